This design comes from an exercise in tuning for small area, a short achievable clock period and few clock cycles per item on the open sky130 flow, not from production work. At most, simulation tests tie the RTL to the original design; equivalence was not proved. Order is by start time. A run may have started before the one above it ended, and the first run may already hold edits. Some runs may be left out. An edit can pass the tests and still lose a function that they never use. The RTL of runs 4 to 6, 10, 12, 15, 16, 18, 29, 30 and 33 was laid out without a check of its function.

File: design/flow/config.mk
export PLATFORM = sky130hd
export DESIGN_NAME = sonar_range_proximity_blinker_unit
export DESIGN_NICKNAME = sonar_range_proximity_blinker_unit
export VERILOG_FILES = /design/flow/design.v
export SDC_FILE = /design/flow/constraint.sdc
export NUM_CORES = 4
export LEC_CHECK = 0
export CAP_MARGIN = 20
export CORE_MARGIN = 2
export CORE_UTILIZATION = 40
export SLEW_MARGIN = 20
File: design/flow/constraint.sdc
create_clock -name core_clock -period 7.0 [get_ports {clk}]
set_input_delay 1.4000 -clock core_clock [delete_from_list [all_inputs] [get_ports {clk}]]
set_output_delay 1.4000 -clock core_clock [all_outputs]
set_load 0.01 [all_outputs]
File: design/flow/design.v
package srpb_pkg;
  localparam int COUNT_WIDTH = 16;
  localparam int VAL_WIDTH   = 16;
  localparam int CM_CFG_W    = 10;
  localparam int FRAC_BITS   = 10;
  localparam int MUL_A_W     = (COUNT_WIDTH > VAL_WIDTH) ? COUNT_WIDTH : VAL_WIDTH;
  localparam int MUL_B_W     = 10;
  localparam int PROD_W      = MUL_A_W + MUL_B_W;
  localparam int CFG_IDX_W   = 3;
  localparam int CFG_DATA_W  = 16;
  localparam logic [MUL_B_W-1:0]   DIST_SCALE_Q10 = MUL_B_W'(878);
  localparam logic [VAL_WIDTH-1:0] SAT_VAL        = '1;
  localparam logic [VAL_WIDTH-1:0] RST_TRIGGER_INTERVAL = VAL_WIDTH'(4000);
  localparam logic [CM_CFG_W-1:0]  RST_NEAR_LIMIT_CM    = CM_CFG_W'(10);
  localparam logic [CM_CFG_W-1:0]  RST_FAR_LIMIT_CM     = CM_CFG_W'(100);
  localparam logic [VAL_WIDTH-1:0] RST_NEAR_HALF_PERIOD = VAL_WIDTH'(2000);
  localparam logic [VAL_WIDTH-1:0] RST_FAR_HALF_PERIOD  = VAL_WIDTH'(20000);
  localparam logic [CM_CFG_W-1:0]  RST_TICKS_PER_CM     = CM_CFG_W'(200);
  localparam logic [VAL_WIDTH-1:0] RST_HALF_PERIOD      = VAL_WIDTH'(20000);
  typedef enum logic [CFG_IDX_W-1:0] {
    CFG_TRIGGER_INTERVAL = 3'd0,
    CFG_NEAR_LIMIT_CM    = 3'd1,
    CFG_FAR_LIMIT_CM     = 3'd2,
    CFG_NEAR_HALF_PERIOD = 3'd3,
    CFG_FAR_HALF_PERIOD  = 3'd4,
    CFG_TICKS_PER_CM     = 3'd5
  } srpb_cfg_idx_t;
  typedef enum logic [1:0] {
    ST_IDLE,
    ST_RANGE,
    ST_SCALE,
    ST_FINISH
  } srpb_state_t;
  typedef struct packed {
    logic action;
    logic echo_level;
  } srpb_item_t;
  typedef struct packed {
    logic                 trigger_out;
    logic                 led_out;
    logic [VAL_WIDTH-1:0] distance_cm;
    logic                 distance_new;
  } srpb_result_t;
endpackage
module srpb_mul (
  input  logic                         clk,
  input  logic                         en,
  input  logic [srpb_pkg::MUL_A_W-1:0] a,
  input  logic [srpb_pkg::MUL_B_W-1:0] b,
  output logic [srpb_pkg::PROD_W-1:0]  prod
);
  always_ff @(posedge clk) begin
    if (en) begin
      prod <= srpb_pkg::PROD_W'(a) * srpb_pkg::PROD_W'(b);
    end
  end
endmodule
module sonar_range_proximity_blinker_unit (
  input  logic                                clk,
  input  logic                                rst,
  input  logic                                item_valid,
  output logic                                item_stall,
  input  srpb_pkg::srpb_item_t                item,
  output logic                                result_valid,
  input  logic                                result_stall,
  output srpb_pkg::srpb_result_t              result,
  input  logic                                cfg_valid,
  output logic                                cfg_ready,
  input  logic [srpb_pkg::CFG_IDX_W-1:0]      cfg_index,
  input  logic [srpb_pkg::CFG_DATA_W-1:0]     cfg_data
);
  localparam int CW = srpb_pkg::COUNT_WIDTH;
  localparam int VW = srpb_pkg::VAL_WIDTH;
  localparam int MW = srpb_pkg::MUL_A_W;
  localparam int PW = srpb_pkg::PROD_W;
  localparam int FB = srpb_pkg::FRAC_BITS;
  localparam int KW = srpb_pkg::CM_CFG_W;
  logic [VW-1:0] trigger_interval;
  logic [KW-1:0] near_limit_cm;
  logic [KW-1:0] far_limit_cm;
  logic [VW-1:0] near_half_period;
  logic [VW-1:0] far_half_period;
  logic [KW-1:0] ticks_per_cm;
  logic [CW-1:0] trigger_count;
  logic          pulse_pending;
  logic          trigger_level;
  logic [CW-1:0] echo_count;
  logic [VW-1:0] distance_cm;
  logic [VW-1:0] half_period;
  logic [CW-1:0] blink_count;
  logic          led_state;
  logic          near_hit;
  logic          mid_hit;
  srpb_pkg::srpb_state_t state, state_next;
  logic [CW-1:0] trigger_count_next;
  logic          pulse_pending_next;
  logic          trigger_level_next;
  logic [CW-1:0] blink_count_next;
  logic          led_state_next;
  logic [CW-1:0] trigger_inc;
  logic [CW-1:0] blink_inc;
  logic          item_accept;
  logic          res_free;
  logic          is_tick;
  logic          is_rise;
  logic          is_fall;
  logic          mul_en;
  logic          mul_scale;
  logic          finish_load;
  logic [MW-1:0] mul_a;
  logic [srpb_pkg::MUL_B_W-1:0] mul_b;
  logic [PW-1:0] prod;
  logic [MW-1:0] whole_cm;
  logic [VW-1:0] whole_cm_sat;
  logic [VW-1:0] scaled_sat;
  assign cfg_ready   = 1'b1;
  assign res_free    = !result_valid || !result_stall;
  assign item_accept = item_valid && !item_stall;
  assign is_tick     = !item.action;
  assign is_rise     = item.action && item.echo_level;
  assign is_fall     = item.action && !item.echo_level;
  always_comb begin
    state_next = state;
    unique case (state)
      srpb_pkg::ST_IDLE: begin
        if (item_accept && is_fall) state_next = srpb_pkg::ST_RANGE;
      end
      srpb_pkg::ST_RANGE:  state_next = srpb_pkg::ST_SCALE;
      srpb_pkg::ST_SCALE:  state_next = srpb_pkg::ST_FINISH;
      srpb_pkg::ST_FINISH: begin
        if (res_free) state_next = srpb_pkg::ST_IDLE;
      end
      default: state_next = srpb_pkg::ST_IDLE;
    endcase
  end
  always_comb begin
    item_stall  = 1'b1;
    mul_en      = 1'b0;
    mul_scale   = 1'b0;
    finish_load = 1'b0;
    unique case (state)
      srpb_pkg::ST_IDLE:   item_stall = !res_free;
      srpb_pkg::ST_RANGE:  mul_en = 1'b1;
      srpb_pkg::ST_SCALE: begin
        mul_en    = 1'b1;
        mul_scale = 1'b1;
      end
      srpb_pkg::ST_FINISH: finish_load = res_free;
      default: item_stall = 1'b1;
    endcase
  end
  assign whole_cm = prod[PW-1:FB];
  assign mul_a = mul_scale ? whole_cm : MW'(echo_count);
  assign mul_b = mul_scale ? ticks_per_cm : srpb_pkg::DIST_SCALE_Q10;
  srpb_mul u_mul (
    .clk  (clk),
    .en   (mul_en),
    .a    (mul_a),
    .b    (mul_b),
    .prod (prod)
  );
  assign whole_cm_sat = (whole_cm > MW'(srpb_pkg::SAT_VAL)) ? srpb_pkg::SAT_VAL
                                                             : VW'(whole_cm);
  assign scaled_sat   = (prod > PW'(srpb_pkg::SAT_VAL)) ? srpb_pkg::SAT_VAL : VW'(prod);
  always_comb begin
    trigger_inc        = trigger_count + CW'(1);
    blink_inc          = blink_count + CW'(1);
    trigger_count_next = trigger_inc;
    pulse_pending_next = pulse_pending;
    trigger_level_next = trigger_level;
    blink_count_next   = blink_inc;
    led_state_next     = led_state;
    if (pulse_pending) begin
      trigger_level_next = 1'b0;
      pulse_pending_next = 1'b0;
    end
    if (MW'(trigger_inc) >= MW'(trigger_interval)) begin
      trigger_level_next = 1'b1;
      trigger_count_next = '0;
      pulse_pending_next = 1'b1;
    end
    if (MW'(blink_inc) >= MW'(half_period)) begin
      blink_count_next = '0;
      led_state_next   = !led_state;
    end
  end
  always_ff @(posedge clk) begin
    if (rst) begin
      trigger_interval <= srpb_pkg::RST_TRIGGER_INTERVAL;
      near_limit_cm    <= srpb_pkg::RST_NEAR_LIMIT_CM;
      far_limit_cm     <= srpb_pkg::RST_FAR_LIMIT_CM;
      near_half_period <= srpb_pkg::RST_NEAR_HALF_PERIOD;
      far_half_period  <= srpb_pkg::RST_FAR_HALF_PERIOD;
      ticks_per_cm     <= srpb_pkg::RST_TICKS_PER_CM;
    end else if (cfg_valid && cfg_ready) begin
      case (cfg_index)
        srpb_pkg::CFG_TRIGGER_INTERVAL: trigger_interval <= cfg_data;
        srpb_pkg::CFG_NEAR_LIMIT_CM:    near_limit_cm    <= cfg_data[KW-1:0];
        srpb_pkg::CFG_FAR_LIMIT_CM:     far_limit_cm     <= cfg_data[KW-1:0];
        srpb_pkg::CFG_NEAR_HALF_PERIOD: near_half_period <= cfg_data;
        srpb_pkg::CFG_FAR_HALF_PERIOD:  far_half_period  <= cfg_data;
        srpb_pkg::CFG_TICKS_PER_CM:     ticks_per_cm     <= cfg_data[KW-1:0];
        default: ;
      endcase
    end
  end
  always_ff @(posedge clk) begin
    if (rst) begin
      state         <= srpb_pkg::ST_IDLE;
      trigger_count <= '0;
      pulse_pending <= 1'b0;
      trigger_level <= 1'b0;
      echo_count    <= '0;
      distance_cm   <= '0;
      half_period   <= srpb_pkg::RST_HALF_PERIOD;
      blink_count   <= '0;
      led_state     <= 1'b0;
      result_valid  <= 1'b0;
      near_hit      <= 1'b0;
      mid_hit       <= 1'b0;
    end else begin
      state <= state_next;
      if (item_accept && is_tick) begin
        trigger_count <= trigger_count_next;
        pulse_pending <= pulse_pending_next;
        trigger_level <= trigger_level_next;
        echo_count    <= echo_count + CW'(1);
        blink_count   <= blink_count_next;
        led_state     <= led_state_next;
      end
      if (item_accept && is_rise) begin
        echo_count <= '0;
      end
      if (state == srpb_pkg::ST_SCALE) begin
        distance_cm <= whole_cm_sat;
        near_hit    <= prod <= PW'({near_limit_cm, FB'(0)});
        mid_hit     <= prod <  PW'({far_limit_cm, FB'(0)});
      end
      if (finish_load) begin
        priority if (near_hit) begin
          half_period <= near_half_period;
        end else if (mid_hit) begin
          half_period <= scaled_sat;
        end else begin
          half_period <= far_half_period;
        end
      end
      if ((item_accept && !is_fall) || finish_load) begin
        result_valid <= 1'b1;
      end else if (!result_stall) begin
        result_valid <= 1'b0;
      end
    end
  end
  always_ff @(posedge clk) begin
    if (item_accept && is_tick) begin
      result.trigger_out  <= trigger_level_next;
      result.led_out      <= led_state_next;
      result.distance_cm  <= distance_cm;
      result.distance_new <= 1'b0;
    end else if (item_accept && is_rise) begin
      result.trigger_out  <= trigger_level;
      result.led_out      <= led_state;
      result.distance_cm  <= distance_cm;
      result.distance_new <= 1'b0;
    end else if (finish_load) begin
      result.trigger_out  <= trigger_level;
      result.led_out      <= led_state;
      result.distance_cm  <= distance_cm;
      result.distance_new <= 1'b1;
    end
  end
endmodule
File: design/flow/run.sh
#!/bin/bash
# synth_recipe.tcl (not shown) runs the flow's synth.tcl, then flattens the netlist and writes it again
# the make line also repeats each setting of config.mk as NAME=value (left out here)
make -C /OpenROAD-flow-scripts/flow DESIGN_CONFIG=/design/flow/config.mk WORK_HOME=/design/flow/orfs CLKGATE_MAP_FILE= SYNTH_SCRIPT=/design/flow/synth_recipe.tcl finish
==> flow_metrics.py, run 1 <==
metrics = {
    "synthesis": {
        "synth_mux_area_frac": 0.00204,
        "synth_comb_area_leader": "adder cells",
        "synthArstFlopShare": 0,
        "ys_seq_area_frac": 0.317,
        "synth_seq_cells": 211,
        "synth-simple-area-share": 0.193,
        "synth-adder-area-share": 0.251,
        "syn_avg_cell_area_um2": 8.52,
        "synth_compound_area_frac": 0.117,
        "ys_types": 59,
        "syn_inst": 1728,
        "synth-edff-count": 44,
        "syn_area_um2": 14700,
        "synthXorXnorAreaFrac": 0.0541,
        "synthFlopType": "dfxtp_1",
        "yosys_warnings": 2,
        "syn_nets": 1983,
    },
    "finish": {
        "final_common_cell": "nand2_1",
        "layout.nets": 2027,
        "area_delta_synth_final_pct": 13.3,
        "drive_gt1_frac": 0.0486,
        "final_cell_mix": "330 x nand2_1, 193 x inv_1, 166 x dfxtp_1",
        "fillerInstances": 3596,
        "diodes": 0,
    },
    "routing": {
        "first_pass_iters": 5,
        "detail_route.drc_violations": 0,
        "vias_per_cell": 5.28,
        "ant_nets": 0,
        "drt-initial-drc-count": 838,
        "vias": 11900,
        "wl_per_cell_um": 17.2,
        "totalWireLength_um": 38800,
    },
    "global_route": {
        "groute.usage.overall": 0.206,
        "grt_pass1_vias": 11800,
        "gr-total-overflow": 0,
        "antenna_found_initial": 0,
        "grt_pass1_wl_um": 62800,
        "grt_max_degree": 74,
    },
    "cts": {
        "clk_pin_slew_ns": 0.06,
        "htree_levels": 1,
        "holdBufCountCts": 0,
        "clkLatencyLatePin_ns": 0.53,
        "postCtsResizedCells": 0,
        "root_buffer": "clkbuf_16",
        "cts_tree": "done",
        "cts_buffers": 25,
        "cts_max_path_buffers": 3,
        "clock_sinks": 211,
        "post_cts_buffers": 0,
    },
    "worst_setup_path": {
        "cp_slowest_stage_delay_ns": 0.55,
        "r2r_setup_slack_ns": 0.41,
        "reg2reg_from": "state[0]",
        "critical_path.top_delay_family": "adder cells",
        "path_buf_inv": 8,
        "cp_slowest_cell": "fa_1",
        "critPathMaxFanout": 73,
        "ff2ff_path_depth": 25,
        "cp-end-kind": "flop",
        "rr_endpoint": "u_mul.prod[15]",
        "worstPathRequired_ns": 7.27,
        "crit_path_start_kind": "flop",
        "crit_start": "state[0]",
        "cp.depth": 25,
        "crit_end": "u_mul.prod[15]",
        "cpMostUsedCell": "inv_1",
        "cp.arrival_ns": 6.86,
        "worstSetupPathType": "reg -> reg",
    },
    "sta": {
        "setup_viol": 0,
        "worst_pin_slew_ns": 0.821,
        "maxSlewViolCount": 0,
        "slew_headroom": 0.453,
        "rsz0062_at_grt": "no",
        "clock.fmax_mhz": 152,
        "setup_tns_ns": 0,
        "period_share": 0.941,
        "hold_viol": 0,
        "period_needed_ns": 6.59,
        "finalClockSkew_ns": 0.0155,
    },
    "placed_design": {
        "dp_hpwl_um": 29300,
        "port_buffers": 46,
        "globalplace.congestion": 0.895,
    },
    "floorplanning": {
        "die_w_um": 196,
        "die_h_um": 196,
        "initial_core_util": 0.404,
        "die_area_um2": 38400,
        "ios": 48,
        "num_rows": 70,
        "core_area_um2": 36400,
    },
    "outcome": {
        "status": "timing/DRC/antenna clean",
    },
    "worst_hold_path": {
        "holdCritPathClass": "reg -> reg",
        "min_from": "distance_cm[10]",
    },
    "flow_run": {
        "maxCapViolations": 0,
    },
}
## flip-flops by register name (all words and copies together), names as in the netlist, 16 cells and up
register          count
distance_cm          16
u_mul.prod           26
trigger_count        16
half_period          16
blink_count          16
trigger_interval     16
result               19
far_half_period      16
echo_count           16
near_half_period     16
## layout make-up
cell class                 instances  area, um2  area share
timing repair buffer              80        727      0.0435
sequential                       211       4670       0.279
clock buffer                      36        728      0.0436
multi-input combinational       1259       9110       0.545
tap                              468        586      0.0351
inverter                         195        732      0.0438
clock inverter                     9        150     0.00899
## stage by stage
| step | cells | utilization | instance area [um2] | setup WS (ns) | hold slack [ns] |
|---|---|---|---|---|---|
| 6_report | 2258 | 0.458 | 16700 | 0.413 | 0.428 |
| 4_1_cts | 2257 | 0.458 | 16700 | 0.445 | 0.429 |
| 2_1_floorplan | 1728 | - | 14700 | 0.769 | 0.408 |
| 3_3_place_gp | 2211 | 0.433 | 15800 | 0.542 | 0.422 |
| 5_1_grt | 2258 | 0.458 | 16700 | 0.0881 | 0.449 |
| 3_5_place_dp | 2212 | 0.434 | 15800 | 0.461 | 0.415 |
## layer usage
| layer | track usage | vias to the layer above | routed length [um] | share of wire |
|---|---|---|---|---|
| li1 | - | 5778 | - | - |
| met1 | 0.275 | 5775 | 17400 | 0.45 |
| met2 | 0.348 | 295 | 18400 | 0.47 |
| met3 | 0.0277 | 65 | 2000 | 0.051 |
| met4 | 0.0659 | 0 | 1100 | 0.028 |
| met5 | 0 | - | 0 | 0 |
## synthesized netlist by cell type (15+ instances only)
cell / n / area share
xor2_1: 37 / 0.022
and3_1: 37 / 0.016
o211ai_1: 26 / 0.013
nand3_1: 46 / 0.016
nor2_1: 145 / 0.037
ha_1: 119 / 0.10
nor3_1: 16 / 0.0054
clkbuf_1: 55 / 0.014
inv_1: 193 / 0.049
nand2b_1: 16 / 0.0068
and2_1: 15 / 0.0064
fa_1: 110 / 0.15
o22ai_1: 16 / 0.0068
nand2_1: 330 / 0.084
a21oi_1: 110 / 0.037
a21o_1: 25 / 0.013
nand4_1: 16 / 0.0068
dfxtp_1: 167 / 0.23
edfxtp_1: 44 / 0.090
xnor2_1: 54 / 0.032
o21ai_0: 52 / 0.018
## how the worst min path moves through the flow
stage                            end  slack [ns]  cells after the start
final                     result[11]        0.43                      0
after global routing      result[11]        0.45                      0
after CTS                 result[11]        0.43                      0
after detailed placement  result[11]        0.42                      0
after global placement    result[16]        0.42                      0
after floorplan           result[16]        0.41                      0
## cells by family (layout without fill, tap and decap cells)
kind of cell / count (synthesis) / count (layout)
AOI/OAI and AO/OA: 282 / 282
xor gates and xnor gates: 91 / 91
adders and majority gates: 229 / 229
buffers and inverters: 258 / 320
DFF: 211 / 211
muxes: 3 / 3
other: 1 / 1
and+or+nand+nor: 653 / 653
Testbench counts, summed over its fixed seeds: cycles 97,538, items 96,000.
Power of run 1 is not shown: the default activity estimate is doubtful for this run.
==> run 2, diff against run 1 <==
==> design/flow/design.v (replaced) <==
package srpb_pkg;
  localparam int COUNT_WIDTH = 16;
  localparam int VAL_WIDTH   = 16;
  localparam int CM_CFG_W    = 10;
  localparam int FRAC_BITS   = 10;
  localparam int CFG_IDX_W   = 3;
  localparam int CFG_DATA_W  = 16;
  localparam logic [FRAC_BITS-1:0] DIST_SCALE_Q10 = FRAC_BITS'(878);
  localparam logic [VAL_WIDTH-1:0] ECHO_LAST_INT  = VAL_WIDTH'(56191);
  localparam logic [FRAC_BITS-1:0] ECHO_LAST_FRAC = FRAC_BITS'(146);
  localparam logic [VAL_WIDTH-1:0] RST_TRIGGER_INTERVAL = VAL_WIDTH'(4000);
  localparam logic [CM_CFG_W-1:0]  RST_NEAR_LIMIT_CM    = CM_CFG_W'(10);
  localparam logic [CM_CFG_W-1:0]  RST_FAR_LIMIT_CM     = CM_CFG_W'(100);
  localparam logic [VAL_WIDTH-1:0] RST_NEAR_HALF_PERIOD = VAL_WIDTH'(2000);
  localparam logic [VAL_WIDTH-1:0] RST_FAR_HALF_PERIOD  = VAL_WIDTH'(20000);
  localparam logic [CM_CFG_W-1:0]  RST_TICKS_PER_CM     = CM_CFG_W'(200);
  localparam logic [VAL_WIDTH-1:0] RST_HALF_PERIOD      = VAL_WIDTH'(20000);
  typedef enum logic [CFG_IDX_W-1:0] {
    CFG_TRIGGER_INTERVAL = 3'd0,
    CFG_NEAR_LIMIT_CM    = 3'd1,
    CFG_FAR_LIMIT_CM     = 3'd2,
    CFG_NEAR_HALF_PERIOD = 3'd3,
    CFG_FAR_HALF_PERIOD  = 3'd4,
    CFG_TICKS_PER_CM     = 3'd5
  } srpb_cfg_idx_t;
  typedef struct packed {
    logic action;
    logic echo_level;
  } srpb_item_t;
  typedef struct packed {
    logic                 trigger_out;
    logic                 led_out;
    logic [VAL_WIDTH-1:0] distance_cm;
    logic                 distance_new;
  } srpb_result_t;
endpackage
module srpb_mul (
  input  logic [srpb_pkg::VAL_WIDTH-1:0] acc,
  input  logic [srpb_pkg::VAL_WIDTH-1:0] a,
  input  logic                           bit_i,
  output logic [srpb_pkg::VAL_WIDTH-1:0] acc_next
);
  localparam int VW = srpb_pkg::VAL_WIDTH;
  logic [VW:0] sum;
  assign sum      = {1'b0, acc[VW-2:0], 1'b0} + {1'b0, (bit_i ? a : VW'(0))};
  assign acc_next = (acc[VW-1] || sum[VW]) ? '1 : sum[VW-1:0];
endmodule
module sonar_range_proximity_blinker_unit (
  input  logic                                clk,
  input  logic                                rst,
  input  logic                                item_valid,
  output logic                                item_stall,
  input  srpb_pkg::srpb_item_t                item,
  output logic                                result_valid,
  input  logic                                result_stall,
  output srpb_pkg::srpb_result_t              result,
  input  logic                                cfg_valid,
  output logic                                cfg_ready,
  input  logic [srpb_pkg::CFG_IDX_W-1:0]      cfg_index,
  input  logic [srpb_pkg::CFG_DATA_W-1:0]     cfg_data
);
  localparam int CW = srpb_pkg::COUNT_WIDTH;
  localparam int VW = srpb_pkg::VAL_WIDTH;
  localparam int FB = srpb_pkg::FRAC_BITS;
  localparam int KW = srpb_pkg::CM_CFG_W;
  logic [VW-1:0] trigger_interval;
  logic [KW-1:0] near_limit_cm;
  logic [KW-1:0] far_limit_cm;
  logic [VW-1:0] near_half_period;
  logic [VW-1:0] far_half_period;
  logic [KW-1:0] ticks_per_cm;
  logic [CW-1:0] trigger_count;
  logic          pulse_pending;
  logic          trigger_level;
  logic [VW-1:0] echo_int;       
  logic [FB-1:0] echo_frac;      
  logic [VW-1:0] distance_cm;
  logic [VW-1:0] half_period;
  logic [CW-1:0] blink_count;
  logic          led_state;
  logic          distance_new;
  logic          pending;        
  logic          rv_q;           
  logic          stall_q;        
  logic          ib_valid;       
  srpb_pkg::srpb_item_t ib_item;
  logic [3:0]    scale_left;     
  logic          busy;           
  logic          accept;
  logic          can_proc;
  logic          proc;
  srpb_pkg::srpb_item_t src;
  logic          do_tick;
  logic          do_rise;
  logic          do_fall;
  logic [CW-1:0] trigger_inc;
  logic [CW-1:0] blink_inc;
  logic          trigger_hit;
  logic          blink_hit;
  logic          echo_last;
  logic [FB:0]   frac_sum;
  logic          near_hit;
  logic          mid_hit;
  logic [3:0]    tpc_msb;
  logic [VW-1:0] scale_next;
  logic [3:0]    scale_left_next;
  logic          pending_next;
  logic          ib_valid_next;
  assign cfg_ready    = 1'b1;
  assign item_stall   = stall_q;
  assign result_valid = rv_q;
  assign result       = {trigger_level, led_state, distance_cm, distance_new};
  assign accept   = item_valid && !stall_q;
  assign can_proc = !busy && (!pending || !result_stall);
  assign src      = ib_valid ? ib_item : item;
  assign proc     = (ib_valid || accept) && can_proc;
  assign do_tick  = proc && !src.action;
  assign do_rise  = proc && src.action && src.echo_level;
  assign do_fall  = proc && src.action && !src.echo_level;
  assign trigger_inc = trigger_count + CW'(1);
  assign blink_inc   = blink_count + CW'(1);
  assign trigger_hit = trigger_inc >= trigger_interval;
  assign blink_hit   = blink_inc >= half_period;
  assign frac_sum  = {1'b0, echo_frac} + {1'b0, srpb_pkg::DIST_SCALE_Q10};
  assign echo_last = (echo_int == srpb_pkg::ECHO_LAST_INT) &&
                     (echo_frac == srpb_pkg::ECHO_LAST_FRAC);
  assign near_hit = (echo_int[VW-1:KW] == '0) &&
                    ({echo_int[KW-1:0], |echo_frac} <= {near_limit_cm, 1'b0});
  assign mid_hit  = (echo_int[VW-1:KW] == '0) && (echo_int[KW-1:0] < far_limit_cm);
  always_comb begin
    tpc_msb = 4'd0;
    for (int i = 1; i < KW; i++) begin
      if (ticks_per_cm[i]) tpc_msb = 4'(i);
    end
  end
  srpb_mul u_mul (
    .acc      (half_period),
    .a        (distance_cm),
    .bit_i    (ticks_per_cm[scale_left - 4'd1]),
    .acc_next (scale_next)
  );
  always_comb begin
    scale_left_next = scale_left;
    if (busy) scale_left_next = scale_left - 4'd1;
    else if (do_fall && !near_hit && mid_hit) scale_left_next = tpc_msb;
  end
  always_comb begin
    pending_next = pending;
    if (proc) pending_next = 1'b1;
    else if (rv_q && !result_stall) pending_next = 1'b0;
  end
  always_comb begin
    ib_valid_next = ib_valid;
    if (proc) ib_valid_next = 1'b0;
    else if (accept) ib_valid_next = 1'b1;
  end
  always_ff @(posedge clk) begin
    if (rst) begin
      trigger_interval <= srpb_pkg::RST_TRIGGER_INTERVAL;
      near_limit_cm    <= srpb_pkg::RST_NEAR_LIMIT_CM;
      far_limit_cm     <= srpb_pkg::RST_FAR_LIMIT_CM;
      near_half_period <= srpb_pkg::RST_NEAR_HALF_PERIOD;
      far_half_period  <= srpb_pkg::RST_FAR_HALF_PERIOD;
      ticks_per_cm     <= srpb_pkg::RST_TICKS_PER_CM;
    end else if (cfg_valid) begin
      case (cfg_index)
        srpb_pkg::CFG_TRIGGER_INTERVAL: trigger_interval <= cfg_data;
        srpb_pkg::CFG_NEAR_LIMIT_CM:    near_limit_cm    <= cfg_data[KW-1:0];
        srpb_pkg::CFG_FAR_LIMIT_CM:     far_limit_cm     <= cfg_data[KW-1:0];
        srpb_pkg::CFG_NEAR_HALF_PERIOD: near_half_period <= cfg_data;
        srpb_pkg::CFG_FAR_HALF_PERIOD:  far_half_period  <= cfg_data;
        srpb_pkg::CFG_TICKS_PER_CM:     ticks_per_cm     <= cfg_data[KW-1:0];
        default: ;
      endcase
    end
  end
  always_ff @(posedge clk) begin
    if (rst) begin
      trigger_count <= '0;
      pulse_pending <= 1'b0;
      trigger_level <= 1'b0;
      echo_int      <= '0;
      echo_frac     <= '0;
      distance_cm   <= '0;
      half_period   <= srpb_pkg::RST_HALF_PERIOD;
      blink_count   <= '0;
      led_state     <= 1'b0;
      distance_new  <= 1'b0;
      pending       <= 1'b0;
      rv_q          <= 1'b0;
      stall_q       <= 1'b0;
      ib_valid      <= 1'b0;
      scale_left    <= '0;
      busy          <= 1'b0;
    end else begin
      if (do_tick) begin
        trigger_count <= trigger_hit ? '0 : trigger_inc;
        pulse_pending <= trigger_hit;
        trigger_level <= trigger_hit || (trigger_level && !pulse_pending);
        blink_count   <= blink_hit ? '0 : blink_inc;
        led_state     <= led_state ^ blink_hit;
        if (echo_last) begin
          echo_int  <= '0;
          echo_frac <= '0;
        end else begin
          echo_int  <= echo_int + VW'(frac_sum[FB]);
          echo_frac <= frac_sum[FB-1:0];
        end
      end
      if (do_rise) begin
        echo_int  <= '0;
        echo_frac <= '0;
      end
      if (proc) distance_new <= do_fall;
      if (do_fall) begin
        distance_cm <= echo_int;
        if (near_hit)                half_period <= near_half_period;
        else if (!mid_hit)           half_period <= far_half_period;
        else if (ticks_per_cm == '0) half_period <= '0;
        else                         half_period <= echo_int;
      end
      if (busy) half_period <= scale_next;
      scale_left <= scale_left_next;
      busy       <= scale_left_next != 4'd0;
      pending    <= pending_next;
      rv_q       <= pending_next && scale_left_next == 4'd0;
      ib_valid   <= ib_valid_next;
      stall_q    <= ib_valid_next || scale_left_next != 4'd0;
    end
  end
  always_ff @(posedge clk) begin
    if (accept && !proc) ib_item <= item;
  end
endmodule
==> flow_metrics.py, run 2 <==
metrics = {
    "outcome": {
        "status": "timing/DRC/antenna clean",
    },
    "worst_setup_path": {
        "crit_path_start_kind": "flop",
        "critPathMaxFanout": 16,
        "worstPathCellList": "inv_1 -> ha_1 -> mux4_2 -> a21oi_1 -> a21oi_2 -> and2_1 -> ha_1 -> fa_1 -> a21oi_1 -> o211ai_1 -> o41ai_1 -> o211ai_1 -> o41a_1 -> xor2_1 -> o21ai_0 -> a31oi_1",
        "cp-end-kind": "flop",
        "worstPathRequired_ns": 7.28,
        "cp_slowest_cell": "o41ai_1",
        "reg2reg_from": "scale_left[0]",
        "worstSetupPathType": "reg -> reg",
        "rr_endpoint": "half_period[15]",
        "cp_slowest_stage_delay_ns": 0.53,
        "ff2ff_path_depth": 16,
        "cp.arrival_ns": 4.85,
        "r2r_setup_slack_ns": 2.43,
    },
    "global_route": {
        "gr-total-overflow": 0,
        "grt_use_met1": 0.277,
        "grt_use_met3": 0.0306,
        "grt_pass1_wl_um": 43000,
        "grt_max_degree": 92,
        "groute.usage.overall": 0.207,
        "antenna_found_initial": 0,
        "grt_pass1_vias": 8067,
        "grt-busiest-layer": "met2",
        "met2_usage": 0.350,
    },
    "finish": {
        "final_cell_mix": "256 x nand2_1, 180 x dfxtp_1, 107 x a21oi_1",
        "final_area_um2": 11200,
        "final_common_cell": "nand2_1",
        "area_delta_synth_final_pct": 13.0,
        "diodes": 0,
        "drive_gt1_frac": 0.0480,
        "fillerInstances": 2413,
        "layout.nets": 1357,
    },
    "sta": {
        "hold_viol": 0,
        "clock.fmax_mhz": 219,
        "worst_pin_slew_ns": 1.01,
        "setup_viol": 0,
        "period_share": 0.653,
        "maxSlewViolCount": 0,
        "period_needed_ns": 4.57,
        "setup_tns_ns": 0,
        "rsz0062_at_grt": "no",
        "slew_headroom": 0.324,
        "finalClockSkew_ns": 0.0110,
    },
    "synthesis": {
        "yosys_warnings": 1,
        "syn_inst": 1238,
        "yosys-top-cells-count": "256 x nand2_1, 180 x dfxtp_1, 108 x a21oi_1",
        "synth-edff-count": 2,
        "synth_top_area_frac": 0.365,
        "syn_area_um2": 9880,
        "synth_area_leader_cell": "dfxtp_1",
        "syn_nets": 1337,
        "ys_top_cells_by_area": "dfxtp_1 36%, nand2_1 9.7%, ha_1 9.1%",
        "synth_most_common_cell": "nand2_1",
        "syn_avg_cell_area_um2": 7.98,
        "synthArstFlopShare": 0,
        "synthFlopType": "dfxtp_1",
        "ys_seq_area_frac": 0.371,
        "synth_seq_cells": 182,
        "ys_types": 66,
    },
    "routing": {
        "totalWireLength_um": 26200,
        "drt-initial-drc-count": 553,
        "ant_nets": 0,
        "vias_per_cell": 5.31,
        "detail_route.drc_violations": 0,
        "wl_per_cell_um": 16.5,
        "first_pass_iters": 5,
        "vias": 8472,
    },
    "cts": {
        "clkLatencyLatePin_ns": 0.44,
        "cts_tree": "done",
        "holdBufCountCts": 0,
        "cts_max_path_buffers": 2,
        "clk_pin_slew_ns": 0.07,
        "root_buffer": "clkbuf_16",
        "post_cts_buffers": 0,
        "htree_levels": 4,
        "cts_buffers": 17,
        "clock_sinks": 182,
        "postCtsResizedCells": 0,
    },
    "floorplanning": {
        "die_w_um": 161,
        "die_h_um": 161,
        "num_rows": 57,
        "ios": 48,
        "initial_core_util": 0.406,
        "core_area_um2": 24300,
        "die_area_um2": 26000,
    },
    "placed_design": {
        "globalplace.congestion": 0.849,
        "port_buffers": 46,
        "dp_hpwl_um": 18800,
        "placed_cell_area_um2": 10600,
    },
    "worst_hold_path": {
        "holdCritPathClass": "reg -> reg",
        "hold_path_depth": 2,
        "min_from": "far_limit_cm[3]",
        "hold_end": "far_limit_cm[3]",
    },
    "flow_run": {
        "maxCapViolations": 0,
    },
}
[run 2: layout make-up]
type                    count  area [um2]  share of cell area
multi-input cells         939        5790               0.518
clock buffers              19         454              0.0407
well taps                 324         405              0.0363
clock inverters            13        95.1             0.00852
repair buffers             55         526              0.0471
inverters                  63         236              0.0212
flip-flops and latches    182        3660               0.328
[run 2: logic make-up after synthesis]
family	synth area share
and+or+nand+nor	0.231
AOI/OAI and AO/OA	0.183
DFF	0.371
buffers and inverters	0.0471
xor gates and xnor gates	0.0683
adders and majority gates	0.0932
muxes	0.00557
other	0.000380
[run 2: how the worst max path moves through the flow]
stage / slack (ns) / startpoint / depth (start not counted) / endpoint
after CTS: 2.25 / scale_left[0] / 16 / half_period[15]
after global placement: 2.44 / scale_left[0] / 16 / half_period[15]
after detailed placement: 2.27 / scale_left[0] / 16 / half_period[15]
after floorplan: 2.95 / scale_left[0] / 17 / half_period[15]
after global routing: 2.08 / scale_left[0] / 16 / half_period[15]
final: 2.43 / scale_left[0] / 16 / half_period[15]
[run 2: routing by layer]
metal	vias up	share of wire
li1	4346	-
met1	3946	0.47
met2	153	0.48
met5	-	0
met4	0	0.019
met3	27	0.032
[run 2: stage by stage]
step                      hold slack [ns]  utilization  cells  setup WS (ns)
final                               0.457        0.459   1595           2.43
after global routing                0.476        0.459   1595           2.08
after CTS                           0.458        0.459   1595           2.25
after detailed placement            0.447        0.436   1563           2.27
after global placement              0.443        0.436   1563           2.44
after floorplan                     0.432            -   1238           2.95
[run 2: worst max-delay path: cells and delay by family, from the launching register on]
family	cells	cell delay, ns
xor+xnor	1	0.17
compound gates	9	2.16
simple gates	1	0.23
flops	1	0.45
buf+inv	1	0.12
fa+ha+maj	3	0.98
mux	1	0.31
Testbench counts for the RTL of run 2, summed over its fixed seeds: cycles 96,220, items 96,000.
Power of run 2 is not shown: the default activity estimate is doubtful for this run.
==> run 3, diff against run 2 <==
--- a/design/flow/config.mk
+++ b/design/flow/config.mk
@@ -5,7 +5,9 @@
 export SDC_FILE = /design/flow/constraint.sdc
 export NUM_CORES = 4
 export LEC_CHECK = 0
+export ABC_CLOCK_PERIOD_IN_PS = 2400
 export CAP_MARGIN = 20
 export CORE_MARGIN = 2
 export CORE_UTILIZATION = 40
+export SETUP_SLACK_MARGIN = 4.6
 export SLEW_MARGIN = 20
==> flow_metrics.py, run 3 <==
metrics = {
    "outcome": {
        "status": "timing/DRC/antenna clean",
    },
    "routing": {
        "drt-initial-drc-count": 693,
        "totalWireLength_um": 31400,
        "wl_per_cell_um": 18.1,
        "first_pass_iters": 6,
        "vias_per_cell": 5.48,
        "ant_nets": 0,
        "vias": 9476,
        "detail_route.drc_violations": 0,
    },
    "sta": {
        "setup_viol": 0,
        "finalClockSkew_ns": 0.0111,
        "clock.fmax_mhz": 273,
        "hold_viol": 0,
        "slew_headroom": 0.367,
        "fin_ws_ns": 3.33,
        "maxSlewViolCount": 0,
        "rsz0062_at_grt": "yes",
        "period_needed_ns": 3.67,
        "worst_pin_slew_ns": 0.940,
        "setup_tns_ns": 0,
        "period_share": 0.524,
    },
    "global_route": {
        "groute.usage.overall": 0.236,
        "grt_pass1_vias": 9019,
        "antenna_found_initial": 0,
        "grt_max_degree": 76,
        "grt_pass1_wl_um": 48300,
        "gr-total-overflow": 0,
    },
    "flow_run": {
        "maxCapViolations": 0,
    },
    "synthesis": {
        "synth_seq_cells": 182,
        "synth_area_leader_cell": "dfxtp_1",
        "syn_inst": 1238,
        "synth_most_common_cell": "nand2_1",
        "ys_top_cells_by_area": "dfxtp_1 36%, nand2_1 9.7%, ha_1 9.1%",
        "yosys_warnings": 1,
        "synthFlopType": "dfxtp_1",
        "syn_avg_cell_area_um2": 7.98,
        "syn_area_um2": 9880,
        "ys_types": 66,
        "synth-edff-count": 2,
        "synth_top_area_frac": 0.365,
        "synthArstFlopShare": 0,
        "ys_seq_area_frac": 0.371,
        "syn_nets": 1337,
        "yosys-top-cells-count": "256 x nand2_1, 180 x dfxtp_1, 108 x a21oi_1",
    },
    "cts": {
        "holdBufCountCts": 0,
        "clkLatencyLatePin_ns": 0.44,
        "root_buffer": "clkbuf_16",
        "cts_buffers": 17,
        "cts_max_path_buffers": 2,
        "clock_sinks": 182,
        "htree_levels": 4,
        "clk_pin_slew_ns": 0.07,
        "cts_tree": "done",
    },
    "worst_setup_path": {
        "worstSetupPathType": "reg -> reg",
        "reg2reg_from": "scale_left[1]",
        "rr_endpoint": "half_period[15]",
        "r2r_setup_slack_ns": 3.33,
        "cp.arrival_ns": 3.96,
        "crit_path_start_kind": "flop",
        "worstPathRequired_ns": 7.30,
        "critPathMaxFanout": 3,
        "cp-end-kind": "flop",
        "ff2ff_path_depth": 16,
    },
    "worst_hold_path": {
        "holdCritPathClass": "reg -> reg",
        "hold_end": "near_half_period[13]",
        "min_from": "near_half_period[13]",
        "hold_path_depth": 2,
    },
    "floorplanning": {
        "die_w_um": 161,
        "initial_core_util": 0.406,
        "ios": 48,
        "die_area_um2": 26000,
        "die_h_um": 161,
        "num_rows": 57,
        "core_area_um2": 24300,
    },
    "finish": {
        "area_delta_synth_final_pct": 36.9,
        "final_cell_mix": "248 x nand2_1, 139 x dfxtp_1, 99 x buf_4",
        "drive_gt1_frac": 0.293,
        "diodes": 0,
        "final_common_cell": "nand2_1",
        "final_area_um2": 13500,
        "layout.nets": 1490,
        "fillerInstances": 2223,
        "finalCoreUtilization": 0.556,
    },
    "placed_design": {
        "pre_cts_ws_ns": 2.75,
        "dp_hpwl_um": 19200,
        "port_buffers": 46,
        "globalplace.congestion": 0.819,
        "placed_cell_area_um2": 11000,
    },
}
run 3: changes by cell type in the layout (fill, tap and decap cells not counted), sizes merged, moves of 2 or more:
cell           previous run  this run
clkbuf                   19        17
clkdlybuf4s50            45        16
inv                      69        67
a41o                      1         4
dlygate4sd2               0         2
clkdlybuf4s15             0         3
clkinvlp                  3         5
buf                      10       160
run 3: through the flow:
step / cells / hold slack, ns
after detailed placement: 1565 / 0.448
after floorplan: 1238 / 0.432
after global placement: 1564 / 0.443
after CTS: 1692 / 0.457
after global routing: 1728 / 0.470
final: 1728 / 0.457
run 3: repair_timing:
item | 4_1_cts | 5_1_grt
setup buffers | 86 | 35
resized for setup | 270 | 92
pin swaps | 81 | 47
endpoints found under the setup margin | 190 | 92
cloned | 9 | 1
run 3: how the worst max path moves through the flow:
stage,start,to
global placement,item[1],stall_q
detailed placement,item[1],stall_q
CTS,scale_left[0],half_period[15]
global route,scale_left[0],half_period[15]
finish,scale_left[1],half_period[15]
floorplan,scale_left[0],half_period[15]
run 3: routing by layer:
layer,wire length (um),part of all wire,track usage,vias up
li1,-,-,-,4646
met1,13600,0.43,0.300,4547
met2,15300,0.49,0.404,233
met3,1480,0.047,0.0370,50
met4,947,0.030,0.0877,0
met5,0,0,0,-
run 3: final cells by class:
cell class,count,area (um2),share of cell area
clock buffers,17,425,0.0314
clock inverters,15,129,0.00953
inverters,63,243,0.0179
multi-input cells,946,6970,0.515
flip-flops and latches,182,3750,0.278
well taps,324,405,0.0300
repair buffers,181,1600,0.119
run 3: worst max-delay path, cell delays in order (launching register included):
cell      delay [ns]
dfxtp_2         0.35
inv_2           0.06
ha_4            0.28
mux4_2          0.32
a21oi_4         0.19
a21oi_4         0.11
and2_4          0.18
ha_2            0.18
fa_2            0.36
a21oi_2         0.17
o211ai_1        0.12
o41ai_2         0.31
o211ai_1        0.18
o41a_1          0.34
xor2_1          0.15
o21ai_1         0.13
a31oi_1         0.09
run 3: logic make-up after synthesis:
group	Yosys count	share of synthesized area
compound gates	282	0.183
other cells	1	0.000380
flops	182	0.371
xor+xnor	77	0.0683
simple gates	503	0.231
mux	3	0.00557
fa+ha+maj	73	0.0932
buf+inv	117	0.0471
Power of run 3 is not shown: the default activity estimate is doubtful for this run.
==> run 4, diff against run 3 <==
--- a/design/flow/design.v
+++ b/design/flow/design.v
@@ -69,14 +69,14 @@
   logic [VW-1:0] near_half_period;
   logic [VW-1:0] far_half_period;
   logic [KW-1:0] ticks_per_cm;
-  logic [CW-1:0] trigger_count;
+  logic [CW-1:0] trigger_next;   
   logic          pulse_pending;
   logic          trigger_level;
   logic [VW-1:0] echo_int;       
   logic [FB-1:0] echo_frac;      
   logic [VW-1:0] distance_cm;
   logic [VW-1:0] half_period;
-  logic [CW-1:0] blink_count;
+  logic [CW-1:0] blink_next;     
   logic          led_state;
   logic          distance_new;
   logic          pending;        
@@ -86,6 +86,7 @@
   srpb_pkg::srpb_item_t ib_item;
   logic [3:0]    scale_left;     
   logic          busy;           
+  logic          scale_bit;      
   logic          accept;
   logic          can_proc;
   logic          proc;
@@ -98,10 +99,12 @@
   logic          trigger_hit;
   logic          blink_hit;
   logic          echo_last;
-  logic [FB:0]   frac_sum;
+  logic          echo_carry;
   logic          near_hit;
   logic          mid_hit;
   logic [3:0]    tpc_msb;
+  logic          tpc_msb_bit;
+  logic          scale_bit_next;
   logic [VW-1:0] scale_next;
   logic [3:0]    scale_left_next;
   logic          pending_next;
@@ -117,26 +120,37 @@
   assign do_tick  = proc && !src.action;
   assign do_rise  = proc && src.action && src.echo_level;
   assign do_fall  = proc && src.action && !src.echo_level;
-  assign trigger_inc = trigger_count + CW'(1);
-  assign blink_inc   = blink_count + CW'(1);
-  assign trigger_hit = trigger_inc >= trigger_interval;
-  assign blink_hit   = blink_inc >= half_period;
-  assign frac_sum  = {1'b0, echo_frac} + {1'b0, srpb_pkg::DIST_SCALE_Q10};
+  assign trigger_inc = trigger_next + CW'(1);
+  assign blink_inc   = blink_next + CW'(1);
+  assign trigger_hit = trigger_next >= trigger_interval;
+  assign blink_hit   = blink_next >= half_period;
+  assign echo_carry = echo_frac >= FB'(1024 - 878);
   assign echo_last = (echo_int == srpb_pkg::ECHO_LAST_INT) &&
                      (echo_frac == srpb_pkg::ECHO_LAST_FRAC);
   assign near_hit = (echo_int[VW-1:KW] == '0) &&
                     ({echo_int[KW-1:0], |echo_frac} <= {near_limit_cm, 1'b0});
   assign mid_hit  = (echo_int[VW-1:KW] == '0) && (echo_int[KW-1:0] < far_limit_cm);
   always_comb begin
-    tpc_msb = 4'd0;
+    tpc_msb     = 4'd0;
+    tpc_msb_bit = 1'b0;
     for (int i = 1; i < KW; i++) begin
-      if (ticks_per_cm[i]) tpc_msb = 4'(i);
-    end
+      if (ticks_per_cm[i]) begin
+        tpc_msb     = 4'(i);
+        tpc_msb_bit = ticks_per_cm[i-1];
+      end
+    end
+  end
+  always_comb begin
+    scale_bit_next = 1'b0;
+    for (int i = 0; i < KW - 1; i++) begin
+      if (scale_left == 4'(i + 2)) scale_bit_next = ticks_per_cm[i];
+    end
+    if (!busy) scale_bit_next = tpc_msb_bit;
   end
   srpb_mul u_mul (
     .acc      (half_period),
     .a        (distance_cm),
-    .bit_i    (ticks_per_cm[scale_left - 4'd1]),
+    .bit_i    (scale_bit),
     .acc_next (scale_next)
   );
   always_comb begin
@@ -176,14 +190,14 @@
   end
   always_ff @(posedge clk) begin
     if (rst) begin
-      trigger_count <= '0;
+      trigger_next  <= CW'(1);
       pulse_pending <= 1'b0;
       trigger_level <= 1'b0;
       echo_int      <= '0;
       echo_frac     <= '0;
       distance_cm   <= '0;
       half_period   <= srpb_pkg::RST_HALF_PERIOD;
-      blink_count   <= '0;
+      blink_next    <= CW'(1);
       led_state     <= 1'b0;
       distance_new  <= 1'b0;
       pending       <= 1'b0;
@@ -194,17 +208,17 @@
       busy          <= 1'b0;
     end else begin
       if (do_tick) begin
-        trigger_count <= trigger_hit ? '0 : trigger_inc;
+        trigger_next  <= trigger_hit ? CW'(1) : trigger_inc;
         pulse_pending <= trigger_hit;
         trigger_level <= trigger_hit || (trigger_level && !pulse_pending);
-        blink_count   <= blink_hit ? '0 : blink_inc;
+        blink_next    <= blink_hit ? CW'(1) : blink_inc;
         led_state     <= led_state ^ blink_hit;
         if (echo_last) begin
           echo_int  <= '0;
           echo_frac <= '0;
         end else begin
-          echo_int  <= echo_int + VW'(frac_sum[FB]);
-          echo_frac <= frac_sum[FB-1:0];
+          if (echo_carry) echo_int <= echo_int + VW'(1);
+          echo_frac <= echo_frac + srpb_pkg::DIST_SCALE_Q10;
         end
       end
       if (do_rise) begin
@@ -230,5 +244,6 @@
   end
   always_ff @(posedge clk) begin
     if (accept && !proc) ib_item <= item;
+    scale_bit <= scale_bit_next;
   end
 endmodule
==> flow_metrics.py, run 4 <==
metrics = {
    "synthesis": {
        "yosys_warnings": 1,
        "synth_area_leader_cell": "dfxtp_1",
        "syn_avg_cell_area_um2": 7.93,
        "syn_nets": 1344,
        "synth-edff-count": 2,
        "synth_seq_cells": 183,
        "synth_top_area_frac": 0.368,
        "ys_top_cells_by_area": "dfxtp_1 37%, ha_1 9.4%, nand2_1 8.8%",
        "syn_area_um2": 9860,
        "ys_seq_area_frac": 0.374,
        "syn_inst": 1243,
        "yosys-top-cells-count": "230 x nand2_1, 181 x dfxtp_1, 113 x a21oi_1",
        "synth_most_common_cell": "nand2_1",
        "synthFlopType": "dfxtp_1",
        "ys_types": 68,
        "synthArstFlopShare": 0,
    },
    "cts": {
        "root_buffer": "clkbuf_16",
        "holdBufCountCts": 0,
        "cts_max_path_buffers": 2,
        "cts_buffers": 17,
        "cts_tree": "done",
        "clock_sinks": 183,
        "clkLatencyLatePin_ns": 0.44,
        "htree_levels": 4,
        "clk_pin_slew_ns": 0.07,
    },
    "floorplanning": {
        "num_rows": 57,
        "die_w_um": 161,
        "die_h_um": 161,
        "die_area_um2": 25900,
        "core_area_um2": 24200,
        "initial_core_util": 0.406,
        "ios": 48,
    },
    "worst_setup_path": {
        "worstPathRequired_ns": 7.30,
        "cp_slowest_cell": "nor4_4",
        "crit_path_start_kind": "input pin",
        "cp_slowest_stage_delay_ns": 0.32,
        "worstSetupPathType": "in -> reg",
        "cp.arrival_ns": 2.98,
        "worstPathCellList": "buf_8 -> nor3b_4 -> o221a_4 -> o41ai_2 -> o21ba_4 -> and2_4 -> a211oi_4 -> nor4_4 -> a21oi_1",
        "cp-end-kind": "flop",
        "critPathMaxFanout": 5,
    },
    "routing": {
        "vias": 9149,
        "vias_per_cell": 5.41,
        "ant_nets": 0,
        "drt-initial-drc-count": 661,
        "totalWireLength_um": 29500,
        "detail_route.drc_violations": 0,
        "wl_per_cell_um": 17.5,
        "first_pass_iters": 5,
    },
    "sta": {
        "worst_pin_slew_ns": 0.610,
        "finalClockSkew_ns": 0.0185,
        "hold_viol": 0,
        "period_share": 0.383,
        "clock.fmax_mhz": 373,
        "setup_viol": 0,
        "period_needed_ns": 2.68,
        "setup_tns_ns": 0,
        "slew_headroom": 0.593,
        "rsz0062_at_grt": "yes",
        "fin_ws_ns": 4.32,
        "maxSlewViolCount": 0,
    },
    "finish": {
        "final_cell_mix": "221 x nand2_1, 148 x dfxtp_1, 102 x a21oi_1",
        "area_delta_synth_final_pct": 32.3,
        "diodes": 0,
        "final_common_cell": "nand2_1",
        "layout.nets": 1455,
        "drive_gt1_frac": 0.241,
    },
    "global_route": {
        "antenna_found_initial": 0,
        "grt_pass1_wl_um": 45800,
        "grt_max_degree": 62,
        "groute.usage.overall": 0.223,
        "gr-total-overflow": 0,
        "grt_pass1_vias": 8480,
    },
    "placed_design": {
        "dp_hpwl_um": 18000,
        "port_buffers": 46,
        "globalplace.congestion": 0.821,
        "pre_cts_ws_ns": 2.67,
    },
    "worst_hold_path": {
        "holdCritPathClass": "reg -> reg",
    },
    "flow_run": {
        "maxCapViolations": 0,
    },
    "outcome": {
        "status": "timing/DRC/antenna clean",
    },
}
## run 4: cell types whose count changed after synthesis, moves of 7 or more
| cell | before | now |
|---|---|---|
| and3_1 | 26 | 18 |
| xor2_1 | 48 | 40 |
| nand3_1 | 50 | 57 |
| a31oi_1 | 17 | 9 |
| a32o_1 | 8 | 0 |
| nor2_1 | 75 | 99 |
| nand2_1 | 256 | 230 |
| nand2b_1 | 13 | 21 |
| mux2i_1 | 1 | 8 |
## run 4: cells by family after synthesis
kind of cell,synth area share
compound gates,0.164
xor+xnor,0.0560
fa+ha+maj,0.0960
buf+inv,0.0503
flops,0.374
mux,0.0104
other cells,0.000380
simple gates,0.250
## run 4: repair_timing
item	CTS	global route
gates resized for setup	211	129
cloned	8	2
setup buffers	38	41
endpoints found under the setup margin	193	167
pin swaps	28	78
## run 4: cell type report
type / instances / area, um2
Fill cell: 2252 / 11200
Multi-Input combinational cell: 943 / 6680
Sequential cell: 183 / 3740
Timing Repair Buffer: 141 / 1360
Clock buffer: 19 / 433
Tap cell: 324 / 405
Inverter: 68 / 255
Clock inverter: 12 / 166
## run 4: stage by stage
step / utilization / hold slack, ns / instance area [um2] / instances
floorplan: - / 0.432 / 10100 / 1243
global placement: 0.444 / 0.442 / 10800 / 1570
detailed placement: 0.444 / 0.443 / 10800 / 1570
CTS: 0.504 / 0.453 / 12200 / 1647
global route: 0.538 / 0.468 / 13000 / 1690
finish: 0.538 / 0.453 / 13000 / 1690
## run 4: final timing paths
kind,cells past startpoint,start,to,slack [ns]
min reg2reg,2,far_half_period[6],far_half_period[6],0.45
max,9,item[0],stall_q,4.32
max reg2reg,10,echo_int[13],stall_q,4.37
min,2,far_half_period[6],far_half_period[6],0.45
## run 4: worst max-delay path: cells and delay by family
kind | cells | cell delay, ns
buffers and inverters | 1 | 0.10
AOI/OAI and AO/OA | 5 | 0.77
and+or+nand+nor | 3 | 0.72
## run 4: metal layers
metal	GRT usage	up-vias	share of wire
met3	0.0419	55	0.049
met5	0	-	0
met4	0.0743	0	0.030
met2	0.361	217	0.46
met1	0.301	4365	0.46
li1	-	4512	-
Power of run 4 is not shown: the default activity estimate is doubtful for this run.
==> run 5, diff against run 4 <==
--- a/design/flow/design.v
+++ b/design/flow/design.v
@@ -79,21 +79,26 @@
   logic [CW-1:0] blink_next;     
   logic          led_state;
   logic          distance_new;
+  logic          h_tick;
+  logic          h_rise;
+  logic          h_fall;
+  logic          e_valid;
+  srpb_pkg::srpb_item_t e_item;
+  logic          stall_q;        
   logic          pending;        
   logic          rv_q;           
-  logic          stall_q;        
-  logic          ib_valid;       
-  srpb_pkg::srpb_item_t ib_item;
   logic [3:0]    scale_left;     
   logic          busy;           
   logic          scale_bit;      
-  logic          accept;
-  logic          can_proc;
+  logic          push;
+  logic          res_ok;
   logic          proc;
-  srpb_pkg::srpb_item_t src;
   logic          do_tick;
   logic          do_rise;
   logic          do_fall;
+  logic          head_free;
+  srpb_pkg::srpb_item_t nh_item;
+  logic          nh_valid;
   logic [CW-1:0] trigger_inc;
   logic [CW-1:0] blink_inc;
   logic          trigger_hit;
@@ -102,31 +107,33 @@
   logic          echo_carry;
   logic          near_hit;
   logic          mid_hit;
+  logic          will_scale;
   logic [3:0]    tpc_msb;
   logic          tpc_msb_bit;
   logic          scale_bit_next;
   logic [VW-1:0] scale_next;
-  logic [3:0]    scale_left_next;
+  logic          busy_next;
   logic          pending_next;
-  logic          ib_valid_next;
   assign cfg_ready    = 1'b1;
   assign item_stall   = stall_q;
   assign result_valid = rv_q;
   assign result       = {trigger_level, led_state, distance_cm, distance_new};
-  assign accept   = item_valid && !stall_q;
-  assign can_proc = !busy && (!pending || !result_stall);
-  assign src      = ib_valid ? ib_item : item;
-  assign proc     = (ib_valid || accept) && can_proc;
-  assign do_tick  = proc && !src.action;
-  assign do_rise  = proc && src.action && src.echo_level;
-  assign do_fall  = proc && src.action && !src.echo_level;
+  assign res_ok  = !(pending && result_stall);
+  assign proc    = (h_tick || h_rise || h_fall) && !busy && res_ok;
+  assign do_tick = h_tick && !busy && res_ok;
+  assign do_rise = h_rise && !busy && res_ok;
+  assign do_fall = h_fall && !busy && res_ok;
+  assign push      = item_valid && !stall_q;
+  assign head_free = !(h_tick || h_rise || h_fall) || proc;
+  assign nh_valid  = e_valid || push;
+  assign nh_item   = e_valid ? e_item : item;
   assign trigger_inc = trigger_next + CW'(1);
   assign blink_inc   = blink_next + CW'(1);
   assign trigger_hit = trigger_next >= trigger_interval;
   assign blink_hit   = blink_next >= half_period;
   assign echo_carry = echo_frac >= FB'(1024 - 878);
-  assign echo_last = (echo_int == srpb_pkg::ECHO_LAST_INT) &&
-                     (echo_frac == srpb_pkg::ECHO_LAST_FRAC);
+  assign echo_last  = (echo_int == srpb_pkg::ECHO_LAST_INT) &&
+                      (echo_frac == srpb_pkg::ECHO_LAST_FRAC);
   assign near_hit = (echo_int[VW-1:KW] == '0) &&
                     ({echo_int[KW-1:0], |echo_frac} <= {near_limit_cm, 1'b0});
   assign mid_hit  = (echo_int[VW-1:KW] == '0) && (echo_int[KW-1:0] < far_limit_cm);
@@ -140,6 +147,7 @@
       end
     end
   end
+  assign will_scale = !near_hit && mid_hit && (tpc_msb != 4'd0);
   always_comb begin
     scale_bit_next = 1'b0;
     for (int i = 0; i < KW - 1; i++) begin
@@ -153,21 +161,8 @@
     .bit_i    (scale_bit),
     .acc_next (scale_next)
   );
-  always_comb begin
-    scale_left_next = scale_left;
-    if (busy) scale_left_next = scale_left - 4'd1;
-    else if (do_fall && !near_hit && mid_hit) scale_left_next = tpc_msb;
-  end
-  always_comb begin
-    pending_next = pending;
-    if (proc) pending_next = 1'b1;
-    else if (rv_q && !result_stall) pending_next = 1'b0;
-  end
-  always_comb begin
-    ib_valid_next = ib_valid;
-    if (proc) ib_valid_next = 1'b0;
-    else if (accept) ib_valid_next = 1'b1;
-  end
+  assign busy_next    = busy ? (scale_left != 4'd1) : (do_fall && will_scale);
+  assign pending_next = proc || (pending && !(rv_q && !result_stall));
   always_ff @(posedge clk) begin
     if (rst) begin
       trigger_interval <= srpb_pkg::RST_TRIGGER_INTERVAL;
@@ -200,10 +195,13 @@
       blink_next    <= CW'(1);
       led_state     <= 1'b0;
       distance_new  <= 1'b0;
+      h_tick        <= 1'b0;
+      h_rise        <= 1'b0;
+      h_fall        <= 1'b0;
+      e_valid       <= 1'b0;
+      stall_q       <= 1'b0;
       pending       <= 1'b0;
       rv_q          <= 1'b0;
-      stall_q       <= 1'b0;
-      ib_valid      <= 1'b0;
       scale_left    <= '0;
       busy          <= 1'b0;
     end else begin
@@ -232,18 +230,29 @@
         else if (!mid_hit)           half_period <= far_half_period;
         else if (ticks_per_cm == '0) half_period <= '0;
         else                         half_period <= echo_int;
-      end
-      if (busy) half_period <= scale_next;
-      scale_left <= scale_left_next;
-      busy       <= scale_left_next != 4'd0;
-      pending    <= pending_next;
-      rv_q       <= pending_next && scale_left_next == 4'd0;
-      ib_valid   <= ib_valid_next;
-      stall_q    <= ib_valid_next || scale_left_next != 4'd0;
+        scale_left <= tpc_msb;
+      end
+      if (busy) begin
+        half_period <= scale_next;
+        scale_left  <= scale_left - 4'd1;
+      end
+      busy    <= busy_next;
+      pending <= pending_next;
+      rv_q    <= pending_next && !busy_next;
+      if (head_free) begin
+        h_tick  <= nh_valid && !nh_item.action;
+        h_rise  <= nh_valid && nh_item.action && nh_item.echo_level;
+        h_fall  <= nh_valid && nh_item.action && !nh_item.echo_level;
+        e_valid <= e_valid && push;
+        stall_q <= e_valid && push;
+      end else begin
+        e_valid <= e_valid || push;
+        stall_q <= e_valid || push;
+      end
     end
   end
   always_ff @(posedge clk) begin
-    if (accept && !proc) ib_item <= item;
+    if (push && (e_valid || !head_free)) e_item <= item;
     scale_bit <= scale_bit_next;
   end
 endmodule
--- a/design/flow/config.mk
+++ b/design/flow/config.mk
@@ -5,9 +5,9 @@
 export SDC_FILE = /design/flow/constraint.sdc
 export NUM_CORES = 4
 export LEC_CHECK = 0
-export ABC_CLOCK_PERIOD_IN_PS = 2400
+export ABC_CLOCK_PERIOD_IN_PS = 2000
 export CAP_MARGIN = 20
 export CORE_MARGIN = 2
 export CORE_UTILIZATION = 40
-export SETUP_SLACK_MARGIN = 4.6
+export SETUP_SLACK_MARGIN = 4.3
 export SLEW_MARGIN = 20
==> flow_metrics.py, run 5 <==
metrics = {
    "sta": {
        "setup_viol": 0,
        "worst_pin_slew_ns": 0.974,
        "maxSlewViolCount": 0,
        "slew_headroom": 0.350,
        "finalClockSkew_ns": 0.0118,
        "period_share": 0.382,
        "period_needed_ns": 2.67,
        "setup_tns_ns": 0,
        "hold_viol": 0,
        "clock.fmax_mhz": 374,
        "rsz0062_at_grt": "yes",
    },
    "routing": {
        "ant_nets": 0,
        "first_pass_iters": 5,
        "drt-initial-drc-count": 656,
        "wl_per_cell_um": 17.1,
        "vias_per_cell": 5.33,
        "vias": 8686,
        "totalWireLength_um": 27800,
        "detail_route.drc_violations": 0,
    },
    "global_route": {
        "groute.usage.overall": 0.211,
        "gr-total-overflow": 0,
        "grt_pass1_wl_um": 43700,
        "grt_pass1_vias": 7992,
        "antenna_found_initial": 0,
        "grt_max_degree": 82,
    },
    "cts": {
        "root_buffer": "clkbuf_16",
        "cts_tree": "done",
        "clkLatencyLatePin_ns": 0.44,
        "clock_sinks": 185,
        "holdBufCountCts": 0,
        "cts_max_path_buffers": 2,
        "htree_levels": 4,
        "clk_pin_slew_ns": 0.07,
        "cts_buffers": 17,
    },
    "worst_setup_path": {
        "critPathMaxFanout": 7,
        "cp_slowest_stage_delay_ns": 0.51,
        "worstPathRequired_ns": 7.30,
        "crit_path_start_kind": "flop",
        "worstSetupPathType": "reg -> reg",
        "cp.arrival_ns": 2.97,
        "cp-end-kind": "flop",
        "path_buf_inv": 2,
        "cp_slowest_cell": "or4_4",
        "worstPathCellList": "buf_6 -> and2_4 -> ha_4 -> or4_4 -> o22a_4 -> a211oi_4 -> buf_4 -> nor2_2 -> o21ai_0 -> a31oi_1",
        "critical_path.top_delay_family": "compound AO/OA/AOI/OAI gates",
    },
    "synthesis": {
        "syn_nets": 1339,
        "synthArstFlopShare": 0,
        "ys_top_cells_by_area": "dfxtp_1 36%, ha_1 9.2%, nand2_1 8.4%",
        "synth_top_area_frac": 0.365,
        "synth_seq_cells": 185,
        "ys_seq_area_frac": 0.371,
        "syn_avg_cell_area_um2": 8.11,
        "synth-edff-count": 2,
        "syn_area_um2": 10000,
        "synthFlopType": "dfxtp_1",
        "yosys_warnings": 1,
        "synth_area_leader_cell": "dfxtp_1",
        "ys_types": 76,
        "syn_inst": 1238,
        "yosys-top-cells-count": "224 x nand2_1, 183 x dfxtp_1, 108 x a21oi_1",
        "synth_most_common_cell": "nand2_1",
    },
    "placed_design": {
        "port_buffers": 46,
        "globalplace.congestion": 0.814,
        "dp_hpwl_um": 18800,
    },
    "finish": {
        "final_common_cell": "nand2_1",
        "drive_gt1_frac": 0.130,
        "area_delta_synth_final_pct": 18.9,
        "fillerInstances": 2383,
        "seq_area_um2": 3740,
        "layout.nets": 1392,
        "final_cell_mix": "221 x nand2_1, 174 x dfxtp_1, 105 x a21oi_1",
        "multi_input_area_um2": 6070,
    },
    "floorplanning": {
        "num_rows": 57,
        "die_h_um": 162,
        "core_area_um2": 24500,
        "die_area_um2": 26400,
        "die_w_um": 162,
        "initial_core_util": 0.411,
        "ios": 48,
    },
    "outcome": {
        "status": "timing/DRC/antenna clean",
    },
    "worst_hold_path": {
        "holdCritPathClass": "reg -> reg",
    },
    "flow_run": {
        "maxCapViolations": 0,
    },
}
-- run 5: final cells by class --
cell class,count,area share
diodes,1,0.000210
clock buffers,20,0.0382
clock inverters,12,0.0137
inverters,67,0.0211
multi-input cells,929,0.508
flip-flops and latches,185,0.313
well taps,324,0.0339
repair buffers,91,0.0716
-- run 5: final timing paths --
path | from | endpoint | slack, ns | depth (start not counted)
worst min register to register | far_half_period[3] | far_half_period[3] | 0.45 | 2
worst max-delay path | scale_bit | half_period[3] | 4.33 | 10
worst min-delay path | far_half_period[3] | far_half_period[3] | 0.45 | 2
worst max register to register | scale_bit | half_period[3] | 4.33 | 10
-- run 5: cell families (layout without fill, tap and decap cells) --
kind of cell,count (synthesis),after routing,share of synthesized area
buffers and inverters,126,190,0.0558
XOR/XNOR,62,62,0.0541
flip-flops,185,185,0.371
AO/OA/AOI/OAI,262,262,0.171
other,1,2,0.000373
AND/OR/NAND/NOR,515,517,0.242
multiplexers,12,12,0.0123
adder cells (fa/ha/maj),75,75,0.0942
-- run 5: worst register-to-register path, cell delays in order (launching register included) --
cell and delay, ns:
dfxtp_4 0.35, buf_6 0.13, and2_4 0.16, ha_4 0.16, or4_4 0.51, o22a_4 0.26
a211oi_4 0.36, buf_4 0.19, nor2_2 0.07, o21ai_0 0.23, a31oi_1 0.10
-- run 5: per-stage QoR --
step / cells / cell area [um2] / util / hold slack, ns / setup slack, ns
after floorplan: 1238 / 10100 / - / 0.431 / 4.32
after global placement: 1555 / 10700 / 0.436 / 0.439 / 2.83
after detailed placement: 1555 / 10700 / 0.436 / 0.443 / 2.70
after CTS: 1602 / 11600 / 0.473 / 0.452 / 4.30
after global routing: 1628 / 11900 / 0.488 / 0.472 / 4.19
final: 1629 / 11900 / 0.488 / 0.452 / 4.33
-- run 5: repair_timing --
item	CTS	global route
endpoints found under the setup margin	172	78
resized for setup	69	53
setup buffers	12	26
pin swaps	8	16
cloned	3	0
-- run 5: per-layer routing --
metal  GRT usage  wire length (um)  vias to the layer above
met5           0                 0                        -
met4      0.0688               679                        0
met3      0.0265               941                       35
met2       0.342             12900                      166
met1       0.291             13300                     4090
li1            -                 -                     4395
Power of run 5 is not shown: the default activity estimate is doubtful for this run.
==> run 6, diff against run 5 <==
--- a/design/flow/config.mk
+++ b/design/flow/config.mk
@@ -9,5 +9,5 @@
 export CAP_MARGIN = 20
 export CORE_MARGIN = 2
 export CORE_UTILIZATION = 40
-export SETUP_SLACK_MARGIN = 4.3
+export SETUP_SLACK_MARGIN = 4.6
 export SLEW_MARGIN = 20
==> flow_metrics.py, run 6 <==
metrics = {
    "outcome": {
        "status": "timing/DRC/antenna clean",
    },
    "sta": {
        "clock.fmax_mhz": 389,
        "finalClockSkew_ns": 0.00966,
        "slew_headroom": 0.408,
        "rsz0062_at_grt": "yes",
        "setup_viol": 0,
        "fin_ws_ns": 4.43,
        "maxSlewViolCount": 0,
        "worst_pin_slew_ns": 0.884,
        "period_needed_ns": 2.57,
        "period_share": 0.367,
        "hold_viol": 0,
        "setup_tns_ns": 0,
    },
    "synthesis": {
        "synthFlopType": "dfxtp_1",
        "synth_top_area_frac": 0.365,
        "synth-edff-count": 2,
        "yosys-top-cells-count": "224 x nand2_1, 183 x dfxtp_1, 108 x a21oi_1",
        "synthArstFlopShare": 0,
        "syn_inst": 1238,
        "ys_top_cells_by_area": "dfxtp_1 36%, ha_1 9.2%, nand2_1 8.4%",
        "yosys_warnings": 1,
        "ys_seq_area_frac": 0.371,
        "syn_area_um2": 10000,
        "synth_seq_cells": 185,
        "ys_types": 76,
        "synth_area_leader_cell": "dfxtp_1",
        "syn_nets": 1339,
        "synth_most_common_cell": "nand2_1",
        "syn_avg_cell_area_um2": 8.11,
    },
    "finish": {
        "final_common_cell": "nand2_1",
        "drive_gt1_frac": 0.237,
        "multi_input_area_um2": 6550,
        "final_cells": 1678,
        "layout.nets": 1442,
        "area_delta_synth_final_pct": 28.3,
        "fillerInstances": 2230,
        "seq_area_um2": 3780,
        "final_cell_mix": "217 x nand2_1, 147 x dfxtp_1, 103 x a21oi_1",
        "finalCoreUtilization": 0.527,
    },
    "worst_setup_path": {
        "cp-end-kind": "flop",
        "worstSetupPathType": "reg -> reg",
        "r2r_setup_slack_ns": 4.43,
        "worstPathRequired_ns": 7.30,
        "cp.arrival_ns": 2.87,
        "crit_path_start_kind": "flop",
        "critPathMaxFanout": 8,
    },
    "cts": {
        "cts_max_path_buffers": 2,
        "htree_levels": 4,
        "cts_tree": "done",
        "clock_sinks": 185,
        "root_buffer": "clkbuf_16",
        "holdBufCountCts": 0,
        "cts_buffers": 17,
        "clk_pin_slew_ns": 0.07,
        "clkLatencyLatePin_ns": 0.43,
    },
    "placed_design": {
        "port_buffers": 46,
        "dp_hpwl_um": 18900,
        "globalplace.congestion": 0.844,
        "pre_cts_ws_ns": 2.84,
        "place_inst": 1556,
    },
    "routing": {
        "met2WireLength_um": 14900,
        "totalWireLength_um": 30500,
        "ant_nets": 0,
        "vias": 9224,
        "first_pass_iters": 7,
        "drt-initial-drc-count": 666,
        "vias_per_cell": 5.50,
        "detail_route.drc_violations": 0,
        "wl_met3_um": 1400,
        "highest_layer": "met4",
        "met1_length_um": 13500,
        "wl_per_cell_um": 18.2,
    },
    "floorplanning": {
        "die_h_um": 162,
        "ios": 48,
        "initial_core_util": 0.411,
        "die_area_um2": 26400,
        "num_rows": 57,
        "die_w_um": 162,
        "core_area_um2": 24500,
    },
    "global_route": {
        "antenna_found_initial": 1,
        "grt_pass1_vias": 8803,
        "gr-total-overflow": 0,
        "groute.usage.overall": 0.231,
        "grt_pass1_wl_um": 48100,
        "grt_max_degree": 88,
    },
    "worst_hold_path": {
        "holdCritPathClass": "reg -> reg",
    },
    "flow_run": {
        "maxCapViolations": 0,
    },
}
## run 6: final timing paths
kind              depth (start not counted)                start                  end
setup / recovery                          9            scale_bit      half_period[11]
hold reg to reg                           2  trigger_interval[2]  trigger_interval[2]
setup reg to reg                          9            scale_bit      half_period[11]
hold / removal                            2  trigger_interval[2]  trigger_interval[2]
## run 6: what timing repair did
action                     CTS  global route
pin swaps                   38            36
hold endpoints to repair     0             0
setup buffers               55            26
cloned                       7             2
setup endpoints to repair  203           128
gates resized for setup    227           104
## run 6: area by class of cell
type	count	area share
multi-input combinational	931	0.508
sequential	185	0.294
timing repair buffer	139	0.103
clock buffer	21	0.0374
tap	324	0.0315
inverter	67	0.0195
clock inverter	10	0.00641
antenna	1	0.000194
## run 6: kinds of logic (layout without fill, tap and decap cells)
| kind of cell | after synthesis | in the layout | share of synthesized area |
|---|---|---|---|
| compound gates | 262 | 263 | 0.171 |
| xor+xnor | 62 | 62 | 0.0541 |
| fa+ha+maj | 75 | 75 | 0.0942 |
| buf+inv | 126 | 237 | 0.0558 |
| flops | 185 | 185 | 0.371 |
| mux | 12 | 12 | 0.0123 |
| other cells | 1 | 2 | 0.000373 |
| simple gates | 515 | 518 | 0.242 |
## run 6: through the flow
step,area (um2),hold WS (ns)
2_1_floorplan,10200,0.431
3_3_place_gp,10700,0.442
3_5_place_dp,10700,0.447
4_1_cts,12300,0.456
5_1_grt,12900,0.475
6_report,12900,0.456
## run 6: worst max-delay path, cell delays in order (launching register included)
cell and delay (ns):
dfxtp_4 0.40, buf_6 0.16, and2_4 0.14, ha_4 0.16, or4_4 0.41, o22a_4 0.23, a211oi_4 0.30, nor2_4 0.12
o41ai_2 0.38, o211ai_1 0.13
## run 6: metal layers
layer	global-route usage	vias to the layer above
met4	0.0760	0
met3	0.0318	57
met1	0.306	4404
met5	0	-
met2	0.389	246
li1	-	4517
Power of run 6 is not shown: the default activity estimate is doubtful for this run.
==> run 7, diff against run 6 <==
--- a/design/flow/design.v
+++ b/design/flow/design.v
@@ -36,13 +36,13 @@
 endpackage
 module srpb_mul (
   input  logic [srpb_pkg::VAL_WIDTH-1:0] acc,
-  input  logic [srpb_pkg::VAL_WIDTH-1:0] a,
+  input  logic [srpb_pkg::CM_CFG_W-1:0]  a,
   input  logic                           bit_i,
   output logic [srpb_pkg::VAL_WIDTH-1:0] acc_next
 );
   localparam int VW = srpb_pkg::VAL_WIDTH;
   logic [VW:0] sum;
-  assign sum      = {1'b0, acc[VW-2:0], 1'b0} + {1'b0, (bit_i ? a : VW'(0))};
+  assign sum      = {1'b0, acc[VW-2:0], 1'b0} + {1'b0, VW'(bit_i ? a : '0)};
   assign acc_next = (acc[VW-1] || sum[VW]) ? '1 : sum[VW-1:0];
 endmodule
 module sonar_range_proximity_blinker_unit (
@@ -157,7 +157,7 @@
   end
   srpb_mul u_mul (
     .acc      (half_period),
-    .a        (distance_cm),
+    .a        (distance_cm[KW-1:0]),
     .bit_i    (scale_bit),
     .acc_next (scale_next)
   );
==> design/flow/flow/run.sh (new file) <==
#!/bin/bash
# The standard layout, with the port buffers made from plain buffers
# (sky130_fd_sc_hd__buf_4) instead of the delay cell buffer_ports picks by default
set -euo pipefail
bash standard.sh "BUFFER_PORTS_ARGS=-buffer_cell sky130_fd_sc_hd__buf_4" finish > flow.log 2>&1
==> design/flow/standard.sh (new file) <==
#!/bin/bash
# synth_recipe.tcl (not shown) runs the flow's synth.tcl, then flattens the netlist and writes it again
# the make line also repeats each setting of config.mk as NAME=value (left out here)
make -C /OpenROAD-flow-scripts/flow DESIGN_CONFIG=/design/flow/config.mk WORK_HOME=/design/flow/orfs CLKGATE_MAP_FILE= SYNTH_SCRIPT=/design/flow/synth_recipe.tcl "${@:-finish}"
--- a/design/flow/config.mk
+++ b/design/flow/config.mk
@@ -9,5 +9,5 @@
 export CAP_MARGIN = 20
 export CORE_MARGIN = 2
 export CORE_UTILIZATION = 40
-export SETUP_SLACK_MARGIN = 4.6
+export SETUP_SLACK_MARGIN = 4.3
 export SLEW_MARGIN = 20
removed: design/flow/run.sh
==> flow_metrics.py, run 7 <==
metrics = {
    "outcome": {
        "status": "timing/DRC/antenna clean",
    },
    "finish": {
        "area_delta_synth_final_pct": 13.3,
        "final_common_cell": "nand2_1",
        "layout.nets": 1349,
        "final_cell_mix": "249 x nand2_1, 177 x dfxtp_1, 106 x a21oi_1",
        "diodes": 0,
        "fillerInstances": 2436,
        "drive_gt1_frac": 0.118,
    },
    "synthesis": {
        "synth_mux_area_frac": 0.00443,
        "synthFlopType": "dfxtp_1",
        "yosys_warnings": 1,
        "synth_compound_area_frac": 0.194,
        "yosys-top-cells-count": "250 x nand2_1, 183 x dfxtp_1, 107 x a21oi_1",
        "synth-adder-area-share": 0.0881,
        "synth_most_common_cell": "nand2_1",
        "syn_avg_cell_area_um2": 8.04,
        "synthArstFlopShare": 0,
        "synth-simple-area-share": 0.229,
        "synthXorXnorAreaFrac": 0.0532,
        "ys_types": 86,
        "synth-edff-count": 2,
        "synth_area_leader_cell": "dfxtp_1",
        "ys_seq_area_frac": 0.377,
        "synth_seq_cells": 185,
        "ys_top_cells_by_area": "dfxtp_1 37%, nand2_1 9.5%, ha_1 8.6%",
        "synth_comb_area_leader": "simple AND/OR/NAND/NOR gates",
        "syn_nets": 1325,
        "syn_inst": 1230,
        "synth_top_area_frac": 0.371,
        "syn_area_um2": 9880,
    },
    "cts": {
        "clock_sinks": 185,
        "htree_levels": 4,
        "cts_max_path_buffers": 2,
        "clkLatencyLatePin_ns": 0.43,
        "cts_buffers": 17,
        "cts_tree": "done",
        "root_buffer": "clkbuf_16",
        "clk_pin_slew_ns": 0.07,
    },
    "placed_design": {
        "dp_hpwl_um": 18700,
        "globalplace.congestion": 0.855,
        "port_buffers": 46,
    },
    "worst_setup_path": {
        "cp_slowest_stage_delay_ns": 0.70,
        "cp-end-kind": "flop",
        "worstPathRequired_ns": 7.36,
        "crit_path_start_kind": "input pin",
        "path_buf_inv": 1,
        "worstSetupPathType": "in -> reg",
        "reg2reg_from": "scale_bit",
        "cp_slowest_cell": "and3_1",
        "worstPathCellList": "buf_4 -> nor2b_1 -> and3_1 -> nand2_1 -> a21oi_1",
        "crit_start": "cfg_valid",
        "critPathMaxFanout": 17,
        "critical_path.top_delay_family": "simple AND/OR/NAND/NOR gates",
        "cp.arrival_ns": 2.98,
    },
    "global_route": {
        "antenna_found_initial": 0,
        "groute.usage.overall": 0.214,
        "grt_pass1_vias": 8200,
        "grt_pass1_wl_um": 44300,
        "grt_max_degree": 72,
        "gr-total-overflow": 0,
    },
    "sta": {
        "finalClockSkew_ns": 0.0103,
        "period_share": 0.375,
        "setup_tns_ns": 0,
        "setup_viol": 0,
        "period_needed_ns": 2.63,
        "hold_viol": 0,
        "maxSlewViolCount": 0,
        "worst_pin_slew_ns": 1.07,
        "clock.fmax_mhz": 381,
        "rsz0062_at_grt": "no",
        "slew_headroom": 0.287,
    },
    "floorplanning": {
        "ios": 48,
        "die_w_um": 161,
        "core_area_um2": 24300,
        "die_area_um2": 26000,
        "num_rows": 57,
        "initial_core_util": 0.406,
        "die_h_um": 161,
    },
    "routing": {
        "wl_per_cell_um": 17.2,
        "drt-initial-drc-count": 756,
        "first_pass_iters": 6,
        "vias_per_cell": 5.41,
        "ant_nets": 0,
        "totalWireLength_um": 27400,
        "vias": 8609,
        "detail_route.drc_violations": 0,
    },
    "worst_hold_path": {
        "min_from": "near_half_period[12]",
        "holdCritPathClass": "reg -> reg",
    },
    "flow_run": {
        "maxCapViolations": 0,
    },
}
-- run 7: worst paths after layout --
check | endpoint | slack, ns | depth (start not counted)
hold / removal | near_half_period[12] | 0.45 | 2
setup reg to reg | half_period[12] | 4.43 | 10
setup / recovery | near_half_period[14] | 4.37 | 5
hold reg to reg | near_half_period[12] | 0.45 | 2
-- run 7: kinds of logic (layout without fill, tap and decap cells) --
family | Yosys count | in the layout
AND/OR/NAND/NOR | 495 | 497
AO/OA/AOI/OAI | 286 | 286
flip-flops | 185 | 185
buffers and inverters | 131 | 165
adder cells (fa/ha/maj) | 69 | 69
XOR/XNOR | 60 | 60
multiplexers | 3 | 3
other | 1 | 1
-- run 7: layer usage --
metal | part of all wire | wire (um) | track usage
met3 | 0.041 | 1140 | 0.0360
met4 | 0.020 | 559 | 0.0682
met2 | 0.46 | 12600 | 0.348
met1 | 0.48 | 13000 | 0.291
met5 | 0 | 0 | 0
-- run 7: what timing repair did --
| item | CTS | global route |
|---|---|---|
| endpoints found under the setup margin | 78 | 47 |
| hold buffers | 0 | 0 |
| cloned | 2 | 0 |
| pin swaps | 3 | 11 |
| setup buffers | 4 | 5 |
| resized for setup | 11 | 26 |
-- run 7: area by class of cell --
cell class                      count  area [um2]  area share
Sequential cell                   185        3730       0.333
Clock buffer                       21         460      0.0411
Inverter                           74         278      0.0248
Clock inverter                     10        96.3     0.00860
Multi-Input combinational cell    916        5770       0.515
Timing Repair Buffer               60         454      0.0405
Tap cell                          324         405      0.0362
-- run 7: metrics by stage --
step	instance area [um2]	utilization	hold WS [ns]	cells	setup slack (ns)
after floorplan	9900	-	0.432	1230	4.29
after global placement	10400	0.429	0.438	1548	3.19
after detailed placement	10400	0.429	0.443	1548	3.17
after CTS	11100	0.455	0.452	1585	4.30
after global routing	11200	0.461	0.472	1590	4.30
final	11200	0.461	0.454	1590	4.37
-- run 7: tightest hold or removal path: cells and delay by family, from the launching register on --
family	cells	cell delay, ns
flops	1	0.31
simple gates	1	0.05
compound gates	1	0.05
Testbench counts for the RTL of run 7, summed over its fixed seeds: cycles 96,228, items 96,000.
Power of run 7 is not shown: the default activity estimate is doubtful for this run.
==> run 8, diff against run 7 <==
--- a/design/flow/config.mk
+++ b/design/flow/config.mk
@@ -9,5 +9,5 @@
 export CAP_MARGIN = 20
 export CORE_MARGIN = 2
 export CORE_UTILIZATION = 40
-export SETUP_SLACK_MARGIN = 4.3
+export SETUP_SLACK_MARGIN = 4.5
 export SLEW_MARGIN = 20
==> flow_metrics.py, run 8 <==
metrics = {
    "global_route": {
        "grt_pass1_wl_um": 44700,
        "groute.usage.overall": 0.214,
        "antenna_found_initial": 0,
        "gr-total-overflow": 0,
        "grt_pass1_vias": 8287,
        "grt_max_degree": 78,
    },
    "worst_hold_path": {
        "holdCritPathClass": "reg -> reg",
        "hold_end": "far_half_period[4]",
        "hold_path_depth": 2,
        "min_from": "far_half_period[4]",
    },
    "synthesis": {
        "syn_nets": 1325,
        "synthArstFlopShare": 0,
        "synth_most_common_cell": "nand2_1",
        "synth_top_area_frac": 0.371,
        "synth_seq_cells": 185,
        "syn_avg_cell_area_um2": 8.04,
        "ys_top_cells_by_area": "dfxtp_1 37%, nand2_1 9.5%, ha_1 8.6%",
        "syn_inst": 1230,
        "ys_types": 86,
        "synth_area_leader_cell": "dfxtp_1",
        "yosys-top-cells-count": "250 x nand2_1, 183 x dfxtp_1, 107 x a21oi_1",
        "syn_area_um2": 9880,
        "yosys_warnings": 1,
        "synth-edff-count": 2,
        "ys_seq_area_frac": 0.377,
        "synthFlopType": "dfxtp_1",
    },
    "placed_design": {
        "port_buffers": 46,
        "globalplace.congestion": 0.825,
        "dp_hpwl_um": 18500,
    },
    "sta": {
        "clock.fmax_mhz": 387,
        "setup_viol": 0,
        "finalClockSkew_ns": 0.00950,
        "period_share": 0.369,
        "maxSlewViolCount": 0,
        "worst_pin_slew_ns": 0.885,
        "period_needed_ns": 2.59,
        "setup_tns_ns": 0,
        "slew_headroom": 0.409,
        "rsz0062_at_grt": "yes",
        "hold_viol": 0,
    },
    "floorplanning": {
        "die_w_um": 161,
        "core_area_um2": 24300,
        "die_h_um": 161,
        "die_area_um2": 26000,
        "num_rows": 57,
        "ios": 48,
        "initial_core_util": 0.406,
    },
    "cts": {
        "htree_levels": 4,
        "cts_buffers": 17,
        "root_buffer": "clkbuf_16",
        "cts_tree": "done",
        "clkLatencyLatePin_ns": 0.44,
        "clock_sinks": 185,
        "clk_pin_slew_ns": 0.07,
        "cts_max_path_buffers": 2,
        "holdBufCountCts": 0,
    },
    "finish": {
        "layout.nets": 1371,
        "drive_gt1_frac": 0.173,
        "diodes": 0,
        "final_cell_mix": "246 x nand2_1, 168 x dfxtp_1, 103 x a21oi_1",
        "final_common_cell": "nand2_1",
        "fillerInstances": 2329,
        "area_delta_synth_final_pct": 19.4,
    },
    "worst_setup_path": {
        "r2r_setup_slack_ns": 4.54,
        "worstPathCellList": "buf_8 -> a21oi_4 -> and2_4 -> and4_4 -> buf_4 -> nand3_4 -> nor3_2 -> xnor2_1 -> a211oi_2",
        "rr_endpoint": "half_period[13]",
        "crit_path_start_kind": "input pin",
        "cp_slowest_cell": "and4_4",
        "reg2reg_from": "scale_bit",
        "worstPathRequired_ns": 7.30,
        "worstSetupPathType": "in -> reg",
        "cp-end-kind": "flop",
        "cp.arrival_ns": 2.89,
        "path_buf_inv": 2,
        "cp_slowest_stage_delay_ns": 0.26,
        "critPathMaxFanout": 6,
        "ff2ff_path_depth": 11,
        "critical_path.top_delay_family": "simple AND/OR/NAND/NOR gates",
    },
    "outcome": {
        "status": "timing/DRC/antenna clean",
    },
    "routing": {
        "wl_per_cell_um": 17.5,
        "vias": 8883,
        "vias_per_cell": 5.51,
        "ant_nets": 0,
        "detail_route.drc_violations": 0,
        "totalWireLength_um": 28300,
        "drt-initial-drc-count": 657,
        "first_pass_iters": 6,
    },
    "flow_run": {
        "maxCapViolations": 0,
    },
}
run 8: stage by stage:
step                cells  instance area, um2  utilization  hold slack (ns)  worst slack (ns)
floorplan            1230                9980            -            0.432              4.32
global placement     1548               10500        0.431            0.442              3.46
detailed placement   1548               10500        0.431            0.445              3.39
CTS                  1590               11300        0.464            0.456              4.45
global route         1613               11800        0.485            0.476              4.29
finish               1613               11800        0.485            0.456              4.41
run 8: worst max-delay path by stage:
stage          cells past startpoint          from  slack [ns]               end
2_1_floorplan                      7  result_stall        4.32  trigger_next[15]
3_3_place_gp                       5  result_stall        3.46      echo_int[10]
3_5_place_dp                       5  result_stall        3.39      echo_frac[2]
4_1_cts                            8  result_stall        4.45  trigger_next[14]
5_1_grt                            8  result_stall        4.29  trigger_next[14]
6_report                           9  result_stall        4.41  trigger_next[15]
run 8: final cells by class:
| type | instances | area, um2 | area share |
|---|---|---|---|
| Sequential cell | 185 | 3750 | 0.318 |
| Clock buffer | 19 | 433 | 0.0367 |
| Inverter | 74 | 278 | 0.0235 |
| Timing Repair Buffer | 79 | 637 | 0.0540 |
| Multi-Input combinational cell | 919 | 6120 | 0.519 |
| Tap cell | 324 | 405 | 0.0343 |
| Clock inverter | 13 | 178 | 0.0151 |
run 8: layer usage:
metal	share of wire	up-vias	global-route usage	wire length, um
met3	0.053	38	0.0378	1510
met2	0.47	228	0.357	13400
met1	0.46	4220	0.288	12900
met5	0	-	0	0
met4	0.017	0	0.0540	476
li1	-	4397	-	-
run 8: logic make-up (layout without fill, tap and decap cells):
kind of cell	Yosys count	after routing	share of synthesized area
xor+xnor	60	60	0.0532
flops	185	185	0.377
simple gates	495	498	0.229
compound gates	286	288	0.194
buf+inv	131	185	0.0542
mux	3	3	0.00443
fa+ha+maj	69	69	0.0881
other cells	1	1	0.000379
run 8: timing repair:
action,4_1_cts,5_1_grt
pin swaps,16,25
gates cloned,2,3
setup endpoints to repair,74,98
setup buffers,8,20
gates resized for setup,29,70
run 8: tightest hold or removal path, stage by stage, from the launching register on:
cell and delay, ns:
dfxtp_1 0.31, nand2_1 0.05, a21oi_1 0.05
Power of run 8 is not shown: the default activity estimate is doubtful for this run.
==> run 9, diff against run 8 <==
==> design/flow/flow/run.sh (replaced) <==
#!/bin/bash
# The standard layout, with the port buffers made from plain buffers
# (sky130_fd_sc_hd__buf_2) instead of the delay cell buffer_ports picks by default
set -euo pipefail
bash standard.sh "BUFFER_PORTS_ARGS=-buffer_cell sky130_fd_sc_hd__buf_2" finish > flow.log 2>&1
--- a/design/flow/config.mk
+++ b/design/flow/config.mk
@@ -9,5 +9,5 @@
 export CAP_MARGIN = 20
 export CORE_MARGIN = 2
 export CORE_UTILIZATION = 40
-export SETUP_SLACK_MARGIN = 4.5
+export SETUP_SLACK_MARGIN = 4.3
 export SLEW_MARGIN = 20
==> flow_metrics.py, run 9 <==
metrics = {
    "outcome": {
        "status": "timing/DRC/antenna clean",
    },
    "worst_setup_path": {
        "crit_start": "result_stall",
        "reg2reg_from": "echo_int[4]",
        "path_buf_inv": 2,
        "cp-end-kind": "flop",
        "worstPathRequired_ns": 7.35,
        "cp.arrival_ns": 2.98,
        "cp_slowest_cell": "and4_4",
        "critical_path.top_delay_family": "simple AND/OR/NAND/NOR gates",
        "worstPathCellList": "buf_2 -> a21oi_4 -> and2_4 -> buf_12 -> and4_4 -> nand4_1 -> nor2_1 -> xnor2_1 -> a211oi_1",
        "cp_slowest_stage_delay_ns": 0.24,
        "crit_path_start_kind": "input pin",
        "cp.depth": 9,
        "ff2ff_path_depth": 8,
        "critPathMaxFanout": 10,
        "worstSetupPathType": "in -> reg",
    },
    "cts": {
        "clk_pin_slew_ns": 0.07,
        "cts_buffers": 17,
        "cts_max_path_buffers": 2,
        "cts_tree": "done",
        "htree_levels": 4,
        "holdBufCountCts": 0,
        "clock_sinks": 185,
        "root_buffer": "clkbuf_16",
        "clkLatencyLatePin_ns": 0.44,
    },
    "sta": {
        "rsz0062_at_grt": "yes",
        "clock.fmax_mhz": 380,
        "setup_viol": 0,
        "period_needed_ns": 2.63,
        "finalClockSkew_ns": 0.0122,
        "setup_tns_ns": 0,
        "fin_ws_ns": 4.37,
        "hold_viol": 0,
        "period_share": 0.376,
        "maxSlewViolCount": 0,
        "worst_pin_slew_ns": 1.10,
        "slew_headroom": 0.269,
    },
    "synthesis": {
        "syn_inst": 1230,
        "synth_most_common_cell": "nand2_1",
        "synth_comb_area_leader": "simple AND/OR/NAND/NOR gates",
        "syn_avg_cell_area_um2": 8.04,
        "synth_seq_cells": 185,
        "synthXorXnorAreaFrac": 0.0532,
        "synth_mux_area_frac": 0.00443,
        "synthArstFlopShare": 0,
        "syn_nets": 1325,
        "syn_area_um2": 9880,
        "synth-edff-count": 2,
        "yosys-top-cells-count": "250 x nand2_1, 183 x dfxtp_1, 107 x a21oi_1",
        "synth-simple-area-share": 0.229,
        "ys_seq_area_frac": 0.377,
        "synth_compound_area_frac": 0.194,
        "ys_types": 86,
        "ys_top_cells_by_area": "dfxtp_1 37%, nand2_1 9.5%, ha_1 8.6%",
        "synthFlopType": "dfxtp_1",
        "yosys_warnings": 1,
        "synth_top_area_frac": 0.371,
        "synth_area_leader_cell": "dfxtp_1",
        "synth-adder-area-share": 0.0881,
    },
    "finish": {
        "final_cell_mix": "249 x nand2_1, 178 x dfxtp_1, 106 x a21oi_1",
        "fillerInstances": 2396,
        "diodes": 0,
        "drive_gt1_frac": 0.118,
        "area_delta_synth_final_pct": 13.6,
        "final_common_cell": "nand2_1",
        "layout.nets": 1346,
    },
    "floorplanning": {
        "ios": 48,
        "die_w_um": 161,
        "num_rows": 57,
        "die_h_um": 161,
        "core_area_um2": 24300,
        "initial_core_util": 0.406,
        "die_area_um2": 26000,
    },
    "placed_design": {
        "globalplace.congestion": 0.861,
        "dp_hpwl_um": 18500,
        "pre_cts_ws_ns": 3.37,
        "port_buffers": 46,
    },
    "routing": {
        "drt-initial-drc-count": 722,
        "vias_per_cell": 5.39,
        "first_pass_iters": 4,
        "wl_per_cell_um": 17.1,
        "ant_nets": 0,
        "totalWireLength_um": 27200,
        "detail_route.drc_violations": 0,
        "vias": 8567,
    },
    "worst_hold_path": {
        "holdCritPathClass": "reg -> reg",
        "min_from": "far_half_period[1]",
        "hold_path_depth": 2,
    },
    "global_route": {
        "grt_pass1_vias": 8356,
        "grt_pass1_wl_um": 44000,
        "groute.usage.overall": 0.210,
        "grt_max_degree": 85,
        "antenna_found_initial": 0,
        "gr-total-overflow": 0,
    },
    "flow_run": {
        "maxCapViolations": 0,
    },
}
-- run 9: changes by cell type in the layout (fill, tap and decap cells not counted), moves of 4 or more --
| cell | delta |
|---|---|
| buf_2 | +45 |
| nor2_1 | +6 |
| ha_4 | -6 |
| clkinv_2 | -5 |
| nor2_2 | -4 |
| ha_1 | +8 |
| dfxtp_1 | +10 |
| buf_4 | -65 |
| dfxtp_2 | -8 |
| nor3_1 | +4 |
-- run 9: repair_timing --
action | 4_1_cts | 5_1_grt
endpoints found under the setup margin | 78 | 84
gates cloned | 1 | 2
gates resized for setup | 17 | 26
setup buffers | 2 | 3
pin swaps | 4 | 6
-- run 9: layout make-up --
| cell class | instances | area, um2 | share of cell area |
|---|---|---|---|
| Inverter | 74 | 278 | 0.0247 |
| Clock buffer | 17 | 425 | 0.0379 |
| Multi-Input combinational cell | 914 | 5770 | 0.514 |
| Tap cell | 324 | 405 | 0.0361 |
| Clock inverter | 15 | 188 | 0.0167 |
| Sequential cell | 185 | 3730 | 0.332 |
| Timing Repair Buffer | 59 | 427 | 0.0380 |
-- run 9: logic make-up (layout without fill, tap and decap cells) --
| kind of cell | count (synthesis) | after routing |
|---|---|---|
| XOR/XNOR | 60 | 60 |
| AO/OA/AOI/OAI | 286 | 286 |
| other | 1 | 1 |
| AND/OR/NAND/NOR | 495 | 495 |
| flip-flops | 185 | 185 |
| multiplexers | 3 | 3 |
| buffers and inverters | 131 | 165 |
| adder cells (fa/ha/maj) | 69 | 69 |
-- run 9: routing by layer --
metal  share of wire  up-vias  GRT usage  wire [um]
met1            0.47     4045      0.275      12800
li1                -     4335          -          -
met4           0.016        0     0.0544        444
met5               0        -          0          0
met3           0.044       24     0.0370       1190
met2            0.47      163      0.359      12700
-- run 9: stage by stage --
| stage | hold WS, ns | instances | util | cell area, um2 |
|---|---|---|---|---|
| 2_1_floorplan | 0.432 | 1230 | - | 9900 |
| 3_3_place_gp | 0.440 | 1548 | 0.424 | 10300 |
| 3_5_place_dp | 0.444 | 1548 | 0.424 | 10300 |
| 4_1_cts | 0.455 | 1583 | 0.454 | 11000 |
| 5_1_grt | 0.478 | 1588 | 0.462 | 11200 |
| 6_report | 0.453 | 1588 | 0.462 | 11200 |
-- run 9: path summary, 6_finish.rpt --
path	slack (ns)	end
worst max-delay path	4.37	trigger_next[14]
worst min register to register	0.45	far_half_period[1]
worst max register to register	4.39	half_period[12]
worst min-delay path	0.45	far_half_period[1]
-- run 9: tightest hold or removal path, cell delays in order, from the launching register on --
cell and delay (ns):
dfxtp_1 0.31, nand2_1 0.05, a21oi_1 0.05
Power of run 9 is not shown: the default activity estimate is doubtful for this run.
==> run 10, diff against run 9 <==
--- a/design/flow/design.v
+++ b/design/flow/design.v
@@ -38,12 +38,13 @@
   input  logic [srpb_pkg::VAL_WIDTH-1:0] acc,
   input  logic [srpb_pkg::CM_CFG_W-1:0]  a,
   input  logic                           bit_i,
-  output logic [srpb_pkg::VAL_WIDTH-1:0] acc_next
+  output logic [srpb_pkg::VAL_WIDTH-1:0] sum,
+  output logic                           ovf
 );
   localparam int VW = srpb_pkg::VAL_WIDTH;
-  logic [VW:0] sum;
-  assign sum      = {1'b0, acc[VW-2:0], 1'b0} + {1'b0, VW'(bit_i ? a : '0)};
-  assign acc_next = (acc[VW-1] || sum[VW]) ? '1 : sum[VW-1:0];
+  logic carry;
+  assign {carry, sum} = {1'b0, acc[VW-2:0], 1'b0} + {1'b0, VW'(bit_i ? a : '0)};
+  assign ovf          = acc[VW-1] || carry;
 endmodule
 module sonar_range_proximity_blinker_unit (
   input  logic                                clk,
@@ -76,6 +77,7 @@
   logic [FB-1:0] echo_frac;      
   logic [VW-1:0] distance_cm;
   logic [VW-1:0] half_period;
+  logic          half_ovf;       
   logic [CW-1:0] blink_next;     
   logic          led_state;
   logic          distance_new;
@@ -111,7 +113,8 @@
   logic [3:0]    tpc_msb;
   logic          tpc_msb_bit;
   logic          scale_bit_next;
-  logic [VW-1:0] scale_next;
+  logic [VW-1:0] scale_sum;
+  logic          scale_ovf;
   logic          busy_next;
   logic          pending_next;
   assign cfg_ready    = 1'b1;
@@ -130,7 +133,7 @@
   assign trigger_inc = trigger_next + CW'(1);
   assign blink_inc   = blink_next + CW'(1);
   assign trigger_hit = trigger_next >= trigger_interval;
-  assign blink_hit   = blink_next >= half_period;
+  assign blink_hit   = half_ovf ? (blink_next == '1) : (blink_next >= half_period);
   assign echo_carry = echo_frac >= FB'(1024 - 878);
   assign echo_last  = (echo_int == srpb_pkg::ECHO_LAST_INT) &&
                       (echo_frac == srpb_pkg::ECHO_LAST_FRAC);
@@ -156,10 +159,11 @@
     if (!busy) scale_bit_next = tpc_msb_bit;
   end
   srpb_mul u_mul (
-    .acc      (half_period),
-    .a        (distance_cm[KW-1:0]),
-    .bit_i    (scale_bit),
-    .acc_next (scale_next)
+    .acc   (half_period),
+    .a     (distance_cm[KW-1:0]),
+    .bit_i (scale_bit),
+    .sum   (scale_sum),
+    .ovf   (scale_ovf)
   );
   assign busy_next    = busy ? (scale_left != 4'd1) : (do_fall && will_scale);
   assign pending_next = proc || (pending && !(rv_q && !result_stall));
@@ -192,6 +196,7 @@
       echo_frac     <= '0;
       distance_cm   <= '0;
       half_period   <= srpb_pkg::RST_HALF_PERIOD;
+      half_ovf      <= 1'b0;
       blink_next    <= CW'(1);
       led_state     <= 1'b0;
       distance_new  <= 1'b0;
@@ -230,10 +235,12 @@
         else if (!mid_hit)           half_period <= far_half_period;
         else if (ticks_per_cm == '0) half_period <= '0;
         else                         half_period <= echo_int;
+        half_ovf <= 1'b0;
         scale_left <= tpc_msb;
       end
       if (busy) begin
-        half_period <= scale_next;
+        half_period <= scale_sum;
+        half_ovf    <= half_ovf || scale_ovf;
         scale_left  <= scale_left - 4'd1;
       end
       busy    <= busy_next;
==> design/flow/flow/run.sh (replaced) <==
#!/bin/bash
# The standard layout, with the port buffers made from plain buffers
# (sky130_fd_sc_hd__buf_4) instead of the delay cell buffer_ports picks by default
set -euo pipefail
bash standard.sh "BUFFER_PORTS_ARGS=-buffer_cell sky130_fd_sc_hd__buf_4" finish > flow.log 2>&1
--- a/design/flow/config.mk
+++ b/design/flow/config.mk
@@ -5,6 +5,7 @@
 export SDC_FILE = /design/flow/constraint.sdc
 export NUM_CORES = 4
 export LEC_CHECK = 0
+export ABC_AREA = 1
 export ABC_CLOCK_PERIOD_IN_PS = 2000
 export CAP_MARGIN = 20
 export CORE_MARGIN = 2
==> flow_metrics.py, run 10 <==
metrics = {
    "synthesis": {
        "ys_top_cells_by_area": "dfxtp_1 35%, nand2_1 11%, ha_1 8.1%",
        "syn_nets": 1638,
        "synthArstFlopShare": 0,
        "syn_avg_cell_area_um2": 6.85,
        "synth_area_leader_cell": "dfxtp_1",
        "synth_seq_cells": 186,
        "ys_seq_area_frac": 0.354,
        "yosys_warnings": 1,
        "ys_types": 48,
        "syn_area_um2": 10600,
        "yosys-top-cells-count": "323 x nand2_1, 208 x inv_1, 184 x dfxtp_1",
        "syn_inst": 1543,
        "synth_top_area_frac": 0.349,
        "synthFlopType": "dfxtp_1",
        "synth_most_common_cell": "nand2_1",
        "synth-edff-count": 2,
    },
    "global_route": {
        "grt_max_degree": 75,
        "grt_pass1_wl_um": 46800,
        "grt_pass1_vias": 8929,
        "gr-total-overflow": 0,
        "groute.usage.overall": 0.209,
        "antenna_found_initial": 0,
    },
    "placed_design": {
        "place_inst": 1873,
        "globalplace.congestion": 0.837,
        "port_buffers": 46,
        "dp_hpwl_um": 20500,
    },
    "sta": {
        "slew_headroom": 0.557,
        "finalClockSkew_ns": 0.0108,
        "period_share": 0.368,
        "setup_viol": 0,
        "setup_tns_ns": 0,
        "hold_viol": 0,
        "maxSlewViolCount": 0,
        "rsz0062_at_grt": "yes",
        "worst_pin_slew_ns": 0.661,
        "clock.fmax_mhz": 388,
        "period_needed_ns": 2.58,
    },
    "finish": {
        "final_cell_mix": "321 x nand2_1, 205 x inv_1, 180 x dfxtp_1",
        "final_common_cell": "nand2_1",
        "fillerInstances": 2716,
        "final_cells": 1910,
        "layout.nets": 1657,
        "area_delta_synth_final_pct": 12.0,
        "diodes": 0,
        "finalCoreUtilization": 0.455,
        "drive_gt1_frac": 0.0806,
    },
    "flow_run": {
        "maxCapViolations": 0,
    },
    "floorplanning": {
        "ios": 48,
        "num_rows": 59,
        "die_w_um": 167,
        "die_area_um2": 27700,
        "initial_core_util": 0.407,
        "die_h_um": 167,
        "core_area_um2": 26000,
    },
    "routing": {
        "ant_nets": 0,
        "detail_route.drc_violations": 0,
        "totalWireLength_um": 28700,
        "drt-initial-drc-count": 635,
        "wl_per_cell_um": 15.0,
        "vias_per_cell": 5.11,
        "vias": 9767,
        "first_pass_iters": 6,
    },
    "cts": {
        "clock_sinks": 186,
        "cts_max_path_buffers": 2,
        "htree_levels": 4,
        "clk_pin_slew_ns": 0.07,
        "cts_buffers": 17,
        "clkLatencyLatePin_ns": 0.43,
        "cts_tree": "done",
        "root_buffer": "clkbuf_16",
        "holdBufCountCts": 0,
    },
    "worst_setup_path": {
        "cp_slowest_stage_delay_ns": 0.54,
        "critPathMaxFanout": 25,
        "cp.arrival_ns": 2.92,
        "worstPathCellList": "buf_4 -> a31oi_1 -> clkinvlp_4 -> a21oi_1",
        "cp-end-kind": "flop",
        "crit_path_start_kind": "input pin",
        "worstPathRequired_ns": 7.35,
        "cp_slowest_cell": "a31oi_1",
        "worstSetupPathType": "in -> reg",
    },
    "outcome": {
        "status": "timing/DRC/antenna clean",
    },
    "worst_hold_path": {
        "holdCritPathClass": "reg -> reg",
    },
}
run 10: worst paths after layout:
check                                    startpoint                  end  slack (ns)  depth (start not counted)
worst min-delay path            near_half_period[7]  near_half_period[7]        0.45                          2
worst max register to register          echo_int[4]      half_period[10]        4.52                         14
worst max-delay path                            rst          echo_int[1]        4.42                          4
worst min register to register  near_half_period[7]  near_half_period[7]        0.45                          2
run 10: routing by layer:
layer  up-vias  global-route usage  share of wire
li1       5044                   -              -
met1      4489               0.283           0.47
met2       193               0.344           0.47
met3        41              0.0266          0.038
met4         0              0.0697          0.024
met5         -                   0              0
run 10: worst max-delay path: cells and delay by family:
family,cells,cell delay (ns)
compound gates,2,0.77
buf+inv,2,0.73
run 10: final cells by class:
cell class,instances,area (um2),share of cell area
Tap cell,335,419,0.0354
Sequential cell,186,3750,0.317
Inverter,215,831,0.0702
Timing Repair Buffer,54,413,0.0349
Timing Repair inverter,1,7.51,0.000634
Clock buffer,20,457,0.0386
Multi-Input combinational cell,1087,5790,0.490
Clock inverter,12,164,0.0139
run 10: kinds of logic after synthesis:
group / synth area share
compound gates: 0.138
buf+inv: 0.101
xor+xnor: 0.0290
simple gates: 0.293
flops: 0.354
fa+ha+maj: 0.0824
mux: 0.00189
other cells: 0.000355
run 10: per-stage QoR:
stage,instance area [um2],hold WS (ns),setup WS (ns)
4_1_cts,11800,0.451,4.31
5_1_grt,11800,0.473,4.28
6_report,11800,0.449,4.42
2_1_floorplan,10600,0.420,4.41
3_5_place_dp,11100,0.434,3.48
3_3_place_gp,11100,0.430,3.56
run 10: what timing repair did:
action,4_1_cts,5_1_grt
hold endpoints to repair,0,0
cloned,2,0
pin swaps,1,0
endpoints found under the setup margin,103,67
setup buffers,3,0
resized for setup,12,12
Power of run 10 is not shown: the default activity estimate is doubtful for this run.
==> run 11, diff against run 10 <==
==> design/flow/design.v: back to that of run 7 <==
==> flow_metrics.py, run 11 <==
metrics = {
    "outcome": {
        "status": "timing/DRC/antenna clean",
    },
    "worst_setup_path": {
        "cp_slowest_cell": "inv_4",
        "crit_path_start_kind": "input pin",
        "reg2reg_from": "echo_int[9]",
        "cp-end-kind": "flop",
        "critPathMaxFanout": 15,
        "worstSetupPathType": "in -> reg",
        "worstPathCellList": "buf_4 -> nand2_2 -> nand3_4 -> buf_12 -> clkinv_1 -> nand2_2 -> inv_4 -> nand2_1 -> nor2_2 -> xor2_1 -> nor2_1",
        "cpMostUsedCell": "nand2_2",
        "critical_path.top_delay_family": "simple AND/OR/NAND/NOR gates",
        "path_buf_inv": 4,
        "worstPathRequired_ns": 7.31,
        "cp_slowest_stage_delay_ns": 0.21,
        "cp.arrival_ns": 2.94,
        "crit_start": "result_stall",
    },
    "cts": {
        "clkLatencyLatePin_ns": 0.44,
        "cts_buffers": 17,
        "htree_levels": 4,
        "root_buffer": "clkbuf_16",
        "clock_sinks": 185,
        "clk_pin_slew_ns": 0.07,
        "cts_tree": "done",
        "cts_max_path_buffers": 2,
    },
    "synthesis": {
        "ys_types": 53,
        "ys_seq_area_frac": 0.368,
        "synth-simple-area-share": 0.272,
        "synth_top_area_frac": 0.362,
        "yosys-top-cells-count": "294 x nand2_1, 183 x dfxtp_1, 175 x inv_1",
        "synth_most_common_cell": "nand2_1",
        "syn_inst": 1423,
        "syn_avg_cell_area_um2": 7.12,
        "synthFlopType": "dfxtp_1",
        "synth_seq_cells": 185,
        "syn_area_um2": 10100,
        "synthArstFlopShare": 0,
        "syn_nets": 1518,
        "synth_area_leader_cell": "dfxtp_1",
        "synth_comb_area_leader": "simple AND/OR/NAND/NOR gates",
        "synth_mux_area_frac": 0.00198,
        "synth-adder-area-share": 0.0860,
        "synthXorXnorAreaFrac": 0.0294,
        "synth_compound_area_frac": 0.152,
        "ys_top_cells_by_area": "dfxtp_1 36%, nand2_1 11%, ha_1 8.4%",
        "synth-edff-count": 2,
        "yosys_warnings": 1,
    },
    "sta": {
        "period_share": 0.376,
        "clock.fmax_mhz": 380,
        "setup_tns_ns": 0,
        "slew_headroom": 0.440,
        "rsz0062_at_grt": "yes",
        "setup_viol": 0,
        "whs_ns": 0.452,
        "finalClockSkew_ns": 0.0112,
        "period_needed_ns": 2.63,
        "maxSlewViolCount": 0,
        "hold_viol": 0,
        "worst_pin_slew_ns": 0.838,
    },
    "global_route": {
        "grt_pass1_vias": 8525,
        "gr-total-overflow": 0,
        "grt_max_degree": 48,
        "grt_pass1_wl_um": 45300,
        "antenna_found_initial": 0,
        "groute.usage.overall": 0.215,
    },
    "finish": {
        "diodes": 0,
        "layout.nets": 1543,
        "final_cell_mix": "290 x nand2_1, 182 x dfxtp_1, 173 x inv_1",
        "final_area_um2": 11400,
        "drive_gt1_frac": 0.0917,
        "final_common_cell": "nand2_1",
        "area_delta_synth_final_pct": 12.9,
    },
    "routing": {
        "vias_per_cell": 5.23,
        "drt-initial-drc-count": 787,
        "totalWireLength_um": 28000,
        "vias": 9369,
        "wl_per_cell_um": 15.6,
        "detail_route.drc_violations": 0,
        "first_pass_iters": 7,
        "ant_nets": 0,
    },
    "flow_run": {
        "maxCapViolations": 0,
    },
    "placed_design": {
        "port_buffers": 46,
        "dp_hpwl_um": 19800,
        "globalplace.congestion": 0.902,
        "placed_cell_area_um2": 10700,
    },
    "floorplanning": {
        "die_area_um2": 26600,
        "die_h_um": 163,
        "ios": 48,
        "die_w_um": 163,
        "initial_core_util": 0.404,
        "num_rows": 58,
        "core_area_um2": 25000,
    },
    "worst_hold_path": {
        "holdCritPathClass": "reg -> reg",
        "min_from": "far_half_period[8]",
    },
}
[run 11: changes by cell type after synthesis, sizes merged, moves of 7 or more]
| cell | delta |
|---|---|
| nand3 | -37 |
| inv | -31 |
| nand2 | -31 |
| a21oi | +7 |
| nor3 | +11 |
| nor2 | -40 |
| o211ai | +7 |
| and2 | -8 |
| o21ai | -7 |
[run 11: timing repair]
| action | CTS | global route |
|---|---|---|
| gates cloned | 1 | 1 |
| endpoints found under the setup margin | 116 | 72 |
| setup buffers | 0 | 3 |
| gates resized for setup | 14 | 15 |
| endpoints found under the hold margin | 0 | 0 |
| hold buffers | 0 | 0 |
[run 11: cells by family after synthesis]
group                      Yosys count
adders and majority gates           69
muxes                                2
AOI/OAI and AO/OA                  288
buffers and inverters              232
xor gates and xnor gates            34
DFF                                185
and+or+nand+nor                    612
other                                1
[run 11: path summary, 6_finish.rpt]
kind / endpoint / slack [ns] / depth (start not counted)
worst max-delay path: echo_int[8] / 4.37 / 11
worst min-delay path: far_half_period[8] / 0.45 / 2
worst max register to register: half_period[5] / 4.49 / 12
worst min register to register: far_half_period[8] / 0.45 / 2
[run 11: final cells by class]
| type | instances | area [um2] |
|---|---|---|
| fillers | 2580 | 13600 |
| multi-input cells | 1007 | 5550 |
| flip-flops and latches | 185 | 3720 |
| inverters | 184 | 723 |
| clock buffers | 18 | 439 |
| well taps | 330 | 413 |
| repair buffers | 52 | 407 |
| clock inverters | 14 | 159 |
| repair inverters | 1 | 7.51 |
[run 11: metal layers]
| layer | vias to the layer above | global-route usage | wire length, um |
|---|---|---|---|
| li1 | 4763 | - | - |
| met1 | 4329 | 0.305 | 13500 |
| met2 | 245 | 0.348 | 12700 |
| met3 | 32 | 0.0300 | 1370 |
| met4 | 0 | 0.0507 | 463 |
| met5 | - | 0 | 0 |
[run 11: metrics by stage]
stage          instances  setup slack [ns]   util
5_1_grt             1791              4.27  0.456
6_report            1791              4.37  0.456
3_5_place_dp        1754              3.26  0.427
4_1_cts             1787              4.13  0.453
3_3_place_gp        1754              3.37  0.427
2_1_floorplan       1423              4.45      -
[run 11: worst reg2reg max path, delay by kind of cell (launching register included)]
family	cells	cell delay, ns
AND/OR/NAND/NOR	7	0.76
flip-flops	1	0.62
AO/OA/AOI/OAI	2	0.43
adder cells (fa/ha/maj)	1	0.34
buffers and inverters	2	0.30
Testbench counts for the RTL of run 11, summed over its fixed seeds: cycles 96,228, items 96,000.
Power of run 11 is not shown: the default activity estimate is doubtful for this run.
==> run 12, diff against run 11 <==
==> design/flow/design.v: back to that of run 10 <==
--- a/design/flow/config.mk
+++ b/design/flow/config.mk
@@ -5,7 +5,6 @@
 export SDC_FILE = /design/flow/constraint.sdc
 export NUM_CORES = 4
 export LEC_CHECK = 0
-export ABC_AREA = 1
 export ABC_CLOCK_PERIOD_IN_PS = 2000
 export CAP_MARGIN = 20
 export CORE_MARGIN = 2
==> flow_metrics.py, run 12 <==
metrics = {
    "outcome": {
        "status": "timing/DRC/antenna clean",
    },
    "worst_setup_path": {
        "cp_slowest_cell": "dfxtp_2",
        "worstSetupPathType": "reg -> reg",
        "critical_path.top_delay_family": "compound AO/OA/AOI/OAI gates",
        "cp_slowest_stage_delay_ns": 0.51,
        "cp.arrival_ns": 2.91,
        "cp-end-kind": "flop",
        "ff2ff_path_depth": 6,
        "r2r_setup_slack_ns": 4.40,
        "rr_endpoint": "half_period[4]",
        "critPathMaxFanout": 9,
        "worstPathRequired_ns": 7.31,
        "worstPathCellList": "ha_1 -> a221o_1 -> or3_1 -> o22ai_4 -> nand2_1 -> o221a_2",
        "reg2reg_from": "echo_int[9]",
        "crit_path_start_kind": "flop",
        "path_buf_inv": 0,
    },
    "worst_hold_path": {
        "holdCritPathClass": "reg -> reg",
        "min_from": "far_half_period[1]",
        "hold_end": "far_half_period[1]",
        "hold_path_depth": 2,
    },
    "synthesis": {
        "syn_nets": 1314,
        "synthFlopType": "dfxtp_1",
        "yosys-top-cells-count": "232 x nand2_1, 184 x dfxtp_1, 102 x a21oi_1",
        "ys_seq_area_frac": 0.383,
        "syn_area_um2": 9780,
        "synthArstFlopShare": 0,
        "ys_top_cells_by_area": "dfxtp_1 38%, nand2_1 8.9%, ha_1 8.7%",
        "synth_area_leader_cell": "dfxtp_1",
        "ys_types": 74,
        "syn_inst": 1219,
        "synth_top_area_frac": 0.376,
        "synth_seq_cells": 186,
        "synth_most_common_cell": "nand2_1",
        "yosys_warnings": 1,
        "syn_avg_cell_area_um2": 8.03,
        "synth-edff-count": 2,
    },
    "floorplanning": {
        "core_area_um2": 24200,
        "initial_core_util": 0.405,
        "die_w_um": 160,
        "num_rows": 57,
        "ios": 48,
        "die_area_um2": 25700,
        "die_h_um": 160,
    },
    "finish": {
        "seq_area_um2": 3750,
        "drive_gt1_frac": 0.107,
        "fillerInstances": 2382,
        "layout.nets": 1338,
        "diodes": 0,
        "final_common_cell": "nand2_1",
        "final_cell_mix": "231 x nand2_1, 177 x dfxtp_1, 101 x a21oi_1",
        "multi_input_area_um2": 5660,
        "area_delta_synth_final_pct": 14.1,
        "finalCoreUtilization": 0.462,
    },
    "routing": {
        "totalWireLength_um": 27000,
        "vias": 8521,
        "wl_per_cell_um": 17.1,
        "first_pass_iters": 5,
        "detail_route.drc_violations": 0,
        "vias_per_cell": 5.39,
        "ant_nets": 0,
        "drt-initial-drc-count": 745,
    },
    "sta": {
        "worst_pin_slew_ns": 0.977,
        "clock.fmax_mhz": 385,
        "period_share": 0.371,
        "hold_viol": 0,
        "setup_tns_ns": 0,
        "slew_headroom": 0.343,
        "period_needed_ns": 2.60,
        "setup_viol": 0,
        "maxSlewViolCount": 0,
        "rsz0062_at_grt": "yes",
        "finalClockSkew_ns": 0.0276,
    },
    "global_route": {
        "met2_usage": 0.339,
        "grt_pass1_wl_um": 43400,
        "gr-total-overflow": 0,
        "grt-busiest-layer": "met2",
        "groute.usage.overall": 0.212,
        "antenna_found_initial": 0,
        "grt_use_met3": 0.0387,
        "grt_pass1_vias": 8143,
        "grt_max_degree": 61,
        "grt_use_met1": 0.288,
    },
    "cts": {
        "root_buffer": "clkbuf_16",
        "clk_pin_slew_ns": 0.08,
        "holdBufCountCts": 0,
        "clkLatencyLatePin_ns": 0.44,
        "cts_tree": "done",
        "cts_buffers": 17,
        "clock_sinks": 186,
        "htree_levels": 4,
        "cts_max_path_buffers": 2,
    },
    "placed_design": {
        "dp_hpwl_um": 19300,
        "globalplace.congestion": 0.859,
        "port_buffers": 46,
    },
    "flow_run": {
        "maxCapViolations": 0,
    },
}
-- run 12: cell types whose count changed in the layout (fill, tap and decap cells not counted), moves of 28 or more --
cell      previous run  this run
o21ai_0            116        25
xnor2_1              9        39
nand3_1             88        40
a21oi_1            129       101
inv_1              173        71
nor2_1             119        89
nand2_1            290       231
a211oi_1             4        32
-- run 12: kinds of logic after synthesis --
family	Yosys count	synth area share
xor gates and xnor gates	62	0.0555
buffers and inverters	131	0.0528
AOI/OAI and AO/OA	269	0.182
muxes	12	0.0123
DFF	186	0.383
adders and majority gates	69	0.0890
other	1	0.000383
and+or+nand+nor	489	0.225
-- run 12: routing by layer --
layer  vias to the layer above  part of all wire
met5                         -                 0
met4                         0             0.023
met2                       208              0.45
li1                       4287                 -
met3                        38             0.045
met1                      3988              0.48
-- run 12: timing repair --
| item | 4_1_cts | 5_1_grt |
|---|---|---|
| setup endpoints to repair | 70 | 29 |
| resized for setup | 18 | 13 |
| gates cloned | 0 | 0 |
| pin swaps | 0 | 2 |
| setup buffers | 0 | 11 |
-- run 12: worst max-delay path by stage --
| stage | start | endpoint | slack [ns] | depth (start not counted) |
|---|---|---|---|---|
| 2_1_floorplan | cfg_index[1] | far_limit_cm[4] | 4.30 | 6 |
| 3_3_place_gp | result_stall | trigger_next[1] | 3.36 | 5 |
| 3_5_place_dp | result_stall | trigger_next[1] | 3.30 | 5 |
| 4_1_cts | echo_int[5] | rv_q | 4.32 | 7 |
| 5_1_grt | busy | half_period[8] | 4.27 | 5 |
| 6_report | echo_int[9] | half_period[4] | 4.40 | 6 |
-- run 12: layout make-up --
class                   count  area share
multi-input cells         902       0.507
flip-flops and latches    186       0.336
repair buffers             63      0.0430
clock buffers              17      0.0381
well taps                 324      0.0363
inverters                  73      0.0251
clock inverters            15      0.0143
-- run 12: per-stage QoR --
| step | hold slack (ns) | cell area, um2 | instances | worst slack, ns |
|---|---|---|---|---|
| floorplan | 0.433 | 9820 | 1219 | 4.30 |
| global placement | 0.443 | 10400 | 1537 | 3.36 |
| detailed placement | 0.447 | 10400 | 1537 | 3.30 |
| CTS | 0.457 | 11000 | 1569 | 4.32 |
| global route | 0.476 | 11200 | 1580 | 4.27 |
| finish | 0.454 | 11200 | 1580 | 4.40 |
-- run 12: worst min-delay path: cells and delay by family, from the launching register on --
family	cells	cell delay, ns
AO/OA/AOI/OAI	1	0.05
flip-flops	1	0.31
AND/OR/NAND/NOR	1	0.05
Power of run 12 is not shown: the default activity estimate is doubtful for this run.
==> run 13, diff against run 12 <==
==> design/flow/design.v: back to that of run 7 <==
==> design/flow/flow/run.sh (replaced) <==
#!/bin/bash
# The standard layout, with the port buffers made from plain buffers
# (sky130_fd_sc_hd__buf_2) instead of the delay cell buffer_ports picks by default
set -euo pipefail
bash standard.sh "BUFFER_PORTS_ARGS=-buffer_cell sky130_fd_sc_hd__buf_2" finish > flow.log 2>&1
--- a/design/flow/config.mk
+++ b/design/flow/config.mk
@@ -9,5 +9,6 @@
 export CAP_MARGIN = 20
 export CORE_MARGIN = 2
 export CORE_UTILIZATION = 40
+export CTS_BUF_LIST = sky130_fd_sc_hd__clkbuf_4 sky130_fd_sc_hd__clkbuf_8
 export SETUP_SLACK_MARGIN = 4.3
 export SLEW_MARGIN = 20
==> flow_metrics.py, run 13 <==
metrics = {
    "sta": {
        "slew_headroom": 0.275,
        "setup_viol": 0,
        "maxSlewViolCount": 0,
        "rsz0062_at_grt": "yes",
        "worst_pin_slew_ns": 1.09,
        "period_needed_ns": 2.63,
        "setup_tns_ns": 0,
        "clock.fmax_mhz": 381,
        "finalClockSkew_ns": 0.0130,
        "hold_viol": 0,
        "fin_ws_ns": 4.37,
        "period_share": 0.375,
        "whs_ns": 0.458,
    },
    "synthesis": {
        "syn_avg_cell_area_um2": 8.04,
        "synth_top_area_frac": 0.371,
        "synth_most_common_cell": "nand2_1",
        "synth_compound_area_frac": 0.194,
        "synthArstFlopShare": 0,
        "yosys-top-cells-count": "250 x nand2_1, 183 x dfxtp_1, 107 x a21oi_1",
        "synthXorXnorAreaFrac": 0.0532,
        "synth_mux_area_frac": 0.00443,
        "synth_comb_area_leader": "simple AND/OR/NAND/NOR gates",
        "synth-adder-area-share": 0.0881,
        "ys_types": 86,
        "synth_area_leader_cell": "dfxtp_1",
        "synth_seq_cells": 185,
        "syn_inst": 1230,
        "ys_seq_area_frac": 0.377,
        "ys_top_cells_by_area": "dfxtp_1 37%, nand2_1 9.5%, ha_1 8.6%",
        "synth-edff-count": 2,
        "syn_nets": 1325,
        "synthFlopType": "dfxtp_1",
        "synth-simple-area-share": 0.229,
        "syn_area_um2": 9880,
        "yosys_warnings": 1,
    },
    "finish": {
        "final_cell_mix": "249 x nand2_1, 178 x dfxtp_1, 106 x a21oi_1",
        "area_delta_synth_final_pct": 10.4,
        "layout.nets": 1342,
        "drive_gt1_frac": 0.112,
        "diodes": 0,
        "finalCoreUtilization": 0.449,
        "fillerInstances": 2434,
        "final_common_cell": "nand2_1",
    },
    "worst_setup_path": {
        "crit_path_start_kind": "input pin",
        "worstPathCellList": "buf_2 -> a21oi_4 -> and2_4 -> buf_12 -> and4_4 -> nand4_1 -> nor2_1 -> xnor2_1 -> a211oi_1",
        "cp.arrival_ns": 3.01,
        "worstPathRequired_ns": 7.39,
        "cp_slowest_stage_delay_ns": 0.25,
        "worstSetupPathType": "in -> reg",
        "ff2ff_path_depth": 6,
        "cp_slowest_cell": "and4_4",
        "cp-end-kind": "flop",
        "critPathMaxFanout": 20,
        "r2r_setup_slack_ns": 4.39,
    },
    "global_route": {
        "gr-total-overflow": 0,
        "grt_pass1_wl_um": 43300,
        "grt_pass1_vias": 8271,
        "grt_max_degree": 85,
        "antenna_found_initial": 0,
        "groute.usage.overall": 0.207,
    },
    "cts": {
        "clock_sinks": 185,
        "holdBufCountCts": 0,
        "cts_max_path_buffers": 2,
        "clkLatencyLatePin_ns": 0.48,
        "root_buffer": "clkbuf_8",
        "cts_tree": "done",
        "clk_pin_slew_ns": 0.10,
        "cts_buffers": 17,
        "htree_levels": 4,
    },
    "routing": {
        "vias": 8537,
        "vias_per_cell": 5.39,
        "first_pass_iters": 5,
        "highest_layer": "met4",
        "totalWireLength_um": 26500,
        "detail_route.drc_violations": 0,
        "drt-initial-drc-count": 677,
        "ant_nets": 0,
        "met2WireLength_um": 12500,
        "met1_length_um": 12600,
        "wl_per_cell_um": 16.7,
        "wl_met3_um": 1040,
    },
    "placed_design": {
        "port_buffers": 46,
        "dp_hpwl_um": 18500,
        "pre_cts_ws_ns": 3.37,
        "globalplace.congestion": 0.861,
    },
    "flow_run": {
        "maxCapViolations": 0,
    },
    "floorplanning": {
        "core_area_um2": 24300,
        "initial_core_util": 0.406,
        "die_h_um": 161,
        "num_rows": 57,
        "die_w_um": 161,
        "die_area_um2": 26000,
        "ios": 48,
    },
    "worst_hold_path": {
        "hold_path_depth": 2,
        "holdCritPathClass": "reg -> reg",
    },
    "outcome": {
        "status": "timing/DRC/antenna clean",
    },
}
run 13: final cells by class:
type,count,area (um2),share of cell area
clock buffer,17,234,0.0214
multi-input combinational,914,5730,0.525
sequential,185,3730,0.342
tap,324,405,0.0371
inverter,74,278,0.0255
clock inverter,15,188,0.0172
timing repair buffer,55,344,0.0315
run 13: worst max-delay path, delay by kind of cell:
family | cells | cell delay (ns)
compound gates | 2 | 0.39
buf+inv | 2 | 0.29
xor+xnor | 1 | 0.08
simple gates | 4 | 0.84
run 13: worst paths after layout:
check / endpoint / start
max: trigger_next[14] / result_stall
min: far_half_period[0] / far_half_period[0]
max reg2reg: half_period[12] / echo_int[11]
min reg2reg: far_half_period[0] / far_half_period[0]
run 13: cell families after synthesis:
group,count (synthesis)
xor+xnor,60
compound gates,286
simple gates,495
fa+ha+maj,69
buf+inv,131
other cells,1
mux,3
flops,185
run 13: stage by stage:
| stage | instance area (um2) | instances |
|---|---|---|
| 5_1_grt | 10900 | 1584 |
| 4_1_cts | 10800 | 1582 |
| 3_5_place_dp | 10300 | 1548 |
| 3_3_place_gp | 10300 | 1548 |
| 2_1_floorplan | 9900 | 1230 |
| 6_report | 10900 | 1584 |
run 13: what timing repair did:
| item | 4_1_cts | 5_1_grt |
|---|---|---|
| setup endpoints to repair | 72 | 69 |
| gates cloned | 0 | 1 |
| setup buffers | 2 | 1 |
| pin swaps | 2 | 2 |
| resized for setup | 13 | 19 |
run 13: metal layers:
layer,global-route usage,vias up
met1,0.272,4020
met2,0.354,165
met5,0,-
li1,-,4328
met4,0.0544,0
met3,0.0334,24
Testbench counts for the RTL of run 13, summed over its fixed seeds: cycles 96,228, items 96,000.
Power of run 13 is not shown: the default activity estimate is doubtful for this run.
==> run 14, diff against run 13 <==
--- a/design/flow/config.mk
+++ b/design/flow/config.mk
@@ -9,6 +9,7 @@
 export CAP_MARGIN = 20
 export CORE_MARGIN = 2
 export CORE_UTILIZATION = 40
-export CTS_BUF_LIST = sky130_fd_sc_hd__clkbuf_4 sky130_fd_sc_hd__clkbuf_8
+export CTS_BUF_LIST = sky130_fd_sc_hd__clkbuf_8
+export PLACE_DENSITY = 0.75
 export SETUP_SLACK_MARGIN = 4.3
 export SLEW_MARGIN = 20
==> flow_metrics.py, run 14 <==
metrics = {
    "synthesis": {
        "synth-simple-area-share": 0.229,
        "syn_inst": 1230,
        "syn_area_um2": 9880,
        "synth-adder-area-share": 0.0881,
        "synth_comb_area_leader": "simple AND/OR/NAND/NOR gates",
        "synth_area_leader_cell": "dfxtp_1",
        "synth_most_common_cell": "nand2_1",
        "synth_compound_area_frac": 0.194,
        "synthXorXnorAreaFrac": 0.0532,
        "synthArstFlopShare": 0,
        "syn_nets": 1325,
        "yosys_warnings": 1,
        "synth_top_area_frac": 0.371,
        "synthFlopType": "dfxtp_1",
        "ys_types": 86,
        "synth_seq_cells": 185,
        "ys_seq_area_frac": 0.377,
        "syn_avg_cell_area_um2": 8.04,
        "synth-edff-count": 2,
        "yosys-top-cells-count": "250 x nand2_1, 183 x dfxtp_1, 107 x a21oi_1",
        "synth_mux_area_frac": 0.00443,
        "ys_top_cells_by_area": "dfxtp_1 37%, nand2_1 9.5%, ha_1 8.6%",
    },
    "outcome": {
        "status": "timing/DRC/antenna clean",
    },
    "finish": {
        "fillerInstances": 2382,
        "final_cell_mix": "249 x nand2_1, 179 x dfxtp_1, 107 x a21oi_1",
        "layout.nets": 1346,
        "drive_gt1_frac": 0.110,
        "final_common_cell": "nand2_1",
        "area_delta_synth_final_pct": 10.1,
    },
    "global_route": {
        "grt_pass1_vias": 8240,
        "groute.usage.overall": 0.204,
        "grt_max_degree": 80,
        "grt_pass1_wl_um": 42500,
        "antenna_found_initial": 2,
        "gr-total-overflow": 0,
    },
    "placed_design": {
        "globalplace.congestion": 0.868,
        "port_buffers": 46,
        "dp_hpwl_um": 18100,
    },
    "worst_setup_path": {
        "cp.arrival_ns": 2.99,
        "r2r_setup_slack_ns": 4.40,
        "cp-end-kind": "flop",
        "reg2reg_from": "echo_int[0]",
        "crit_path_start_kind": "input pin",
        "ff2ff_path_depth": 9,
        "worstPathRequired_ns": 7.38,
        "worstSetupPathType": "in -> reg",
        "rr_endpoint": "half_period[12]",
        "critPathMaxFanout": 29,
    },
    "sta": {
        "finalClockSkew_ns": 0.0116,
        "worst_pin_slew_ns": 1.03,
        "maxSlewViolCount": 0,
        "setup_viol": 0,
        "rsz0062_at_grt": "yes",
        "period_needed_ns": 2.61,
        "hold_viol": 0,
        "clock.fmax_mhz": 383,
        "setup_tns_ns": 0,
        "period_share": 0.373,
        "slew_headroom": 0.314,
    },
    "routing": {
        "first_pass_iters": 5,
        "ant_nets": 0,
        "totalWireLength_um": 26300,
        "vias_per_cell": 5.57,
        "detail_route.drc_violations": 0,
        "wl_per_cell_um": 16.5,
        "vias": 8864,
        "drt-initial-drc-count": 934,
    },
    "floorplanning": {
        "num_rows": 57,
        "ios": 48,
        "initial_core_util": 0.406,
        "die_w_um": 161,
        "die_area_um2": 26000,
        "core_area_um2": 24300,
        "die_h_um": 161,
    },
    "cts": {
        "clock_sinks": 185,
        "cts_tree": "done",
        "clkLatencyLatePin_ns": 0.49,
        "clk_pin_slew_ns": 0.09,
        "holdBufCountCts": 0,
        "cts_buffers": 17,
        "htree_levels": 4,
        "cts_max_path_buffers": 2,
        "root_buffer": "clkbuf_8",
    },
    "worst_hold_path": {
        "hold_end": "near_half_period[12]",
        "min_from": "near_half_period[12]",
        "holdCritPathClass": "reg -> reg",
        "hold_path_depth": 2,
    },
    "flow_run": {
        "maxCapViolations": 0,
    },
}
run 14: cell counts after synthesis:
No cell type changed its count.
run 14: layout make-up:
class | count | area, um2 | area share
flip-flops and latches | 185 | 3730 | 0.343
inverters | 74 | 278 | 0.0255
clock inverters | 13 | 154 | 0.0141
clock buffers | 19 | 262 | 0.0240
well taps | 324 | 405 | 0.0372
multi-input cells | 916 | 5720 | 0.526
repair buffers | 57 | 328 | 0.0301
diodes | 2 | 5.00 | 0.000460
run 14: how the worst max path moves through the flow:
stage,startpoint,end,slack [ns],depth (start not counted)
after CTS,scale_bit,half_period[11],4.31,11
after floorplan,result_stall,echo_int[10],4.29,7
final,result_stall,rv_q,4.39,7
after global placement,result_stall,echo_int[10],3.24,8
after global routing,distance_cm[1],half_period[11],4.23,11
after detailed placement,result_stall,echo_int[15],3.24,8
run 14: stage by stage:
step           cell area [um2]  hold WS, ns  utilization  cells  setup WS (ns)
6_report                 10900        0.453        0.448   1590           4.39
5_1_grt                  10900        0.474        0.447   1588           4.23
4_1_cts                  10800        0.457        0.444   1584           4.31
3_5_place_dp             10300        0.444        0.424   1547           3.24
3_3_place_gp             10300        0.439        0.424   1547           3.24
2_1_floorplan             9900        0.432            -   1230           4.29
run 14: per-layer routing:
| layer | part of all wire | vias to the layer above | GRT usage |
|---|---|---|---|
| li1 | - | 4338 | - |
| met1 | 0.45 | 4136 | 0.270 |
| met2 | 0.45 | 337 | 0.326 |
| met3 | 0.075 | 53 | 0.0444 |
| met4 | 0.029 | 0 | 0.0751 |
| met5 | 0 | - | 0 |
run 14: logic make-up (layout without fill, tap and decap cells):
logic type	Yosys count	in the layout
flops	185	185
buf+inv	131	163
compound gates	286	286
simple gates	495	497
fa+ha+maj	69	69
mux	3	3
xor+xnor	60	60
other cells	1	3
run 14: worst max-delay path, cell delays in order:
cell	delay [ns]
buf_2	0.12
a21oi_4	0.25
and2_1	0.19
buf_4	0.33
o21ai_0	0.22
a211o_1	0.33
and3_1	0.15
run 14: timing repair:
| item | 4_1_cts | 5_1_grt |
|---|---|---|
| gates resized for setup | 9 | 16 |
| pin swaps | 3 | 4 |
| cloned | 2 | 0 |
| endpoints found under the setup margin | 76 | 23 |
| setup buffers | 3 | 4 |
Power of run 14 is not shown: the default activity estimate is doubtful for this run.
==> run 15, diff against run 14 <==
==> design/flow/design.v: back to that of run 10 <==
--- a/design/flow/config.mk
+++ b/design/flow/config.mk
@@ -9,7 +9,6 @@
 export CAP_MARGIN = 20
 export CORE_MARGIN = 2
 export CORE_UTILIZATION = 40
-export CTS_BUF_LIST = sky130_fd_sc_hd__clkbuf_8
-export PLACE_DENSITY = 0.75
+export CTS_BUF_LIST = sky130_fd_sc_hd__clkbuf_4 sky130_fd_sc_hd__clkbuf_8
 export SETUP_SLACK_MARGIN = 4.3
 export SLEW_MARGIN = 20
==> flow_metrics.py, run 15 <==
metrics = {
    "finish": {
        "drive_gt1_frac": 0.0980,
        "area_delta_synth_final_pct": 10.6,
        "final_cells": 1569,
        "final_common_cell": "nand2_1",
        "diodes": 0,
        "layout.nets": 1328,
        "final_cell_mix": "231 x nand2_1, 179 x dfxtp_1, 101 x a21oi_1",
        "fillerInstances": 2425,
    },
    "worst_hold_path": {
        "holdCritPathClass": "reg -> reg",
    },
    "worst_setup_path": {
        "cp-end-kind": "flop",
        "critPathMaxFanout": 53,
        "cp.arrival_ns": 3.00,
        "worstPathRequired_ns": 7.38,
        "crit_path_start_kind": "input pin",
        "r2r_setup_slack_ns": 4.40,
        "worstSetupPathType": "in -> reg",
    },
    "sta": {
        "clock.fmax_mhz": 381,
        "finalClockSkew_ns": 0.0187,
        "period_share": 0.375,
        "setup_tns_ns": 0,
        "setup_viol": 0,
        "slew_headroom": 0.332,
        "worst_pin_slew_ns": 0.994,
        "period_needed_ns": 2.62,
        "rsz0062_at_grt": "yes",
        "maxSlewViolCount": 0,
        "hold_viol": 0,
    },
    "synthesis": {
        "synth-edff-count": 2,
        "ys_seq_area_frac": 0.383,
        "yosys-top-cells-count": "232 x nand2_1, 184 x dfxtp_1, 102 x a21oi_1",
        "synth_most_common_cell": "nand2_1",
        "ys_types": 74,
        "synthArstFlopShare": 0,
        "yosys_warnings": 1,
        "syn_inst": 1219,
        "syn_avg_cell_area_um2": 8.03,
        "syn_nets": 1314,
        "ys_top_cells_by_area": "dfxtp_1 38%, nand2_1 8.9%, ha_1 8.7%",
        "synth_seq_cells": 186,
        "syn_area_um2": 9780,
        "synthFlopType": "dfxtp_1",
        "synth_top_area_frac": 0.376,
        "synth_area_leader_cell": "dfxtp_1",
    },
    "outcome": {
        "status": "timing/DRC/antenna clean",
    },
    "routing": {
        "vias_per_cell": 5.41,
        "detail_route.drc_violations": 0,
        "wl_per_cell_um": 17.0,
        "ant_nets": 0,
        "totalWireLength_um": 26600,
        "drt-initial-drc-count": 620,
        "first_pass_iters": 5,
        "vias": 8484,
    },
    "global_route": {
        "grt_pass1_vias": 7886,
        "groute.usage.overall": 0.206,
        "antenna_found_initial": 0,
        "grt_max_degree": 61,
        "grt_pass1_wl_um": 42500,
        "gr-total-overflow": 0,
    },
    "floorplanning": {
        "die_w_um": 160,
        "num_rows": 57,
        "core_area_um2": 24200,
        "die_h_um": 160,
        "die_area_um2": 25700,
        "initial_core_util": 0.405,
        "ios": 48,
    },
    "cts": {
        "cts_max_path_buffers": 2,
        "clk_pin_slew_ns": 0.09,
        "root_buffer": "clkbuf_8",
        "cts_tree": "done",
        "clock_sinks": 186,
        "htree_levels": 4,
        "cts_buffers": 17,
        "clkLatencyLatePin_ns": 0.46,
    },
    "placed_design": {
        "globalplace.congestion": 0.857,
        "place_inst": 1537,
        "dp_hpwl_um": 19100,
        "port_buffers": 46,
    },
    "flow_run": {
        "maxCapViolations": 0,
    },
}
==> run 15: changes by cell type in the layout (fill, tap and decap cells not counted), moves of 6 or more <==
cell      previous run  this run
a211oi_1            23        32
a21o_1              15         9
a21oi_1            107       101
a31oi_1             14         5
inv_1               77        71
mux2i_1              1        12
nand2_1            249       231
nor2_1              71        89
nor3_1              35        29
o21a_1               4        11
o21ai_0             33        25
xnor2_1             31        39
xor2_1              29        23
==> run 15: kinds of logic (layout without fill, tap and decap cells) <==
family | count (synthesis) | after routing | synth area share
simple gates | 489 | 489 | 0.225
compound gates | 269 | 269 | 0.182
flops | 186 | 186 | 0.383
buf+inv | 131 | 157 | 0.0528
fa+ha+maj | 69 | 69 | 0.0890
xor+xnor | 62 | 62 | 0.0555
mux | 12 | 12 | 0.0123
other cells | 1 | 1 | 0.000383
==> run 15: critical path, cell delays in order <==
cell and delay [ns]:
buf_6 0.20, inv_4 0.39, nand2_1 0.21, o21bai_2 0.31, buf_4 0.23, a211oi_1 0.20
==> run 15: cell type report <==
| class | count | area [um2] | share of cell area |
|---|---|---|---|
| Clock buffer | 22 | 284 | 0.0263 |
| Inverter | 73 | 278 | 0.0257 |
| Clock inverter | 9 | 135 | 0.0125 |
| Multi-Input combinational cell | 902 | 5680 | 0.525 |
| Timing Repair Buffer | 53 | 289 | 0.0267 |
| Tap cell | 324 | 405 | 0.0375 |
| Sequential cell | 186 | 3750 | 0.347 |
==> run 15: path summary, 6_finish.rpt <==
kind / from / to / depth (start not counted)
setup / recovery: rst / echo_frac[2] / 6
hold / removal: near_half_period[13] / near_half_period[13] / 2
setup reg to reg: scale_bit / half_period[9] / 9
hold reg to reg: near_half_period[13] / near_half_period[13] / 2
==> run 15: repair_timing <==
item / 4_1_cts / 5_1_grt
setup buffers: 0 / 1
resized for setup: 16 / 12
hold buffers: 0 / 0
pin swaps: 0 / 2
hold endpoints to repair: 0 / 0
endpoints found under the setup margin: 66 / 49
==> run 15: per-stage QoR <==
step / util / hold WS (ns) / area (um2) / setup slack (ns)
6_report: 0.447 / 0.460 / 10800 / 4.38
5_1_grt: 0.447 / 0.479 / 10800 / 4.18
4_1_cts: 0.445 / 0.460 / 10800 / 4.25
3_5_place_dp: 0.425 / 0.447 / 10300 / 3.30
3_3_place_gp: 0.425 / 0.443 / 10300 / 3.34
2_1_floorplan: - / 0.433 / 9820 / 4.30
==> run 15: routing by layer <==
layer | track usage | up-vias | wire length (um)
met5 | 0 | - | 0
met4 | 0.0598 | 0 | 444
met3 | 0.0300 | 25 | 1190
met2 | 0.335 | 202 | 12300
met1 | 0.286 | 3988 | 12700
li1 | - | 4269 | -
Power of run 15 is not shown: the default activity estimate is doubtful for this run.
==> run 16, diff against run 15 <==
--- a/design/flow/design.v
+++ b/design/flow/design.v
@@ -23,6 +23,55 @@
     CFG_FAR_HALF_PERIOD  = 3'd4,
     CFG_TICKS_PER_CM     = 3'd5
   } srpb_cfg_idx_t;
+  function automatic logic ge16(input logic [15:0] a, input logic [15:0] b);
+    logic [15:0] g;
+    logic [15:0] t;
+    g = a & ~b;
+    t = a | ~b;
+    for (int n = 16; n > 1; n = n / 2) begin
+      for (int k = 0; k < n / 2; k++) begin
+        g[k] = g[2*k+1] | (t[2*k+1] & g[2*k]);
+        t[k] = t[2*k+1] & t[2*k];
+      end
+    end
+    ge16 = g[0] | t[0];
+  endfunction
+  function automatic logic [16:0] add16(input logic [15:0] a, input logic [15:0] b,
+                                        input logic ci);
+    logic [15:0] g;
+    logic [15:0] t;
+    logic [15:0] p;
+    logic [15:0] gn;
+    logic [15:0] tn;
+    logic [16:0] c;
+    g = a & b;
+    t = a | b;
+    p = t & ~g;
+    g[0] = g[0] | (t[0] & ci);
+    for (int d = 1; d < 16; d = d * 2) begin
+      gn = g;
+      tn = t;
+      for (int i = d; i < 16; i++) begin
+        gn[i] = g[i] | (t[i] & g[i-d]);
+        tn[i] = t[i] & t[i-d];
+      end
+      g = gn;
+      t = tn;
+    end
+    c = {g, ci};
+    add16 = {c[16], p ^ c[15:0]};
+  endfunction
+  function automatic logic [15:0] inc16(input logic [15:0] a);
+    logic [15:0] t;
+    logic [15:0] tn;
+    t = a;
+    for (int d = 1; d < 16; d = d * 2) begin
+      tn = t;
+      for (int i = d; i < 16; i++) tn[i] = t[i] & t[i-d];
+      t = tn;
+    end
+    inc16 = a ^ {t[14:0], 1'b1};
+  endfunction
   typedef struct packed {
     logic action;
     logic echo_level;
@@ -43,7 +92,7 @@
 );
   localparam int VW = srpb_pkg::VAL_WIDTH;
   logic carry;
-  assign {carry, sum} = {1'b0, acc[VW-2:0], 1'b0} + {1'b0, VW'(bit_i ? a : '0)};
+  assign {carry, sum} = srpb_pkg::add16({acc[VW-2:0], 1'b0}, VW'(bit_i ? a : '0), 1'b0);
   assign ovf          = acc[VW-1] || carry;
 endmodule
 module sonar_range_proximity_blinker_unit (
@@ -130,16 +179,17 @@
   assign head_free = !(h_tick || h_rise || h_fall) || proc;
   assign nh_valid  = e_valid || push;
   assign nh_item   = e_valid ? e_item : item;
-  assign trigger_inc = trigger_next + CW'(1);
-  assign blink_inc   = blink_next + CW'(1);
-  assign trigger_hit = trigger_next >= trigger_interval;
-  assign blink_hit   = half_ovf ? (blink_next == '1) : (blink_next >= half_period);
+  assign trigger_inc = srpb_pkg::inc16(trigger_next);
+  assign blink_inc   = srpb_pkg::inc16(blink_next);
+  assign trigger_hit = srpb_pkg::ge16(trigger_next, trigger_interval);
+  assign blink_hit   = half_ovf ? (blink_next == '1) : srpb_pkg::ge16(blink_next, half_period);
   assign echo_carry = echo_frac >= FB'(1024 - 878);
   assign echo_last  = (echo_int == srpb_pkg::ECHO_LAST_INT) &&
                       (echo_frac == srpb_pkg::ECHO_LAST_FRAC);
   assign near_hit = (echo_int[VW-1:KW] == '0) &&
-                    ({echo_int[KW-1:0], |echo_frac} <= {near_limit_cm, 1'b0});
-  assign mid_hit  = (echo_int[VW-1:KW] == '0) && (echo_int[KW-1:0] < far_limit_cm);
+                    srpb_pkg::ge16(VW'({near_limit_cm, 1'b0}), VW'({echo_int[KW-1:0], |echo_frac}));
+  assign mid_hit  = (echo_int[VW-1:KW] == '0) &&
+                    !srpb_pkg::ge16(VW'(echo_int[KW-1:0]), VW'(far_limit_cm));
   always_comb begin
     tpc_msb     = 4'd0;
     tpc_msb_bit = 1'b0;
@@ -220,7 +270,7 @@
           echo_int  <= '0;
           echo_frac <= '0;
         end else begin
-          if (echo_carry) echo_int <= echo_int + VW'(1);
+          if (echo_carry) echo_int <= srpb_pkg::inc16(echo_int);
           echo_frac <= echo_frac + srpb_pkg::DIST_SCALE_Q10;
         end
       end
--- a/design/flow/config.mk
+++ b/design/flow/config.mk
@@ -9,6 +9,7 @@
 export CAP_MARGIN = 20
 export CORE_MARGIN = 2
 export CORE_UTILIZATION = 40
-export CTS_BUF_LIST = sky130_fd_sc_hd__clkbuf_4 sky130_fd_sc_hd__clkbuf_8
+export CTS_BUF_LIST = sky130_fd_sc_hd__clkbuf_8
+export PLACE_DENSITY = 0.75
 export SETUP_SLACK_MARGIN = 4.3
 export SLEW_MARGIN = 20
==> flow_metrics.py, run 16 <==
metrics = {
    "worst_setup_path": {
        "reg2reg_from": "echo_int[11]",
        "cp-end-kind": "flop",
        "cp_slowest_stage_delay_ns": 0.30,
        "critPathMaxFanout": 7,
        "critical_path.top_delay_family": "simple AND/OR/NAND/NOR gates",
        "ff2ff_path_depth": 7,
        "cp.arrival_ns": 3.04,
        "r2r_setup_slack_ns": 4.36,
        "rr_endpoint": "half_period[14]",
        "crit_path_start_kind": "input pin",
        "worstPathRequired_ns": 7.36,
        "cp_slowest_cell": "nor3_2",
        "worstSetupPathType": "in -> reg",
        "path_buf_inv": 2,
        "crit_start": "result_stall",
        "worstPathCellList": "buf_2 -> a21oi_4 -> and2_4 -> buf_4 -> o2111ai_2 -> nor3_2 -> nand3_1 -> xor2_1 -> nor2_1",
    },
    "synthesis": {
        "synth_comb_area_leader": "simple AND/OR/NAND/NOR gates",
        "synth_area_leader_cell": "dfxtp_1",
        "syn_inst": 1231,
        "synth-edff-count": 2,
        "synthXorXnorAreaFrac": 0.0506,
        "synth-adder-area-share": 0.0426,
        "synth-simple-area-share": 0.263,
        "synth_mux_area_frac": 0.00868,
        "yosys_warnings": 2,
        "synth_compound_area_frac": 0.184,
        "yosys-top-cells-count": "265 x nand2_1, 184 x dfxtp_1, 115 x a21oi_1",
        "syn_area_um2": 9520,
        "syn_nets": 1283,
        "synth_top_area_frac": 0.387,
        "synth_seq_cells": 186,
        "synthArstFlopShare": 0,
        "syn_avg_cell_area_um2": 7.73,
        "ys_types": 81,
        "synth_most_common_cell": "nand2_1",
        "synthFlopType": "dfxtp_1",
        "ys_seq_area_frac": 0.393,
        "ys_top_cells_by_area": "dfxtp_1 39%, nand2_1 10%, a21oi_1 6.0%",
    },
    "sta": {
        "worst_pin_slew_ns": 1.17,
        "hold_viol": 0,
        "slew_headroom": 0.218,
        "maxSlewViolCount": 0,
        "period_share": 0.383,
        "fin_ws_ns": 4.32,
        "setup_viol": 0,
        "whs_ns": 0.455,
        "setup_tns_ns": 0,
        "period_needed_ns": 2.68,
        "finalClockSkew_ns": 0.0180,
        "rsz0062_at_grt": "yes",
        "clock.fmax_mhz": 373,
    },
    "finish": {
        "seq_area_um2": 3750,
        "diodes": 0,
        "final_common_cell": "nand2_1",
        "layout.nets": 1315,
        "fillerInstances": 2347,
        "drive_gt1_frac": 0.122,
        "final_cell_mix": "262 x nand2_1, 181 x dfxtp_1, 112 x a21oi_1",
        "area_delta_synth_final_pct": 11.0,
        "finalCoreUtilization": 0.451,
        "multi_input_area_um2": 5380,
    },
    "routing": {
        "drt-initial-drc-count": 706,
        "vias": 8847,
        "detail_route.drc_violations": 0,
        "ant_nets": 0,
        "wl_per_cell_um": 16.7,
        "vias_per_cell": 5.55,
        "totalWireLength_um": 26600,
        "first_pass_iters": 5,
    },
    "cts": {
        "clock_sinks": 186,
        "clkLatencyLatePin_ns": 0.48,
        "clk_pin_slew_ns": 0.09,
        "cts_max_path_buffers": 2,
        "cts_tree": "done",
        "htree_levels": 4,
        "root_buffer": "clkbuf_8",
        "cts_buffers": 17,
        "holdBufCountCts": 0,
    },
    "global_route": {
        "gr-total-overflow": 0,
        "grt_max_degree": 76,
        "groute.usage.overall": 0.212,
        "antenna_found_initial": 0,
        "grt_pass1_wl_um": 41800,
        "grt_pass1_vias": 7901,
    },
    "worst_hold_path": {
        "min_from": "distance_cm[14]",
        "hold_path_depth": 2,
        "holdCritPathClass": "reg -> reg",
        "hold_end": "distance_cm[14]",
    },
    "floorplanning": {
        "die_w_um": 158,
        "ios": 48,
        "die_area_um2": 25000,
        "core_area_um2": 23400,
        "initial_core_util": 0.407,
        "num_rows": 56,
        "die_h_um": 158,
    },
    "outcome": {
        "status": "timing/DRC/antenna clean",
    },
    "flow_run": {
        "maxCapViolations": 0,
    },
    "placed_design": {
        "globalplace.congestion": 0.895,
        "port_buffers": 46,
        "dp_hpwl_um": 18000,
        "pre_cts_ws_ns": 3.24,
    },
}
[run 16: metrics by stage]
step | cells | area (um2)
6_report | 1595 | 10600
5_1_grt | 1595 | 10600
4_1_cts | 1579 | 10300
3_5_place_dp | 1545 | 9950
3_3_place_gp | 1545 | 9950
2_1_floorplan | 1231 | 9540
[run 16: how the worst max path moves through the flow]
| stage | slack, ns | cells past startpoint | end |
|---|---|---|---|
| 3_5_place_dp | 3.24 | 8 | echo_int[14] |
| 4_1_cts | 4.11 | 8 | echo_int[14] |
| 3_3_place_gp | 3.30 | 8 | echo_int[14] |
| 5_1_grt | 4.27 | 9 | echo_int[15] |
| 2_1_floorplan | 4.30 | 8 | echo_int[12] |
| 6_report | 4.32 | 9 | echo_int[15] |
[run 16: layer usage]
layer	share of wire	global-route usage	wire length [um]	vias up
li1	-	-	-	4277
met1	0.46	0.292	12200	4202
met2	0.45	0.331	12000	331
met3	0.077	0.0509	2050	37
met4	0.015	0.0609	405	0
met5	0	0	0	-
[run 16: layout make-up]
type                            count  area share
Clock buffer                       18      0.0235
Clock inverter                     14     0.00936
Inverter                           73      0.0259
Multi-Input combinational cell    917       0.509
Sequential cell                   186       0.355
Tap cell                          319      0.0378
Timing Repair Buffer               68      0.0394
[run 16: cells by family after synthesis]
| family | after synthesis |
|---|---|
| simple gates | 553 |
| compound gates | 265 |
| flops | 186 |
| buf+inv | 130 |
| xor+xnor | 55 |
| fa+ha+maj | 33 |
| mux | 8 |
| other cells | 1 |
[run 16: worst reg2reg max path, stage by stage, from the launching register on]
cell and delay (ns):
dfxtp_1 0.43, nor4_4 0.32, nand2_2 0.15, or4_4 0.57, a21oi_4 0.26, or2_1 0.41
o21ai_0 0.23, a2bb2oi_1 0.17
[run 16: what timing repair did]
action | 4_1_cts | 5_1_grt
setup buffers | 1 | 15
pin swaps | 2 | 10
gates resized for setup | 9 | 18
endpoints found under the setup margin | 55 | 41
gates cloned | 1 | 1
Power of run 16 is not shown: the default activity estimate is doubtful for this run.
==> run 17, diff against run 16 <==
--- a/design/flow/design.v
+++ b/design/flow/design.v
@@ -36,42 +36,6 @@
     end
     ge16 = g[0] | t[0];
   endfunction
-  function automatic logic [16:0] add16(input logic [15:0] a, input logic [15:0] b,
-                                        input logic ci);
-    logic [15:0] g;
-    logic [15:0] t;
-    logic [15:0] p;
-    logic [15:0] gn;
-    logic [15:0] tn;
-    logic [16:0] c;
-    g = a & b;
-    t = a | b;
-    p = t & ~g;
-    g[0] = g[0] | (t[0] & ci);
-    for (int d = 1; d < 16; d = d * 2) begin
-      gn = g;
-      tn = t;
-      for (int i = d; i < 16; i++) begin
-        gn[i] = g[i] | (t[i] & g[i-d]);
-        tn[i] = t[i] & t[i-d];
-      end
-      g = gn;
-      t = tn;
-    end
-    c = {g, ci};
-    add16 = {c[16], p ^ c[15:0]};
-  endfunction
-  function automatic logic [15:0] inc16(input logic [15:0] a);
-    logic [15:0] t;
-    logic [15:0] tn;
-    t = a;
-    for (int d = 1; d < 16; d = d * 2) begin
-      tn = t;
-      for (int i = d; i < 16; i++) tn[i] = t[i] & t[i-d];
-      t = tn;
-    end
-    inc16 = a ^ {t[14:0], 1'b1};
-  endfunction
   typedef struct packed {
     logic action;
     logic echo_level;
@@ -92,7 +56,7 @@
 );
   localparam int VW = srpb_pkg::VAL_WIDTH;
   logic carry;
-  assign {carry, sum} = srpb_pkg::add16({acc[VW-2:0], 1'b0}, VW'(bit_i ? a : '0), 1'b0);
+  assign {carry, sum} = {1'b0, acc[VW-2:0], 1'b0} + {1'b0, VW'(bit_i ? a : '0)};
   assign ovf          = acc[VW-1] || carry;
 endmodule
 module sonar_range_proximity_blinker_unit (
@@ -179,8 +143,8 @@
   assign head_free = !(h_tick || h_rise || h_fall) || proc;
   assign nh_valid  = e_valid || push;
   assign nh_item   = e_valid ? e_item : item;
-  assign trigger_inc = srpb_pkg::inc16(trigger_next);
-  assign blink_inc   = srpb_pkg::inc16(blink_next);
+  assign trigger_inc = trigger_next + CW'(1);
+  assign blink_inc   = blink_next + CW'(1);
   assign trigger_hit = srpb_pkg::ge16(trigger_next, trigger_interval);
   assign blink_hit   = half_ovf ? (blink_next == '1) : srpb_pkg::ge16(blink_next, half_period);
   assign echo_carry = echo_frac >= FB'(1024 - 878);
@@ -270,7 +234,7 @@
           echo_int  <= '0;
           echo_frac <= '0;
         end else begin
-          if (echo_carry) echo_int <= srpb_pkg::inc16(echo_int);
+          if (echo_carry) echo_int <= echo_int + VW'(1);
           echo_frac <= echo_frac + srpb_pkg::DIST_SCALE_Q10;
         end
       end
==> flow_metrics.py, run 17 <==
metrics = {
    "outcome": {
        "status": "timing/DRC/antenna clean",
    },
    "sta": {
        "maxSlewViolCount": 0,
        "rsz0062_at_grt": "yes",
        "setup_viol": 0,
        "setup_tns_ns": 0,
        "worst_pin_slew_ns": 1.04,
        "finalClockSkew_ns": 0.0122,
        "period_needed_ns": 2.65,
        "slew_headroom": 0.304,
        "clock.fmax_mhz": 377,
        "period_share": 0.379,
        "hold_viol": 0,
    },
    "synthesis": {
        "syn_avg_cell_area_um2": 7.67,
        "syn_inst": 1218,
        "ys_top_cells_by_area": "dfxtp_1 39%, nand2_1 10%, a21oi_1 6.4%",
        "synth_seq_cells": 186,
        "ys_seq_area_frac": 0.401,
        "yosys-top-cells-count": "260 x nand2_1, 184 x dfxtp_1, 120 x a21oi_1",
        "yosys_warnings": 1,
        "synth_top_area_frac": 0.394,
        "synth_area_leader_cell": "dfxtp_1",
        "syn_area_um2": 9340,
        "ys_types": 74,
        "synth_most_common_cell": "nand2_1",
        "synthFlopType": "dfxtp_1",
        "synth-edff-count": 2,
        "synthArstFlopShare": 0,
        "syn_nets": 1262,
    },
    "worst_setup_path": {
        "cp_slowest_cell": "and4_4",
        "crit_path_start_kind": "input pin",
        "worstPathRequired_ns": 7.37,
        "cp.arrival_ns": 3.02,
        "worstPathCellList": "buf_8 -> a21oi_4 -> and2_4 -> buf_12 -> nand4_1 -> nor3_4 -> and4_4 -> nand4_1 -> xnor2_1 -> nor2b_1",
        "worstSetupPathType": "in -> reg",
        "cp-end-kind": "flop",
        "cp_slowest_stage_delay_ns": 0.27,
        "cpMostUsedCell": "nand4_1",
        "critPathMaxFanout": 5,
    },
    "floorplanning": {
        "die_h_um": 157,
        "initial_core_util": 0.410,
        "num_rows": 55,
        "ios": 48,
        "die_w_um": 157,
        "die_area_um2": 24600,
        "core_area_um2": 22800,
    },
    "finish": {
        "seq_area_um2": 3750,
        "multi_input_area_um2": 5240,
        "area_delta_synth_final_pct": 13.8,
        "fillerInstances": 2228,
        "final_cell_mix": "259 x nand2_1, 179 x dfxtp_1, 118 x a21oi_1",
        "diodes": 0,
        "final_common_cell": "nand2_1",
        "layout.nets": 1301,
        "drive_gt1_frac": 0.120,
        "final_cells": 1582,
    },
    "cts": {
        "clkLatencyLatePin_ns": 0.49,
        "root_buffer": "clkbuf_8",
        "htree_levels": 4,
        "clk_pin_slew_ns": 0.09,
        "cts_tree": "done",
        "cts_max_path_buffers": 2,
        "holdBufCountCts": 0,
        "clock_sinks": 186,
        "cts_buffers": 17,
    },
    "global_route": {
        "antenna_found_initial": 0,
        "grt_pass1_wl_um": 40100,
        "groute.usage.overall": 0.205,
        "grt_pass1_vias": 7776,
        "gr-total-overflow": 0,
        "grt_max_degree": 99,
    },
    "routing": {
        "detail_route.drc_violations": 0,
        "ant_nets": 0,
        "vias": 8683,
        "drt-initial-drc-count": 881,
        "first_pass_iters": 6,
        "vias_per_cell": 5.49,
        "wl_per_cell_um": 16.1,
        "totalWireLength_um": 25400,
    },
    "worst_hold_path": {
        "holdCritPathClass": "reg -> reg",
    },
    "placed_design": {
        "globalplace.congestion": 0.939,
        "place_inst": 1522,
        "dp_hpwl_um": 17300,
        "port_buffers": 46,
    },
    "flow_run": {
        "maxCapViolations": 0,
    },
}
[run 17: worst paths after layout]
kind | from | end | cells past startpoint | slack, ns
worst max register to register | scale_bit | half_period[12] | 10 | 4.37
worst min register to register | distance_cm[10] | distance_cm[10] | 2 | 0.46
worst max-delay path | result_stall | blink_next[13] | 10 | 4.35
worst min-delay path | distance_cm[10] | distance_cm[10] | 2 | 0.46
[run 17: cell type report]
class,instances,share of cell area
Inverter,66,0.0233
Timing Repair Buffer,81,0.0509
Clock inverter,13,0.0191
Tap cell,313,0.0369
Multi-Input combinational cell,905,0.493
Sequential cell,186,0.353
Clock buffer,18,0.0233
[run 17: kinds of logic after synthesis]
family,after synthesis,share of synthesized area
adders and majority gates,27,0.0350
DFF,186,0.401
xor gates and xnor gates,55,0.0516
muxes,3,0.00322
AOI/OAI and AO/OA,273,0.185
buffers and inverters,128,0.0560
and+or+nand+nor,545,0.268
other,1,0.000402
[run 17: worst max-delay path, delay by kind of cell]
family,cells,cell delay (ns)
buf+inv,2,0.20
compound gates,1,0.18
simple gates,6,1.08
xor+xnor,1,0.14
[run 17: per-stage QoR]
stage / setup slack (ns) / area, um2 / utilization / hold WS (ns)
6_report: 4.35 / 10600 / 0.466 / 0.456
5_1_grt: 4.22 / 10600 / 0.466 / 0.482
4_1_cts: 4.30 / 10400 / 0.456 / 0.456
3_5_place_dp: 3.44 / 9770 / 0.429 / 0.443
3_3_place_gp: 3.50 / 9770 / 0.429 / 0.440
2_1_floorplan: 4.05 / 9370 / - / 0.429
[run 17: metal layers]
layer,GRT usage,share of wire,up-vias
met5,0,0,-
met4,0.0712,0.025,0
met3,0.0324,0.058,44
met2,0.330,0.46,288
met1,0.278,0.45,4100
li1,-,-,4251
[run 17: what timing repair did]
action	CTS	global route
resized for setup	19	29
setup endpoints to repair	46	44
setup buffers	14	13
gates cloned	1	1
pin swaps	8	19
Testbench counts for the RTL of run 17, summed over its fixed seeds: cycles 96,228, items 96,000.
Power of run 17 is not shown: the default activity estimate is doubtful for this run.
==> run 18, diff against run 17 <==
--- a/design/flow/design.v
+++ b/design/flow/design.v
@@ -36,6 +36,42 @@
     end
     ge16 = g[0] | t[0];
   endfunction
+  function automatic logic [16:0] add16(input logic [15:0] a, input logic [15:0] b,
+                                        input logic ci);
+    logic [15:0] g;
+    logic [15:0] t;
+    logic [15:0] p;
+    logic [15:0] gn;
+    logic [15:0] tn;
+    logic [16:0] c;
+    g = a & b;
+    t = a | b;
+    p = t & ~g;
+    g[0] = g[0] | (t[0] & ci);
+    for (int d = 1; d < 16; d = d * 2) begin
+      gn = g;
+      tn = t;
+      for (int i = d; i < 16; i++) begin
+        gn[i] = g[i] | (t[i] & g[i-d]);
+        tn[i] = t[i] & t[i-d];
+      end
+      g = gn;
+      t = tn;
+    end
+    c = {g, ci};
+    add16 = {c[16], p ^ c[15:0]};
+  endfunction
+  function automatic logic [15:0] inc16(input logic [15:0] a);
+    logic [15:0] t;
+    logic [15:0] tn;
+    t = a;
+    for (int d = 1; d < 16; d = d * 2) begin
+      tn = t;
+      for (int i = d; i < 16; i++) tn[i] = t[i] & t[i-d];
+      t = tn;
+    end
+    inc16 = a ^ {t[14:0], 1'b1};
+  endfunction
   typedef struct packed {
     logic action;
     logic echo_level;
@@ -56,7 +92,7 @@
 );
   localparam int VW = srpb_pkg::VAL_WIDTH;
   logic carry;
-  assign {carry, sum} = {1'b0, acc[VW-2:0], 1'b0} + {1'b0, VW'(bit_i ? a : '0)};
+  assign {carry, sum} = srpb_pkg::add16({acc[VW-2:0], 1'b0}, VW'(bit_i ? a : '0), 1'b0);
   assign ovf          = acc[VW-1] || carry;
 endmodule
 module sonar_range_proximity_blinker_unit (
@@ -143,8 +179,8 @@
   assign head_free = !(h_tick || h_rise || h_fall) || proc;
   assign nh_valid  = e_valid || push;
   assign nh_item   = e_valid ? e_item : item;
-  assign trigger_inc = trigger_next + CW'(1);
-  assign blink_inc   = blink_next + CW'(1);
+  assign trigger_inc = srpb_pkg::inc16(trigger_next);
+  assign blink_inc   = srpb_pkg::inc16(blink_next);
   assign trigger_hit = srpb_pkg::ge16(trigger_next, trigger_interval);
   assign blink_hit   = half_ovf ? (blink_next == '1) : srpb_pkg::ge16(blink_next, half_period);
   assign echo_carry = echo_frac >= FB'(1024 - 878);
@@ -234,7 +270,7 @@
           echo_int  <= '0;
           echo_frac <= '0;
         end else begin
-          if (echo_carry) echo_int <= echo_int + VW'(1);
+          if (echo_carry) echo_int <= srpb_pkg::inc16(echo_int);
           echo_frac <= echo_frac + srpb_pkg::DIST_SCALE_Q10;
         end
       end
--- a/design/flow/config.mk
+++ b/design/flow/config.mk
@@ -6,10 +6,10 @@
 export NUM_CORES = 4
 export LEC_CHECK = 0
 export ABC_CLOCK_PERIOD_IN_PS = 2000
-export CAP_MARGIN = 20
+export CAP_MARGIN = 50
 export CORE_MARGIN = 2
 export CORE_UTILIZATION = 40
 export CTS_BUF_LIST = sky130_fd_sc_hd__clkbuf_8
 export PLACE_DENSITY = 0.75
 export SETUP_SLACK_MARGIN = 4.3
-export SLEW_MARGIN = 20
+export SLEW_MARGIN = 70
==> flow_metrics.py, run 18 <==
metrics = {
    "synthesis": {
        "synth_most_common_cell": "nand2_1",
        "synth_top_area_frac": 0.387,
        "yosys-top-cells-count": "265 x nand2_1, 184 x dfxtp_1, 115 x a21oi_1",
        "synthXorXnorAreaFrac": 0.0506,
        "ys_types": 81,
        "synthArstFlopShare": 0,
        "syn_nets": 1283,
        "syn_inst": 1231,
        "synth_compound_area_frac": 0.184,
        "ys_top_cells_by_area": "dfxtp_1 39%, nand2_1 10%, a21oi_1 6.0%",
        "syn_area_um2": 9520,
        "syn_avg_cell_area_um2": 7.73,
        "synth-simple-area-share": 0.263,
        "synthFlopType": "dfxtp_1",
        "synth-edff-count": 2,
        "synth_area_leader_cell": "dfxtp_1",
        "ys_seq_area_frac": 0.393,
        "yosys_warnings": 2,
        "synth_seq_cells": 186,
        "synth_comb_area_leader": "simple AND/OR/NAND/NOR gates",
        "synth-adder-area-share": 0.0426,
        "synth_mux_area_frac": 0.00868,
    },
    "sta": {
        "period_needed_ns": 2.66,
        "period_share": 0.380,
        "hold_viol": 0,
        "setup_tns_ns": 0,
        "rsz0062_at_grt": "yes",
        "finalClockSkew_ns": 0.0134,
        "setup_viol": 0,
        "maxSlewViolCount": 0,
        "clock.fmax_mhz": 376,
    },
    "placed_design": {
        "port_buffers": 46,
        "globalplace.congestion": 0.895,
        "placed_cell_area_um2": 10200,
        "place_inst": 1554,
        "dp_hpwl_um": 18500,
    },
    "worst_setup_path": {
        "crit_path_start_kind": "input pin",
        "worstSetupPathType": "in -> reg",
        "worstPathRequired_ns": 7.41,
        "cp.arrival_ns": 3.07,
        "ff2ff_path_depth": 9,
        "cp-end-kind": "flop",
        "critPathMaxFanout": 38,
    },
    "finish": {
        "area_delta_synth_final_pct": 13.0,
        "finalCoreUtilization": 0.460,
        "final_cells": 1596,
        "layout.nets": 1316,
        "final_area_um2": 10800,
        "fillerInstances": 2313,
        "final_cell_mix": "261 x nand2_1, 177 x dfxtp_1, 109 x a21oi_1",
        "drive_gt1_frac": 0.134,
        "multi_input_area_um2": 5450,
        "final_common_cell": "nand2_1",
        "diodes": 0,
        "seq_area_um2": 3760,
    },
    "cts": {
        "root_buffer": "clkbuf_8",
        "clk_pin_slew_ns": 0.09,
        "cts_buffers": 17,
        "cts_tree": "done",
        "htree_levels": 4,
        "clkLatencyLatePin_ns": 0.50,
        "cts_max_path_buffers": 2,
        "clock_sinks": 186,
    },
    "routing": {
        "ant_nets": 0,
        "drt-initial-drc-count": 724,
        "first_pass_iters": 7,
        "totalWireLength_um": 26200,
        "vias": 8795,
        "vias_per_cell": 5.51,
        "detail_route.drc_violations": 0,
        "wl_per_cell_um": 16.4,
    },
    "floorplanning": {
        "die_h_um": 158,
        "num_rows": 56,
        "ios": 48,
        "die_area_um2": 25000,
        "initial_core_util": 0.407,
        "die_w_um": 158,
        "core_area_um2": 23400,
    },
    "worst_hold_path": {
        "holdCritPathClass": "reg -> reg",
        "hold_path_depth": 2,
    },
    "outcome": {
        "status": "timing/DRC/antenna clean",
    },
    "global_route": {
        "grt_pass1_vias": 8113,
        "gr-total-overflow": 0,
        "groute.usage.overall": 0.212,
        "antenna_found_initial": 0,
        "grt_pass1_wl_um": 42000,
        "grt_max_degree": 39,
    },
    "flow_run": {
        "maxCapViolations": 0,
    },
}
==> run 18: critical path: stages <==
cell and delay (ns):
buf_4 0.22, inv_1 0.11, buf_6 0.32, nand2_1 0.30
o21bai_1 0.24, buf_4 0.22, a211oi_1 0.23
==> run 18: what timing repair did <==
action / CTS / global route
setup buffers: 2 / 5
gates resized for setup: 3 / 9
hold buffers: 0 / 0
setup endpoints to repair: 12 / 25
pin swaps: 2 / 6
endpoints found under the hold margin: 0 / 0
gates cloned: 0 / 1
==> run 18: area by class of cell <==
class                           instances  area share
Multi-Input combinational cell        916       0.507
Sequential cell                       186       0.349
Timing Repair Buffer                   70      0.0415
Tap cell                              319      0.0371
Inverter                               73      0.0256
Clock buffer                           17      0.0218
Clock inverter                         15      0.0177
==> run 18: worst paths after layout <==
| kind | startpoint | to | slack (ns) |
|---|---|---|---|
| min reg2reg | distance_cm[14] | distance_cm[14] | 0.46 |
| max reg2reg | echo_int[6] | half_period[11] | 4.42 |
| min | distance_cm[14] | distance_cm[14] | 0.46 |
| max | rst | echo_frac[2] | 4.34 |
==> run 18: kinds of logic after synthesis <==
family | count (synthesis)
flip-flops | 186
multiplexers | 8
XOR/XNOR | 55
AND/OR/NAND/NOR | 553
other | 1
adder cells (fa/ha/maj) | 33
AO/OA/AOI/OAI | 265
buffers and inverters | 130
==> run 18: through the flow <==
step                setup slack, ns  hold slack [ns]
global placement               3.30            0.438
finish                         4.34            0.455
CTS                            4.28            0.459
floorplan                      4.30            0.432
global route                   4.29            0.483
detailed placement             3.69            0.445
==> run 18: metal layers <==
layer | global-route usage | part of all wire | up-vias
met5 | 0 | 0 | -
met2 | 0.337 | 0.45 | 343
met1 | 0.288 | 0.46 | 4133
met3 | 0.0512 | 0.072 | 42
met4 | 0.0622 | 0.018 | 0
li1 | - | - | 4277
Power of run 18 is not shown: the default activity estimate is doubtful for this run.
==> run 19, diff against run 18 <==
--- a/design/flow/design.v
+++ b/design/flow/design.v
@@ -36,42 +36,6 @@
     end
     ge16 = g[0] | t[0];
   endfunction
-  function automatic logic [16:0] add16(input logic [15:0] a, input logic [15:0] b,
-                                        input logic ci);
-    logic [15:0] g;
-    logic [15:0] t;
-    logic [15:0] p;
-    logic [15:0] gn;
-    logic [15:0] tn;
-    logic [16:0] c;
-    g = a & b;
-    t = a | b;
-    p = t & ~g;
-    g[0] = g[0] | (t[0] & ci);
-    for (int d = 1; d < 16; d = d * 2) begin
-      gn = g;
-      tn = t;
-      for (int i = d; i < 16; i++) begin
-        gn[i] = g[i] | (t[i] & g[i-d]);
-        tn[i] = t[i] & t[i-d];
-      end
-      g = gn;
-      t = tn;
-    end
-    c = {g, ci};
-    add16 = {c[16], p ^ c[15:0]};
-  endfunction
-  function automatic logic [15:0] inc16(input logic [15:0] a);
-    logic [15:0] t;
-    logic [15:0] tn;
-    t = a;
-    for (int d = 1; d < 16; d = d * 2) begin
-      tn = t;
-      for (int i = d; i < 16; i++) tn[i] = t[i] & t[i-d];
-      t = tn;
-    end
-    inc16 = a ^ {t[14:0], 1'b1};
-  endfunction
   typedef struct packed {
     logic action;
     logic echo_level;
@@ -92,7 +56,7 @@
 );
   localparam int VW = srpb_pkg::VAL_WIDTH;
   logic carry;
-  assign {carry, sum} = srpb_pkg::add16({acc[VW-2:0], 1'b0}, VW'(bit_i ? a : '0), 1'b0);
+  assign {carry, sum} = {1'b0, acc[VW-2:0], 1'b0} + {1'b0, VW'(bit_i ? a : '0)};
   assign ovf          = acc[VW-1] || carry;
 endmodule
 module sonar_range_proximity_blinker_unit (
@@ -179,8 +143,8 @@
   assign head_free = !(h_tick || h_rise || h_fall) || proc;
   assign nh_valid  = e_valid || push;
   assign nh_item   = e_valid ? e_item : item;
-  assign trigger_inc = srpb_pkg::inc16(trigger_next);
-  assign blink_inc   = srpb_pkg::inc16(blink_next);
+  assign trigger_inc = trigger_next + CW'(1);
+  assign blink_inc   = blink_next + CW'(1);
   assign trigger_hit = srpb_pkg::ge16(trigger_next, trigger_interval);
   assign blink_hit   = half_ovf ? (blink_next == '1) : srpb_pkg::ge16(blink_next, half_period);
   assign echo_carry = echo_frac >= FB'(1024 - 878);
@@ -270,7 +234,7 @@
           echo_int  <= '0;
           echo_frac <= '0;
         end else begin
-          if (echo_carry) echo_int <= srpb_pkg::inc16(echo_int);
+          if (echo_carry) echo_int <= echo_int + VW'(1);
           echo_frac <= echo_frac + srpb_pkg::DIST_SCALE_Q10;
         end
       end
--- a/design/flow/config.mk
+++ b/design/flow/config.mk
@@ -6,10 +6,10 @@
 export NUM_CORES = 4
 export LEC_CHECK = 0
 export ABC_CLOCK_PERIOD_IN_PS = 2000
-export CAP_MARGIN = 50
+export CAP_MARGIN = 20
 export CORE_MARGIN = 2
 export CORE_UTILIZATION = 40
 export CTS_BUF_LIST = sky130_fd_sc_hd__clkbuf_8
 export PLACE_DENSITY = 0.75
-export SETUP_SLACK_MARGIN = 4.3
-export SLEW_MARGIN = 70
+export SETUP_SLACK_MARGIN = 4.45
+export SLEW_MARGIN = 20
==> flow_metrics.py, run 19 <==
metrics = {
    "synthesis": {
        "synth_mux_area_frac": 0.00322,
        "synth-simple-area-share": 0.268,
        "synth_seq_cells": 186,
        "ys_types": 74,
        "syn_area_um2": 9340,
        "ys_seq_area_frac": 0.401,
        "synth_area_leader_cell": "dfxtp_1",
        "yosys_warnings": 1,
        "synthFlopType": "dfxtp_1",
        "yosys-top-cells-count": "260 x nand2_1, 184 x dfxtp_1, 120 x a21oi_1",
        "synth-edff-count": 2,
        "ys_top_cells_by_area": "dfxtp_1 39%, nand2_1 10%, a21oi_1 6.4%",
        "synthArstFlopShare": 0,
        "syn_inst": 1218,
        "synth-adder-area-share": 0.0350,
        "synth_compound_area_frac": 0.185,
        "synth_most_common_cell": "nand2_1",
        "synth_comb_area_leader": "simple AND/OR/NAND/NOR gates",
        "syn_nets": 1262,
        "synth_top_area_frac": 0.394,
        "syn_avg_cell_area_um2": 7.67,
        "synthXorXnorAreaFrac": 0.0516,
    },
    "outcome": {
        "status": "timing/DRC/antenna clean",
    },
    "global_route": {
        "gr-total-overflow": 0,
        "antenna_found_initial": 0,
        "groute.usage.overall": 0.206,
        "grt_max_degree": 88,
        "grt_pass1_wl_um": 40300,
        "grt_pass1_vias": 8014,
    },
    "floorplanning": {
        "die_w_um": 157,
        "die_area_um2": 24600,
        "core_area_um2": 22800,
        "die_h_um": 157,
        "num_rows": 55,
        "initial_core_util": 0.410,
        "ios": 48,
    },
    "cts": {
        "clkLatencyLatePin_ns": 0.48,
        "cts_buffers": 17,
        "root_buffer": "clkbuf_8",
        "cts_max_path_buffers": 2,
        "htree_levels": 4,
        "clk_pin_slew_ns": 0.09,
        "cts_tree": "done",
        "clock_sinks": 186,
        "holdBufCountCts": 0,
    },
    "sta": {
        "maxSlewViolCount": 0,
        "period_share": 0.371,
        "clock.fmax_mhz": 385,
        "slew_headroom": 0.531,
        "worst_pin_slew_ns": 0.702,
        "finalClockSkew_ns": 0.0107,
        "setup_tns_ns": 0,
        "hold_viol": 0,
        "period_needed_ns": 2.60,
        "rsz0062_at_grt": "yes",
        "setup_viol": 0,
    },
    "worst_hold_path": {
        "holdCritPathClass": "reg -> reg",
        "hold_end": "distance_cm[12]",
        "hold_path_depth": 2,
        "min_from": "distance_cm[12]",
    },
    "routing": {
        "first_pass_iters": 7,
        "detail_route.drc_violations": 0,
        "wl_per_cell_um": 16.2,
        "vias_per_cell": 5.50,
        "vias": 8713,
        "ant_nets": 0,
        "totalWireLength_um": 25700,
        "drt-initial-drc-count": 819,
    },
    "finish": {
        "area_delta_synth_final_pct": 15.0,
        "drive_gt1_frac": 0.137,
        "fillerInstances": 2227,
        "diodes": 0,
        "layout.nets": 1303,
        "final_cell_mix": "259 x nand2_1, 178 x dfxtp_1, 118 x a21oi_1",
        "final_common_cell": "nand2_1",
    },
    "worst_setup_path": {
        "worstPathRequired_ns": 7.37,
        "reg2reg_from": "echo_frac[2]",
        "worstSetupPathType": "in -> reg",
        "critPathMaxFanout": 4,
        "ff2ff_path_depth": 8,
        "rr_endpoint": "rv_q",
        "crit_path_start_kind": "input pin",
        "cp.arrival_ns": 2.97,
        "r2r_setup_slack_ns": 4.40,
        "cp-end-kind": "flop",
    },
    "placed_design": {
        "globalplace.congestion": 0.874,
        "port_buffers": 46,
        "dp_hpwl_um": 17200,
    },
    "flow_run": {
        "maxCapViolations": 0,
    },
}
==> run 19: changes by cell type in the layout (fill, tap and decap cells not counted), sizes merged, moves of 7 or more <==
| cell | before | now |
|---|---|---|
| a222oi | 0 | 7 |
| buf | 70 | 81 |
| ha | 25 | 17 |
| inv | 80 | 70 |
| nand2b | 25 | 16 |
| nand3 | 45 | 26 |
| nand3b | 2 | 23 |
| nor2 | 103 | 114 |
| nor3 | 25 | 17 |
| o211ai | 14 | 7 |
| o221ai | 9 | 2 |
| o22ai | 9 | 18 |
==> run 19: kinds of logic (layout without fill, tap and decap cells) <==
family,Yosys count,after routing
buffers and inverters,128,179
other,1,1
multiplexers,3,3
AND/OR/NAND/NOR,545,547
AO/OA/AOI/OAI,273,273
flip-flops,186,186
adder cells (fa/ha/maj),27,28
XOR/XNOR,55,55
==> run 19: worst max path at each step <==
stage | cells after the start | endpoint | start
after global routing | 12 | half_period[11] | scale_bit
after floorplan | 9 | blink_next[13] | result_stall
final | 9 | blink_next[13] | result_stall
after global placement | 9 | blink_next[13] | result_stall
after detailed placement | 9 | blink_next[13] | result_stall
after CTS | 8 | rv_q | echo_frac[2]
==> run 19: cell type report <==
type | instances | area, um2 | area share
clock buffer | 17 | 234 | 0.0218
timing repair buffer | 81 | 544 | 0.0507
tap | 313 | 392 | 0.0365
inverter | 66 | 248 | 0.0231
sequential | 186 | 3760 | 0.350
multi-input combinational | 907 | 5410 | 0.503
clock inverter | 15 | 158 | 0.0147
==> run 19: timing repair <==
| action | in CTS | in global routing |
|---|---|---|
| gates resized for setup | 32 | 47 |
| setup endpoints to repair | 74 | 69 |
| cloned | 2 | 1 |
| setup buffers | 15 | 14 |
| pin swaps | 18 | 25 |
==> run 19: metal layers <==
metal,track usage,share of wire,up-vias
met5,0,0,-
met4,0.0799,0.022,0
met3,0.0302,0.064,47
met2,0.337,0.48,292
met1,0.275,0.44,4112
li1,-,-,4262
==> run 19: per-stage QoR <==
| stage | hold slack, ns | utilization | setup slack, ns | area (um2) | std cells |
|---|---|---|---|---|---|
| after detailed placement | 0.443 | 0.429 | 2.91 | 9770 | 1521 |
| after global placement | 0.440 | 0.429 | 3.03 | 9770 | 1521 |
| final | 0.455 | 0.471 | 4.40 | 10700 | 1585 |
| after global routing | 0.474 | 0.471 | 4.31 | 10700 | 1585 |
| after floorplan | 0.429 | - | 4.05 | 9400 | 1218 |
| after CTS | 0.456 | 0.457 | 4.42 | 10400 | 1570 |
==> run 19: critical path, cell delays in order <==
cell	delay (ns)
buf_8	0.10
a21oi_4	0.22
and2_4	0.19
nand4_1	0.13
nor3_2	0.23
and4_4	0.27
nand4_1	0.10
xnor2_1	0.16
nor2b_2	0.16
Testbench counts for the RTL of run 19, summed over its fixed seeds: cycles 96,228, items 96,000.
Power of run 19 is not shown: the default activity estimate is doubtful for this run.
==> run 20, diff against run 19 <==
--- a/design/flow/config.mk
+++ b/design/flow/config.mk
@@ -10,6 +10,6 @@
 export CORE_MARGIN = 2
 export CORE_UTILIZATION = 40
 export CTS_BUF_LIST = sky130_fd_sc_hd__clkbuf_8
-export PLACE_DENSITY = 0.75
-export SETUP_SLACK_MARGIN = 4.45
+export PLACE_DENSITY = 0.95
+export SETUP_SLACK_MARGIN = 4.3
 export SLEW_MARGIN = 20
==> flow_metrics.py, run 20 <==
metrics = {
    "routing": {
        "ant_nets": 0,
        "totalWireLength_um": 25500,
        "detail_route.drc_violations": 0,
        "first_pass_iters": 8,
        "wl_per_cell_um": 16.2,
        "vias": 8986,
        "drt-initial-drc-count": 958,
        "vias_per_cell": 5.70,
    },
    "synthesis": {
        "ys_types": 74,
        "ys_top_cells_by_area": "dfxtp_1 39%, nand2_1 10%, a21oi_1 6.4%",
        "yosys_warnings": 1,
        "synth_seq_cells": 186,
        "syn_avg_cell_area_um2": 7.67,
        "yosys-top-cells-count": "260 x nand2_1, 184 x dfxtp_1, 120 x a21oi_1",
        "synth_top_area_frac": 0.394,
        "syn_nets": 1262,
        "syn_inst": 1218,
        "synthArstFlopShare": 0,
        "synth_area_leader_cell": "dfxtp_1",
        "syn_area_um2": 9340,
        "synthFlopType": "dfxtp_1",
        "synth-edff-count": 2,
        "synth_most_common_cell": "nand2_1",
        "ys_seq_area_frac": 0.401,
    },
    "worst_setup_path": {
        "cp-end-kind": "flop",
        "cp.arrival_ns": 3.09,
        "critPathMaxFanout": 7,
        "worstPathRequired_ns": 7.37,
        "ff2ff_path_depth": 8,
        "reg2reg_from": "echo_frac[1]",
        "crit_path_start_kind": "input pin",
        "rr_endpoint": "half_period[5]",
        "worstSetupPathType": "in -> reg",
        "r2r_setup_slack_ns": 4.33,
    },
    "placed_design": {
        "dp_hpwl_um": 17300,
        "globalplace.congestion": 0.870,
        "port_buffers": 46,
    },
    "global_route": {
        "antenna_found_initial": 0,
        "groute.usage.overall": 0.204,
        "grt_pass1_wl_um": 40400,
        "gr-total-overflow": 0,
        "grt_pass1_vias": 8340,
        "grt_max_degree": 107,
    },
    "worst_hold_path": {
        "hold_end": "trigger_interval[0]",
        "hold_path_depth": 2,
        "min_from": "trigger_interval[0]",
        "holdCritPathClass": "reg -> reg",
    },
    "outcome": {
        "status": "timing/DRC/antenna clean",
    },
    "cts": {
        "cts_buffers": 17,
        "clkLatencyLatePin_ns": 0.48,
        "htree_levels": 4,
        "holdBufCountCts": 0,
        "cts_tree": "done",
        "clk_pin_slew_ns": 0.09,
        "root_buffer": "clkbuf_8",
        "cts_max_path_buffers": 2,
        "clock_sinks": 186,
    },
    "floorplanning": {
        "num_rows": 55,
        "ios": 48,
        "die_w_um": 157,
        "die_area_um2": 24600,
        "die_h_um": 157,
        "initial_core_util": 0.410,
        "core_area_um2": 22800,
    },
    "finish": {
        "final_cell_mix": "260 x nand2_1, 181 x dfxtp_1, 119 x a21oi_1",
        "layout.nets": 1295,
        "final_common_cell": "nand2_1",
        "drive_gt1_frac": 0.109,
        "fillerInstances": 2080,
        "area_delta_synth_final_pct": 12.2,
        "diodes": 0,
    },
    "sta": {
        "clock.fmax_mhz": 368,
        "hold_viol": 0,
        "setup_viol": 0,
        "rsz0062_at_grt": "yes",
        "maxSlewViolCount": 0,
        "period_share": 0.389,
        "setup_tns_ns": 0,
        "worst_pin_slew_ns": 1.03,
        "finalClockSkew_ns": 0.00999,
        "slew_headroom": 0.310,
        "period_needed_ns": 2.72,
    },
    "flow_run": {
        "maxCapViolations": 0,
    },
}
==> run 20: cell type report <==
type / instances / area (um2) / share of cell area
Tap cell: 313 / 392 / 0.0374
Timing Repair Buffer: 76 / 508 / 0.0485
Clock inverter: 11 / 121 / 0.0116
Clock buffer: 20 / 275 / 0.0263
Sequential cell: 186 / 3750 / 0.358
Multi-Input combinational cell: 904 / 5180 / 0.495
Inverter: 66 / 248 / 0.0236
==> run 20: worst max path at each step <==
stage,start,to,slack [ns],depth (start not counted)
floorplan,result_stall,blink_next[13],4.05,9
global placement,result_stall,blink_next[13],3.55,10
detailed placement,result_stall,blink_next[13],3.41,10
CTS,result_stall,blink_next[13],4.23,10
global route,result_stall,blink_next[13],4.23,10
finish,result_stall,blink_next[13],4.28,10
==> run 20: repair_timing <==
action / CTS / global route
gates cloned: 0 / 1
gates resized for setup: 13 / 18
pin swaps: 5 / 8
setup endpoints to repair: 33 / 31
setup buffers: 8 / 13
==> run 20: metrics by stage <==
stage | worst slack [ns] | std cells | utilization | instance area, um2 | hold WS (ns)
after CTS | 4.23 | 1562 | 0.452 | 10300 | 0.455
after floorplan | 4.05 | 1218 | - | 9370 | 0.429
after global placement | 3.55 | 1523 | 0.429 | 9780 | 0.441
after global routing | 4.23 | 1576 | 0.460 | 10500 | 0.473
final | 4.28 | 1576 | 0.460 | 10500 | 0.455
after detailed placement | 3.41 | 1523 | 0.429 | 9780 | 0.442
==> run 20: metal layers <==
metal	part of all wire	track usage	vias up	wire, um
met4	0.045	0.108	0	1150
met5	0	0	-	0
li1	-	-	4243	-
met2	0.47	0.338	464	11900
met1	0.40	0.249	4175	10200
met3	0.085	0.0410	104	2160
==> run 20: logic make-up (layout without fill, tap and decap cells) <==
group / Yosys count / after routing / share of synthesized area
simple gates: 545 / 545 / 0.268
compound gates: 273 / 273 / 0.185
flops: 186 / 186 / 0.401
buf+inv: 128 / 173 / 0.0560
xor+xnor: 55 / 55 / 0.0516
fa+ha+maj: 27 / 27 / 0.0350
mux: 3 / 3 / 0.00322
other cells: 1 / 1 / 0.000402
==> run 20: worst max-delay path: stages <==
cell and delay [ns]:
buf_2 0.12, a21oi_4 0.21, and2_4 0.20, buf_12 0.11
nand4_1 0.14, nor3_2 0.25, and4_4 0.28, nand4_1 0.10
xnor2_1 0.14, nor2b_1 0.13
Power of run 20 is not shown: the default activity estimate is doubtful for this run.
==> run 21, diff against run 20 <==
--- a/design/flow/config.mk
+++ b/design/flow/config.mk
@@ -8,8 +8,8 @@
 export ABC_CLOCK_PERIOD_IN_PS = 2000
 export CAP_MARGIN = 20
 export CORE_MARGIN = 2
-export CORE_UTILIZATION = 40
+export CORE_UTILIZATION = 60
 export CTS_BUF_LIST = sky130_fd_sc_hd__clkbuf_8
-export PLACE_DENSITY = 0.95
+export PLACE_DENSITY = 0.9
 export SETUP_SLACK_MARGIN = 4.3
 export SLEW_MARGIN = 20
==> flow_metrics.py, run 21 <==
metrics = {
    "sta": {
        "whs_ns": 0.457,
        "worst_pin_slew_ns": 1.07,
        "slew_headroom": 0.285,
        "hold_viol": 0,
        "clock.fmax_mhz": 360,
        "finalClockSkew_ns": 0.0118,
        "rsz0062_at_grt": "yes",
        "period_needed_ns": 2.78,
        "maxSlewViolCount": 0,
        "period_share": 0.397,
        "setup_viol": 0,
        "setup_tns_ns": 0,
    },
    "worst_setup_path": {
        "cp-end-kind": "flop",
        "worstSetupPathType": "reg -> reg",
        "cp.depth": 7,
        "path_buf_inv": 0,
        "worstPathRequired_ns": 7.33,
        "rr_endpoint": "half_period[2]",
        "worstPathCellList": "or3_4 -> nor4b_4 -> o21ai_1 -> a32o_2 -> maj3_4 -> o32ai_1 -> o22ai_1",
        "crit_path_start_kind": "flop",
        "crit_end": "half_period[2]",
        "cp_slowest_stage_delay_ns": 0.47,
        "reg2reg_from": "echo_frac[1]",
        "cp.arrival_ns": 3.12,
        "critical_path.top_delay_family": "compound AO/OA/AOI/OAI gates",
        "r2r_setup_slack_ns": 4.22,
        "cp_slowest_cell": "o32ai_1",
        "critPathMaxFanout": 8,
        "ff2ff_path_depth": 7,
        "crit_start": "echo_frac[1]",
    },
    "synthesis": {
        "synth-simple-area-share": 0.268,
        "synth-adder-area-share": 0.0350,
        "syn_area_um2": 9340,
        "synth_seq_cells": 186,
        "synth_top_area_frac": 0.394,
        "ys_seq_area_frac": 0.401,
        "yosys-top-cells-count": "260 x nand2_1, 184 x dfxtp_1, 120 x a21oi_1",
        "syn_nets": 1262,
        "syn_avg_cell_area_um2": 7.67,
        "ys_top_cells_by_area": "dfxtp_1 39%, nand2_1 10%, a21oi_1 6.4%",
        "synth_mux_area_frac": 0.00322,
        "synthXorXnorAreaFrac": 0.0516,
        "syn_inst": 1218,
        "synth_compound_area_frac": 0.185,
        "synth-edff-count": 2,
        "ys_types": 74,
        "synth_comb_area_leader": "simple AND/OR/NAND/NOR gates",
        "synthArstFlopShare": 0,
        "synth_area_leader_cell": "dfxtp_1",
        "synthFlopType": "dfxtp_1",
        "yosys_warnings": 1,
        "synth_most_common_cell": "nand2_1",
    },
    "routing": {
        "wl_per_cell_um": 17.2,
        "detail_route.drc_violations": 0,
        "first_pass_iters": 7,
        "drt-initial-drc-count": 981,
        "vias_per_cell": 6.17,
        "vias": 8978,
        "ant_nets": 0,
        "totalWireLength_um": 24900,
    },
    "finish": {
        "multi_input_area_um2": 5220,
        "seq_area_um2": 3750,
        "final_cell_mix": "259 x nand2_1, 181 x dfxtp_1, 118 x a21oi_1",
        "layout.nets": 1300,
        "area_delta_synth_final_pct": 10.9,
        "fillerInstances": 1193,
        "drive_gt1_frac": 0.114,
        "diodes": 0,
        "final_common_cell": "nand2_1",
    },
    "floorplanning": {
        "initial_core_util": 0.614,
        "die_area_um2": 16600,
        "die_h_um": 129,
        "num_rows": 45,
        "ios": 48,
        "die_w_um": 129,
        "core_area_um2": 15200,
    },
    "outcome": {
        "status": "timing/DRC/antenna clean",
    },
    "cts": {
        "cts_buffers": 17,
        "clock_sinks": 186,
        "clk_pin_slew_ns": 0.09,
        "root_buffer": "clkbuf_8",
        "holdBufCountCts": 0,
        "cts_max_path_buffers": 2,
        "cts_tree": "done",
        "clkLatencyLatePin_ns": 0.48,
        "htree_levels": 4,
    },
    "global_route": {
        "grt_pass1_wl_um": 38200,
        "grt_max_degree": 90,
        "gr-total-overflow": 0,
        "antenna_found_initial": 0,
        "groute.usage.overall": 0.287,
        "grt_pass1_vias": 7981,
    },
    "placed_design": {
        "globalplace.congestion": 0.934,
        "port_buffers": 46,
        "dp_hpwl_um": 16300,
    },
    "worst_hold_path": {
        "holdCritPathClass": "reg -> reg",
    },
    "flow_run": {
        "maxCapViolations": 0,
    },
}
-- run 21: worst min-delay path by stage --
stage / startpoint / endpoint / slack [ns] / depth (start not counted)
finish: trigger_interval[0] / trigger_interval[0] / 0.46 / 2
global route: near_half_period[1] / near_half_period[1] / 0.48 / 2
CTS: distance_cm[15] / distance_cm[15] / 0.46 / 2
detailed placement: near_half_period[15] / near_half_period[15] / 0.44 / 2
global placement: far_half_period[2] / far_half_period[2] / 0.44 / 2
floorplan: far_half_period[5] / far_half_period[5] / 0.43 / 2
-- run 21: layer usage --
metal / vias to the layer above / track usage / part of all wire
met2: 442 / 0.472 / 0.47
met3: 82 / 0.0541 / 0.077
met1: 4189 / 0.373 / 0.42
met5: - / 0 / 0
met4: 0 / 0.118 / 0.037
li1: 4265 / - / -
-- run 21: stage by stage --
| stage | setup WS [ns] | cells | utilization | area (um2) |
|---|---|---|---|---|
| after floorplan | 4.05 | 1218 | - | 9370 |
| after global placement | 3.47 | 1396 | 0.632 | 9610 |
| after detailed placement | 3.40 | 1396 | 0.632 | 9610 |
| after CTS | 4.30 | 1433 | 0.663 | 10100 |
| after global routing | 4.19 | 1454 | 0.681 | 10400 |
| final | 4.22 | 1454 | 0.681 | 10400 |
-- run 21: area by class of cell --
type                       count  share of cell area
inverter                      66              0.0239
multi-input combinational    905               0.504
sequential                   186               0.362
clock inverter                10              0.0103
timing repair buffer          80              0.0514
tap                          188              0.0227
clock buffer                  19              0.0253
-- run 21: worst min-delay path, stage by stage, from the launching register on --
cell,delay [ns]
dfxtp_1,0.31
nand2_1,0.05
a21oi_1,0.05
-- run 21: logic make-up (layout without fill, tap and decap cells) --
group / Yosys count / count (layout)
DFF: 186 / 186
AOI/OAI and AO/OA: 273 / 273
other: 1 / 1
muxes: 3 / 3
adders and majority gates: 27 / 28
and+or+nand+nor: 545 / 545
xor gates and xnor gates: 55 / 55
buffers and inverters: 128 / 175
-- run 21: timing repair --
item | CTS | global route
endpoints found under the setup margin | 57 | 31
gates cloned | 0 | 2
gates resized for setup | 15 | 26
pin swaps | 6 | 15
setup buffers | 8 | 19
endpoints found under the hold margin | 0 | 0
Power of run 21 is not shown: the default activity estimate is doubtful for this run.
==> run 22, diff against run 21 <==
--- a/design/flow/config.mk
+++ b/design/flow/config.mk
@@ -8,8 +8,8 @@
 export ABC_CLOCK_PERIOD_IN_PS = 2000
 export CAP_MARGIN = 20
 export CORE_MARGIN = 2
-export CORE_UTILIZATION = 60
+export CORE_UTILIZATION = 40
 export CTS_BUF_LIST = sky130_fd_sc_hd__clkbuf_8
-export PLACE_DENSITY = 0.9
+export PLACE_DENSITY = 0.85
 export SETUP_SLACK_MARGIN = 4.3
 export SLEW_MARGIN = 20
==> flow_metrics.py, run 22 <==
metrics = {
    "synthesis": {
        "synth_seq_cells": 186,
        "synth_mux_area_frac": 0.00322,
        "synth_top_area_frac": 0.394,
        "ys_top_cells_by_area": "dfxtp_1 39%, nand2_1 10%, a21oi_1 6.4%",
        "synth_most_common_cell": "nand2_1",
        "synth_area_leader_cell": "dfxtp_1",
        "synth-edff-count": 2,
        "syn_inst": 1218,
        "synthFlopType": "dfxtp_1",
        "yosys-top-cells-count": "260 x nand2_1, 184 x dfxtp_1, 120 x a21oi_1",
        "synth_compound_area_frac": 0.185,
        "synth-simple-area-share": 0.268,
        "ys_seq_area_frac": 0.401,
        "syn_nets": 1262,
        "ys_types": 74,
        "synth-adder-area-share": 0.0350,
        "syn_avg_cell_area_um2": 7.67,
        "yosys_warnings": 1,
        "synth_comb_area_leader": "simple AND/OR/NAND/NOR gates",
        "synthXorXnorAreaFrac": 0.0516,
        "synthArstFlopShare": 0,
        "syn_area_um2": 9340,
    },
    "worst_setup_path": {
        "worstPathCellList": "or3_4 -> nor4b_4 -> o21ai_1 -> a32o_2 -> maj3_4 -> nor2_8 -> buf_12 -> a21boi_2 -> a221oi_2",
        "critPathMaxFanout": 8,
        "cp-end-kind": "flop",
        "path_buf_inv": 1,
        "cp.arrival_ns": 3.05,
        "cp_slowest_stage_delay_ns": 0.43,
        "worstSetupPathType": "reg -> reg",
        "critical_path.top_delay_family": "simple AND/OR/NAND/NOR gates",
        "crit_path_start_kind": "flop",
        "worstPathRequired_ns": 7.40,
        "cp_slowest_cell": "maj3_4",
    },
    "cts": {
        "cts_tree": "done",
        "clock_sinks": 186,
        "holdBufCountCts": 0,
        "clkLatencyLatePin_ns": 0.48,
        "cts_max_path_buffers": 2,
        "htree_levels": 4,
        "cts_buffers": 17,
        "clk_pin_slew_ns": 0.10,
        "root_buffer": "clkbuf_8",
    },
    "placed_design": {
        "place_inst": 1521,
        "dp_hpwl_um": 16800,
        "port_buffers": 46,
        "globalplace.congestion": 0.902,
        "placed_cell_area_um2": 9760,
    },
    "finish": {
        "area_delta_synth_final_pct": 12.0,
        "final_common_cell": "nand2_1",
        "fillerInstances": 2116,
        "final_cells": 1571,
        "final_area_um2": 10500,
        "multi_input_area_um2": 5200,
        "final_cell_mix": "259 x nand2_1, 182 x dfxtp_1, 118 x a21oi_1",
        "layout.nets": 1289,
        "seq_area_um2": 3750,
        "diodes": 0,
        "drive_gt1_frac": 0.107,
    },
    "floorplanning": {
        "die_w_um": 157,
        "num_rows": 55,
        "ios": 48,
        "die_h_um": 157,
        "core_area_um2": 22800,
        "die_area_um2": 24600,
        "initial_core_util": 0.410,
    },
    "sta": {
        "period_share": 0.378,
        "maxSlewViolCount": 0,
        "slew_headroom": 0.289,
        "rsz0062_at_grt": "yes",
        "period_needed_ns": 2.65,
        "finalClockSkew_ns": 0.0127,
        "hold_viol": 0,
        "clock.fmax_mhz": 378,
        "setup_tns_ns": 0,
        "setup_viol": 0,
        "worst_pin_slew_ns": 1.07,
    },
    "global_route": {
        "grt_max_degree": 82,
        "groute.usage.overall": 0.198,
        "grt_pass1_vias": 7989,
        "gr-total-overflow": 0,
        "antenna_found_initial": 0,
        "grt_use_met3": 0.0385,
        "met2_usage": 0.320,
        "grt-busiest-layer": "met2",
        "grt_use_met1": 0.258,
        "grt_pass1_wl_um": 39400,
    },
    "flow_run": {
        "maxCapViolations": 0,
    },
    "outcome": {
        "status": "timing/DRC/antenna clean",
    },
    "worst_hold_path": {
        "holdCritPathClass": "reg -> reg",
    },
    "routing": {
        "detail_route.drc_violations": 0,
        "vias_per_cell": 5.59,
        "first_pass_iters": 7,
        "vias": 8777,
        "drt-initial-drc-count": 917,
        "wl_per_cell_um": 15.7,
        "totalWireLength_um": 24700,
        "ant_nets": 0,
    },
}
run 22: cell counts after synthesis:
No cell type changed its count.
run 22: cell type report:
type	count	area share
Multi-Input combinational cell	905	0.497
Sequential cell	186	0.359
Timing Repair Buffer	69	0.0446
Tap cell	313	0.0374
Clock buffer	18	0.0237
Inverter	66	0.0237
Clock inverter	14	0.0151
run 22: repair_timing:
action	in CTS	in global routing
setup endpoints to repair	53	28
setup buffers	6	10
gates resized for setup	13	21
gates cloned	0	2
pin swaps	5	11
run 22: worst min-delay path: stages (launching register included):
cell and delay, ns:
dfxtp_1 0.32, nand2_1 0.05, a21oi_1 0.05
run 22: metrics by stage:
stage          utilization  worst slack (ns)  hold WS [ns]
2_1_floorplan            -              4.05         0.429
6_report             0.459              4.35         0.456
3_5_place_dp         0.429              3.37         0.447
5_1_grt              0.459              4.26         0.476
3_3_place_gp         0.429              3.47         0.440
4_1_cts              0.451              4.31         0.460
run 22: path summary, 6_finish.rpt:
check	startpoint	to	slack, ns	cells after the start
min reg2reg	far_limit_cm[9]	far_limit_cm[9]	0.46	2
min	far_limit_cm[9]	far_limit_cm[9]	0.46	2
max reg2reg	echo_frac[1]	half_period[13]	4.35	9
max	echo_frac[1]	half_period[13]	4.35	9
run 22: layer usage:
metal,vias up,part of all wire
met2,382,0.47
met5,-,0
met4,0,0.031
met3,68,0.073
li1,4224,-
met1,4103,0.43
run 22: logic make-up after synthesis:
logic type / count (synthesis)
AO/OA/AOI/OAI: 273
other: 1
adder cells (fa/ha/maj): 27
flip-flops: 186
AND/OR/NAND/NOR: 545
multiplexers: 3
XOR/XNOR: 55
buffers and inverters: 128
Power of run 22 is not shown: the default activity estimate is doubtful for this run.
==> run 23, diff against run 22 <==
--- a/design/flow/config.mk
+++ b/design/flow/config.mk
@@ -10,6 +10,8 @@
 export CORE_MARGIN = 2
 export CORE_UTILIZATION = 40
 export CTS_BUF_LIST = sky130_fd_sc_hd__clkbuf_8
+export CTS_CLUSTER_DIAMETER = 80
+export CTS_CLUSTER_SIZE = 30
 export PLACE_DENSITY = 0.85
 export SETUP_SLACK_MARGIN = 4.3
 export SLEW_MARGIN = 20
==> flow_metrics.py, run 23 <==
metrics = {
    "worst_setup_path": {
        "cp.arrival_ns": 3.05,
        "r2r_setup_slack_ns": 4.35,
        "reg2reg_from": "echo_frac[1]",
        "worstPathCellList": "or3_4 -> nor4b_4 -> o21ai_1 -> a32o_2 -> maj3_4 -> nor2_8 -> buf_12 -> a21boi_2 -> a221oi_2",
        "crit_end": "half_period[13]",
        "rr_endpoint": "half_period[13]",
        "ff2ff_path_depth": 9,
        "worstPathRequired_ns": 7.40,
        "cp.depth": 9,
        "critical_path.top_delay_family": "simple AND/OR/NAND/NOR gates",
        "crit_start": "echo_frac[1]",
        "cp_slowest_cell": "maj3_4",
        "critPathMaxFanout": 8,
        "path_buf_inv": 1,
        "cp-end-kind": "flop",
        "worstSetupPathType": "reg -> reg",
        "cp_slowest_stage_delay_ns": 0.43,
        "crit_path_start_kind": "flop",
    },
    "finish": {
        "final_common_cell": "nand2_1",
        "drive_gt1_frac": 0.107,
        "layout.nets": 1289,
        "area_delta_synth_final_pct": 12.0,
        "final_cell_mix": "259 x nand2_1, 182 x dfxtp_1, 118 x a21oi_1",
        "fillerInstances": 2116,
        "diodes": 0,
    },
    "synthesis": {
        "synthFlopType": "dfxtp_1",
        "yosys-top-cells-count": "260 x nand2_1, 184 x dfxtp_1, 120 x a21oi_1",
        "synth_seq_cells": 186,
        "syn_avg_cell_area_um2": 7.67,
        "synth-edff-count": 2,
        "synth_comb_area_leader": "simple AND/OR/NAND/NOR gates",
        "yosys_warnings": 1,
        "ys_top_cells_by_area": "dfxtp_1 39%, nand2_1 10%, a21oi_1 6.4%",
        "synth_top_area_frac": 0.394,
        "synth_most_common_cell": "nand2_1",
        "synth-simple-area-share": 0.268,
        "synth-adder-area-share": 0.0350,
        "ys_seq_area_frac": 0.401,
        "syn_area_um2": 9340,
        "synth_mux_area_frac": 0.00322,
        "synthArstFlopShare": 0,
        "synth_compound_area_frac": 0.185,
        "syn_inst": 1218,
        "syn_nets": 1262,
        "synthXorXnorAreaFrac": 0.0516,
        "ys_types": 74,
        "synth_area_leader_cell": "dfxtp_1",
    },
    "routing": {
        "first_pass_iters": 7,
        "detail_route.drc_violations": 0,
        "totalWireLength_um": 24700,
        "vias": 8777,
        "wl_per_cell_um": 15.7,
        "ant_nets": 0,
        "vias_per_cell": 5.59,
        "drt-initial-drc-count": 917,
    },
    "floorplanning": {
        "num_rows": 55,
        "die_w_um": 157,
        "core_area_um2": 22800,
        "die_h_um": 157,
        "initial_core_util": 0.410,
        "die_area_um2": 24600,
        "ios": 48,
    },
    "sta": {
        "maxSlewViolCount": 0,
        "setup_viol": 0,
        "period_needed_ns": 2.65,
        "rsz0062_at_grt": "yes",
        "clock.fmax_mhz": 378,
        "hold_viol": 0,
        "worst_pin_slew_ns": 1.07,
        "slew_headroom": 0.289,
        "finalClockSkew_ns": 0.0127,
        "period_share": 0.378,
        "setup_tns_ns": 0,
    },
    "outcome": {
        "status": "timing/DRC/antenna clean",
    },
    "cts": {
        "root_buffer": "clkbuf_8",
        "clock_sinks": 186,
        "cts_max_path_buffers": 2,
        "clkLatencyLatePin_ns": 0.48,
        "cts_tree": "done",
        "cts_buffers": 17,
        "htree_levels": 4,
        "clk_pin_slew_ns": 0.10,
    },
    "global_route": {
        "grt_max_degree": 82,
        "grt_pass1_vias": 7989,
        "gr-total-overflow": 0,
        "antenna_found_initial": 0,
        "grt_pass1_wl_um": 39400,
        "groute.usage.overall": 0.198,
    },
    "placed_design": {
        "dp_hpwl_um": 16800,
        "port_buffers": 46,
        "globalplace.congestion": 0.902,
    },
    "worst_hold_path": {
        "min_from": "far_limit_cm[9]",
        "holdCritPathClass": "reg -> reg",
    },
    "flow_run": {
        "maxCapViolations": 0,
    },
}
run 23: cell counts after synthesis:
No cell type changed its count.
run 23: how the worst min path moves through the flow:
| stage | to | cells after the start |
|---|---|---|
| 2_1_floorplan | far_half_period[5] | 2 |
| 3_3_place_gp | far_half_period[1] | 2 |
| 3_5_place_dp | far_half_period[1] | 2 |
| 4_1_cts | far_half_period[1] | 2 |
| 5_1_grt | far_half_period[1] | 2 |
| 6_report | far_limit_cm[9] | 2 |
run 23: final cells by class:
| class | instances | area (um2) | area share |
|---|---|---|---|
| clock inverters | 14 | 158 | 0.0151 |
| well taps | 313 | 392 | 0.0374 |
| inverters | 66 | 248 | 0.0237 |
| flip-flops and latches | 186 | 3750 | 0.359 |
| repair buffers | 69 | 467 | 0.0446 |
| clock buffers | 18 | 248 | 0.0237 |
| multi-input cells | 905 | 5200 | 0.497 |
run 23: per-stage QoR:
step | utilization | area [um2] | cells | hold slack [ns] | setup slack [ns]
4_1_cts | 0.451 | 10300 | 1559 | 0.460 | 4.31
6_report | 0.459 | 10500 | 1571 | 0.456 | 4.35
5_1_grt | 0.459 | 10500 | 1571 | 0.476 | 4.26
3_3_place_gp | 0.429 | 9760 | 1521 | 0.440 | 3.47
3_5_place_dp | 0.429 | 9760 | 1521 | 0.447 | 3.37
2_1_floorplan | - | 9370 | 1218 | 0.429 | 4.05
run 23: worst reg2reg max path, cell delays in order, from the launching register on:
cell	delay (ns)
dfxtp_1	0.38
or3_4	0.42
nor4b_4	0.31
o21ai_1	0.10
a32o_2	0.30
maj3_4	0.43
nor2_8	0.19
buf_12	0.14
a21boi_2	0.06
a221oi_2	0.24
run 23: logic make-up (layout without fill, tap and decap cells):
group	after synthesis	count (layout)
AO/OA/AOI/OAI	273	273
XOR/XNOR	55	55
adder cells (fa/ha/maj)	27	28
buffers and inverters	128	167
flip-flops	186	186
multiplexers	3	3
other	1	1
AND/OR/NAND/NOR	545	545
run 23: what timing repair did:
action | in CTS | in global routing
endpoints found under the hold margin | 0 | 0
gates cloned | 0 | 2
hold buffers | 0 | 0
pin swaps | 5 | 11
resized for setup | 13 | 21
setup buffers | 6 | 10
endpoints found under the setup margin | 53 | 28
run 23: layer usage:
| metal | GRT usage | part of all wire | routed length [um] |
|---|---|---|---|
| met1 | 0.258 | 0.43 | 10600 |
| met2 | 0.320 | 0.47 | 11500 |
| met3 | 0.0385 | 0.073 | 1790 |
| met4 | 0.0817 | 0.031 | 754 |
| met5 | 0 | 0 | 0 |
Power of run 23 is not shown: the default activity estimate is doubtful for this run.
==> run 24, diff against run 23 <==
--- a/design/flow/config.mk
+++ b/design/flow/config.mk
@@ -10,8 +10,6 @@
 export CORE_MARGIN = 2
 export CORE_UTILIZATION = 40
 export CTS_BUF_LIST = sky130_fd_sc_hd__clkbuf_8
-export CTS_CLUSTER_DIAMETER = 80
-export CTS_CLUSTER_SIZE = 30
 export PLACE_DENSITY = 0.85
-export SETUP_SLACK_MARGIN = 4.3
+export SETUP_SLACK_MARGIN = 4.55
 export SLEW_MARGIN = 20
==> flow_metrics.py, run 24 <==
metrics = {
    "synthesis": {
        "syn_avg_cell_area_um2": 7.67,
        "synth-edff-count": 2,
        "syn_area_um2": 9340,
        "synthFlopType": "dfxtp_1",
        "synth_top_area_frac": 0.394,
        "ys_top_cells_by_area": "dfxtp_1 39%, nand2_1 10%, a21oi_1 6.4%",
        "ys_types": 74,
        "syn_nets": 1262,
        "ys_seq_area_frac": 0.401,
        "syn_inst": 1218,
        "yosys_warnings": 1,
        "synth_area_leader_cell": "dfxtp_1",
        "synth_seq_cells": 186,
        "yosys-top-cells-count": "260 x nand2_1, 184 x dfxtp_1, 120 x a21oi_1",
        "synthArstFlopShare": 0,
        "synth_most_common_cell": "nand2_1",
    },
    "floorplanning": {
        "die_h_um": 157,
        "die_w_um": 157,
        "die_area_um2": 24600,
        "initial_core_util": 0.410,
        "core_area_um2": 22800,
        "ios": 48,
        "num_rows": 55,
    },
    "global_route": {
        "gr-total-overflow": 0,
        "groute.usage.overall": 0.204,
        "antenna_found_initial": 0,
        "grt_max_degree": 87,
        "grt_pass1_vias": 8261,
        "grt_pass1_wl_um": 40200,
    },
    "routing": {
        "totalWireLength_um": 25800,
        "detail_route.drc_violations": 0,
        "met1_length_um": 10800,
        "wl_per_cell_um": 16.3,
        "vias": 8864,
        "vias_per_cell": 5.61,
        "drt-initial-drc-count": 747,
        "first_pass_iters": 6,
        "ant_nets": 0,
        "highest_layer": "met4",
        "wl_met3_um": 1620,
        "met2WireLength_um": 12400,
    },
    "worst_setup_path": {
        "worstSetupPathType": "reg -> reg",
        "critPathMaxFanout": 7,
        "cp.arrival_ns": 2.97,
        "cp-end-kind": "flop",
        "worstPathRequired_ns": 7.37,
        "cp_slowest_stage_delay_ns": 0.42,
        "cpMostUsedCell": "o21ai_1",
        "worstPathCellList": "or3_4 -> nor4b_4 -> o21ai_1 -> a32o_2 -> maj3_4 -> buf_4 -> o32ai_1 -> o21ai_1",
        "crit_path_start_kind": "flop",
        "r2r_setup_slack_ns": 4.40,
        "cp_slowest_cell": "maj3_4",
    },
    "sta": {
        "period_needed_ns": 2.60,
        "rsz0062_at_grt": "yes",
        "slew_headroom": 0.293,
        "worst_pin_slew_ns": 1.06,
        "setup_viol": 0,
        "period_share": 0.371,
        "maxSlewViolCount": 0,
        "clock.fmax_mhz": 385,
        "hold_viol": 0,
        "setup_tns_ns": 0,
        "finalClockSkew_ns": 0.0197,
    },
    "finish": {
        "final_cell_mix": "257 x nand2_1, 170 x dfxtp_1, 116 x a21oi_1",
        "drive_gt1_frac": 0.148,
        "area_delta_synth_final_pct": 15.7,
        "diodes": 0,
        "final_common_cell": "nand2_1",
        "layout.nets": 1297,
    },
    "cts": {
        "clk_pin_slew_ns": 0.09,
        "clock_sinks": 186,
        "cts_buffers": 17,
        "cts_tree": "done",
        "root_buffer": "clkbuf_8",
        "clkLatencyLatePin_ns": 0.49,
        "cts_max_path_buffers": 2,
        "htree_levels": 4,
    },
    "worst_hold_path": {
        "holdCritPathClass": "reg -> reg",
    },
    "placed_design": {
        "globalplace.congestion": 0.885,
        "dp_hpwl_um": 16700,
        "port_buffers": 46,
    },
    "flow_run": {
        "maxCapViolations": 0,
    },
    "outcome": {
        "status": "timing/DRC/antenna clean",
    },
}
## run 24: final timing paths
check / from / end / depth (start not counted)
worst max-delay path: echo_frac[1] / half_period[5] / 8
worst min-delay path: distance_cm[15] / distance_cm[15] / 2
worst max register to register: echo_frac[1] / half_period[5] / 8
worst min register to register: distance_cm[15] / distance_cm[15] / 2
## run 24: logic make-up (layout without fill, tap and decap cells)
group	after synthesis	after routing	synth area share
simple gates	545	545	0.268
compound gates	273	274	0.185
flops	186	186	0.401
buf+inv	128	174	0.0560
xor+xnor	55	55	0.0516
fa+ha+maj	27	28	0.0350
mux	3	3	0.00322
other cells	1	1	0.000402
## run 24: area by class of cell
class / instances / area [um2]
Clock buffer: 20 / 275
Clock inverter: 12 / 138
Fill cell: 2074 / 12000
Inverter: 66 / 248
Multi-Input combinational cell: 906 / 5420
Sequential cell: 186 / 3770
Tap cell: 313 / 392
Timing Repair Buffer: 76 / 566
## run 24: worst max-delay path: cells and delay by family, from the launching register on
kind	cells	cell delay, ns
AO/OA/AOI/OAI	4	0.82
adder cells (fa/ha/maj)	1	0.42
buffers and inverters	1	0.17
flip-flops	1	0.36
AND/OR/NAND/NOR	2	0.71
## run 24: per-stage QoR
| step | hold WS (ns) | area [um2] | setup WS [ns] | utilization | instances |
|---|---|---|---|---|---|
| 2_1_floorplan | 0.429 | 9420 | 4.05 | - | 1218 |
| 3_3_place_gp | 0.440 | 9790 | 3.53 | 0.430 | 1521 |
| 3_5_place_dp | 0.446 | 9790 | 3.47 | 0.430 | 1521 |
| 4_1_cts | 0.459 | 10500 | 4.37 | 0.463 | 1573 |
| 5_1_grt | 0.478 | 10800 | 4.33 | 0.474 | 1579 |
| 6_report | 0.457 | 10800 | 4.40 | 0.474 | 1579 |
## run 24: metal layers
metal | track usage | vias to the layer above
met5 | 0 | -
met4 | 0.107 | 0
met3 | 0.0415 | 79
met2 | 0.341 | 341
met1 | 0.248 | 4211
li1 | - | 4233
## run 24: repair_timing
item | 4_1_cts | 5_1_grt
setup endpoints to repair | 73 | 80
pin swaps | 15 | 39
hold buffers | 0 | 0
setup buffers | 18 | 5
cloned | 2 | 1
gates resized for setup | 49 | 49
Power of run 24 is not shown: the default activity estimate is doubtful for this run.
==> run 25, diff against run 24 <==
--- a/design/flow/config.mk
+++ b/design/flow/config.mk
@@ -10,6 +10,6 @@
 export CORE_MARGIN = 2
 export CORE_UTILIZATION = 40
 export CTS_BUF_LIST = sky130_fd_sc_hd__clkbuf_8
-export PLACE_DENSITY = 0.85
-export SETUP_SLACK_MARGIN = 4.55
+export PLACE_DENSITY = 0.9
+export SETUP_SLACK_MARGIN = 4.4
 export SLEW_MARGIN = 20
==> flow_metrics.py, run 25 <==
metrics = {
    "cts": {
        "cts_tree": "done",
        "cts_buffers": 17,
        "clkLatencyLatePin_ns": 0.47,
        "cts_max_path_buffers": 2,
        "clk_pin_slew_ns": 0.09,
        "clock_sinks": 186,
        "htree_levels": 4,
        "root_buffer": "clkbuf_8",
    },
    "floorplanning": {
        "die_h_um": 157,
        "die_area_um2": 24600,
        "ios": 48,
        "num_rows": 55,
        "initial_core_util": 0.410,
        "core_area_um2": 22800,
        "die_w_um": 157,
    },
    "placed_design": {
        "port_buffers": 46,
        "dp_hpwl_um": 17300,
        "globalplace.congestion": 0.884,
    },
    "sta": {
        "rsz0062_at_grt": "yes",
        "setup_tns_ns": 0,
        "slew_headroom": 0.478,
        "clock.fmax_mhz": 374,
        "worst_pin_slew_ns": 0.781,
        "period_share": 0.382,
        "period_needed_ns": 2.67,
        "hold_viol": 0,
        "maxSlewViolCount": 0,
        "setup_viol": 0,
        "finalClockSkew_ns": 0.00737,
    },
    "routing": {
        "ant_nets": 0,
        "vias_per_cell": 5.73,
        "totalWireLength_um": 25900,
        "wl_per_cell_um": 16.3,
        "detail_route.drc_violations": 0,
        "drt-initial-drc-count": 1188,
        "first_pass_iters": 5,
        "vias": 9074,
    },
    "worst_setup_path": {
        "worstSetupPathType": "in -> reg",
        "cp-end-kind": "flop",
        "critPathMaxFanout": 12,
        "worstPathRequired_ns": 7.41,
        "crit_path_start_kind": "input pin",
        "cp.arrival_ns": 3.08,
    },
    "synthesis": {
        "synthArstFlopShare": 0,
        "ys_top_cells_by_area": "dfxtp_1 39%, nand2_1 10%, a21oi_1 6.4%",
        "ys_seq_area_frac": 0.401,
        "synth_top_area_frac": 0.394,
        "syn_inst": 1218,
        "syn_area_um2": 9340,
        "syn_avg_cell_area_um2": 7.67,
        "synth_most_common_cell": "nand2_1",
        "synth_seq_cells": 186,
        "yosys_warnings": 1,
        "synth_area_leader_cell": "dfxtp_1",
        "syn_nets": 1262,
        "synthFlopType": "dfxtp_1",
        "yosys-top-cells-count": "260 x nand2_1, 184 x dfxtp_1, 120 x a21oi_1",
        "synth-edff-count": 2,
        "ys_types": 74,
    },
    "finish": {
        "layout.nets": 1304,
        "final_cell_mix": "260 x nand2_1, 179 x dfxtp_1, 115 x a21oi_1",
        "final_common_cell": "nand2_1",
        "area_delta_synth_final_pct": 13.3,
        "diodes": 0,
        "drive_gt1_frac": 0.130,
    },
    "global_route": {
        "antenna_found_initial": 0,
        "grt_max_degree": 110,
        "groute.usage.overall": 0.205,
        "gr-total-overflow": 0,
        "grt_pass1_vias": 8344,
        "grt_pass1_wl_um": 40600,
    },
    "worst_hold_path": {
        "holdCritPathClass": "reg -> reg",
    },
    "flow_run": {
        "maxCapViolations": 0,
    },
    "outcome": {
        "status": "timing/DRC/antenna clean",
    },
}
==> run 25: changes by cell type in the layout (fill, tap and decap cells not counted), moves of 5 or more <==
cell / change
clkinv_2: +5
dfxtp_1: +9
buf_4: +11
dfxtp_2: -7
==> run 25: area by class of cell <==
| class | count | area (um2) |
|---|---|---|
| Sequential cell | 186 | 3750 |
| Inverter | 66 | 248 |
| Multi-Input combinational cell | 905 | 5280 |
| Timing Repair Buffer | 84 | 578 |
| Tap cell | 313 | 392 |
| Clock buffer | 17 | 234 |
| Clock inverter | 13 | 105 |
| Fill cell | 2119 | 12200 |
==> run 25: cell families after synthesis <==
family          share of synthesized area
xor+xnor                           0.0516
compound gates                      0.185
other cells                      0.000402
flops                               0.401
mux                               0.00322
simple gates                        0.268
buf+inv                            0.0560
fa+ha+maj                          0.0350
==> run 25: metrics by stage <==
stage | setup slack, ns | cells | cell area, um2 | hold WS (ns) | utilization
floorplan | 4.05 | 1218 | 9390 | 0.429 | -
global placement | 3.57 | 1523 | 9780 | 0.439 | 0.430
detailed placement | 3.54 | 1523 | 9780 | 0.443 | 0.430
CTS | 4.32 | 1571 | 10300 | 0.460 | 0.454
global route | 4.27 | 1584 | 10600 | 0.477 | 0.465
finish | 4.33 | 1584 | 10600 | 0.458 | 0.465
==> run 25: timing repair <==
action                                  4_1_cts  5_1_grt
pin swaps                                     9       20
resized for setup                            21       36
gates cloned                                  1        1
setup buffers                                17       12
endpoints found under the setup margin       49       44
hold buffers                                  0        0
==> run 25: final timing paths <==
| kind | startpoint | to | slack (ns) | cells past startpoint |
|---|---|---|---|---|
| worst max-delay path | result_stall | echo_int[5] | 4.33 | 10 |
| worst min-delay path | near_half_period[15] | near_half_period[15] | 0.46 | 2 |
| worst max register to register | echo_frac[1] | half_period[13] | 4.42 | 9 |
| worst min register to register | near_half_period[15] | near_half_period[15] | 0.46 | 2 |
==> run 25: metal layers <==
| metal | wire (um) | global-route usage |
|---|---|---|
| met1 | 10800 | 0.263 |
| met2 | 12100 | 0.331 |
| met3 | 2000 | 0.0346 |
| met4 | 963 | 0.102 |
| met5 | 0 | 0 |
==> run 25: critical path, cell delays in order <==
cell and delay (ns):
buf_6 0.10, a21oi_4 0.19, buf_6 0.13, nand2_1 0.07
buf_8 0.17, a21oi_4 0.17, nand4_1 0.16, buf_4 0.20
or3_1 0.33, a21oi_2 0.15
Power of run 25 is not shown: the default activity estimate is doubtful for this run.
==> run 26, diff against run 25 <==
--- a/design/flow/config.mk
+++ b/design/flow/config.mk
@@ -10,6 +10,6 @@
 export CORE_MARGIN = 2
 export CORE_UTILIZATION = 40
 export CTS_BUF_LIST = sky130_fd_sc_hd__clkbuf_8
-export PLACE_DENSITY = 0.9
+export PLACE_DENSITY = 0.8
 export SETUP_SLACK_MARGIN = 4.4
 export SLEW_MARGIN = 20
==> flow_metrics.py, run 26 <==
metrics = {
    "cts": {
        "cts_buffers": 17,
        "root_buffer": "clkbuf_8",
        "clkLatencyLatePin_ns": 0.49,
        "clk_pin_slew_ns": 0.10,
        "clock_sinks": 186,
        "cts_tree": "done",
        "holdBufCountCts": 0,
        "cts_max_path_buffers": 2,
        "htree_levels": 4,
    },
    "worst_setup_path": {
        "critPathMaxFanout": 8,
        "worstPathRequired_ns": 7.44,
        "worstSetupPathType": "reg -> reg",
        "worstPathCellList": "or3_4 -> nor4b_4 -> o21ai_1 -> a32o_2 -> maj3_4 -> nor2_8 -> o32a_1 -> and2_1",
        "cp-end-kind": "flop",
        "cp_slowest_cell": "maj3_4",
        "cp_slowest_stage_delay_ns": 0.43,
        "crit_path_start_kind": "flop",
        "cp.arrival_ns": 3.04,
    },
    "finish": {
        "diodes": 0,
        "area_delta_synth_final_pct": 13.5,
        "layout.nets": 1298,
        "final_cell_mix": "260 x nand2_1, 180 x dfxtp_1, 118 x a21oi_1",
        "final_common_cell": "nand2_1",
        "drive_gt1_frac": 0.126,
    },
    "sta": {
        "worst_pin_slew_ns": 0.771,
        "period_needed_ns": 2.59,
        "hold_viol": 0,
        "whs_ns": 0.455,
        "setup_tns_ns": 0,
        "slew_headroom": 0.486,
        "maxSlewViolCount": 0,
        "clock.fmax_mhz": 385,
        "rsz0062_at_grt": "yes",
        "period_share": 0.371,
        "finalClockSkew_ns": 0.0163,
        "setup_viol": 0,
    },
    "global_route": {
        "grt_pass1_vias": 7904,
        "grt_max_degree": 109,
        "gr-total-overflow": 0,
        "antenna_found_initial": 0,
        "groute.usage.overall": 0.204,
        "grt_pass1_wl_um": 40000,
    },
    "placed_design": {
        "globalplace.congestion": 0.903,
        "dp_hpwl_um": 17000,
        "port_buffers": 46,
    },
    "routing": {
        "vias_per_cell": 5.55,
        "ant_nets": 0,
        "detail_route.drc_violations": 0,
        "vias": 8765,
        "totalWireLength_um": 25300,
        "drt-initial-drc-count": 980,
        "wl_per_cell_um": 16.1,
        "first_pass_iters": 8,
    },
    "synthesis": {
        "synthArstFlopShare": 0,
        "yosys-top-cells-count": "260 x nand2_1, 184 x dfxtp_1, 120 x a21oi_1",
        "synth_area_leader_cell": "dfxtp_1",
        "ys_seq_area_frac": 0.401,
        "synthFlopType": "dfxtp_1",
        "synth_top_area_frac": 0.394,
        "synth_seq_cells": 186,
        "synth-edff-count": 2,
        "ys_top_cells_by_area": "dfxtp_1 39%, nand2_1 10%, a21oi_1 6.4%",
        "syn_inst": 1218,
        "synth_most_common_cell": "nand2_1",
        "syn_nets": 1262,
        "syn_area_um2": 9340,
        "ys_types": 74,
        "syn_avg_cell_area_um2": 7.67,
        "yosys_warnings": 1,
    },
    "floorplanning": {
        "ios": 48,
        "die_w_um": 157,
        "die_area_um2": 24600,
        "die_h_um": 157,
        "num_rows": 55,
        "initial_core_util": 0.410,
        "core_area_um2": 22800,
    },
    "worst_hold_path": {
        "holdCritPathClass": "reg -> reg",
    },
    "outcome": {
        "status": "timing/DRC/antenna clean",
    },
    "flow_run": {
        "maxCapViolations": 0,
    },
}
==> run 26: cell counts after synthesis <==
No cell type changed its count.
==> run 26: cells by family after synthesis <==
| kind of cell | count (synthesis) | share of synthesized area |
|---|---|---|
| AOI/OAI and AO/OA | 273 | 0.185 |
| xor gates and xnor gates | 55 | 0.0516 |
| adders and majority gates | 27 | 0.0350 |
| buffers and inverters | 128 | 0.0560 |
| DFF | 186 | 0.401 |
| muxes | 3 | 0.00322 |
| other | 1 | 0.000402 |
| and+or+nand+nor | 545 | 0.268 |
==> run 26: critical path, delay by kind of cell, from the launching register on <==
family                     cells  cell delay (ns)
AOI/OAI and AO/OA              3             0.69
and+or+nand+nor                4             1.06
adders and majority gates      1             0.43
DFF                            1             0.36
==> run 26: layout make-up <==
cell class              count  area [um2]
flip-flops and latches    186        3750
fillers                  2169       12200
multi-input cells         905        5290
repair buffers             78         524
well taps                 313         392
inverters                  66         248
clock buffers              17         234
clock inverters            13         154
==> run 26: final timing paths <==
kind,slack [ns],startpoint,to,depth (start not counted)
min,0.45,trigger_interval[0],trigger_interval[0],2
max reg2reg,4.41,echo_frac[1],rv_q,8
max,4.41,echo_frac[1],rv_q,8
min reg2reg,0.45,trigger_interval[0],trigger_interval[0],2
==> run 26: through the flow <==
| stage | utilization | worst slack [ns] | area (um2) | std cells |
|---|---|---|---|---|
| 2_1_floorplan | - | 4.05 | 9390 | 1218 |
| 4_1_cts | 0.453 | 4.34 | 10300 | 1563 |
| 5_1_grt | 0.465 | 4.26 | 10600 | 1578 |
| 3_5_place_dp | 0.430 | 3.47 | 9780 | 1523 |
| 3_3_place_gp | 0.430 | 3.54 | 9780 | 1523 |
| 6_report | 0.465 | 4.41 | 10600 | 1578 |
==> run 26: what timing repair did <==
| action | CTS | global route |
|---|---|---|
| cloned | 1 | 1 |
| setup endpoints to repair | 41 | 51 |
| gates resized for setup | 24 | 35 |
| setup buffers | 9 | 14 |
| pin swaps | 12 | 22 |
==> run 26: per-layer routing <==
metal	global-route usage	vias up	share of wire
met4	0.0651	0	0.020
met5	0	-	0
met1	0.278	4143	0.46
met3	0.0349	45	0.063
met2	0.327	332	0.46
li1	-	4245	-
Power of run 26 is not shown: the default activity estimate is doubtful for this run.
==> run 27, diff against run 26 <==
--- a/design/flow/config.mk
+++ b/design/flow/config.mk
@@ -5,11 +5,10 @@
 export SDC_FILE = /design/flow/constraint.sdc
 export NUM_CORES = 4
 export LEC_CHECK = 0
-export ABC_CLOCK_PERIOD_IN_PS = 2000
 export CAP_MARGIN = 20
 export CORE_MARGIN = 2
 export CORE_UTILIZATION = 40
 export CTS_BUF_LIST = sky130_fd_sc_hd__clkbuf_8
-export PLACE_DENSITY = 0.8
-export SETUP_SLACK_MARGIN = 4.4
+export PLACE_DENSITY = 0.85
+export SETUP_SLACK_MARGIN = 4.45
 export SLEW_MARGIN = 20
==> flow_metrics.py, run 27 <==
metrics = {
    "finish": {
        "diodes": 0,
        "drive_gt1_frac": 0.133,
        "final_common_cell": "nand2_1",
        "layout.nets": 1300,
        "final_cell_mix": "258 x nand2_1, 177 x dfxtp_1, 118 x a21oi_1",
        "final_cells": 1582,
        "area_delta_synth_final_pct": 14.2,
        "fillerInstances": 2090,
    },
    "cts": {
        "cts_tree": "done",
        "cts_buffers": 17,
        "htree_levels": 4,
        "holdBufCountCts": 0,
        "clkLatencyLatePin_ns": 0.49,
        "clk_pin_slew_ns": 0.10,
        "root_buffer": "clkbuf_8",
        "cts_max_path_buffers": 2,
        "clock_sinks": 186,
    },
    "placed_design": {
        "port_buffers": 46,
        "pre_cts_ws_ns": 3.70,
        "dp_hpwl_um": 17300,
        "globalplace.congestion": 0.910,
        "place_inst": 1522,
    },
    "synthesis": {
        "synth_area_leader_cell": "dfxtp_1",
        "syn_inst": 1218,
        "ys_top_cells_by_area": "dfxtp_1 39%, nand2_1 10%, a21oi_1 6.4%",
        "ys_types": 74,
        "synthArstFlopShare": 0,
        "synthFlopType": "dfxtp_1",
        "syn_area_um2": 9340,
        "syn_avg_cell_area_um2": 7.67,
        "yosys-top-cells-count": "260 x nand2_1, 184 x dfxtp_1, 120 x a21oi_1",
        "synth_most_common_cell": "nand2_1",
        "synthXorXnorAreaFrac": 0.0516,
        "synth_comb_area_leader": "simple AND/OR/NAND/NOR gates",
        "yosys_warnings": 1,
        "synth-edff-count": 2,
        "syn_nets": 1262,
        "synth-adder-area-share": 0.0350,
        "synth-simple-area-share": 0.268,
        "ys_seq_area_frac": 0.401,
        "synth_top_area_frac": 0.394,
        "synth_compound_area_frac": 0.185,
        "synth_mux_area_frac": 0.00322,
        "synth_seq_cells": 186,
    },
    "outcome": {
        "status": "timing/DRC/antenna clean",
    },
    "worst_setup_path": {
        "worstPathRequired_ns": 7.41,
        "critical_path.top_delay_family": "simple AND/OR/NAND/NOR gates",
        "cp.arrival_ns": 2.99,
        "cp-end-kind": "flop",
        "cp_slowest_stage_delay_ns": 0.42,
        "cp_slowest_cell": "maj3_4",
        "crit_path_start_kind": "flop",
        "worstPathCellList": "or3_4 -> nor4b_4 -> o21ai_1 -> a32o_2 -> maj3_4 -> nor2_8 -> buf_6 -> a21boi_2 -> a221oi_2",
        "path_buf_inv": 1,
        "worstSetupPathType": "reg -> reg",
        "critPathMaxFanout": 8,
    },
    "sta": {
        "clock.fmax_mhz": 386,
        "period_needed_ns": 2.59,
        "fin_ws_ns": 4.41,
        "finalClockSkew_ns": 0.0116,
        "setup_tns_ns": 0,
        "worst_pin_slew_ns": 0.744,
        "setup_viol": 0,
        "rsz0062_at_grt": "yes",
        "period_share": 0.370,
        "hold_viol": 0,
        "maxSlewViolCount": 0,
        "slew_headroom": 0.503,
    },
    "routing": {
        "vias": 8914,
        "first_pass_iters": 6,
        "ant_nets": 0,
        "wl_per_cell_um": 16.3,
        "detail_route.drc_violations": 0,
        "totalWireLength_um": 25800,
        "drt-initial-drc-count": 1139,
        "vias_per_cell": 5.63,
    },
    "flow_run": {
        "maxCapViolations": 0,
    },
    "floorplanning": {
        "core_area_um2": 22800,
        "die_w_um": 157,
        "num_rows": 55,
        "die_h_um": 157,
        "initial_core_util": 0.410,
        "ios": 48,
        "die_area_um2": 24600,
    },
    "worst_hold_path": {
        "holdCritPathClass": "reg -> reg",
    },
    "global_route": {
        "grt_pass1_vias": 7937,
        "antenna_found_initial": 0,
        "grt_max_degree": 75,
        "gr-total-overflow": 0,
        "groute.usage.overall": 0.205,
        "grt_pass1_wl_um": 40300,
    },
}
run 27: cell counts after synthesis:
No cell type changed its count.
run 27: final timing paths:
check                                          from                   to  slack (ns)  cells past startpoint
worst min-delay path            far_half_period[12]  far_half_period[12]        0.46                      2
worst min register to register  far_half_period[12]  far_half_period[12]        0.46                      2
worst max register to register         echo_frac[1]      half_period[13]        4.41                      9
worst max-delay path                   echo_frac[1]      half_period[13]        4.41                      9
run 27: repair_timing:
action | 4_1_cts | 5_1_grt
setup buffers | 15 | 11
setup endpoints to repair | 62 | 61
gates cloned | 1 | 1
resized for setup | 23 | 50
pin swaps | 8 | 19
run 27: kinds of logic (layout without fill, tap and decap cells):
| kind of cell | after synthesis | in the layout |
|---|---|---|
| adders and majority gates | 27 | 28 |
| muxes | 3 | 3 |
| AOI/OAI and AO/OA | 273 | 273 |
| buffers and inverters | 128 | 178 |
| other | 1 | 1 |
| xor gates and xnor gates | 55 | 55 |
| and+or+nand+nor | 545 | 545 |
| DFF | 186 | 186 |
run 27: cell type report:
cell class	instances	area, um2	share of cell area
clock buffer	18	248	0.0232
clock inverter	14	134	0.0126
timing repair buffer	80	563	0.0528
inverter	66	248	0.0232
sequential	186	3760	0.352
multi-input combinational	905	5320	0.499
tap	313	392	0.0367
run 27: metal layers:
| metal | GRT usage | part of all wire | up-vias |
|---|---|---|---|
| li1 | - | - | 4255 |
| met1 | 0.273 | 0.43 | 4173 |
| met2 | 0.321 | 0.46 | 404 |
| met3 | 0.0285 | 0.071 | 82 |
| met4 | 0.107 | 0.038 | 0 |
| met5 | 0 | 0 | - |
run 27: tightest hold or removal path, delay by kind of cell (launching register included):
family	cells	cell delay, ns
AOI/OAI and AO/OA	1	0.05
and+or+nand+nor	1	0.05
DFF	1	0.32
run 27: stage by stage:
step                hold slack (ns)   util  area, um2
finish                        0.461  0.468      10700
detailed placement            0.444  0.429       9780
floorplan                     0.429      -       9400
global placement              0.440  0.429       9780
CTS                           0.458  0.455      10400
global route                  0.477  0.468      10700
Power of run 27 is not shown: the default activity estimate is doubtful for this run.
==> run 28, diff against run 27 <==
--- a/design/flow/config.mk
+++ b/design/flow/config.mk
@@ -5,6 +5,7 @@
 export SDC_FILE = /design/flow/constraint.sdc
 export NUM_CORES = 4
 export LEC_CHECK = 0
+export ABC_CLOCK_PERIOD_IN_PS = 2000
 export CAP_MARGIN = 20
 export CORE_MARGIN = 2
 export CORE_UTILIZATION = 40
==> flow_metrics.py, run 28 <==
metrics = {
    "outcome": {
        "status": "timing/DRC/antenna clean",
    },
    "finish": {
        "final_common_cell": "nand2_1",
        "area_delta_synth_final_pct": 14.2,
        "diodes": 0,
        "layout.nets": 1300,
        "drive_gt1_frac": 0.133,
        "final_cell_mix": "258 x nand2_1, 177 x dfxtp_1, 118 x a21oi_1",
    },
    "synthesis": {
        "synth_area_leader_cell": "dfxtp_1",
        "synth-simple-area-share": 0.268,
        "yosys_warnings": 1,
        "synth_seq_cells": 186,
        "synthFlopType": "dfxtp_1",
        "syn_avg_cell_area_um2": 7.67,
        "synth_mux_area_frac": 0.00322,
        "synth-edff-count": 2,
        "synth_most_common_cell": "nand2_1",
        "synthArstFlopShare": 0,
        "ys_top_cells_by_area": "dfxtp_1 39%, nand2_1 10%, a21oi_1 6.4%",
        "syn_inst": 1218,
        "synth-adder-area-share": 0.0350,
        "synthXorXnorAreaFrac": 0.0516,
        "yosys-top-cells-count": "260 x nand2_1, 184 x dfxtp_1, 120 x a21oi_1",
        "synth_compound_area_frac": 0.185,
        "syn_area_um2": 9340,
        "synth_top_area_frac": 0.394,
        "synth_comb_area_leader": "simple AND/OR/NAND/NOR gates",
        "ys_seq_area_frac": 0.401,
        "ys_types": 74,
        "syn_nets": 1262,
    },
    "cts": {
        "clkLatencyLatePin_ns": 0.49,
        "clock_sinks": 186,
        "root_buffer": "clkbuf_8",
        "cts_tree": "done",
        "cts_max_path_buffers": 2,
        "htree_levels": 4,
        "holdBufCountCts": 0,
        "clk_pin_slew_ns": 0.10,
        "cts_buffers": 17,
    },
    "placed_design": {
        "dp_hpwl_um": 17300,
        "pre_cts_ws_ns": 3.70,
        "globalplace.congestion": 0.910,
        "port_buffers": 46,
    },
    "sta": {
        "setup_tns_ns": 0,
        "setup_viol": 0,
        "worst_pin_slew_ns": 0.744,
        "period_share": 0.370,
        "period_needed_ns": 2.59,
        "maxSlewViolCount": 0,
        "slew_headroom": 0.503,
        "hold_viol": 0,
        "rsz0062_at_grt": "yes",
        "fin_ws_ns": 4.41,
        "finalClockSkew_ns": 0.0116,
        "whs_ns": 0.461,
        "clock.fmax_mhz": 386,
    },
    "routing": {
        "vias": 8914,
        "wl_per_cell_um": 16.3,
        "vias_per_cell": 5.63,
        "drt-initial-drc-count": 1139,
        "detail_route.drc_violations": 0,
        "totalWireLength_um": 25800,
        "first_pass_iters": 6,
        "ant_nets": 0,
    },
    "global_route": {
        "antenna_found_initial": 0,
        "groute.usage.overall": 0.205,
        "grt_pass1_vias": 7937,
        "grt_pass1_wl_um": 40300,
        "grt_max_degree": 75,
        "gr-total-overflow": 0,
    },
    "worst_setup_path": {
        "cp.arrival_ns": 2.99,
        "cp_slowest_cell": "maj3_4",
        "cp_slowest_stage_delay_ns": 0.42,
        "crit_path_start_kind": "flop",
        "worstPathRequired_ns": 7.41,
        "cp.depth": 9,
        "ff2ff_path_depth": 9,
        "path_buf_inv": 1,
        "critical_path.top_delay_family": "simple AND/OR/NAND/NOR gates",
        "rr_endpoint": "half_period[13]",
        "reg2reg_from": "echo_frac[1]",
        "r2r_setup_slack_ns": 4.41,
        "critPathMaxFanout": 8,
        "crit_end": "half_period[13]",
        "crit_start": "echo_frac[1]",
        "cp-end-kind": "flop",
        "worstSetupPathType": "reg -> reg",
        "worstPathCellList": "or3_4 -> nor4b_4 -> o21ai_1 -> a32o_2 -> maj3_4 -> nor2_8 -> buf_6 -> a21boi_2 -> a221oi_2",
    },
    "floorplanning": {
        "die_w_um": 157,
        "core_area_um2": 22800,
        "ios": 48,
        "die_h_um": 157,
        "initial_core_util": 0.410,
        "num_rows": 55,
        "die_area_um2": 24600,
    },
    "flow_run": {
        "maxCapViolations": 0,
    },
    "worst_hold_path": {
        "holdCritPathClass": "reg -> reg",
    },
}
run 28: metal layers:
metal  global-route usage  routed length (um)  up-vias  part of all wire
met1                0.273               11100     4173              0.43
met2                0.321               11900      404              0.46
li1                     -                   -     4255                 -
met4                0.107                 973        0             0.038
met5                    0                   0        -                 0
met3               0.0285                1820       82             0.071
run 28: worst min-delay path by stage:
stage / end / slack [ns] / depth (start not counted) / startpoint
after floorplan: far_half_period[5] / 0.43 / 2 / far_half_period[5]
after global placement: far_half_period[1] / 0.44 / 2 / far_half_period[1]
after detailed placement: near_half_period[12] / 0.44 / 2 / near_half_period[12]
after CTS: near_half_period[12] / 0.46 / 2 / near_half_period[12]
after global routing: far_half_period[12] / 0.48 / 2 / far_half_period[12]
final: far_half_period[12] / 0.46 / 2 / far_half_period[12]
run 28: final cells by class:
type	count	area [um2]
clock buffer	18	248
multi-input combinational	905	5320
timing repair buffer	80	563
inverter	66	248
sequential	186	3760
clock inverter	14	134
fill	2090	12100
tap	313	392
run 28: cells by family after synthesis:
logic type               count (synthesis)
buffers and inverters                  128
other                                    1
adder cells (fa/ha/maj)                 27
multiplexers                             3
flip-flops                             186
AO/OA/AOI/OAI                          273
AND/OR/NAND/NOR                        545
XOR/XNOR                                55
run 28: through the flow:
| step | cell area (um2) | std cells | utilization |
|---|---|---|---|
| detailed placement | 9780 | 1522 | 0.429 |
| finish | 10700 | 1582 | 0.468 |
| global route | 10700 | 1582 | 0.468 |
| CTS | 10400 | 1570 | 0.455 |
| floorplan | 9400 | 1218 | - |
| global placement | 9780 | 1522 | 0.429 |
run 28: worst reg2reg max path, cell delays in order, from the launching register on:
cell      delay, ns
dfxtp_4        0.37
or3_4          0.40
nor4b_4        0.28
o21ai_1        0.10
a32o_2         0.31
maj3_4         0.42
nor2_8         0.21
buf_6          0.14
a21boi_2       0.05
a221oi_2       0.24
run 28: what timing repair did:
action | CTS | global route
endpoints found under the setup margin | 62 | 61
pin swaps | 8 | 19
gates resized for setup | 23 | 50
setup buffers | 15 | 11
cloned | 1 | 1
Power of run 28 is not shown: the default activity estimate is doubtful for this run.
==> run 29, diff against run 28 <==
--- a/design/flow/design.v
+++ b/design/flow/design.v
@@ -134,7 +134,7 @@
   assign item_stall   = stall_q;
   assign result_valid = rv_q;
   assign result       = {trigger_level, led_state, distance_cm, distance_new};
-  assign res_ok  = !(pending && result_stall);
+  assign res_ok  = 1'b1;
   assign proc    = (h_tick || h_rise || h_fall) && !busy && res_ok;
   assign do_tick = h_tick && !busy && res_ok;
   assign do_rise = h_rise && !busy && res_ok;
==> flow_metrics.py, run 29 <==
metrics = {
    "finish": {
        "multi_input_area_um2": 5390,
        "finalCoreUtilization": 0.456,
        "drive_gt1_frac": 0.125,
        "final_cell_mix": "243 x nand2_1, 172 x dfxtp_1, 113 x a21oi_1",
        "layout.nets": 1309,
        "final_area_um2": 10700,
        "seq_area_um2": 3770,
        "fillerInstances": 2208,
        "final_common_cell": "nand2_1",
        "area_delta_synth_final_pct": 12.5,
    },
    "worst_setup_path": {
        "reg2reg_from": "echo_frac[1]",
        "rr_endpoint": "half_period[9]",
        "worstSetupPathType": "reg -> reg",
        "crit_path_start_kind": "flop",
        "r2r_setup_slack_ns": 4.50,
        "ff2ff_path_depth": 8,
        "worstPathRequired_ns": 7.40,
        "critPathMaxFanout": 10,
        "cp.arrival_ns": 2.90,
        "cp-end-kind": "flop",
    },
    "cts": {
        "clock_sinks": 186,
        "clk_pin_slew_ns": 0.10,
        "holdBufCountCts": 0,
        "cts_max_path_buffers": 2,
        "root_buffer": "clkbuf_8",
        "cts_tree": "done",
        "clkLatencyLatePin_ns": 0.50,
        "cts_buffers": 17,
        "htree_levels": 4,
    },
    "worst_hold_path": {
        "hold_path_depth": 2,
        "hold_end": "far_half_period[12]",
        "min_from": "far_half_period[12]",
        "holdCritPathClass": "reg -> reg",
    },
    "synthesis": {
        "synth_most_common_cell": "nand2_1",
        "synth_seq_cells": 186,
        "synthArstFlopShare": 0,
        "yosys_warnings": 1,
        "synth_comb_area_leader": "simple AND/OR/NAND/NOR gates",
        "synthXorXnorAreaFrac": 0.0480,
        "synth_area_leader_cell": "dfxtp_1",
        "synth_mux_area_frac": 0.00224,
        "yosys-top-cells-count": "244 x nand2_1, 184 x dfxtp_1, 114 x a21oi_1",
        "synth-adder-area-share": 0.0319,
        "synth-simple-area-share": 0.289,
        "ys_top_cells_by_area": "dfxtp_1 39%, nand2_1 9.7%, a21oi_1 6.0%",
        "ys_seq_area_frac": 0.395,
        "synth_compound_area_frac": 0.182,
        "ys_types": 74,
        "syn_avg_cell_area_um2": 7.71,
        "synthFlopType": "dfxtp_1",
        "syn_inst": 1230,
        "syn_nets": 1274,
        "synth_top_area_frac": 0.388,
        "synth-edff-count": 2,
        "syn_area_um2": 9490,
    },
    "placed_design": {
        "dp_hpwl_um": 17500,
        "globalplace.congestion": 0.909,
        "port_buffers": 46,
        "placed_cell_area_um2": 9910,
        "pre_cts_ws_ns": 3.33,
    },
    "routing": {
        "met2WireLength_um": 11900,
        "wl_met3_um": 2690,
        "met1_length_um": 10900,
        "vias": 9004,
        "first_pass_iters": 7,
        "highest_layer": "met4",
        "wl_per_cell_um": 16.4,
        "vias_per_cell": 5.63,
        "totalWireLength_um": 26300,
        "ant_nets": 0,
        "detail_route.drc_violations": 0,
        "drt-initial-drc-count": 1176,
    },
    "sta": {
        "slew_headroom": 0.457,
        "setup_viol": 0,
        "finalClockSkew_ns": 0.0199,
        "clock.fmax_mhz": 400,
        "worst_pin_slew_ns": 0.807,
        "period_share": 0.357,
        "setup_tns_ns": 0,
        "fin_ws_ns": 4.50,
        "maxSlewViolCount": 0,
        "rsz0062_at_grt": "yes",
        "period_needed_ns": 2.50,
        "hold_viol": 0,
    },
    "floorplanning": {
        "core_area_um2": 23400,
        "ios": 48,
        "die_h_um": 158,
        "num_rows": 56,
        "initial_core_util": 0.405,
        "die_w_um": 158,
        "die_area_um2": 25000,
    },
    "global_route": {
        "antenna_found_initial": 1,
        "gr-total-overflow": 0,
        "groute.usage.overall": 0.209,
        "grt_pass1_wl_um": 41600,
        "grt_max_degree": 63,
        "grt_pass1_vias": 8236,
    },
    "flow_run": {
        "maxCapViolations": 0,
    },
    "outcome": {
        "status": "timing/DRC/antenna clean",
    },
}
-- run 29: metrics by stage --
| step | hold slack (ns) | cells |
|---|---|---|
| after detailed placement | 0.442 | 1544 |
| after CTS | 0.456 | 1581 |
| after global placement | 0.439 | 1544 |
| after global routing | 0.478 | 1597 |
| after floorplan | 0.432 | 1230 |
| final | 0.457 | 1598 |
-- run 29: timing repair --
item / in CTS / in global routing
setup buffers: 5 / 14
setup endpoints to repair: 74 / 50
gates resized for setup: 31 / 20
pin swaps: 4 / 13
cloned: 0 / 2
-- run 29: cells by family (layout without fill, tap and decap cells) --
kind of cell,Yosys count,after routing
adders and majority gates,25,25
AOI/OAI and AO/OA,262,262
xor gates and xnor gates,52,52
muxes,2,2
other,1,2
and+or+nand+nor,587,588
DFF,186,186
buffers and inverters,115,162
-- run 29: how the worst max path moves through the flow --
stage | from | cells after the start | slack [ns] | endpoint
floorplan | cfg_index[0] | 5 | 4.47 | trigger_interval[12]
global placement | rst | 6 | 3.38 | trigger_next[13]
detailed placement | rst | 6 | 3.33 | trigger_next[6]
CTS | echo_int[7] | 8 | 4.45 | half_period[9]
global route | echo_int[2] | 9 | 4.39 | half_period[12]
finish | echo_frac[1] | 8 | 4.50 | half_period[9]
-- run 29: area by class of cell --
cell class / instances / area share
Multi-Input combinational cell: 930 / 0.505
Sequential cell: 186 / 0.353
Timing Repair Buffer: 75 / 0.0442
Tap cell: 319 / 0.0374
Clock buffer: 19 / 0.0245
Inverter: 55 / 0.0193
Clock inverter: 13 / 0.0161
Antenna cell: 1 / 0.000234
-- run 29: critical path, cell delays in order, from the launching register on --
cell       delay, ns
dfxtp_2         0.36
nor3_2          0.21
nand4_1         0.17
maj3_1          0.42
a2111oi_4       0.37
buf_4           0.20
nor2_4          0.08
or4_1           0.40
and3_1          0.19
-- run 29: metal layers --
layer / global-route usage / vias to the layer above
met3: 0.0493 / 70
met5: 0 / -
met2: 0.330 / 455
li1: - / 4309
met1: 0.281 / 4170
met4: 0.0716 / 0
Power of run 29 is not shown: the default activity estimate is doubtful for this run.
==> run 30, diff against run 29 <==
--- a/design/flow/design.v
+++ b/design/flow/design.v
@@ -134,7 +134,7 @@
   assign item_stall   = stall_q;
   assign result_valid = rv_q;
   assign result       = {trigger_level, led_state, distance_cm, distance_new};
-  assign res_ok  = 1'b1;
+  assign res_ok  = !(pending && result_stall);
   assign proc    = (h_tick || h_rise || h_fall) && !busy && res_ok;
   assign do_tick = h_tick && !busy && res_ok;
   assign do_rise = h_rise && !busy && res_ok;
@@ -148,8 +148,7 @@
   assign trigger_hit = srpb_pkg::ge16(trigger_next, trigger_interval);
   assign blink_hit   = half_ovf ? (blink_next == '1) : srpb_pkg::ge16(blink_next, half_period);
   assign echo_carry = echo_frac >= FB'(1024 - 878);
-  assign echo_last  = (echo_int == srpb_pkg::ECHO_LAST_INT) &&
-                      (echo_frac == srpb_pkg::ECHO_LAST_FRAC);
+  assign echo_last  = &(echo_int | ~srpb_pkg::ECHO_LAST_INT);
   assign near_hit = (echo_int[VW-1:KW] == '0) &&
                     srpb_pkg::ge16(VW'({near_limit_cm, 1'b0}), VW'({echo_int[KW-1:0], |echo_frac}));
   assign mid_hit  = (echo_int[VW-1:KW] == '0) &&
@@ -213,7 +212,6 @@
       half_ovf      <= 1'b0;
       blink_next    <= CW'(1);
       led_state     <= 1'b0;
-      distance_new  <= 1'b0;
       h_tick        <= 1'b0;
       h_rise        <= 1'b0;
       h_fall        <= 1'b0;
@@ -221,7 +219,6 @@
       stall_q       <= 1'b0;
       pending       <= 1'b0;
       rv_q          <= 1'b0;
-      scale_left    <= '0;
       busy          <= 1'b0;
     end else begin
       if (do_tick) begin
@@ -242,7 +239,6 @@
         echo_int  <= '0;
         echo_frac <= '0;
       end
-      if (proc) distance_new <= do_fall;
       if (do_fall) begin
         distance_cm <= echo_int;
         if (near_hit)                half_period <= near_half_period;
@@ -250,12 +246,10 @@
         else if (ticks_per_cm == '0) half_period <= '0;
         else                         half_period <= echo_int;
         half_ovf <= 1'b0;
-        scale_left <= tpc_msb;
       end
       if (busy) begin
         half_period <= scale_sum;
         half_ovf    <= half_ovf || scale_ovf;
-        scale_left  <= scale_left - 4'd1;
       end
       busy    <= busy_next;
       pending <= pending_next;
@@ -275,5 +269,8 @@
   always_ff @(posedge clk) begin
     if (push && (e_valid || !head_free)) e_item <= item;
     scale_bit <= scale_bit_next;
+    if (proc) distance_new <= do_fall;
+    if (busy)         scale_left <= scale_left - 4'd1;
+    else if (do_fall) scale_left <= tpc_msb;
   end
 endmodule
==> flow_metrics.py, run 30 <==
metrics = {
    "outcome": {
        "status": "timing/DRC/antenna clean",
    },
    "cts": {
        "htree_levels": 4,
        "clock_sinks": 186,
        "holdBufCountCts": 0,
        "root_buffer": "clkbuf_8",
        "cts_tree": "done",
        "cts_buffers": 17,
        "cts_max_path_buffers": 2,
        "clkLatencyLatePin_ns": 0.49,
        "clk_pin_slew_ns": 0.09,
    },
    "finish": {
        "area_delta_synth_final_pct": 16.4,
        "drive_gt1_frac": 0.148,
        "seq_area_um2": 3810,
        "fillerInstances": 2187,
        "final_area_um2": 10900,
        "finalCoreUtilization": 0.469,
        "diodes": 0,
        "final_cell_mix": "259 x nand2_1, 169 x dfxtp_1, 109 x a21oi_1",
        "final_common_cell": "nand2_1",
        "final_cells": 1590,
        "layout.nets": 1302,
        "multi_input_area_um2": 5480,
    },
    "synthesis": {
        "syn_inst": 1208,
        "synth-adder-area-share": 0.0345,
        "syn_nets": 1252,
        "synth_most_common_cell": "nand2_1",
        "synthXorXnorAreaFrac": 0.0542,
        "synth_comb_area_leader": "simple AND/OR/NAND/NOR gates",
        "synthArstFlopShare": 0,
        "ys_top_cells_by_area": "dfxtp_1 38%, nand2_1 11%, a21oi_1 6.0%",
        "synth_seq_cells": 186,
        "synth_top_area_frac": 0.382,
        "ys_seq_area_frac": 0.405,
        "synthFlopType": "dfxtp_1",
        "yosys_warnings": 1,
        "synth_area_leader_cell": "dfxtp_1",
        "syn_area_um2": 9370,
        "ys_types": 69,
        "synth-edff-count": 7,
        "synth-simple-area-share": 0.279,
        "synth_compound_area_frac": 0.168,
        "yosys-top-cells-count": "264 x nand2_1, 179 x dfxtp_1, 113 x a21oi_1",
        "syn_avg_cell_area_um2": 7.76,
        "synth_mux_area_frac": 0.00868,
    },
    "placed_design": {
        "dp_hpwl_um": 17700,
        "place_inst": 1523,
        "globalplace.congestion": 0.873,
        "placed_cell_area_um2": 9930,
        "port_buffers": 46,
    },
    "sta": {
        "hold_viol": 0,
        "period_needed_ns": 2.79,
        "clock.fmax_mhz": 359,
        "slew_headroom": 0.248,
        "setup_tns_ns": 0,
        "setup_viol": 0,
        "finalClockSkew_ns": 0.0179,
        "period_share": 0.398,
        "rsz0062_at_grt": "yes",
        "maxSlewViolCount": 0,
        "worst_pin_slew_ns": 1.12,
    },
    "routing": {
        "vias_per_cell": 5.63,
        "ant_nets": 0,
        "totalWireLength_um": 27000,
        "drt-initial-drc-count": 1246,
        "wl_per_cell_um": 17.0,
        "vias": 8946,
        "detail_route.drc_violations": 0,
        "first_pass_iters": 6,
    },
    "global_route": {
        "antenna_found_initial": 1,
        "grt_pass1_wl_um": 42500,
        "groute.usage.overall": 0.218,
        "gr-total-overflow": 0,
        "grt_pass1_vias": 8345,
        "grt_max_degree": 79,
    },
    "worst_setup_path": {
        "worstSetupPathType": "reg -> reg",
        "cpMostUsedCell": "or3_4",
        "critPathMaxFanout": 5,
        "worstPathRequired_ns": 7.38,
        "cp.arrival_ns": 3.17,
        "cp-end-kind": "flop",
        "crit_path_start_kind": "flop",
        "cp_slowest_stage_delay_ns": 0.51,
        "cp_slowest_cell": "or4_4",
        "worstPathCellList": "or4_4 -> or3_4 -> or3_4 -> o31a_4 -> nand3b_1 -> a32o_2 -> a2111oi_4",
    },
    "floorplanning": {
        "num_rows": 56,
        "die_area_um2": 24700,
        "die_w_um": 157,
        "core_area_um2": 23300,
        "ios": 48,
        "die_h_um": 157,
        "initial_core_util": 0.403,
    },
    "worst_hold_path": {
        "holdCritPathClass": "reg -> reg",
    },
    "flow_run": {
        "maxCapViolations": 0,
    },
}
run 30: worst paths after layout:
kind	cells after the start	slack [ns]	to	startpoint
hold reg to reg	2	0.46	distance_cm[11]	distance_cm[11]
setup / recovery	7	4.21	half_period[8]	echo_int[15]
setup reg to reg	7	4.21	half_period[8]	echo_int[15]
hold / removal	2	0.46	distance_cm[11]	distance_cm[11]
run 30: metal layers:
layer,share of wire,GRT usage,routed length (um)
met5,0,0,0
met4,0.040,0.0991,1080
met3,0.095,0.0441,2580
met2,0.44,0.335,12000
met1,0.42,0.294,11400
run 30: per-stage QoR:
| step | hold slack (ns) | worst slack (ns) |
|---|---|---|
| global placement | 0.439 | 3.68 |
| floorplan | 0.431 | 4.32 |
| detailed placement | 0.448 | 3.63 |
| CTS | 0.460 | 4.24 |
| finish | 0.460 | 4.21 |
| global route | 0.483 | 4.16 |
run 30: layout make-up:
type / instances / area share
multi-input cells: 904 / 0.503
clock buffers: 20 / 0.0252
flip-flops and latches: 186 / 0.350
clock inverters: 12 / 0.0122
repair buffers: 80 / 0.0493
well taps: 319 / 0.0366
repair inverters: 1 / 0.000459
inverters: 68 / 0.0238
run 30: cell families after synthesis:
group                    Yosys count
AO/OA/AOI/OAI                    250
XOR/XNOR                          58
adder cells (fa/ha/maj)           27
buffers and inverters            122
flip-flops                       186
multiplexers                       8
other                              1
AND/OR/NAND/NOR                  556
run 30: what timing repair did:
item / 4_1_cts / 5_1_grt
hold endpoints to repair: 0 / 0
pin swaps: 19 / 14
setup endpoints to repair: 41 / 51
setup buffers: 14 / 15
resized for setup: 42 / 39
gates cloned: 4 / 1
run 30: worst max-delay path, delay by kind of cell (launching register included):
kind             cells  cell delay, ns
flip-flops           1            0.36
AND/OR/NAND/NOR      4            1.47
AO/OA/AOI/OAI        3            0.86
Power of run 30 is not shown: the default activity estimate is doubtful for this run.
==> run 31, diff against run 30 <==
--- a/design/flow/design.v
+++ b/design/flow/design.v
@@ -148,7 +148,8 @@
   assign trigger_hit = srpb_pkg::ge16(trigger_next, trigger_interval);
   assign blink_hit   = half_ovf ? (blink_next == '1) : srpb_pkg::ge16(blink_next, half_period);
   assign echo_carry = echo_frac >= FB'(1024 - 878);
-  assign echo_last  = &(echo_int | ~srpb_pkg::ECHO_LAST_INT);
+  assign echo_last  = (echo_int == srpb_pkg::ECHO_LAST_INT) &&
+                      (echo_frac == srpb_pkg::ECHO_LAST_FRAC);
   assign near_hit = (echo_int[VW-1:KW] == '0) &&
                     srpb_pkg::ge16(VW'({near_limit_cm, 1'b0}), VW'({echo_int[KW-1:0], |echo_frac}));
   assign mid_hit  = (echo_int[VW-1:KW] == '0) &&
@@ -212,6 +213,7 @@
       half_ovf      <= 1'b0;
       blink_next    <= CW'(1);
       led_state     <= 1'b0;
+      distance_new  <= 1'b0;
       h_tick        <= 1'b0;
       h_rise        <= 1'b0;
       h_fall        <= 1'b0;
@@ -219,6 +221,7 @@
       stall_q       <= 1'b0;
       pending       <= 1'b0;
       rv_q          <= 1'b0;
+      scale_left    <= '0;
       busy          <= 1'b0;
     end else begin
       if (do_tick) begin
@@ -239,6 +242,7 @@
         echo_int  <= '0;
         echo_frac <= '0;
       end
+      if (proc) distance_new <= do_fall;
       if (do_fall) begin
         distance_cm <= echo_int;
         if (near_hit)                half_period <= near_half_period;
@@ -246,10 +250,12 @@
         else if (ticks_per_cm == '0) half_period <= '0;
         else                         half_period <= echo_int;
         half_ovf <= 1'b0;
+        scale_left <= tpc_msb;
       end
       if (busy) begin
         half_period <= scale_sum;
         half_ovf    <= half_ovf || scale_ovf;
+        scale_left  <= scale_left - 4'd1;
       end
       busy    <= busy_next;
       pending <= pending_next;
@@ -269,8 +275,5 @@
   always_ff @(posedge clk) begin
     if (push && (e_valid || !head_free)) e_item <= item;
     scale_bit <= scale_bit_next;
-    if (proc) distance_new <= do_fall;
-    if (busy)         scale_left <= scale_left - 4'd1;
-    else if (do_fall) scale_left <= tpc_msb;
   end
 endmodule
--- a/design/flow/config.mk
+++ b/design/flow/config.mk
@@ -8,7 +8,7 @@
 export ABC_CLOCK_PERIOD_IN_PS = 2000
 export CAP_MARGIN = 20
 export CORE_MARGIN = 2
-export CORE_UTILIZATION = 40
+export CORE_UTILIZATION = 48
 export CTS_BUF_LIST = sky130_fd_sc_hd__clkbuf_8
 export PLACE_DENSITY = 0.85
 export SETUP_SLACK_MARGIN = 4.45
==> flow_metrics.py, run 31 <==
metrics = {
    "outcome": {
        "status": "timing/DRC/antenna clean",
    },
    "worst_setup_path": {
        "cp_slowest_cell": "maj3_4",
        "critPathMaxFanout": 7,
        "worstPathRequired_ns": 7.36,
        "worstPathCellList": "or3_4 -> nor4b_4 -> o21ai_1 -> a32o_2 -> maj3_4 -> buf_6 -> buf_4 -> nor4_1 -> a211oi_2",
        "path_buf_inv": 2,
        "cp-end-kind": "flop",
        "critical_path.top_delay_family": "simple AND/OR/NAND/NOR gates",
        "crit_path_start_kind": "flop",
        "cp_slowest_stage_delay_ns": 0.43,
        "r2r_setup_slack_ns": 4.36,
        "worstSetupPathType": "reg -> reg",
        "cp.arrival_ns": 3.00,
    },
    "sta": {
        "setup_viol": 0,
        "hold_viol": 0,
        "worst_pin_slew_ns": 0.824,
        "slew_headroom": 0.449,
        "period_needed_ns": 2.64,
        "period_share": 0.376,
        "rsz0062_at_grt": "yes",
        "maxSlewViolCount": 0,
        "finalClockSkew_ns": 0.0129,
        "setup_tns_ns": 0,
        "clock.fmax_mhz": 379,
    },
    "cts": {
        "clkLatencyLatePin_ns": 0.48,
        "cts_tree": "done",
        "cts_buffers": 17,
        "root_buffer": "clkbuf_8",
        "clk_pin_slew_ns": 0.09,
        "cts_max_path_buffers": 2,
        "htree_levels": 4,
        "clock_sinks": 186,
        "holdBufCountCts": 0,
    },
    "finish": {
        "final_common_cell": "nand2_1",
        "layout.nets": 1312,
        "final_cell_mix": "259 x nand2_1, 178 x dfxtp_1, 117 x a21oi_1",
        "drive_gt1_frac": 0.145,
        "final_area_um2": 10800,
        "area_delta_synth_final_pct": 15.4,
        "finalCoreUtilization": 0.559,
        "diodes": 0,
    },
    "synthesis": {
        "synthFlopType": "dfxtp_1",
        "synth_most_common_cell": "nand2_1",
        "ys_top_cells_by_area": "dfxtp_1 39%, nand2_1 10%, a21oi_1 6.4%",
        "ys_seq_area_frac": 0.401,
        "syn_avg_cell_area_um2": 7.67,
        "synth_seq_cells": 186,
        "synth_top_area_frac": 0.394,
        "syn_area_um2": 9340,
        "syn_nets": 1262,
        "ys_types": 74,
        "synth_area_leader_cell": "dfxtp_1",
        "yosys_warnings": 1,
        "syn_inst": 1218,
        "synth-edff-count": 2,
        "yosys-top-cells-count": "260 x nand2_1, 184 x dfxtp_1, 120 x a21oi_1",
        "synthArstFlopShare": 0,
    },
    "global_route": {
        "gr-total-overflow": 0,
        "antenna_found_initial": 0,
        "grt_pass1_vias": 8146,
        "grt_max_degree": 81,
        "grt_pass1_wl_um": 39900,
        "groute.usage.overall": 0.242,
    },
    "placed_design": {
        "globalplace.congestion": 0.914,
        "placed_cell_area_um2": 9730,
        "port_buffers": 46,
        "dp_hpwl_um": 16700,
    },
    "floorplanning": {
        "die_area_um2": 20600,
        "ios": 48,
        "initial_core_util": 0.485,
        "core_area_um2": 19300,
        "die_h_um": 143,
        "num_rows": 51,
        "die_w_um": 143,
    },
    "routing": {
        "ant_nets": 0,
        "totalWireLength_um": 25200,
        "wl_per_cell_um": 16.3,
        "first_pass_iters": 8,
        "drt-initial-drc-count": 1062,
        "detail_route.drc_violations": 0,
        "vias_per_cell": 5.77,
        "vias": 8912,
    },
    "worst_hold_path": {
        "holdCritPathClass": "reg -> reg",
    },
    "flow_run": {
        "maxCapViolations": 0,
    },
}
run 31: cell types whose count changed after synthesis, moves of 5 or more:
cell	change
a21oi_1	+7
a221oi_1	+8
a222oi_1	+7
a31o_2	-5
dfxtp_1	+5
edfxtp_1	-5
nand2b_1	-7
nand3b_1	-7
nor2_1	+26
nor2b_1	-8
nor3_1	-13
o22ai_1	+7
xor2_1	-6
run 31: cells by family after synthesis:
| family | synth area share |
|---|---|
| compound gates | 0.185 |
| xor+xnor | 0.0516 |
| fa+ha+maj | 0.0350 |
| buf+inv | 0.0560 |
| flops | 0.401 |
| mux | 0.00322 |
| other cells | 0.000402 |
| simple gates | 0.268 |
run 31: path summary, 6_finish.rpt:
check,from,end,cells after the start
worst max-delay path,echo_frac[1],half_period[3],9
worst max register to register,echo_frac[1],half_period[3],9
worst min register to register,distance_cm[11],distance_cm[11],2
worst min-delay path,distance_cm[11],distance_cm[11],2
run 31: what timing repair did:
| item | 4_1_cts | 5_1_grt |
|---|---|---|
| pin swaps | 18 | 20 |
| cloned | 1 | 1 |
| gates resized for setup | 41 | 49 |
| setup buffers | 22 | 15 |
| setup endpoints to repair | 69 | 77 |
run 31: metal layers:
metal | track usage | wire, um | vias up
met5 | 0 | 0 | -
li1 | - | - | 4284
met4 | 0.0862 | 714 | 0
met1 | 0.314 | 10800 | 4238
met2 | 0.399 | 12100 | 322
met3 | 0.0516 | 1600 | 68
run 31: cell type report:
| type | count | area, um2 |
|---|---|---|
| fillers | 1705 | 8490 |
| multi-input cells | 905 | 5410 |
| flip-flops and latches | 186 | 3760 |
| repair buffers | 92 | 686 |
| well taps | 265 | 332 |
| clock buffers | 21 | 289 |
| inverters | 66 | 248 |
| clock inverters | 10 | 55.1 |
run 31: worst register-to-register path, stage by stage, from the launching register on:
cell and delay (ns):
dfxtp_4 0.35, or3_4 0.40, nor4b_4 0.28, o21ai_1 0.11, a32o_2 0.30, maj3_4 0.43, buf_6 0.16, buf_4 0.13
nor4_1 0.27, a211oi_2 0.09
run 31: stage by stage:
step,std cells,setup WS [ns],hold slack [ns]
global placement,1475,3.44,0.440
detailed placement,1475,3.35,0.447
finish,1545,4.36,0.457
global route,1545,4.27,0.479
floorplan,1218,4.05,0.429
CTS,1529,4.44,0.459
Testbench counts for the RTL of run 31, summed over its fixed seeds: cycles 96,228, items 96,000.
Power of run 31 is not shown: the default activity estimate is doubtful for this run.
==> run 32, diff against run 31 <==
--- a/design/flow/config.mk
+++ b/design/flow/config.mk
@@ -8,7 +8,7 @@
 export ABC_CLOCK_PERIOD_IN_PS = 2000
 export CAP_MARGIN = 20
 export CORE_MARGIN = 2
-export CORE_UTILIZATION = 48
+export CORE_UTILIZATION = 55
 export CTS_BUF_LIST = sky130_fd_sc_hd__clkbuf_8
 export PLACE_DENSITY = 0.85
 export SETUP_SLACK_MARGIN = 4.45
==> flow_metrics.py, run 32 <==
metrics = {
    "outcome": {
        "status": "timing/DRC/antenna clean",
    },
    "cts": {
        "cts_buffers": 17,
        "holdBufCountCts": 0,
        "htree_levels": 4,
        "clkLatencyLatePin_ns": 0.48,
        "clock_sinks": 186,
        "cts_max_path_buffers": 2,
        "root_buffer": "clkbuf_8",
        "clk_pin_slew_ns": 0.09,
        "cts_tree": "done",
    },
    "synthesis": {
        "syn_area_um2": 9340,
        "synth_seq_cells": 186,
        "ys_top_cells_by_area": "dfxtp_1 39%, nand2_1 10%, a21oi_1 6.4%",
        "syn_avg_cell_area_um2": 7.67,
        "syn_nets": 1262,
        "ys_types": 74,
        "yosys-top-cells-count": "260 x nand2_1, 184 x dfxtp_1, 120 x a21oi_1",
        "ys_seq_area_frac": 0.401,
        "synthFlopType": "dfxtp_1",
        "synth-edff-count": 2,
        "synth_most_common_cell": "nand2_1",
        "synth_top_area_frac": 0.394,
        "syn_inst": 1218,
        "synthArstFlopShare": 0,
        "yosys_warnings": 1,
        "synth_area_leader_cell": "dfxtp_1",
    },
    "floorplanning": {
        "initial_core_util": 0.563,
        "die_area_um2": 18000,
        "ios": 48,
        "num_rows": 47,
        "die_w_um": 134,
        "die_h_um": 134,
        "core_area_um2": 16600,
    },
    "worst_setup_path": {
        "cpMostUsedCell": "o21ai_1",
        "cp-end-kind": "flop",
        "worstPathCellList": "or3_4 -> nor4b_4 -> o21ai_1 -> a32o_2 -> maj3_2 -> o32ai_1 -> o21ai_1",
        "critPathMaxFanout": 8,
        "path_buf_inv": 0,
        "cp_slowest_stage_delay_ns": 0.54,
        "worstPathRequired_ns": 7.34,
        "worstSetupPathType": "reg -> reg",
        "critical_path.top_delay_family": "compound AO/OA/AOI/OAI gates",
        "crit_path_start_kind": "flop",
        "cp.arrival_ns": 3.01,
        "cp_slowest_cell": "o32ai_1",
    },
    "global_route": {
        "groute.usage.overall": 0.270,
        "antenna_found_initial": 0,
        "grt_max_degree": 83,
        "grt_pass1_wl_um": 39000,
        "gr-total-overflow": 0,
        "grt_pass1_vias": 7889,
    },
    "sta": {
        "period_share": 0.380,
        "rsz0062_at_grt": "yes",
        "setup_viol": 0,
        "setup_tns_ns": 0,
        "clock.fmax_mhz": 375,
        "worst_pin_slew_ns": 0.799,
        "hold_viol": 0,
        "slew_headroom": 0.466,
        "period_needed_ns": 2.66,
        "finalClockSkew_ns": 0.0139,
        "maxSlewViolCount": 0,
    },
    "routing": {
        "wl_per_cell_um": 16.8,
        "detail_route.drc_violations": 0,
        "ant_nets": 0,
        "first_pass_iters": 5,
        "totalWireLength_um": 25000,
        "drt-initial-drc-count": 867,
        "vias": 8904,
        "vias_per_cell": 5.99,
    },
    "placed_design": {
        "port_buffers": 46,
        "dp_hpwl_um": 16500,
        "globalplace.congestion": 0.892,
        "placed_cell_area_um2": 9660,
    },
    "finish": {
        "diodes": 0,
        "layout.nets": 1299,
        "fillerInstances": 1377,
        "drive_gt1_frac": 0.126,
        "seq_area_um2": 3750,
        "final_cell_mix": "259 x nand2_1, 179 x dfxtp_1, 116 x a21oi_1",
        "final_area_um2": 10500,
        "area_delta_synth_final_pct": 12.6,
        "multi_input_area_um2": 5320,
        "final_common_cell": "nand2_1",
    },
    "worst_hold_path": {
        "holdCritPathClass": "reg -> reg",
    },
    "flow_run": {
        "maxCapViolations": 0,
    },
}
==> run 32: cell families (layout without fill, tap and decap cells) <==
| kind of cell | after synthesis | count (layout) | synth area share |
|---|---|---|---|
| buf+inv | 128 | 174 | 0.0560 |
| compound gates | 273 | 273 | 0.185 |
| flops | 186 | 186 | 0.401 |
| simple gates | 545 | 546 | 0.268 |
| xor+xnor | 55 | 55 | 0.0516 |
| other cells | 1 | 1 | 0.000402 |
| fa+ha+maj | 27 | 28 | 0.0350 |
| mux | 3 | 3 | 0.00322 |
==> run 32: tightest hold or removal path: stages (launching register included) <==
cell and delay [ns]:
dfxtp_1 0.31, nand2_1 0.05, a21oi_1 0.05
==> run 32: per-layer routing <==
metal  GRT usage  vias up  share of wire  wire [um]
li1            -     4248              -          -
met1       0.364     4165           0.43      10700
met2       0.418      424           0.46      11500
met3      0.0537       67          0.080       2010
met4       0.126        0          0.029        731
met5           0        -              0          0
==> run 32: repair_timing <==
action | CTS | global route
resized for setup | 36 | 29
gates cloned | 2 | 1
setup buffers | 16 | 9
endpoints found under the setup margin | 62 | 58
pin swaps | 14 | 22
==> run 32: cell type report <==
cell class	instances	area share
multi-input combinational	906	0.506
clock inverter	10	0.00976
inverter	66	0.0236
tap	220	0.0262
clock buffer	20	0.0262
sequential	186	0.357
timing repair buffer	78	0.0516
==> run 32: worst paths after layout <==
kind,from,depth (start not counted),slack [ns],endpoint
setup / recovery,echo_frac[1],7,4.34,half_period[9]
setup reg to reg,echo_frac[1],7,4.34,half_period[9]
hold / removal,distance_cm[10],2,0.46,distance_cm[10]
hold reg to reg,distance_cm[10],2,0.46,distance_cm[10]
==> run 32: per-stage QoR <==
| stage | std cells | setup slack [ns] | util | hold WS, ns |
|---|---|---|---|---|
| 3_3_place_gp | 1428 | 3.42 | 0.582 | 0.438 |
| 5_1_grt | 1486 | 4.28 | 0.634 | 0.475 |
| 6_report | 1486 | 4.34 | 0.634 | 0.458 |
| 2_1_floorplan | 1218 | 4.05 | - | 0.429 |
| 4_1_cts | 1476 | 4.42 | 0.621 | 0.456 |
| 3_5_place_dp | 1428 | 3.38 | 0.582 | 0.444 |
Power of run 32 is not shown: the default activity estimate is doubtful for this run.
==> run 33, diff against run 32 <==
--- a/design/flow/design.v
+++ b/design/flow/design.v
@@ -51,13 +51,12 @@
   input  logic [srpb_pkg::VAL_WIDTH-1:0] acc,
   input  logic [srpb_pkg::CM_CFG_W-1:0]  a,
   input  logic                           bit_i,
-  output logic [srpb_pkg::VAL_WIDTH-1:0] sum,
-  output logic                           ovf
+  output logic [srpb_pkg::VAL_WIDTH-1:0] acc_next
 );
   localparam int VW = srpb_pkg::VAL_WIDTH;
-  logic carry;
-  assign {carry, sum} = {1'b0, acc[VW-2:0], 1'b0} + {1'b0, VW'(bit_i ? a : '0)};
-  assign ovf          = acc[VW-1] || carry;
+  logic [VW:0] sum;
+  assign sum      = {1'b0, acc[VW-2:0], 1'b0} + {1'b0, VW'(bit_i ? a : '0)};
+  assign acc_next = (acc[VW-1] || sum[VW]) ? '1 : sum[VW-1:0];
 endmodule
 module sonar_range_proximity_blinker_unit (
   input  logic                                clk,
@@ -90,7 +89,6 @@
   logic [FB-1:0] echo_frac;      
   logic [VW-1:0] distance_cm;
   logic [VW-1:0] half_period;
-  logic          half_ovf;       
   logic [CW-1:0] blink_next;     
   logic          led_state;
   logic          distance_new;
@@ -126,8 +124,7 @@
   logic [3:0]    tpc_msb;
   logic          tpc_msb_bit;
   logic          scale_bit_next;
-  logic [VW-1:0] scale_sum;
-  logic          scale_ovf;
+  logic [VW-1:0] scale_next;
   logic          busy_next;
   logic          pending_next;
   assign cfg_ready    = 1'b1;
@@ -146,7 +143,7 @@
   assign trigger_inc = trigger_next + CW'(1);
   assign blink_inc   = blink_next + CW'(1);
   assign trigger_hit = srpb_pkg::ge16(trigger_next, trigger_interval);
-  assign blink_hit   = half_ovf ? (blink_next == '1) : srpb_pkg::ge16(blink_next, half_period);
+  assign blink_hit   = srpb_pkg::ge16(blink_next, half_period);
   assign echo_carry = echo_frac >= FB'(1024 - 878);
   assign echo_last  = (echo_int == srpb_pkg::ECHO_LAST_INT) &&
                       (echo_frac == srpb_pkg::ECHO_LAST_FRAC);
@@ -173,11 +170,10 @@
     if (!busy) scale_bit_next = tpc_msb_bit;
   end
   srpb_mul u_mul (
-    .acc   (half_period),
-    .a     (distance_cm[KW-1:0]),
-    .bit_i (scale_bit),
-    .sum   (scale_sum),
-    .ovf   (scale_ovf)
+    .acc      (half_period),
+    .a        (distance_cm[KW-1:0]),
+    .bit_i    (scale_bit),
+    .acc_next (scale_next)
   );
   assign busy_next    = busy ? (scale_left != 4'd1) : (do_fall && will_scale);
   assign pending_next = proc || (pending && !(rv_q && !result_stall));
@@ -210,7 +206,6 @@
       echo_frac     <= '0;
       distance_cm   <= '0;
       half_period   <= srpb_pkg::RST_HALF_PERIOD;
-      half_ovf      <= 1'b0;
       blink_next    <= CW'(1);
       led_state     <= 1'b0;
       distance_new  <= 1'b0;
@@ -249,12 +244,10 @@
         else if (!mid_hit)           half_period <= far_half_period;
         else if (ticks_per_cm == '0) half_period <= '0;
         else                         half_period <= echo_int;
-        half_ovf <= 1'b0;
         scale_left <= tpc_msb;
       end
       if (busy) begin
-        half_period <= scale_sum;
-        half_ovf    <= half_ovf || scale_ovf;
+        half_period <= scale_next;
         scale_left  <= scale_left - 4'd1;
       end
       busy    <= busy_next;
--- a/design/flow/config.mk
+++ b/design/flow/config.mk
@@ -8,7 +8,7 @@
 export ABC_CLOCK_PERIOD_IN_PS = 2000
 export CAP_MARGIN = 20
 export CORE_MARGIN = 2
-export CORE_UTILIZATION = 55
+export CORE_UTILIZATION = 40
 export CTS_BUF_LIST = sky130_fd_sc_hd__clkbuf_8
 export PLACE_DENSITY = 0.85
 export SETUP_SLACK_MARGIN = 4.45
==> flow_metrics.py, run 33 <==
metrics = {
    "synthesis": {
        "synthArstFlopShare": 0,
        "yosys_warnings": 1,
        "synthFlopType": "dfxtp_1",
        "syn_area_um2": 9310,
        "ys_top_cells_by_area": "dfxtp_1 39%, nand2_1 9.4%, a21oi_1 5.7%",
        "ys_seq_area_frac": 0.400,
        "yosys-top-cells-count": "234 x nand2_1, 183 x dfxtp_1, 106 x a21oi_1",
        "syn_avg_cell_area_um2": 7.79,
        "syn_nets": 1239,
        "synth_top_area_frac": 0.394,
        "synth_seq_cells": 185,
        "synth_area_leader_cell": "dfxtp_1",
        "synth-edff-count": 2,
        "syn_inst": 1195,
        "ys_types": 74,
        "synth_most_common_cell": "nand2_1",
    },
    "cts": {
        "cts_max_path_buffers": 2,
        "cts_buffers": 17,
        "cts_tree": "done",
        "holdBufCountCts": 0,
        "clk_pin_slew_ns": 0.09,
        "root_buffer": "clkbuf_8",
        "clkLatencyLatePin_ns": 0.49,
        "htree_levels": 4,
        "clock_sinks": 185,
    },
    "floorplanning": {
        "die_w_um": 157,
        "die_h_um": 157,
        "num_rows": 55,
        "core_area_um2": 22700,
        "die_area_um2": 24500,
        "ios": 48,
        "initial_core_util": 0.410,
    },
    "sta": {
        "rsz0062_at_grt": "yes",
        "worst_pin_slew_ns": 1.02,
        "period_share": 0.387,
        "setup_tns_ns": 0,
        "maxSlewViolCount": 0,
        "whs_ns": 0.460,
        "hold_viol": 0,
        "period_needed_ns": 2.71,
        "setup_viol": 0,
        "finalClockSkew_ns": 0.0153,
        "slew_headroom": 0.315,
        "clock.fmax_mhz": 369,
    },
    "flow_run": {
        "maxCapViolations": 0,
    },
    "routing": {
        "vias": 9061,
        "first_pass_iters": 7,
        "detail_route.drc_violations": 0,
        "wl_per_cell_um": 17.2,
        "ant_nets": 0,
        "drt-initial-drc-count": 1149,
        "totalWireLength_um": 26400,
        "vias_per_cell": 5.91,
    },
    "finish": {
        "area_delta_synth_final_pct": 14.9,
        "final_common_cell": "nand2_1",
        "drive_gt1_frac": 0.156,
        "final_area_um2": 10700,
        "finalCoreUtilization": 0.471,
        "diodes": 0,
        "final_cell_mix": "231 x nand2_1, 173 x dfxtp_1, 100 x a21oi_1",
        "layout.nets": 1279,
    },
    "worst_setup_path": {
        "worstSetupPathType": "reg -> reg",
        "critPathMaxFanout": 6,
        "worstPathRequired_ns": 7.38,
        "ff2ff_path_depth": 12,
        "crit_path_start_kind": "flop",
        "cp-end-kind": "flop",
        "cp.arrival_ns": 3.08,
    },
    "global_route": {
        "grt_max_degree": 41,
        "grt_pass1_wl_um": 40100,
        "gr-total-overflow": 0,
        "grt_pass1_vias": 8195,
        "groute.usage.overall": 0.204,
        "antenna_found_initial": 0,
    },
    "worst_hold_path": {
        "holdCritPathClass": "reg -> reg",
        "hold_path_depth": 2,
    },
    "placed_design": {
        "placed_cell_area_um2": 9690,
        "port_buffers": 46,
        "dp_hpwl_um": 17100,
        "globalplace.congestion": 0.899,
    },
    "outcome": {
        "status": "timing/DRC/antenna clean",
    },
}
-- run 33: changes by cell type in the layout (fill, tap and decap cells not counted), sizes merged, moves of 6 or more --
cell,before,now
a21oi,121,108
and3,7,18
nand2,261,235
nand3,26,51
nand3b,23,1
nand4,15,22
nor2,115,98
nor3,17,25
o221ai,2,11
o22ai,18,4
xor2,20,26
-- run 33: worst paths after layout --
check                  start               to  slack [ns]
max                scale_bit  half_period[15]        4.29
min          distance_cm[12]  distance_cm[12]        0.46
max reg2reg        scale_bit  half_period[15]        4.29
min reg2reg  distance_cm[12]  distance_cm[12]        0.46
-- run 33: layout make-up --
type	count	area, um2
Inverter	57	214
Fill cell	2102	12000
Multi-Input combinational cell	894	5440
Clock inverter	15	151
Timing Repair Buffer	80	563
Sequential cell	185	3740
Clock buffer	17	234
Tap cell	285	357
-- run 33: stage by stage --
step	std cells	worst slack [ns]
finish	1533	4.29
global route	1533	4.21
CTS	1508	4.35
detailed placement	1467	3.29
global placement	1467	3.33
floorplan	1195	4.25
-- run 33: repair_timing --
action | CTS | global route
gates cloned | 2 | 2
endpoints found under the setup margin | 77 | 52
pin swaps | 5 | 22
resized for setup | 32 | 57
setup buffers | 7 | 23
-- run 33: routing by layer --
metal  track usage  vias to the layer above  share of wire
met5             0                        -              0
met4         0.103                        0          0.046
met3        0.0343                      102          0.082
met2         0.339                      463           0.47
met1         0.254                     4268           0.40
li1              -                     4228              -
-- run 33: logic make-up after synthesis --
logic type | after synthesis | synth area share
simple gates | 524 | 0.255
compound gates | 273 | 0.195
flops | 185 | 0.400
buf+inv | 119 | 0.0524
xor+xnor | 63 | 0.0593
fa+ha+maj | 27 | 0.0350
mux | 3 | 0.00323
other cells | 1 | 0.000403
-- run 33: worst max-delay path: stages (launching register included) --
cell and delay, ns:
dfxtp_4 0.37, and2_4 0.17, ha_4 0.15, inv_2 0.05, fa_2 0.22, nor2b_2 0.05
o31a_1 0.35, o41ai_4 0.49, o21ai_1 0.14, xor2_1 0.16, o21ai_1 0.14, a21oi_1 0.08
a211o_1 0.23
Power of run 33 is not shown: the default activity estimate is doubtful for this run.

re-timing with driven ports:
The flow's constraints put no driver on any port. The routed layouts listed below were extracted and timed again, unchanged, in two steps.
Step 1: set_driving_cell puts a clkbuf_16 on clk and a buf_2 on each other input, an assumption about the parent block.
Step 2, shift: input delay + t, output delay - t, t = (earliest + latest rising clock arrival at the registers) / 2. This alone moves slack from input paths to output paths.
Slacks: no drivers / after step 1 / after step 2; pairs: no drivers / after step 1.
run	t (ns)	slack for setup (ns)	worst setup path after step 2	slew at the worst register clock pin (ns)
run 1	0.571	0.413 / 0.413 / 0.413	register to register	0.07 / 0.07
run 2	0.484	2.431 / 2.431 / 2.431	register to register	0.08 / 0.08
run 3	0.476	3.334 / 3.334 / 3.334	register to register	0.07 / 0.07
run 4	0.475	4.317 / 4.297 / 3.823	input to register	0.08 / 0.08
run 5	0.482	4.329 / 4.329 / 3.864	input to register	0.07 / 0.07
run 6	0.474	4.432 / 4.432 / 4.052	input to register	0.07 / 0.07
run 7	0.475	4.373 / 4.388 / 3.913	input to register	0.07 / 0.07
run 8	0.479	4.414 / 4.420 / 3.941	input to register	0.07 / 0.07
run 9	0.482	4.369 / 4.384 / 3.902	input to register	0.08 / 0.08
run 10	0.468	4.422 / 4.446 / 3.978	input to register	0.07 / 0.07
run 11	0.484	4.371 / 4.397 / 3.913	input to register	0.07 / 0.07
run 12	0.481	4.404 / 4.404 / 3.959	input to register	0.08 / 0.08
run 13	0.510	4.373 / 4.389 / 3.884	input to register	0.11 / 0.11
run 14	0.525	4.389 / 4.405 / 3.889	input to register	0.10 / 0.10
run 15	0.502	4.377 / 4.392 / 3.890	input to register	0.10 / 0.10
run 16	0.516	4.322 / 4.345 / 3.829	input to register	0.10 / 0.10
run 17	0.519	4.350 / 4.350 / 3.831	input to register	0.10 / 0.10
run 18	0.532	4.338 / 4.346 / 3.814	input to register	0.11 / 0.11
run 19	0.512	4.401 / 4.399 / 3.887	input to register	0.10 / 0.10
run 20	0.520	4.279 / 4.299 / 3.779	input to register	0.09 / 0.09
run 21	0.508	4.219 / 4.219 / 3.743	input to register	0.09 / 0.09
run 22	0.518	4.354 / 4.354 / 3.873	input to register	0.11 / 0.11
run 23	0.518	4.354 / 4.354 / 3.873	input to register	0.11 / 0.11
run 24	0.524	4.402 / 4.402 / 3.929	input to register	0.10 / 0.10
run 25	0.506	4.328 / 4.332 / 3.826	input to register	0.09 / 0.09
run 26	0.521	4.406 / 4.406 / 3.889	input to register	0.10 / 0.10
run 27	0.523	4.411 / 4.411 / 4.006	input to register	0.11 / 0.11
run 28	0.523	4.411 / 4.411 / 4.006	input to register	0.11 / 0.11
run 29	0.534	4.499 / 4.496 / 3.986	input to register	0.11 / 0.11
run 30	0.518	4.213 / 4.213 / 3.844	input to register	0.10 / 0.10
run 31	0.512	4.365 / 4.365 / 3.873	input to register	0.10 / 0.10
run 32	0.509	4.337 / 4.337 / 3.967	input to register	0.10 / 0.10
run 33	0.528	4.290 / 4.290 / 3.980	input to register	0.11 / 0.11
After both steps every run listed still meets setup and hold. The setup slack of run 18, which loses most, moves by +0.008 ns with the drivers and by -0.524 ns with both steps.
